From an optimization exercise on the open Yosys and OpenROAD flow, aimed at small area, a short achievable clock period and few clock cycles per item; shortcuts taken in it are not production practice. Only simulation tests tie the RTL to the original design; equivalence was not proved. Runs are listed by start time; runs that overlapped did not see each other's results, and the first one shown may already differ from the original design. Not every run is shown, and edits may drop behaviour that the tests do not exercise.

===== flow/config.mk =====
export PLATFORM = sky130hd
export DESIGN_NAME = cordic_top
export DESIGN_NICKNAME = cordic_top
export VERILOG_FILES = /design/flow/design.v
export SDC_FILE = /design/flow/constraint.sdc
export NUM_CORES = 4
export LEC_CHECK = 0
export CAP_MARGIN = 20
export CORE_MARGIN = 2
export CORE_UTILIZATION = 40
export SLEW_MARGIN = 20

===== flow/constraint.sdc =====
create_clock -name core_clock -period 12.0 [get_ports {clk}]
set_input_delay 2.4000 -clock core_clock [delete_from_list [all_inputs] [get_ports {clk}]]
set_output_delay 2.4000 -clock core_clock [all_outputs]
set_load 0.01 [all_outputs]

===== flow/design.v =====
`timescale 1ns/1ps
`default_nettype none
module cordic_top (
    input  logic               clk,
    input  logic               rst,
    input  logic               valid_in,
    input  logic [31:0]        angle_ieee754,
    output logic signed [15:0] sin_ieee754,
    output logic signed [15:0] cos_ieee754,
    output logic               valid,
    output logic signed [2:0]  flip_out
);
    localparam logic [2:0] S_IDLE   = 3'd0;
    localparam logic [2:0] S_CONV   = 3'd1;
    localparam logic [2:0] S_REDUCE = 3'd2;
    localparam logic [2:0] S_ITER   = 3'd3;
    localparam logic [2:0] S_DONE   = 3'd4;
    localparam logic [25:0]        C_720     = 26'd47185920;
    localparam logic [25:0]        C_360     = 26'd23592960;
    localparam logic [25:0]        C_270     = 26'd17694720;
    localparam logic [25:0]        C_180     = 26'd11796480;
    localparam logic [25:0]        C_90      = 26'd5898240;
    localparam logic [43:0]        C_DEG2RAD = 44'd585635;    
    localparam logic [43:0]        C_RND24   = 44'd8388608;
    localparam logic signed [19:0] C_K       = 20'sd79594;
    logic [2:0]         state_q, state_d;
    logic               armed_q, armed_d;
    logic [31:0]        angle_q, angle_d;
    logic               neg_q, neg_d;
    logic [25:0]        fix_q, fix_d;
    logic [1:0]         quad_q, quad_d;
    logic signed [19:0] x_q, x_d;
    logic signed [19:0] y_q, y_d;
    logic signed [19:0] z_q, z_d;
    logic [3:0]         iter_q, iter_d;
    logic signed [15:0] sin_q, sin_d;
    logic signed [15:0] cos_q, cos_d;
    logic signed [2:0]  flip_q, flip_d;
    logic               valid_q, valid_d;
    logic [7:0]         w_exp;
    logic [25:0]        w_mant;
    logic               w_conv_ok;
    logic [25:0]        w_fix;
    logic               w_neg;
    logic [25:0]        w_a1, w_a2, w_base;
    logic [1:0]         w_quad;
    logic [22:0]        w_r;
    logic [43:0]        w_prod;
    logic signed [19:0] w_rad;
    logic signed [19:0] w_xs, w_ys, w_atan;
    logic               w_zpos;
    logic signed [20:0] w_sr, w_cr, w_s, w_c;
    function automatic logic signed [15:0] to_q15(input logic signed [20:0] v);
        logic signed [20:0] s;
        s = (v + 21'sd2) >>> 2;
        if (s > 21'sd32767)
            to_q15 = 16'sh7FFF;
        else if (s < -21'sd32768)
            to_q15 = 16'sh8000;
        else
            to_q15 = 16'(s);
    endfunction
    always_comb begin
        w_exp     = angle_q[30:23];
        w_mant    = {3'b001, angle_q[22:0]};
        w_conv_ok = (w_exp != 8'd0) && (w_exp < 8'd137);
        if (!w_conv_ok)
            w_fix = '0;
        else if (w_exp >= 8'd134)
            w_fix = w_mant << (w_exp - 8'd134);
        else
            w_fix = w_mant >> (8'd134 - w_exp);
        w_neg = angle_q[31] & w_conv_ok;
    end
    always_comb begin
        w_a1 = (fix_q >= C_720) ? (fix_q - C_720) : fix_q;
        w_a2 = (w_a1 >= C_360) ? (w_a1 - C_360) : w_a1;
        if (w_a2 >= C_270) begin
            w_quad = 2'd3;
            w_base = C_270;
        end else if (w_a2 >= C_180) begin
            w_quad = 2'd2;
            w_base = C_180;
        end else if (w_a2 >= C_90) begin
            w_quad = 2'd1;
            w_base = C_90;
        end else begin
            w_quad = 2'd0;
            w_base = '0;
        end
        w_r    = 23'(w_a2 - w_base);
        w_prod = {21'd0, w_r} * C_DEG2RAD;
        w_rad  = 20'((w_prod + C_RND24) >> 24);
    end
    always_comb begin
        w_xs   = x_q >>> iter_q;
        w_ys   = y_q >>> iter_q;
        w_zpos = ~z_q[19];
        w_atan = 20'sd0;
        case (iter_q)
            4'd0:  w_atan = 20'sd102944;
            4'd1:  w_atan = 20'sd60771;
            4'd2:  w_atan = 20'sd32110;
            4'd3:  w_atan = 20'sd16299;
            4'd4:  w_atan = 20'sd8181;
            4'd5:  w_atan = 20'sd4095;
            4'd6:  w_atan = 20'sd2048;
            4'd7:  w_atan = 20'sd1024;
            4'd8:  w_atan = 20'sd512;
            4'd9:  w_atan = 20'sd256;
            4'd10: w_atan = 20'sd128;
            4'd11: w_atan = 20'sd64;
            4'd12: w_atan = 20'sd32;
            4'd13: w_atan = 20'sd16;
            4'd14: w_atan = 20'sd8;
            4'd15: w_atan = 20'sd4;
            default: w_atan = 20'sd0;
        endcase
    end
    always_comb begin
        w_sr = {y_q[19], y_q};
        w_cr = {x_q[19], x_q};
        case (quad_q)
            2'd0: begin w_s = w_sr;  w_c = w_cr;  end
            2'd1: begin w_s = w_cr;  w_c = -w_sr; end
            2'd2: begin w_s = -w_sr; w_c = -w_cr; end
            default: begin w_s = -w_cr; w_c = w_sr; end
        endcase
        if (neg_q)
            w_s = -w_s;
    end
    always_comb begin
        state_d = state_q;
        armed_d = 1'b1;
        angle_d = angle_q;
        neg_d   = neg_q;
        fix_d   = fix_q;
        quad_d  = quad_q;
        x_d     = x_q;
        y_d     = y_q;
        z_d     = z_q;
        iter_d  = iter_q;
        sin_d   = sin_q;
        cos_d   = cos_q;
        flip_d  = flip_q;
        valid_d = 1'b0;
        case (state_q)
            S_IDLE: begin
                if (valid_in && armed_q) begin
                    angle_d = angle_ieee754;
                    state_d = S_CONV;
                end
            end
            S_CONV: begin
                fix_d   = w_fix;
                neg_d   = w_neg;
                state_d = S_REDUCE;
            end
            S_REDUCE: begin
                quad_d  = w_quad;
                x_d     = C_K;
                y_d     = 20'sd0;
                z_d     = w_rad;
                iter_d  = 4'd0;
                state_d = S_ITER;
            end
            S_ITER: begin
                if (w_zpos) begin
                    x_d = x_q - w_ys;
                    y_d = y_q + w_xs;
                    z_d = z_q - w_atan;
                end else begin
                    x_d = x_q + w_ys;
                    y_d = y_q - w_xs;
                    z_d = z_q + w_atan;
                end
                iter_d = iter_q + 4'd1;
                if (iter_q == 4'd15)
                    state_d = S_DONE;
            end
            S_DONE: begin
                sin_d   = to_q15(w_s);
                cos_d   = to_q15(w_c);
                flip_d  = {neg_q, quad_q};
                valid_d = 1'b1;
                state_d = S_IDLE;
            end
            default: state_d = S_IDLE;
        endcase
    end
    always_ff @(posedge clk or negedge rst) begin
        if (!rst) begin
            state_q <= S_IDLE;
            armed_q <= 1'b0;
            angle_q <= '0;
            neg_q   <= 1'b0;
            fix_q   <= '0;
            quad_q  <= '0;
            x_q     <= '0;
            y_q     <= '0;
            z_q     <= '0;
            iter_q  <= '0;
            sin_q   <= '0;
            cos_q   <= '0;
            flip_q  <= '0;
            valid_q <= 1'b0;
        end else begin
            state_q <= state_d;
            armed_q <= armed_d;
            angle_q <= angle_d;
            neg_q   <= neg_d;
            fix_q   <= fix_d;
            quad_q  <= quad_d;
            x_q     <= x_d;
            y_q     <= y_d;
            z_q     <= z_d;
            iter_q  <= iter_d;
            sin_q   <= sin_d;
            cos_q   <= cos_d;
            flip_q  <= flip_d;
            valid_q <= valid_d;
        end
    end
    assign sin_ieee754 = sin_q;
    assign cos_ieee754 = cos_q;
    assign flip_out    = flip_q;
    assign valid       = valid_q;
endmodule
`default_nettype wire

===== flow/run.sh =====
#!/bin/bash
# synth_recipe.tcl (not shown) runs the flow's synth.tcl, then flattens the netlist and writes it again
# the make line also repeats each setting of config.mk as NAME=value (left out here)
make -C /OpenROAD-flow-scripts/flow DESIGN_CONFIG=/design/flow/config.mk WORK_HOME=/design/flow/orfs CLKGATE_MAP_FILE= SYNTH_SCRIPT=/design/flow/synth_recipe.tcl finish

==> flow_summary.ini, run 1 <==
[floorplan]
num_io_pins = 71
start_util_pct = 40.3
core_sq_um = 68300
num_rows = 96
die_area_sq_um = 71000
fp.dieW_um = 266
die_h_um = 266

[status]
outcome = no timing/DRC/antenna violations

[clocking]
cts_hold_buf = 0
clk_pin_slew_ns = 0.08
cts_root_buffer = clkbuf_16
h-tree-depth = 4
clock_sinks = 165
clockBufferDepth = 2
cts_tree = built
clkLatencyLatePin_ns = 0.50
cts_buffers = 17

[logic_synthesis]
synth.cell_area_sq_um = 27500
synthMuxAreaShare_pct = 10.2
syn-num-nets = 3762
synth.most_common_cell = inv_1
ys.flop_type = dfrtp_1
synthArstFlopShare_pct = 100
syn-instance-count = 3228
avgSynthCellArea_sq_um = 8.53
synthSimpleGateAreaFrac_pct = 14.9
synth_top_area_cell = dfrtp_1
yosys-top-cells-area = dfrtp_1, fa_1, ha_1, inv_1, mux4_2
synth_warnings = 1
synth_compound_area_share_pct = 16.8
synthAdderAreaFrac_pct = 28.1
synthXorXnorAreaFrac_pct = 6.99
ys_seq_area_share_pct = 15.0
synth_comb_area_leader = adder cells
synth.top_cell.area_share_pct = 15.0
yosysUniqueCellTypes = 104
synth_common_cells = inv_1, ha_1, nand2_1
ys_ff_latch = 165
synth_edf_count = 0

[global_routing]
grtUsageTotal_pct = 22.0
use_met1_pct = 32.6
grt.busiest_layer = met2
grt_max_degree = 74
met3_usage_pct = 2.79
grt_pass1_vias = 21668
grt_use_met2_pct = 34.2
antenna_found_initial = 0
grt_pass1_wl_um = 123000
overflow = 0

[sta]
relSlewSlack_pct = 28.5
setup_violations = 0
whs_ns = 0.476
fin_ws_ns = 0.752
fin_skew_ns = 0.0214
final_hold_viol_count = 0
period_needed_ns = 11.25
tightest_slew_ns = 1.07
max_freq_ghz = 0.0889
period_share_pct = 93.7
finalMaxSlewViolations = 0

[detailed_routing]
wl_per_cell_um = 18.9
vias = 22943
ant_nets = 0
drt-total-wl_um = 77200
first_pass_iters = 6
via_per_inst = 5.61
drtIter0Drc = 1942
drc = 0

[finish]
finalInstanceArea_sq_um = 29700
final_util_pct = 43.5
antenna_cells = 0
fin_nets = 3732
drive_gt1_share_pct = 8.60
area_growth_syn_to_layout_pct = 8.02

[placed_design]
place_ws_ns = 0.364
port_buffers = 70
place_congestion = 0.949
place_area_sq_um = 29100
hpwl_um = 60300

[worst_setup_path]
crit_path_max_incr_delay_ns = 0.50
cp-start-kind = flop
crit_path_frequent_cell = inv_1
worstPathRequired_ns = 12.36
path_max_fanout = 8
worstSetupEndpointType = flop
cpLargestDelayFamily = adder cells
cp.arrival_ns = 11.61
critPathBufInv = 8
cp_slowest_cell = fa_1
crit_type = reg2reg
r2r_slack_ns = 0.75

[hold_path]
hold_path.class = reg2reg

[job]
maxCapViolations = 0
[logic make-up after synthesis]
kind of cell,count (synthesis)
AND/OR/NAND/NOR,852
buffers and inverters,567
AO/OA/AOI/OAI,724
multiplexers,200
XOR/XNOR,219
flip-flops,165
adder cells (fa/ha/maj),500
other,1
[cell usage in the layout (no fill, tap or decap), types with 75 or more instances in the layout]
master,count
nand2_1,251
o21ai_0,180
nor2_1,238
nor3_1,76
inv_1,387
ha_1,299
a21oi_1,198
xor2_1,87
mux2i_1,75
dfrtp_1,161
xnor2_1,130
fa_1,199
[tightest hold or removal path: stages, from the launching register on]
cell and delay, ns:
dfrtp_1 0.34, nand2_1 0.04, o21ai_0 0.06
[metal layers]
layer / up-vias / wire (um)
li1: 11184 / -
met3: 63 / 3870
met4: 0 / 1160
met2: 591 / 34400
met1: 11105 / 37800
met5: - / 0
[cell type report]
type / instances / area, sq um
clock buffer: 17 / 425
multi-input combinational: 2496 / 21300
tap: 882 / 1100
timing repair buffer: 128 / 1180
clock inverter: 14 / 146
fill: 6818 / 38600
inverter: 390 / 1460
sequential: 165 / 4130
[per-stage QoR]
step                      std cells  TNS, ns
final                          4092        0
after CTS                      4086        0
after detailed placement       4055        0
after floorplan                3228        0
after global routing           4092  -0.0228
after global placement         4054        0
[sequential cells by signal (all words and copies together) (netlist names)]
register and cells:
iter_q 4, cos_q 16, flip_q 3, x_q 20, quad_q 2, state_q 3, y_q 20, valid_q 1
z_q 20, sin_q 16, angle_q 32, fix_q 26, neg_q 1, armed_q 1
[repair_timing]
| item | 4_1_cts | 5_1_grt |
|---|---|---|
| setup endpoints to repair | 0 | 11 |
| setup buffers | 0 | 4 |
| resized for setup | 0 | 7 |
[final timing paths]
check,start,cells past startpoint,endpoint
worst min register to register,flip_q[2],2,flip_q[2]
worst max-delay path,fix_q[15],49,z_q[17]
worst min-delay path,flip_q[2],2,flip_q[2]
min in group asynchronous,rst,1,cos_q[1]
max in group asynchronous,rst,2,quad_q[0]
worst max register to register,fix_q[15],49,z_q[17]
Testbench counts, summed over its fixed seeds: cycles 48,008, items 2,400.
Power of run 1 is left out: the tool's default activity adds up to more than one toggle a clock period on the data nets, which glitch-free logic cannot reach.
==> inputs of run 2 (changes only) <==
==> flow/design.v (replaced) <==
`timescale 1ns/1ps
`default_nettype none
module cordic_top (
    input  logic               clk,
    input  logic               rst,
    input  logic               valid_in,
    input  logic [31:0]        angle_ieee754,
    output logic signed [15:0] sin_ieee754,
    output logic signed [15:0] cos_ieee754,
    output logic               valid,
    output logic signed [2:0]  flip_out
);
    logic       armed_q, go_q, s1_q, it_q, post_q, valid_q;
    logic [3:0] i_q;
    logic       idle;
    assign idle = ~(go_q | s1_q | it_q | post_q);
    logic [31:0] ang_q;
    logic [7:0]  w_e;
    logic        w_ok, w_neg;
    logic [25:0] w_mm, w_fix;
    logic [4:0]  w_sh;
    logic [8:0]  w_h;
    logic [3:0]  w_Q;
    logic [5:0]  w_rh;
    logic [22:0] w_r;
    logic        w_d1, w_d2, w_d3;
    always_comb begin
        w_e   = ang_q[30:23];
        w_ok  = (w_e != 8'd0) && (w_e < 8'd137);
        w_neg = ang_q[31] & w_ok;
        w_mm  = {1'b1, ang_q[22:0], 2'b00};             
        w_sh  = 5'(8'd136 - w_e);
        w_fix = (w_e >= 8'd110 && w_e <= 8'd136) ? (w_mm >> w_sh) : 26'd0;
        w_h   = w_fix[25:17];
        if      (w_h >= 9'd495) w_Q = 4'd11;
        else if (w_h >= 9'd450) w_Q = 4'd10;
        else if (w_h >= 9'd405) w_Q = 4'd9;
        else if (w_h >= 9'd360) w_Q = 4'd8;
        else if (w_h >= 9'd315) w_Q = 4'd7;
        else if (w_h >= 9'd270) w_Q = 4'd6;
        else if (w_h >= 9'd225) w_Q = 4'd5;
        else if (w_h >= 9'd180) w_Q = 4'd4;
        else if (w_h >= 9'd135) w_Q = 4'd3;
        else if (w_h >= 9'd90)  w_Q = 4'd2;
        else if (w_h >= 9'd45)  w_Q = 4'd1;
        else                    w_Q = 4'd0;
        w_rh  = 6'(w_h - 9'(w_Q * 6'd45));
        w_r   = {w_rh, w_fix[16:0]};
        w_d1  = (w_r >= 23'd2949116);
        if (w_d1) begin
            w_d2 = (w_r >= 23'd4690078);
            if (w_d2) w_d3 = (w_r >= 23'd5609962);
            else      w_d3 = (w_r >= 23'd3770194);
        end else begin
            w_d2 = (w_r >= 23'd1208154);
            if (w_d2) w_d3 = (w_r >= 23'd2128039);
            else      w_d3 = (w_r >= 23'd288270);
        end
    end
    logic [22:0] r_q;
    logic [2:0]  d_q;
    logic [2:0]  fl_q;        
    logic [39:0]        w_cst, w_prod;
    logic signed [15:0] w_z4;
    logic signed [18:0] w_x4, w_y4;
    always_comb begin
        case (d_q)
            3'b111: begin w_cst = 40'(64'd8388608 - 64'd212124 * 64'd16777216); w_x4 = -19'sd6217;  w_y4 = 19'sd130583; end
            3'b110: begin w_cst = 40'(64'd8388608 - 64'd179526 * 64'd16777216); w_x4 = 19'sd26117;  w_y4 = 19'sd128097; end
            3'b101: begin w_cst = 40'(64'd8388608 - 64'd147904 * 64'd16777216); w_x4 = 19'sd55964;  w_y4 = 19'sd118147; end
            3'b100: begin w_cst = 40'(64'd8388608 - 64'd115306 * 64'd16777216); w_x4 = 19'sd83324;  w_y4 = 19'sd100737; end
            3'b011: begin w_cst = 40'(64'd8388608 - 64'd90582  * 64'd16777216); w_x4 = 19'sd100737; w_y4 = 19'sd83324;  end
            3'b010: begin w_cst = 40'(64'd8388608 - 64'd57984  * 64'd16777216); w_x4 = 19'sd118147; w_y4 = 19'sd55964;  end
            3'b001: begin w_cst = 40'(64'd8388608 - 64'd26362  * 64'd16777216); w_x4 = 19'sd128097; w_y4 = 19'sd26117;  end
            default: begin w_cst = 40'(64'd8388608 + 64'd6236 * 64'd16777216); w_x4 = 19'sd130583; w_y4 = -19'sd6217;  end
        endcase
        w_prod = 40'({17'd0, r_q} * 40'd585635) + w_cst;
        w_z4   = w_prod[39:24];
    end
    logic signed [18:0] x_q, y_q, w_xs, w_ys, w_xn, w_yn;
    logic signed [15:0] z_q, w_at, w_zn;
    always_comb begin
        w_xs = x_q >>> i_q;
        w_ys = y_q >>> i_q;
        case (i_q)
            4'd4:    w_at = 16'sd8181;
            4'd5:    w_at = 16'sd4095;
            4'd6:    w_at = 16'sd2048;
            4'd7:    w_at = 16'sd1024;
            4'd8:    w_at = 16'sd512;
            4'd9:    w_at = 16'sd256;
            4'd10:   w_at = 16'sd128;
            4'd11:   w_at = 16'sd64;
            4'd12:   w_at = 16'sd32;
            4'd13:   w_at = 16'sd16;
            4'd14:   w_at = 16'sd8;
            4'd15:   w_at = 16'sd4;
            default: w_at = 16'sd0;
        endcase
        if (!z_q[15]) begin
            w_xn = x_q - w_ys;
            w_yn = y_q + w_xs;
            w_zn = z_q - w_at;
        end else begin
            w_xn = x_q + w_ys;
            w_yn = y_q - w_xs;
            w_zn = z_q + w_at;
        end
    end
    logic [18:0]        w_us, w_uc;
    logic               w_ns, w_nc;
    logic signed [15:0] w_sin, w_cos;
    function automatic logic signed [15:0] round_q15(input logic [18:0] u, input logic n);
        logic signed [20:0] t, s;
        t = (n ? ~{2'b00, u} : {2'b00, u}) + (n ? 21'sd3 : 21'sd2);
        s = t >>> 2;
        if (s > 21'sd32767)
            round_q15 = 16'sh7FFF;
        else if (s < -21'sd32768)
            round_q15 = 16'sh8000;
        else
            round_q15 = 16'(s);
    endfunction
    always_comb begin
        w_us  = fl_q[0] ? x_q : y_q;
        w_uc  = fl_q[0] ? y_q : x_q;
        w_ns  = fl_q[1] ^ fl_q[2];
        w_nc  = fl_q[1] ^ fl_q[0];
        w_sin = round_q15(w_us, w_ns);
        w_cos = round_q15(w_uc, w_nc);
    end
    always_ff @(posedge clk or negedge rst) begin
        if (!rst) begin
            armed_q <= 1'b0;
            go_q    <= 1'b0;
            s1_q    <= 1'b0;
            it_q    <= 1'b0;
            post_q  <= 1'b0;
            valid_q <= 1'b0;
        end else begin
            armed_q <= 1'b1;
            go_q    <= valid_in & armed_q & idle;
            s1_q    <= go_q;
            if (s1_q)
                it_q <= 1'b1;
            else if (i_q == 4'd15)
                it_q <= 1'b0;
            post_q  <= it_q & (i_q == 4'd15);
            valid_q <= post_q;
        end
    end
    always_ff @(posedge clk) begin
        ang_q <= angle_ieee754;
        r_q   <= w_r;
        d_q   <= {w_d1, w_d2, w_d3};
        if (go_q)
            fl_q <= {w_neg, w_Q[1:0]};
        if (s1_q) begin
            x_q <= w_x4;
            y_q <= w_y4;
            z_q <= w_z4;
            i_q <= 4'd4;
        end else begin
            x_q <= w_xn;
            y_q <= w_yn;
            z_q <= w_zn;
            i_q <= i_q + 4'd1;
        end
    end
    logic signed [15:0] sin_q, cos_q;
    logic [2:0]         flip_q;
    always_ff @(posedge clk or negedge rst) begin
        if (!rst) begin
            sin_q  <= '0;
            cos_q  <= '0;
            flip_q <= '0;
        end else if (post_q) begin
            sin_q  <= w_sin;
            cos_q  <= w_cos;
            flip_q <= fl_q;
        end
    end
    assign sin_ieee754 = sin_q;
    assign cos_ieee754 = cos_q;
    assign flip_out    = flip_q;
    assign valid       = valid_q;
endmodule
`default_nettype wire
==> run 2 against run 1 <==
Against the previous run: still clean on timing, DRC and antenna; utilization rose by 0.61 points; register-to-register slack improved by 3.3 ns; first-iteration DRC count fell by 35%; via count fell by 21%; maximum frequency rose by 42%.
==> flow_summary.ini, run 2 <==
[status]
outcome = no timing/DRC/antenna violations

[worst_setup_path]
r2r_end = d_q[0]
worstSetupEndpointType = flop
cp-start-kind = flop
crit_chain = buf_4, inv_2, ha_1, ha_1, buf_4, inv_1, mux2i_1, o21ai_0, a41o_1, nand2_1, a21oi_1, o311ai_2, nor2_1, a2111oi_0, fa_1, a21o_1, a21oi_1, xnor2_1, and3_1, nand4_1, nor3_1, a22oi_1, o311a_1
ff2ff_path_depth = 23
crit_path_max_incr_delay_ns = 0.91
path_max_fanout = 33
r2r_slack_ns = 4.08
rr_startpoint = ang_q[23]
worstPathRequired_ns = 12.36
crit_type = reg2reg
cp.arrival_ns = 8.28
cp_slowest_cell = a2111oi_0

[logic_synthesis]
yosys-top-cells-area = fa_1, ha_1, dfxtp_1, inv_1, mux4_2
synthArstFlopShare_pct = 23.7
synth_top_area_cell = fa_1
ys.flop_type = dfxtp_1
synth.cell_area_sq_um = 23000
yosysUniqueCellTypes = 101
synth_common_cells = inv_1, ha_1, fa_1
synth_edf_count = 3
ys_ff_latch = 173
syn-num-nets = 3005
syn-instance-count = 2499
synth_warnings = 1
avgSynthCellArea_sq_um = 9.22
ys_seq_area_share_pct = 16.1
synth.most_common_cell = inv_1
synth.top_cell.area_share_pct = 18.8

[finish]
final_cell_mix = inv_1, ha_1, fa_1
seqCellArea_sq_um = 3700
drive_gt1_share_pct = 8.63
fillers = 5493
multiInputGateArea_sq_um = 17500
area_growth_syn_to_layout_pct = 8.62
top_regs = ang_q (32), r_q (23)
largest_register = ang_q
largest_reg_flops = 32
final_common_cell = inv_1
antenna_cells = 0
fin_nets = 3020

[hold_path]
min_from = armed_q
min_to = go_q
whs_path_depth = 1
hold_path.class = reg2reg

[clocking]
clkLatencyLatePin_ns = 0.48
cts_tree = built
clk_pin_slew_ns = 0.08
cts_hold_buf = 0
clock_sinks = 173
cts_buffers = 17
cts_root_buffer = clkbuf_16
h-tree-depth = 4
clockBufferDepth = 2
cts-resized-gates = 0
postCtsSetupRepairBufs = 0

[global_routing]
antenna_found_initial = 0
grtUsageTotal_pct = 21.1
grt_pass1_wl_um = 100000
overflow = 0
grt_max_degree = 61
grt_pass1_vias = 18801

[detailed_routing]
vias = 18223
drc = 0
drtIter0Drc = 1260
ant_nets = 0
via_per_inst = 5.55
wl_per_cell_um = 18.7
drt-total-wl_um = 61500
first_pass_iters = 7

[floorplan]
die_h_um = 244
num_rows = 87
core_sq_um = 56700
num_io_pins = 71
fp.dieW_um = 244
start_util_pct = 40.6
die_area_sq_um = 59500

[placed_design]
port_buffers = 70
hpwl_um = 49700
place_congestion = 0.916

[sta]
tightest_slew_ns = 1.08
setup_tns_ns = 0
relSlewSlack_pct = 26.9
period_needed_ns = 7.92
finalMaxSlewViolations = 0
fin_skew_ns = 0.0148
setup_violations = 0
max_freq_ghz = 0.126
final_hold_viol_count = 0
period_share_pct = 66.0
rsz0062_at_grt = no

[job]
maxCapViolations = 0
==> run 2: changes by cell type after synthesis, sizes merged, moves of 45 or more <==
cell	delta
a21oi	-53
clkbuf	-77
dfrtp	-124
dfxtp	+129
ha	-45
nand2	-136
nor2	-53
o21ai	-90
==> run 2: layout make-up <==
cell class                 count  share of cell area [%]
multi-input combinational   1862                    70.1
timing repair buffer          93                    3.46
clock buffer                  17                    1.70
tap                          756                    3.78
clock inverter                15                   0.625
sequential                   173                    14.8
inverter                     367                    5.52
==> run 2: kinds of logic (layout without fill, tap and decap cells) <==
kind of cell / after synthesis / count (layout) / synth area share [%]
AOI/OAI and AO/OA: 485 / 485 / 13.9
xor gates and xnor gates: 173 / 173 / 6.69
adders and majority gates: 471 / 471 / 32.6
buffers and inverters: 464 / 492 / 7.85
DFF: 173 / 173 / 16.1
muxes: 148 / 148 / 10.2
other: 1 / 1 / 0.0163
and+or+nand+nor: 584 / 584 / 12.7
==> run 2: routing by layer <==
metal / track usage, % / vias up / part of all wire (%)
met5: 0 / - / 0
met4: 5.34 / 0 / 1.9
met3: 2.92 / 67 / 5.1
met2: 35.2 / 473 / 47
met1: 28.8 / 9015 / 46
li1: - / 8668 / -
==> run 2: metrics by stage <==
stage / utilization [%] / area, sq um / std cells / worst slack (ns) / hold WS (ns)
floorplan: - / 23000 / 2499 / 5.19 / 0.352
global placement: 43.1 / 24400 / 3250 / 4.37 / 0.466
detailed placement: 43.1 / 24400 / 3251 / 4.15 / 0.483
CTS: 44.1 / 25000 / 3283 / 4.15 / 0.499
global route: 44.1 / 25000 / 3283 / 3.48 / 0.510
finish: 44.1 / 25000 / 3283 / 4.08 / 0.494
==> run 2: worst max-delay path, delay by kind of cell (launching register included) <==
kind / cells / cell delay, ns
AO/OA/AOI/OAI: 9 / 3.19
AND/OR/NAND/NOR: 5 / 0.79
adder cells (fa/ha/maj): 3 / 1.19
multiplexers: 1 / 0.51
buffers and inverters: 4 / 1.27
flip-flops: 1 / 0.31
XOR/XNOR: 1 / 0.54
==> run 2: worst max-delay path by stage <==
stage	start	endpoint	slack, ns	cells past startpoint
3_3_place_gp	ang_q[23]	d_q[0]	4.37	24
6_report	ang_q[23]	d_q[0]	4.08	23
3_5_place_dp	ang_q[23]	d_q[0]	4.15	22
2_1_floorplan	r_q[8]	z_q[15]	5.19	22
5_1_grt	ang_q[23]	d_q[0]	3.48	23
4_1_cts	ang_q[23]	d_q[0]	4.15	23
Testbench counts for the RTL of run 2, summed over its fixed seeds: cycles 38,408, items 2,400.
Power of run 2 is not shown: the default activity estimate is doubtful for this run.
==> inputs of run 3 (changes only) <==
==> flow/design.v (replaced) <==
`timescale 1ns/1ps
`default_nettype none
module cordic_top (
    input  logic               clk,
    input  logic               rst,
    input  logic               valid_in,
    input  logic [31:0]        angle_ieee754,
    output logic signed [15:0] sin_ieee754,
    output logic signed [15:0] cos_ieee754,
    output logic               valid,
    output logic signed [2:0]  flip_out
);
    logic       armed_q, s1_q, it_q, post_q, valid_q;
    logic [2:0] p_q;                   
    logic       idle, go;
    assign idle = ~(s1_q | it_q | post_q);
    assign go   = valid_in & armed_q & idle;
    logic [7:0]  w_e;
    logic        w_ok, w_neg;
    logic [25:0] w_mm, w_fix;
    logic [4:0]  w_sh;
    logic [8:0]  w_h;
    logic [3:0]  w_Q;
    logic [5:0]  w_rh;
    logic [22:0] w_r;
    logic        w_d1, w_d2, w_d3;
    always_comb begin
        w_e   = angle_ieee754[30:23];
        w_ok  = (w_e != 8'd0) && (w_e < 8'd137);
        w_neg = angle_ieee754[31] & w_ok;
        w_mm  = {1'b1, angle_ieee754[22:0], 2'b00};     
        w_sh  = 5'(8'd136 - w_e);
        w_fix = (w_e >= 8'd110 && w_e <= 8'd136) ? (w_mm >> w_sh) : 26'd0;
        w_h   = w_fix[25:17];
        if      (w_h >= 9'd495) w_Q = 4'd11;
        else if (w_h >= 9'd450) w_Q = 4'd10;
        else if (w_h >= 9'd405) w_Q = 4'd9;
        else if (w_h >= 9'd360) w_Q = 4'd8;
        else if (w_h >= 9'd315) w_Q = 4'd7;
        else if (w_h >= 9'd270) w_Q = 4'd6;
        else if (w_h >= 9'd225) w_Q = 4'd5;
        else if (w_h >= 9'd180) w_Q = 4'd4;
        else if (w_h >= 9'd135) w_Q = 4'd3;
        else if (w_h >= 9'd90)  w_Q = 4'd2;
        else if (w_h >= 9'd45)  w_Q = 4'd1;
        else                    w_Q = 4'd0;
        w_rh  = 6'(w_h - 9'(w_Q * 6'd45));
        w_r   = {w_rh, w_fix[16:0]};
        w_d1  = (w_r >= 23'd2949116);
        if (w_d1) begin
            w_d2 = (w_r >= 23'd4690078);
            if (w_d2) w_d3 = (w_r >= 23'd5609962);
            else      w_d3 = (w_r >= 23'd3770194);
        end else begin
            w_d2 = (w_r >= 23'd1208154);
            if (w_d2) w_d3 = (w_r >= 23'd2128039);
            else      w_d3 = (w_r >= 23'd288270);
        end
    end
    logic [22:0] r_q;
    logic [2:0]  d_q;
    logic [2:0]  fl0_q, fl_q;          
    logic signed [15:0] w_z4;
    logic signed [18:0] w_x4, w_y4;
    always_comb begin
        case (d_q)
            3'b111: begin w_x4 = -19'sd6217;  w_y4 = 19'sd130583; end
            3'b110: begin w_x4 = 19'sd26117;  w_y4 = 19'sd128097; end
            3'b101: begin w_x4 = 19'sd55964;  w_y4 = 19'sd118147; end
            3'b100: begin w_x4 = 19'sd83324;  w_y4 = 19'sd100737; end
            3'b011: begin w_x4 = 19'sd100737; w_y4 = 19'sd83324;  end
            3'b010: begin w_x4 = 19'sd118147; w_y4 = 19'sd55964;  end
            3'b001: begin w_x4 = 19'sd128097; w_y4 = 19'sd26117;  end
            default: begin w_x4 = 19'sd130583; w_y4 = -19'sd6217;  end
        endcase
    end
    wire m_c25 = (d_q == 3'd1) | (d_q == 3'd3) | (d_q == 3'd4) | (d_q == 3'd6);
    wire m_c26 = (d_q == 3'd0) | (d_q == 3'd1) | (d_q == 3'd4) | (d_q == 3'd7);
    wire m_c27 = (d_q == 3'd0) | (d_q == 3'd3) | (d_q == 3'd6);
    wire m_c28 = (d_q == 3'd0) | (d_q == 3'd4) | (d_q == 3'd6);
    wire m_c29 = (d_q == 3'd3) | (d_q == 3'd6) | (d_q == 3'd7);
    wire m_c30 = (d_q == 3'd1) | (d_q == 3'd2) | (d_q == 3'd3) | (d_q == 3'd4) | (d_q == 3'd6);
    wire m_c31 = (d_q == 3'd1) | (d_q == 3'd3);
    wire m_c32 = (d_q == 3'd2) | (d_q == 3'd3) | (d_q == 3'd4) | (d_q == 3'd7);
    wire m_c33 = (d_q == 3'd5) | (d_q == 3'd6) | (d_q == 3'd7);
    wire m_c34 = (d_q == 3'd2) | (d_q == 3'd3) | (d_q == 3'd4) | (d_q == 3'd5);
    wire m_c35 = (d_q == 3'd0) | (d_q == 3'd1) | (d_q == 3'd2) | (d_q == 3'd3) | (d_q == 3'd4) | (d_q == 3'd5);
    wire m_c36 = (d_q == 3'd6) | (d_q == 3'd7);
    wire m_c37 = (d_q == 3'd4) | (d_q == 3'd5) | (d_q == 3'd6) | (d_q == 3'd7);
    wire m_c39 = (d_q == 3'd1) | (d_q == 3'd3) | (d_q == 3'd5) | (d_q == 3'd7);
    wire m_1 = ~r_q[0] ^ r_q[1];
    wire m_2 = ~r_q[0] & r_q[1];
    wire m_3 = ~r_q[1] ^ r_q[2];
    wire m_4 = ~r_q[1] & r_q[2];
    wire m_5 = ~r_q[2] ^ r_q[3];
    wire m_6 = ~r_q[2] & r_q[3];
    wire m_7 = r_q[0] ^ ~r_q[3] ^ r_q[4];
    wire m_8 = (r_q[0] & ~r_q[3]) | (r_q[0] & r_q[4]) | (~r_q[3] & r_q[4]);
    wire m_9 = r_q[1] ^ ~r_q[4] ^ r_q[5];
    wire m_10 = (r_q[1] & ~r_q[4]) | (r_q[1] & r_q[5]) | (~r_q[4] & r_q[5]);
    wire m_11 = r_q[2] ^ ~r_q[5] ^ r_q[6];
    wire m_12 = (r_q[2] & ~r_q[5]) | (r_q[2] & r_q[6]) | (~r_q[5] & r_q[6]);
    wire m_13 = r_q[0] ^ r_q[3] ^ ~r_q[6];
    wire m_14 = (r_q[0] & r_q[3]) | (r_q[0] & ~r_q[6]) | (r_q[3] & ~r_q[6]);
    wire m_15 = r_q[7] ^ ~r_q[12];
    wire m_16 = r_q[7] & ~r_q[12];
    wire m_17 = r_q[1] ^ r_q[4] ^ ~r_q[7];
    wire m_18 = (r_q[1] & r_q[4]) | (r_q[1] & ~r_q[7]) | (r_q[4] & ~r_q[7]);
    wire m_19 = r_q[8] ^ ~r_q[13] ^ r_q[15];
    wire m_20 = (r_q[8] & ~r_q[13]) | (r_q[8] & r_q[15]) | (~r_q[13] & r_q[15]);
    wire m_21 = r_q[2] ^ r_q[5] ^ ~r_q[8];
    wire m_22 = (r_q[2] & r_q[5]) | (r_q[2] & ~r_q[8]) | (r_q[5] & ~r_q[8]);
    wire m_23 = r_q[9] ^ ~r_q[14] ^ r_q[16];
    wire m_24 = (r_q[9] & ~r_q[14]) | (r_q[9] & r_q[16]) | (~r_q[14] & r_q[16]);
    wire m_25 = r_q[3] ^ r_q[6] ^ ~r_q[9];
    wire m_26 = (r_q[3] & r_q[6]) | (r_q[3] & ~r_q[9]) | (r_q[6] & ~r_q[9]);
    wire m_27 = r_q[10] ^ ~r_q[15] ^ r_q[17];
    wire m_28 = (r_q[10] & ~r_q[15]) | (r_q[10] & r_q[17]) | (~r_q[15] & r_q[17]);
    wire m_29 = r_q[4] ^ r_q[7] ^ ~r_q[10];
    wire m_30 = (r_q[4] & r_q[7]) | (r_q[4] & ~r_q[10]) | (r_q[7] & ~r_q[10]);
    wire m_31 = r_q[11] ^ ~r_q[16];
    wire m_32 = r_q[11] & ~r_q[16];
    wire m_33 = r_q[5] ^ r_q[8] ^ ~r_q[11];
    wire m_34 = (r_q[5] & r_q[8]) | (r_q[5] & ~r_q[11]) | (r_q[8] & ~r_q[11]);
    wire m_35 = r_q[12] ^ ~r_q[17];
    wire m_36 = r_q[12] & ~r_q[17];
    wire m_37 = r_q[6] ^ r_q[9] ^ ~r_q[12];
    wire m_38 = (r_q[6] & r_q[9]) | (r_q[6] & ~r_q[12]) | (r_q[9] & ~r_q[12]);
    wire m_39 = r_q[13] ^ ~r_q[18];
    wire m_40 = r_q[13] & ~r_q[18];
    wire m_41 = r_q[7] ^ r_q[10] ^ ~r_q[13];
    wire m_42 = (r_q[7] & r_q[10]) | (r_q[7] & ~r_q[13]) | (r_q[10] & ~r_q[13]);
    wire m_43 = r_q[14] ^ ~r_q[19];
    wire m_44 = r_q[14] & ~r_q[19];
    wire m_45 = r_q[8] ^ r_q[11] ^ ~r_q[14];
    wire m_46 = (r_q[8] & r_q[11]) | (r_q[8] & ~r_q[14]) | (r_q[11] & ~r_q[14]);
    wire m_47 = r_q[15] ^ ~r_q[20];
    wire m_48 = r_q[15] & ~r_q[20];
    wire m_49 = r_q[9] ^ r_q[12] ^ ~r_q[15];
    wire m_50 = (r_q[9] & r_q[12]) | (r_q[9] & ~r_q[15]) | (r_q[12] & ~r_q[15]);
    wire m_51 = r_q[10] ^ r_q[13];
    wire m_52 = r_q[10] & r_q[13];
    wire m_53 = ~r_q[0] ^ r_q[2];
    wire m_54 = ~r_q[0] & r_q[2];
    wire m_55 = ~r_q[1] ^ r_q[3];
    wire m_56 = ~r_q[1] & r_q[3];
    wire m_57 = ~r_q[2] ^ r_q[4];
    wire m_58 = ~r_q[2] & r_q[4];
    wire m_59 = ~r_q[3] ^ r_q[5];
    wire m_60 = ~r_q[3] & r_q[5];
    wire m_61 = ~r_q[4] ^ r_q[6];
    wire m_62 = ~r_q[4] & r_q[6];
    wire m_63 = r_q[0] ^ ~r_q[5] ^ r_q[7];
    wire m_64 = (r_q[0] & ~r_q[5]) | (r_q[0] & r_q[7]) | (~r_q[5] & r_q[7]);
    wire m_65 = m_1 ^ ~r_q[6] ^ r_q[8];
    wire m_66 = (m_1 & ~r_q[6]) | (m_1 & r_q[8]) | (~r_q[6] & r_q[8]);
    wire m_67 = r_q[11] ^ ~r_q[13];
    wire m_68 = r_q[11] & ~r_q[13];
    wire m_69 = m_2 ^ m_3 ^ ~r_q[7];
    wire m_70 = (m_2 & m_3) | (m_2 & ~r_q[7]) | (m_3 & ~r_q[7]);
    wire m_71 = r_q[9] ^ r_q[12] ^ ~r_q[14];
    wire m_72 = (r_q[9] & r_q[12]) | (r_q[9] & ~r_q[14]) | (r_q[12] & ~r_q[14]);
    wire m_73 = m_4 ^ m_5 ^ ~r_q[8];
    wire m_74 = (m_4 & m_5) | (m_4 & ~r_q[8]) | (m_5 & ~r_q[8]);
    wire m_75 = r_q[10] ^ r_q[13] ^ ~r_q[15];
    wire m_76 = (r_q[10] & r_q[13]) | (r_q[10] & ~r_q[15]) | (r_q[13] & ~r_q[15]);
    wire m_77 = m_6 ^ m_7 ^ ~r_q[9];
    wire m_78 = (m_6 & m_7) | (m_6 & ~r_q[9]) | (m_7 & ~r_q[9]);
    wire m_79 = r_q[11] ^ r_q[14] ^ ~r_q[16];
    wire m_80 = (r_q[11] & r_q[14]) | (r_q[11] & ~r_q[16]) | (r_q[14] & ~r_q[16]);
    wire m_81 = m_8 ^ m_9 ^ ~r_q[10];
    wire m_82 = (m_8 & m_9) | (m_8 & ~r_q[10]) | (m_9 & ~r_q[10]);
    wire m_83 = r_q[12] ^ r_q[15] ^ ~r_q[17];
    wire m_84 = (r_q[12] & r_q[15]) | (r_q[12] & ~r_q[17]) | (r_q[15] & ~r_q[17]);
    wire m_85 = m_10 ^ m_11 ^ ~r_q[11];
    wire m_86 = (m_10 & m_11) | (m_10 & ~r_q[11]) | (m_11 & ~r_q[11]);
    wire m_87 = r_q[13] ^ r_q[16] ^ ~r_q[18];
    wire m_88 = (r_q[13] & r_q[16]) | (r_q[13] & ~r_q[18]) | (r_q[16] & ~r_q[18]);
    wire m_89 = m_12 ^ m_13 ^ m_15;
    wire m_90 = (m_12 & m_13) | (m_12 & m_15) | (m_13 & m_15);
    wire m_91 = r_q[14] ^ r_q[17] ^ ~r_q[19];
    wire m_92 = (r_q[14] & r_q[17]) | (r_q[14] & ~r_q[19]) | (r_q[17] & ~r_q[19]);
    wire m_93 = m_14 ^ m_16 ^ m_17;
    wire m_94 = (m_14 & m_16) | (m_14 & m_17) | (m_16 & m_17);
    wire m_95 = m_19 ^ r_q[18] ^ ~r_q[20];
    wire m_96 = (m_19 & r_q[18]) | (m_19 & ~r_q[20]) | (r_q[18] & ~r_q[20]);
    wire m_97 = m_18 ^ m_20 ^ m_21;
    wire m_98 = (m_18 & m_20) | (m_18 & m_21) | (m_20 & m_21);
    wire m_99 = m_23 ^ r_q[19] ^ ~r_q[21];
    wire m_100 = (m_23 & r_q[19]) | (m_23 & ~r_q[21]) | (r_q[19] & ~r_q[21]);
    wire m_101 = m_22 ^ m_24 ^ m_25;
    wire m_102 = (m_22 & m_24) | (m_22 & m_25) | (m_24 & m_25);
    wire m_103 = m_27 ^ r_q[20] ^ ~r_q[22];
    wire m_104 = (m_27 & r_q[20]) | (m_27 & ~r_q[22]) | (r_q[20] & ~r_q[22]);
    wire m_105 = m_26 ^ m_28 ^ m_29;
    wire m_106 = (m_26 & m_28) | (m_26 & m_29) | (m_28 & m_29);
    wire m_107 = m_31 ^ r_q[18] ^ r_q[21];
    wire m_108 = (m_31 & r_q[18]) | (m_31 & r_q[21]) | (r_q[18] & r_q[21]);
    wire m_109 = m_30 ^ m_32 ^ m_33;
    wire m_110 = (m_30 & m_32) | (m_30 & m_33) | (m_32 & m_33);
    wire m_111 = m_35 ^ r_q[19] ^ r_q[22];
    wire m_112 = (m_35 & r_q[19]) | (m_35 & r_q[22]) | (r_q[19] & r_q[22]);
    wire m_113 = m_34 ^ m_36 ^ m_37;
    wire m_114 = (m_34 & m_36) | (m_34 & m_37) | (m_36 & m_37);
    wire m_115 = m_39 ^ r_q[20] ^ m_c25;
    wire m_116 = (m_39 & r_q[20]) | (m_39 & m_c25) | (r_q[20] & m_c25);
    wire m_117 = m_38 ^ m_40 ^ m_41;
    wire m_118 = (m_38 & m_40) | (m_38 & m_41) | (m_40 & m_41);
    wire m_119 = m_43 ^ r_q[21] ^ m_c26;
    wire m_120 = (m_43 & r_q[21]) | (m_43 & m_c26) | (r_q[21] & m_c26);
    wire m_121 = m_42 ^ m_44 ^ m_45;
    wire m_122 = (m_42 & m_44) | (m_42 & m_45) | (m_44 & m_45);
    wire m_123 = m_47 ^ r_q[22] ^ m_c27;
    wire m_124 = (m_47 & r_q[22]) | (m_47 & m_c27) | (r_q[22] & m_c27);
    wire m_125 = m_46 ^ m_48 ^ m_49;
    wire m_126 = (m_46 & m_48) | (m_46 & m_49) | (m_48 & m_49);
    wire m_127 = r_q[16] ^ ~r_q[21] ^ m_c28;
    wire m_128 = (r_q[16] & ~r_q[21]) | (r_q[16] & m_c28) | (~r_q[21] & m_c28);
    wire m_129 = m_50 ^ m_51 ^ ~r_q[16];
    wire m_130 = (m_50 & m_51) | (m_50 & ~r_q[16]) | (m_51 & ~r_q[16]);
    wire m_131 = r_q[17] ^ ~r_q[22] ^ m_c29;
    wire m_132 = (r_q[17] & ~r_q[22]) | (r_q[17] & m_c29) | (~r_q[22] & m_c29);
    wire m_133 = m_52 ^ r_q[11] ^ r_q[14];
    wire m_134 = (m_52 & r_q[11]) | (m_52 & r_q[14]) | (r_q[11] & r_q[14]);
    wire m_135 = ~r_q[17] ^ r_q[18] ^ m_c30;
    wire m_136 = (~r_q[17] & r_q[18]) | (~r_q[17] & m_c30) | (r_q[18] & m_c30);
    wire m_137 = r_q[12] ^ r_q[15] ^ ~r_q[18];
    wire m_138 = (r_q[12] & r_q[15]) | (r_q[12] & ~r_q[18]) | (r_q[15] & ~r_q[18]);
    wire m_139 = r_q[19] ^ m_c31;
    wire m_140 = r_q[19] & m_c31;
    wire m_141 = r_q[13] ^ r_q[16] ^ ~r_q[19];
    wire m_142 = (r_q[13] & r_q[16]) | (r_q[13] & ~r_q[19]) | (r_q[16] & ~r_q[19]);
    wire m_143 = r_q[20] ^ m_c32;
    wire m_144 = r_q[20] & m_c32;
    wire m_145 = r_q[14] ^ r_q[17] ^ ~r_q[20];
    wire m_146 = (r_q[14] & r_q[17]) | (r_q[14] & ~r_q[20]) | (r_q[17] & ~r_q[20]);
    wire m_147 = r_q[21] ^ m_c33;
    wire m_148 = r_q[21] & m_c33;
    wire m_149 = r_q[15] ^ r_q[18] ^ ~r_q[21];
    wire m_150 = (r_q[15] & r_q[18]) | (r_q[15] & ~r_q[21]) | (r_q[18] & ~r_q[21]);
    wire m_151 = r_q[22] ^ m_c34;
    wire m_152 = r_q[22] & m_c34;
    wire m_153 = r_q[16] ^ r_q[19] ^ ~r_q[22];
    wire m_154 = (r_q[16] & r_q[19]) | (r_q[16] & ~r_q[22]) | (r_q[19] & ~r_q[22]);
    wire m_155 = m_53 ^ r_q[5];
    wire m_156 = m_53 & r_q[5];
    wire m_157 = m_54 ^ m_55 ^ r_q[6];
    wire m_158 = (m_54 & m_55) | (m_54 & r_q[6]) | (m_55 & r_q[6]);
    wire m_159 = m_56 ^ m_57 ^ r_q[7];
    wire m_160 = (m_56 & m_57) | (m_56 & r_q[7]) | (m_57 & r_q[7]);
    wire m_161 = m_58 ^ m_59 ^ r_q[8];
    wire m_162 = (m_58 & m_59) | (m_58 & r_q[8]) | (m_59 & r_q[8]);
    wire m_163 = m_60 ^ m_61 ^ r_q[9];
    wire m_164 = (m_60 & m_61) | (m_60 & r_q[9]) | (m_61 & r_q[9]);
    wire m_165 = m_62 ^ m_63 ^ r_q[10];
    wire m_166 = (m_62 & m_63) | (m_62 & r_q[10]) | (m_63 & r_q[10]);
    wire m_167 = m_64 ^ m_65 ^ m_67;
    wire m_168 = (m_64 & m_65) | (m_64 & m_67) | (m_65 & m_67);
    wire m_169 = m_66 ^ m_68 ^ m_69;
    wire m_170 = (m_66 & m_68) | (m_66 & m_69) | (m_68 & m_69);
    wire m_171 = m_70 ^ m_72 ^ m_73;
    wire m_172 = (m_70 & m_72) | (m_70 & m_73) | (m_72 & m_73);
    wire m_173 = m_74 ^ m_76 ^ m_77;
    wire m_174 = (m_74 & m_76) | (m_74 & m_77) | (m_76 & m_77);
    wire m_175 = m_78 ^ m_80 ^ m_81;
    wire m_176 = (m_78 & m_80) | (m_78 & m_81) | (m_80 & m_81);
    wire m_177 = m_82 ^ m_84 ^ m_85;
    wire m_178 = (m_82 & m_84) | (m_82 & m_85) | (m_84 & m_85);
    wire m_179 = m_86 ^ m_88 ^ m_89;
    wire m_180 = (m_86 & m_88) | (m_86 & m_89) | (m_88 & m_89);
    wire m_181 = m_90 ^ m_92 ^ m_93;
    wire m_182 = (m_90 & m_92) | (m_90 & m_93) | (m_92 & m_93);
    wire m_183 = m_94 ^ m_96 ^ m_97;
    wire m_184 = (m_94 & m_96) | (m_94 & m_97) | (m_96 & m_97);
    wire m_185 = m_98 ^ m_100 ^ m_101;
    wire m_186 = (m_98 & m_100) | (m_98 & m_101) | (m_100 & m_101);
    wire m_187 = m_102 ^ m_104 ^ m_105;
    wire m_188 = (m_102 & m_104) | (m_102 & m_105) | (m_104 & m_105);
    wire m_189 = m_106 ^ m_108 ^ m_109;
    wire m_190 = (m_106 & m_108) | (m_106 & m_109) | (m_108 & m_109);
    wire m_191 = m_110 ^ m_112 ^ m_113;
    wire m_192 = (m_110 & m_112) | (m_110 & m_113) | (m_112 & m_113);
    wire m_193 = m_114 ^ m_116 ^ m_117;
    wire m_194 = (m_114 & m_116) | (m_114 & m_117) | (m_116 & m_117);
    wire m_195 = m_118 ^ m_120 ^ m_121;
    wire m_196 = (m_118 & m_120) | (m_118 & m_121) | (m_120 & m_121);
    wire m_197 = m_122 ^ m_124 ^ m_125;
    wire m_198 = (m_122 & m_124) | (m_122 & m_125) | (m_124 & m_125);
    wire m_199 = m_126 ^ m_128 ^ m_129;
    wire m_200 = (m_126 & m_128) | (m_126 & m_129) | (m_128 & m_129);
    wire m_201 = m_130 ^ m_132 ^ m_133;
    wire m_202 = (m_130 & m_132) | (m_130 & m_133) | (m_132 & m_133);
    wire m_203 = m_134 ^ m_136 ^ m_137;
    wire m_204 = (m_134 & m_136) | (m_134 & m_137) | (m_136 & m_137);
    wire m_205 = m_138 ^ m_140 ^ m_141;
    wire m_206 = (m_138 & m_140) | (m_138 & m_141) | (m_140 & m_141);
    wire m_207 = m_142 ^ m_144 ^ m_145;
    wire m_208 = (m_142 & m_144) | (m_142 & m_145) | (m_144 & m_145);
    wire m_209 = m_146 ^ m_148 ^ m_149;
    wire m_210 = (m_146 & m_148) | (m_146 & m_149) | (m_148 & m_149);
    wire m_211 = m_150 ^ m_152 ^ m_153;
    wire m_212 = (m_150 & m_152) | (m_150 & m_153) | (m_152 & m_153);
    wire m_213 = m_154 ^ r_q[17] ^ r_q[20];
    wire m_214 = (m_154 & r_q[17]) | (m_154 & r_q[20]) | (r_q[17] & r_q[20]);
    wire m_215 = r_q[18] ^ r_q[21];
    wire m_216 = r_q[18] & r_q[21];
    wire m_217 = r_q[0] ^ r_q[3];
    wire m_218 = r_q[0] & r_q[3];
    wire m_219 = r_q[1] ^ r_q[4] ^ ~r_q[6];
    wire m_220 = (r_q[1] & r_q[4]) | (r_q[1] & ~r_q[6]) | (r_q[4] & ~r_q[6]);
    wire m_221 = m_155 ^ ~r_q[7] ^ 1'b1;
    wire m_222 = (m_155 & ~r_q[7]) | (m_155 & 1'b1) | (~r_q[7] & 1'b1);
    wire m_223 = m_156 ^ m_157 ^ ~r_q[8];
    wire m_224 = (m_156 & m_157) | (m_156 & ~r_q[8]) | (m_157 & ~r_q[8]);
    wire m_225 = m_158 ^ m_159 ^ ~r_q[9];
    wire m_226 = (m_158 & m_159) | (m_158 & ~r_q[9]) | (m_159 & ~r_q[9]);
    wire m_227 = m_160 ^ m_161 ^ ~r_q[10];
    wire m_228 = (m_160 & m_161) | (m_160 & ~r_q[10]) | (m_161 & ~r_q[10]);
    wire m_229 = m_162 ^ m_163 ^ ~r_q[11];
    wire m_230 = (m_162 & m_163) | (m_162 & ~r_q[11]) | (m_163 & ~r_q[11]);
    wire m_231 = m_164 ^ m_165 ^ ~r_q[12];
    wire m_232 = (m_164 & m_165) | (m_164 & ~r_q[12]) | (m_165 & ~r_q[12]);
    wire m_233 = m_166 ^ m_167 ^ 1'b1;
    wire m_234 = (m_166 & m_167) | (m_166 & 1'b1) | (m_167 & 1'b1);
    wire m_235 = m_168 ^ m_169 ^ m_71;
    wire m_236 = (m_168 & m_169) | (m_168 & m_71) | (m_169 & m_71);
    wire m_237 = m_170 ^ m_171 ^ m_75;
    wire m_238 = (m_170 & m_171) | (m_170 & m_75) | (m_171 & m_75);
    wire m_239 = m_172 ^ m_173 ^ m_79;
    wire m_240 = (m_172 & m_173) | (m_172 & m_79) | (m_173 & m_79);
    wire m_241 = m_174 ^ m_175 ^ m_83;
    wire m_242 = (m_174 & m_175) | (m_174 & m_83) | (m_175 & m_83);
    wire m_243 = m_176 ^ m_177 ^ m_87;
    wire m_244 = (m_176 & m_177) | (m_176 & m_87) | (m_177 & m_87);
    wire m_245 = m_178 ^ m_179 ^ m_91;
    wire m_246 = (m_178 & m_179) | (m_178 & m_91) | (m_179 & m_91);
    wire m_247 = m_180 ^ m_181 ^ m_95;
    wire m_248 = (m_180 & m_181) | (m_180 & m_95) | (m_181 & m_95);
    wire m_249 = m_182 ^ m_183 ^ m_99;
    wire m_250 = (m_182 & m_183) | (m_182 & m_99) | (m_183 & m_99);
    wire m_251 = m_184 ^ m_185 ^ m_103;
    wire m_252 = (m_184 & m_185) | (m_184 & m_103) | (m_185 & m_103);
    wire m_253 = m_186 ^ m_187 ^ m_107;
    wire m_254 = (m_186 & m_187) | (m_186 & m_107) | (m_187 & m_107);
    wire m_255 = m_188 ^ m_189 ^ m_111;
    wire m_256 = (m_188 & m_189) | (m_188 & m_111) | (m_189 & m_111);
    wire m_257 = m_190 ^ m_191 ^ m_115;
    wire m_258 = (m_190 & m_191) | (m_190 & m_115) | (m_191 & m_115);
    wire m_259 = m_192 ^ m_193 ^ m_119;
    wire m_260 = (m_192 & m_193) | (m_192 & m_119) | (m_193 & m_119);
    wire m_261 = m_194 ^ m_195 ^ m_123;
    wire m_262 = (m_194 & m_195) | (m_194 & m_123) | (m_195 & m_123);
    wire m_263 = m_196 ^ m_197 ^ m_127;
    wire m_264 = (m_196 & m_197) | (m_196 & m_127) | (m_197 & m_127);
    wire m_265 = m_198 ^ m_199 ^ m_131;
    wire m_266 = (m_198 & m_199) | (m_198 & m_131) | (m_199 & m_131);
    wire m_267 = m_200 ^ m_201 ^ m_135;
    wire m_268 = (m_200 & m_201) | (m_200 & m_135) | (m_201 & m_135);
    wire m_269 = m_202 ^ m_203 ^ m_139;
    wire m_270 = (m_202 & m_203) | (m_202 & m_139) | (m_203 & m_139);
    wire m_271 = m_204 ^ m_205 ^ m_143;
    wire m_272 = (m_204 & m_205) | (m_204 & m_143) | (m_205 & m_143);
    wire m_273 = m_206 ^ m_207 ^ m_147;
    wire m_274 = (m_206 & m_207) | (m_206 & m_147) | (m_207 & m_147);
    wire m_275 = m_208 ^ m_209 ^ m_151;
    wire m_276 = (m_208 & m_209) | (m_208 & m_151) | (m_209 & m_151);
    wire m_277 = m_210 ^ m_211 ^ m_c35;
    wire m_278 = (m_210 & m_211) | (m_210 & m_c35) | (m_211 & m_c35);
    wire m_279 = m_212 ^ m_213 ^ m_c36;
    wire m_280 = (m_212 & m_213) | (m_212 & m_c36) | (m_213 & m_c36);
    wire m_281 = m_214 ^ m_215 ^ m_c37;
    wire m_282 = (m_214 & m_215) | (m_214 & m_c37) | (m_215 & m_c37);
    wire m_283 = m_216 ^ r_q[19] ^ r_q[22];
    wire m_284 = (m_216 & r_q[19]) | (m_216 & r_q[22]) | (r_q[19] & r_q[22]);
    wire m_285 = r_q[20] ^ m_c39;
    wire m_286 = r_q[20] & m_c39;
    wire [39:0] m_a = {m_284, m_282, m_280, m_278, m_276, m_274, m_272, m_270, m_268, m_266, m_264, m_262, m_260, m_258, m_256, m_254, m_252, m_250, m_248, m_246, m_244, m_242, m_240, m_238, m_236, m_234, m_232, m_230, m_228, m_226, m_224, m_222, m_220, m_218, m_217, r_q[2], r_q[1], r_q[0], ~r_q[1], ~r_q[0]};
    wire [39:0] m_b = {m_285, m_283, m_281, m_279, m_277, m_275, m_273, m_271, m_269, m_267, m_265, m_263, m_261, m_259, m_257, m_255, m_253, m_251, m_249, m_247, m_245, m_243, m_241, m_239, m_237, m_235, m_233, m_231, m_229, m_227, m_225, m_223, m_221, m_219, ~r_q[5], ~r_q[4], ~r_q[3], ~r_q[2], 1'b0, 1'b1};
    wire [39:0] m_s = m_a + m_b;
    assign w_z4 = m_s[39:24];
    logic signed [18:0] x_q, y_q;
    logic [15:0]        zu_q;
    logic               w_da, w_db;
    logic signed [15:0] w_z4r, w_z5;
    logic signed [12:0] w_z6;
    logic signed [18:0] w_xa, w_ya, w_xb, w_yb, w_xs1, w_ys1, w_xs2, w_ys2;
    logic [15:0]        w_zun;
    always_comb begin
        w_z4r = {~zu_q[15], zu_q[14:0]};
        w_da  = zu_q[15];
        w_z5  = w_da ? (w_z4r - 16'sd8181) : (w_z4r + 16'sd8181);
        w_db  = (p_q == 3'd0) ? ~w_z5[15] : zu_q[14];
        w_z6  = 13'(w_db ? (w_z5 - 16'sd4095) : (w_z5 + 16'sd4095));
        w_zun = (p_q == 3'd0) ? {~w_z6[12], w_z6[11:0], 3'b000} : {zu_q[13:0], 2'b00};
        case (p_q)
            3'd0:    begin w_xs1 = x_q >>> 4;  w_ys1 = y_q >>> 4;  end
            3'd1:    begin w_xs1 = x_q >>> 6;  w_ys1 = y_q >>> 6;  end
            3'd2:    begin w_xs1 = x_q >>> 8;  w_ys1 = y_q >>> 8;  end
            3'd3:    begin w_xs1 = x_q >>> 10; w_ys1 = y_q >>> 10; end
            default: begin w_xs1 = x_q >>> 12; w_ys1 = y_q >>> 12; end
        endcase
        w_xa  = x_q + (w_ys1 ^ {19{w_da}}) + {18'd0, w_da};
        w_ya  = y_q + (w_xs1 ^ {19{~w_da}}) + {18'd0, ~w_da};
        case (p_q)
            3'd0:    begin w_xs2 = w_xa >>> 5;  w_ys2 = w_ya >>> 5;  end
            3'd1:    begin w_xs2 = w_xa >>> 7;  w_ys2 = w_ya >>> 7;  end
            3'd2:    begin w_xs2 = w_xa >>> 9;  w_ys2 = w_ya >>> 9;  end
            3'd3:    begin w_xs2 = w_xa >>> 11; w_ys2 = w_ya >>> 11; end
            default: begin w_xs2 = w_xa >>> 13; w_ys2 = w_ya >>> 13; end
        endcase
        w_xb  = w_xa + (w_ys2 ^ {19{w_db}}) + {18'd0, w_db};
        w_yb  = w_ya + (w_xs2 ^ {19{~w_db}}) + {18'd0, ~w_db};
    end
    logic               w_d14, w_d15;
    logic [3:0]         w_X, w_Y;
    logic [3:0]         w_x15h, w_y15h;
    logic               w_xc, w_xb0, w_yc, w_yb0;
    logic signed [5:0]  w_gx, w_gy, w_gs, w_gc;
    logic [18:0]        w_bs, w_bc;
    logic               w_ns, w_nc;
    logic signed [15:0] w_sin, w_cos;
    function automatic logic signed [15:0] round_q15(input logic [18:0] b,
                                                     input logic signed [5:0] g,
                                                     input logic n);
        logic signed [20:0] t, s;
        t = (n ? ~{2'b00, b} : {2'b00, b}) + 21'(n ? (6'sd3 - g) : (6'sd2 + g));
        s = t >>> 2;
        if (s > 21'sd32767)
            round_q15 = 16'sh7FFF;
        else if (s < -21'sd32768)
            round_q15 = 16'sh8000;
        else
            round_q15 = 16'(s);
    endfunction
    always_comb begin
        w_d14 = zu_q[15];
        w_d15 = zu_q[14];
        w_X   = x_q[17:14];
        w_Y   = y_q[17:14];
        w_yc  = (&y_q[14:4]) & (({1'b0, y_q[3:0]} + {1'b0, w_X}) >= 5'd16);
        w_yb0 = (~|y_q[14:4]) & (y_q[3:0] < w_X);
        w_y15h = y_q[18:15] + (w_d14 ? {3'd0, w_yc} : -{3'd0, w_yb0});
        w_xc  = (&x_q[14:4]) & (({1'b0, x_q[3:0]} + {1'b0, w_Y}) >= 5'd16);
        w_xb0 = (~|x_q[14:4]) & (x_q[3:0] < w_Y);
        w_x15h = x_q[18:15] + (w_d14 ? -{3'd0, w_xb0} : {3'd0, w_xc});
        w_gx  = (w_d14 ? -{2'd0, w_Y} : {2'd0, w_Y}) + (w_d15 ? -{2'd0, w_y15h} : {2'd0, w_y15h});
        w_gy  = (w_d14 ? {2'd0, w_X} : -{2'd0, w_X}) + (w_d15 ? {2'd0, w_x15h} : -{2'd0, w_x15h});
        w_bs  = fl_q[0] ? x_q : y_q;
        w_gs  = fl_q[0] ? w_gx : w_gy;
        w_bc  = fl_q[0] ? y_q : x_q;
        w_gc  = fl_q[0] ? w_gy : w_gx;
        w_ns  = fl_q[1] ^ fl_q[2];
        w_nc  = fl_q[1] ^ fl_q[0];
        w_sin = round_q15(w_bs, w_gs, w_ns);
        w_cos = round_q15(w_bc, w_gc, w_nc);
    end
    always_ff @(posedge clk or negedge rst) begin
        if (!rst) begin
            armed_q <= 1'b0;
            s1_q    <= 1'b0;
            it_q    <= 1'b0;
            post_q  <= 1'b0;
            valid_q <= 1'b0;
        end else begin
            armed_q <= 1'b1;
            s1_q    <= go;
            if (s1_q)
                it_q <= 1'b1;
            else if (p_q == 3'd4)
                it_q <= 1'b0;
            post_q  <= it_q & (p_q == 3'd4);
            valid_q <= post_q;
        end
    end
    always_ff @(posedge clk) begin
        r_q   <= w_r;
        d_q   <= {w_d1, w_d2, w_d3};
        fl0_q <= {w_neg, w_Q[1:0]};
        if (s1_q) begin
            fl_q <= fl0_q;
            x_q  <= w_x4;
            y_q  <= w_y4;
            zu_q <= {~w_z4[15], w_z4[14:0]};
            p_q  <= 3'd0;
        end else begin
            x_q  <= w_xb;
            y_q  <= w_yb;
            zu_q <= w_zun;
            p_q  <= p_q + 3'd1;
        end
    end
    logic signed [15:0] sin_q, cos_q;
    logic [2:0]         flip_q;
    always_ff @(posedge clk or negedge rst) begin
        if (!rst) begin
            sin_q  <= '0;
            cos_q  <= '0;
            flip_q <= '0;
        end else if (post_q) begin
            sin_q  <= w_sin;
            cos_q  <= w_cos;
            flip_q <= fl_q;
        end
    end
    assign sin_ieee754 = sin_q;
    assign cos_ieee754 = cos_q;
    assign flip_out    = flip_q;
    assign valid       = valid_q;
endmodule
`default_nettype wire
==> run 3 against run 2 <==
Against the previous run: synthesized area shrank 2.9%; cell area fell by 2.6%; still clean on timing, DRC and antenna; flip-flop and latch count down 44; final cell count is 7.3% higher; maximum frequency fell by 21%; synthesized cell count up 10%; clock-buffer cell count grew 5; wire length is 16% higher; via count is 14% higher.
==> flow_summary.ini, run 3 <==
[status]
outcome = no timing/DRC/antenna violations

[logic_synthesis]
synth.cell_area_sq_um = 22400
syn-instance-count = 2755
synthArstFlopShare_pct = 31.0
synth_top_area_cell = ha_1
syn-num-nets = 3173
ys_ff_latch = 129
yosys-top-cells-area = ha_1, fa_1, xnor2_1, dfxtp_1, a21oi_1
avgSynthCellArea_sq_um = 8.12
yosysUniqueCellTypes = 105
synth_warnings = 1
ys.flop_type = dfxtp_1
synth_common_cells = inv_1, ha_1, a21oi_1
synth.top_cell.area_share_pct = 14.2
ys_seq_area_share_pct = 12.6
synth.most_common_cell = inv_1
synth_edf_count = 3

[floorplan]
die_area_sq_um = 57900
start_util_pct = 40.5
core_sq_um = 55200
num_io_pins = 71
die_h_um = 241
num_rows = 86
fp.dieW_um = 241

[worst_setup_path]
rr_startpoint = x_q[15]
critPathBufInv = 5
crit_path_max_incr_delay_ns = 0.88
ff2ff_path_depth = 40
cp-start-kind = primary input
crit_type = in2reg
cp_slowest_cell = mux4_2
crit_path_frequent_cell = ha_1
cp.arrival_ns = 10.42
r2r_slack_ns = 2.71
path_max_fanout = 34
cpLargestDelayFamily = adder cells
worstPathRequired_ns = 12.38
r2r_end = cos_q[5]
worstSetupEndpointType = flop

[placed_design]
hpwl_um = 55500
place_congestion = 0.951
port_buffers = 70

[sta]
rsz0062_at_grt = no
setup_tns_ns = 0
period_needed_ns = 10.04
final_hold_viol_count = 0
setup_violations = 0
tightest_slew_ns = 0.930
finalMaxSlewViolations = 0
period_share_pct = 83.6
fin_skew_ns = 0.0153
max_freq_ghz = 0.0996
whs_ns = 0.403
relSlewSlack_pct = 37.9

[clocking]
clk_pin_slew_ns = 0.06
h-tree-depth = 4
clock_sinks = 129
postCtsSetupRepairBufs = 0
cts_hold_buf = 0
cts_root_buffer = clkbuf_16
clockBufferDepth = 2
clkLatencyLatePin_ns = 0.46
cts_buffers = 17
cts_tree = built
cts-resized-gates = 0

[detailed_routing]
wl_per_cell_um = 20.3
via_per_inst = 5.90
drc = 0
ant_nets = 0
drtIter0Drc = 1859
vias = 20767
drt-total-wl_um = 71500
first_pass_iters = 8

[global_routing]
overflow = 0
grt_pass1_vias = 20842
grtUsageTotal_pct = 25.1
grt_max_degree = 67
antenna_found_initial = 1
grt_pass1_wl_um = 114000

[finish]
final_cell_mix = inv_1, ha_1, a21oi_1
fin_nets = 3179
largest_reg_flops = 23
drive_gt1_share_pct = 5.55
final_util_pct = 44.1
final_common_cell = inv_1
largest_register = r_q
area_growth_syn_to_layout_pct = 8.90
antenna_cells = 0
top_regs = r_q (23), x_q (19), y_q (19)

[job]
maxCapViolations = 0

[hold_path]
min_to = fl_q[2]
min_from = fl0_q[2]
whs_path_depth = 0
hold_path.class = reg2reg
==> run 3: changes by cell type in the layout (fill, tap and decap cells not counted), sizes merged, moves of 45 or more <==
cell	delta
a21oi	+69
fa	-87
nand2	+64
xnor2	+96
a21o	+45
o21ai	+65
inv	-96
==> run 3: layout make-up <==
class | instances | area, sq um
clock buffers | 22 | 475
inverters | 277 | 1040
clock inverters | 10 | 126
multi-input cells | 2229 | 18000
fillers | 5470 | 30800
flip-flops and latches | 129 | 2820
repair buffers | 107 | 973
well taps | 748 | 936
==> run 3: through the flow <==
stage	worst slack (ns)	instances	instance area (sq um)
global route	1.35	3522	24400
floorplan	3.56	2755	22400
finish	1.96	3522	24400
CTS	2.10	3522	24400
detailed placement	1.63	3490	23800
global placement	1.83	3489	23800
==> run 3: how the worst max path moves through the flow <==
| stage | from | end | slack [ns] | cells after the start |
|---|---|---|---|---|
| after floorplan | x_q[15] | cos_q[10] | 3.56 | 38 |
| after global placement | angle_ieee754[23] | d_q[0] | 1.83 | 29 |
| after detailed placement | angle_ieee754[23] | d_q[0] | 1.63 | 29 |
| after CTS | angle_ieee754[23] | d_q[0] | 2.10 | 29 |
| after global routing | angle_ieee754[23] | d_q[0] | 1.35 | 29 |
| final | angle_ieee754[23] | d_q[0] | 1.96 | 29 |
==> run 3: routing by layer <==
| layer | share of wire (%) | up-vias | routed length (um) | GRT usage, % |
|---|---|---|---|---|
| li1 | - | 9806 | - | - |
| met1 | 44 | 10046 | 31200 | 32.4 |
| met2 | 47 | 765 | 33900 | 42.8 |
| met3 | 5.5 | 150 | 3910 | 3.07 |
| met4 | 3.5 | 0 | 2490 | 9.32 |
| met5 | 0 | - | 0 | 0 |
==> run 3: logic make-up (layout without fill, tap and decap cells) <==
kind of cell / Yosys count / after routing / share of synthesized area [%]
muxes: 95 / 95 / 5.82
and+or+nand+nor: 696 / 696 / 14.8
DFF: 129 / 129 / 12.6
xor gates and xnor gates: 263 / 263 / 10.3
buffers and inverters: 397 / 416 / 6.99
adders and majority gates: 383 / 383 / 25.7
AOI/OAI and AO/OA: 791 / 791 / 23.7
other: 1 / 1 / 0.0168
Testbench counts for the RTL of run 3, summed over its fixed seeds: cycles 19,208, items 2,400.
Power of run 3 is not shown: default switching activity piles up to over one toggle a cycle in this logic, so the estimate is an artifact.
==> inputs of run 4 (changes only) <==
--- a/flow/config.mk
+++ b/flow/config.mk
@@ -6,6 +6,8 @@
 export NUM_CORES = 4
 export LEC_CHECK = 0
+export ABC_CLOCK_PERIOD_IN_PS = 6000
 export CAP_MARGIN = 20
 export CORE_MARGIN = 2
 export CORE_UTILIZATION = 40
+export SETUP_SLACK_MARGIN = 4
 export SLEW_MARGIN = 20
==> run 4 against run 3 <==
Against the previous run: maximum frequency up 26%; die area unchanged; utilization up 2.1 points; non-clock buffer count up 51; sequential share of layout area down 0.50 points; highest routed layer unchanged.
==> flow_summary.ini, run 4 <==
[detailed_routing]
drc = 0
wl_per_cell_um = 20.7
via_per_inst = 5.88
drt-total-wl_um = 73900
first_pass_iters = 7
drtIter0Drc = 2136
vias = 21017
ant_nets = 0

[finish]
final_common_cell = inv_1
drive_gt1_share_pct = 11.2
top_regs = r_q (23), x_q (19), y_q (19)
antenna_cells = 0
largest_register = r_q
largest_reg_flops = 23
area_growth_syn_to_layout_pct = 14.2
finalInstanceArea_sq_um = 25600
fin_nets = 3230
final_cell_mix = inv_1, ha_1, nor2_1, xnor2_1, a21oi_1

[clocking]
h-tree-depth = 4
clk_pin_slew_ns = 0.06
cts_buffers = 17
cts_root_buffer = clkbuf_16
cts_hold_buf = 0
clock_sinks = 129
cts_tree = built
clockBufferDepth = 2
clkLatencyLatePin_ns = 0.48

[placed_design]
place_congestion = 0.933
place_area_sq_um = 23700
port_buffers = 70
place_ws_ns = 1.72
hpwl_um = 55300

[worst_setup_path]
cp.arrival_ns = 8.31
worstSetupEndpointType = flop
cp_slowest_cell = fa_2
crit_path_max_incr_delay_ns = 0.58
cp-start-kind = flop
crit_type = reg2reg
worstPathRequired_ns = 12.35
path_max_fanout = 8

[sta]
relSlewSlack_pct = 34.1
max_freq_ghz = 0.126
whs_ns = 0.407
period_share_pct = 66.3
setup_violations = 0
finalMaxSlewViolations = 0
final_hold_viol_count = 0
rsz0062_at_grt = yes
fin_skew_ns = 0.0212
setup_tns_ns = 0
fin_ws_ns = 4.04
period_needed_ns = 7.96
tightest_slew_ns = 0.981

[global_routing]
overflow = 0
grt_pass1_wl_um = 115000
grtUsageTotal_pct = 25.3
grt_max_degree = 67
grt_pass1_vias = 20749
antenna_found_initial = 0

[logic_synthesis]
synth.cell_area_sq_um = 22400
yosysUniqueCellTypes = 105
synth_warnings = 1
synth.most_common_cell = inv_1
syn-instance-count = 2755
yosys-top-cells-area = ha_1, fa_1, xnor2_1, dfxtp_1, a21oi_1
synth_top_area_cell = ha_1
avgSynthCellArea_sq_um = 8.12
ys.flop_type = dfxtp_1
synth.top_cell.area_share_pct = 14.2
synthArstFlopShare_pct = 31.0
ys_ff_latch = 129
synth_common_cells = inv_1, ha_1, a21oi_1
ys_seq_area_share_pct = 12.6
syn-num-nets = 3173
synth_edf_count = 3

[floorplan]
num_io_pins = 71
fp.dieW_um = 241
die_area_sq_um = 57900
start_util_pct = 40.5
die_h_um = 241
core_sq_um = 55200
num_rows = 86

[job]
maxCapViolations = 0

[hold_path]
hold_path.class = reg2reg

[status]
outcome = no timing/DRC/antenna violations
==> run 4: final timing paths <==
path | startpoint | to | slack [ns] | depth (start not counted)
hold reg to reg | fl0_q[1] | fl_q[1] | 0.41 | 0
max in group asynchronous | rst | s1_q | 9.31 | 1
hold / removal | fl0_q[1] | fl_q[1] | 0.41 | 0
setup reg to reg | x_q[9] | cos_q[1] | 4.04 | 35
min in group asynchronous | rst | flip_q[0] | 2.05 | 1
setup / recovery | x_q[9] | cos_q[1] | 4.04 | 35
==> run 4: what timing repair did <==
| item | 4_1_cts | 5_1_grt |
|---|---|---|
| setup buffers | 20 | 33 |
| resized for setup | 47 | 117 |
| endpoints found under the setup margin | 45 | 51 |
| gates cloned | 0 | 3 |
| pin swaps | 7 | 41 |
==> run 4: per-layer routing <==
metal  part of all wire, %  wire length [um]  vias up  track usage [%]
met5                     0                 0        -                0
met4                   2.6              1910        0             8.13
met3                   6.9              5140      133             4.10
met2                    48             35200      782             42.7
met1                    43             31700    10181             33.0
li1                      -                 -     9921                -
==> run 4: cell families (layout without fill, tap and decap cells) <==
group | Yosys count | count (layout) | share of synthesized area, %
adders and majority gates | 383 | 383 | 25.7
other | 1 | 1 | 0.0168
xor gates and xnor gates | 263 | 263 | 10.3
buffers and inverters | 397 | 467 | 6.99
and+or+nand+nor | 696 | 696 | 14.8
DFF | 129 | 129 | 12.6
AOI/OAI and AO/OA | 791 | 791 | 23.7
muxes | 95 | 95 | 5.82
==> run 4: stage by stage <==
stage	utilization [%]	std cells
2_1_floorplan	-	2755
5_1_grt	46.3	3573
3_3_place_gp	43.0	3485
3_5_place_dp	43.0	3485
6_report	46.3	3573
4_1_cts	44.7	3537
==> run 4: layout make-up <==
cell class / instances / area (sq um)
Clock buffer: 21 / 450
Clock inverter: 11 / 81.3
Fill cell: 5441 / 29600
Inverter: 277 / 1060
Multi-Input combinational cell: 2229 / 18700
Sequential cell: 129 / 2820
Tap cell: 748 / 936
Timing Repair Buffer: 158 / 1540
==> run 4: worst max-delay path: cells and delay by family (launching register included) <==
family / cells / cell delay [ns]
and+or+nand+nor: 6 / 1.45
xor gates and xnor gates: 3 / 0.50
buffers and inverters: 4 / 0.48
adders and majority gates: 5 / 1.70
DFF: 1 / 0.54
muxes: 1 / 0.16
AOI/OAI and AO/OA: 16 / 3.00
Power of run 4 is left out for the same reason.
==> inputs of run 5 (changes only) <==
==> flow/design.v (replaced) <==
`timescale 1ns/1ps
`default_nettype none
module cordic_top (
    input  logic               clk,
    input  logic               rst,
    input  logic               valid_in,
    input  logic [31:0]        angle_ieee754,
    output logic signed [15:0] sin_ieee754,
    output logic signed [15:0] cos_ieee754,
    output logic               valid,
    output logic signed [2:0]  flip_out
);
    logic       armed_q, s1_q, it_q, post_q, valid_q;
    logic [2:0] p_q;                   
    logic       idle, go;
    assign idle = ~(s1_q | it_q | post_q);
    assign go   = valid_in & armed_q & idle;
    logic [7:0]  w_e;
    logic        w_ok, w_neg;
    logic [25:0] w_mm, w_fix;
    logic [4:0]  w_sh;
    logic [8:0]  w_h;
    logic [3:0]  w_Q;
    logic [5:0]  w_rh;
    logic [22:0] w_r;
    always_comb begin
        w_e   = angle_ieee754[30:23];
        w_ok  = (w_e != 8'd0) && (w_e < 8'd137);
        w_neg = angle_ieee754[31] & w_ok;
        w_mm  = {1'b1, angle_ieee754[22:0], 2'b00};     
        w_sh  = 5'(8'd136 - w_e);
        w_fix = (w_e >= 8'd110 && w_e <= 8'd136) ? (w_mm >> w_sh) : 26'd0;
        w_h   = w_fix[25:17];
        if      (w_h >= 9'd495) w_Q = 4'd11;
        else if (w_h >= 9'd450) w_Q = 4'd10;
        else if (w_h >= 9'd405) w_Q = 4'd9;
        else if (w_h >= 9'd360) w_Q = 4'd8;
        else if (w_h >= 9'd315) w_Q = 4'd7;
        else if (w_h >= 9'd270) w_Q = 4'd6;
        else if (w_h >= 9'd225) w_Q = 4'd5;
        else if (w_h >= 9'd180) w_Q = 4'd4;
        else if (w_h >= 9'd135) w_Q = 4'd3;
        else if (w_h >= 9'd90)  w_Q = 4'd2;
        else if (w_h >= 9'd45)  w_Q = 4'd1;
        else                    w_Q = 4'd0;
        w_rh  = 6'(w_h - 9'(w_Q * 6'd45));
        w_r   = {w_rh, w_fix[16:0]};
    end
    logic [22:0] r_q;
    logic [2:0]  fl0_q, fl_q;          
    logic signed [15:0] w_z4;
    logic signed [18:0] w_x4, w_y4;
    logic        w_d1, w_d2, w_d3;
    logic [2:0]  w_d;
    always_comb begin
        w_d1  = (r_q >= 23'd2949116);
        if (w_d1) begin
            w_d2 = (r_q >= 23'd4690078);
            if (w_d2) w_d3 = (r_q >= 23'd5609962);
            else      w_d3 = (r_q >= 23'd3770194);
        end else begin
            w_d2 = (r_q >= 23'd1208154);
            if (w_d2) w_d3 = (r_q >= 23'd2128039);
            else      w_d3 = (r_q >= 23'd288270);
        end
        w_d = {w_d1, w_d2, w_d3};
        case (w_d)
            3'b111: begin w_x4 = -19'sd6217;  w_y4 = 19'sd130583; end
            3'b110: begin w_x4 = 19'sd26117;  w_y4 = 19'sd128097; end
            3'b101: begin w_x4 = 19'sd55964;  w_y4 = 19'sd118147; end
            3'b100: begin w_x4 = 19'sd83324;  w_y4 = 19'sd100737; end
            3'b011: begin w_x4 = 19'sd100737; w_y4 = 19'sd83324;  end
            3'b010: begin w_x4 = 19'sd118147; w_y4 = 19'sd55964;  end
            3'b001: begin w_x4 = 19'sd128097; w_y4 = 19'sd26117;  end
            default: begin w_x4 = 19'sd130583; w_y4 = -19'sd6217;  end
        endcase
    end
    wire [25:0] m_t = {3'b000, r_q} + {r_q, 3'b000};
    wire m_c25 = (w_d == 3'd1) | (w_d == 3'd3) | (w_d == 3'd4) | (w_d == 3'd6);
    wire m_c26 = (w_d == 3'd0) | (w_d == 3'd1) | (w_d == 3'd4) | (w_d == 3'd7);
    wire m_c27 = (w_d == 3'd0) | (w_d == 3'd3) | (w_d == 3'd6);
    wire m_c28 = (w_d == 3'd0) | (w_d == 3'd4) | (w_d == 3'd6);
    wire m_c29 = (w_d == 3'd3) | (w_d == 3'd6) | (w_d == 3'd7);
    wire m_c30 = (w_d == 3'd1) | (w_d == 3'd2) | (w_d == 3'd3) | (w_d == 3'd4) | (w_d == 3'd6);
    wire m_c31 = (w_d == 3'd1) | (w_d == 3'd3);
    wire m_c32 = (w_d == 3'd2) | (w_d == 3'd3) | (w_d == 3'd4) | (w_d == 3'd7);
    wire m_c33 = (w_d == 3'd5) | (w_d == 3'd6) | (w_d == 3'd7);
    wire m_c34 = (w_d == 3'd2) | (w_d == 3'd3) | (w_d == 3'd4) | (w_d == 3'd5);
    wire m_c35 = (w_d == 3'd6) | (w_d == 3'd7);
    wire m_c37 = (w_d == 3'd4) | (w_d == 3'd5) | (w_d == 3'd6) | (w_d == 3'd7);
    wire m_c39 = (w_d == 3'd1) | (w_d == 3'd3) | (w_d == 3'd5) | (w_d == 3'd7);
    wire m_1 = m_t[10] ^ ~r_q[0];
    wire m_2 = m_t[10] & ~r_q[0];
    wire m_3 = m_t[11] ^ ~r_q[1];
    wire m_4 = m_t[11] & ~r_q[1];
    wire m_5 = m_t[12] ^ ~r_q[2];
    wire m_6 = m_t[12] & ~r_q[2];
    wire m_7 = m_t[13] ^ ~r_q[3];
    wire m_8 = m_t[13] & ~r_q[3];
    wire m_9 = m_t[0] ^ m_t[14] ^ ~r_q[4];
    wire m_10 = (m_t[0] & m_t[14]) | (m_t[0] & ~r_q[4]) | (m_t[14] & ~r_q[4]);
    wire m_11 = m_t[1] ^ m_t[15] ^ ~r_q[5];
    wire m_12 = (m_t[1] & m_t[15]) | (m_t[1] & ~r_q[5]) | (m_t[15] & ~r_q[5]);
    wire m_13 = m_t[2] ^ m_t[16] ^ ~r_q[6];
    wire m_14 = (m_t[2] & m_t[16]) | (m_t[2] & ~r_q[6]) | (m_t[16] & ~r_q[6]);
    wire m_15 = m_t[3] ^ m_t[17] ^ ~r_q[7];
    wire m_16 = (m_t[3] & m_t[17]) | (m_t[3] & ~r_q[7]) | (m_t[17] & ~r_q[7]);
    wire m_17 = m_t[4] ^ m_t[18] ^ ~r_q[8];
    wire m_18 = (m_t[4] & m_t[18]) | (m_t[4] & ~r_q[8]) | (m_t[18] & ~r_q[8]);
    wire m_19 = m_t[5] ^ m_t[19] ^ ~r_q[9];
    wire m_20 = (m_t[5] & m_t[19]) | (m_t[5] & ~r_q[9]) | (m_t[19] & ~r_q[9]);
    wire m_21 = m_t[6] ^ m_t[20] ^ ~r_q[10];
    wire m_22 = (m_t[6] & m_t[20]) | (m_t[6] & ~r_q[10]) | (m_t[20] & ~r_q[10]);
    wire m_23 = m_t[7] ^ m_t[21];
    wire m_24 = m_t[7] & m_t[21];
    wire m_25 = m_t[8] ^ m_t[22];
    wire m_26 = m_t[8] & m_t[22];
    wire m_27 = m_t[9] ^ m_t[23];
    wire m_28 = m_t[9] & m_t[23];
    wire m_29 = m_t[10] ^ m_t[24];
    wire m_30 = m_t[10] & m_t[24];
    wire m_31 = m_t[11] ^ m_t[25];
    wire m_32 = m_t[11] & m_t[25];
    wire m_33 = m_t[5] ^ ~r_q[0];
    wire m_34 = m_t[5] & ~r_q[0];
    wire m_35 = m_t[6] ^ ~r_q[1];
    wire m_36 = m_t[6] & ~r_q[1];
    wire m_37 = m_t[7] ^ ~r_q[2];
    wire m_38 = m_t[7] & ~r_q[2];
    wire m_39 = m_t[8] ^ ~r_q[3];
    wire m_40 = m_t[8] & ~r_q[3];
    wire m_41 = m_t[9] ^ ~r_q[4];
    wire m_42 = m_t[9] & ~r_q[4];
    wire m_43 = m_1 ^ ~r_q[5] ^ ~r_q[12];
    wire m_44 = (m_1 & ~r_q[5]) | (m_1 & ~r_q[12]) | (~r_q[5] & ~r_q[12]);
    wire m_45 = m_2 ^ m_3 ^ ~r_q[6];
    wire m_46 = (m_2 & m_3) | (m_2 & ~r_q[6]) | (m_3 & ~r_q[6]);
    wire m_47 = m_4 ^ m_5 ^ ~r_q[7];
    wire m_48 = (m_4 & m_5) | (m_4 & ~r_q[7]) | (m_5 & ~r_q[7]);
    wire m_49 = m_6 ^ m_7 ^ ~r_q[8];
    wire m_50 = (m_6 & m_7) | (m_6 & ~r_q[8]) | (m_7 & ~r_q[8]);
    wire m_51 = m_8 ^ m_9 ^ ~r_q[9];
    wire m_52 = (m_8 & m_9) | (m_8 & ~r_q[9]) | (m_9 & ~r_q[9]);
    wire m_53 = m_10 ^ m_11 ^ ~r_q[10];
    wire m_54 = (m_10 & m_11) | (m_10 & ~r_q[10]) | (m_11 & ~r_q[10]);
    wire m_55 = m_12 ^ m_13 ^ ~r_q[11];
    wire m_56 = (m_12 & m_13) | (m_12 & ~r_q[11]) | (m_13 & ~r_q[11]);
    wire m_57 = m_14 ^ m_15 ^ ~r_q[12];
    wire m_58 = (m_14 & m_15) | (m_14 & ~r_q[12]) | (m_15 & ~r_q[12]);
    wire m_59 = m_16 ^ m_17 ^ ~r_q[13];
    wire m_60 = (m_16 & m_17) | (m_16 & ~r_q[13]) | (m_17 & ~r_q[13]);
    wire m_61 = m_18 ^ m_19 ^ ~r_q[14];
    wire m_62 = (m_18 & m_19) | (m_18 & ~r_q[14]) | (m_19 & ~r_q[14]);
    wire m_63 = m_20 ^ m_21 ^ ~r_q[15];
    wire m_64 = (m_20 & m_21) | (m_20 & ~r_q[15]) | (m_21 & ~r_q[15]);
    wire m_65 = m_22 ^ m_23 ^ ~r_q[11];
    wire m_66 = (m_22 & m_23) | (m_22 & ~r_q[11]) | (m_23 & ~r_q[11]);
    wire m_67 = m_24 ^ m_25 ^ ~r_q[12];
    wire m_68 = (m_24 & m_25) | (m_24 & ~r_q[12]) | (m_25 & ~r_q[12]);
    wire m_69 = m_26 ^ m_27 ^ ~r_q[13];
    wire m_70 = (m_26 & m_27) | (m_26 & ~r_q[13]) | (m_27 & ~r_q[13]);
    wire m_71 = m_28 ^ m_29 ^ ~r_q[14];
    wire m_72 = (m_28 & m_29) | (m_28 & ~r_q[14]) | (m_29 & ~r_q[14]);
    wire m_73 = m_30 ^ m_31 ^ ~r_q[15];
    wire m_74 = (m_30 & m_31) | (m_30 & ~r_q[15]) | (m_31 & ~r_q[15]);
    wire m_75 = m_32 ^ m_t[12] ^ ~r_q[16];
    wire m_76 = (m_32 & m_t[12]) | (m_32 & ~r_q[16]) | (m_t[12] & ~r_q[16]);
    wire m_77 = m_t[13] ^ ~r_q[17];
    wire m_78 = m_t[13] & ~r_q[17];
    wire m_79 = m_33 ^ ~r_q[7];
    wire m_80 = m_33 & ~r_q[7];
    wire m_81 = m_34 ^ m_35 ^ ~r_q[8];
    wire m_82 = (m_34 & m_35) | (m_34 & ~r_q[8]) | (m_35 & ~r_q[8]);
    wire m_83 = m_36 ^ m_37 ^ ~r_q[9];
    wire m_84 = (m_36 & m_37) | (m_36 & ~r_q[9]) | (m_37 & ~r_q[9]);
    wire m_85 = m_38 ^ m_39 ^ ~r_q[10];
    wire m_86 = (m_38 & m_39) | (m_38 & ~r_q[10]) | (m_39 & ~r_q[10]);
    wire m_87 = m_40 ^ m_41 ^ ~r_q[11];
    wire m_88 = (m_40 & m_41) | (m_40 & ~r_q[11]) | (m_41 & ~r_q[11]);
    wire m_89 = m_42 ^ m_43 ^ 1'b1;
    wire m_90 = (m_42 & m_43) | (m_42 & 1'b1) | (m_43 & 1'b1);
    wire m_91 = m_44 ^ m_45 ^ ~r_q[13];
    wire m_92 = (m_44 & m_45) | (m_44 & ~r_q[13]) | (m_45 & ~r_q[13]);
    wire m_93 = m_46 ^ m_47 ^ ~r_q[14];
    wire m_94 = (m_46 & m_47) | (m_46 & ~r_q[14]) | (m_47 & ~r_q[14]);
    wire m_95 = m_48 ^ m_49 ^ ~r_q[15];
    wire m_96 = (m_48 & m_49) | (m_48 & ~r_q[15]) | (m_49 & ~r_q[15]);
    wire m_97 = m_50 ^ m_51 ^ ~r_q[16];
    wire m_98 = (m_50 & m_51) | (m_50 & ~r_q[16]) | (m_51 & ~r_q[16]);
    wire m_99 = m_52 ^ m_53 ^ ~r_q[17];
    wire m_100 = (m_52 & m_53) | (m_52 & ~r_q[17]) | (m_53 & ~r_q[17]);
    wire m_101 = m_54 ^ m_55 ^ ~r_q[18];
    wire m_102 = (m_54 & m_55) | (m_54 & ~r_q[18]) | (m_55 & ~r_q[18]);
    wire m_103 = m_56 ^ m_57 ^ ~r_q[19];
    wire m_104 = (m_56 & m_57) | (m_56 & ~r_q[19]) | (m_57 & ~r_q[19]);
    wire m_105 = m_58 ^ m_59 ^ ~r_q[20];
    wire m_106 = (m_58 & m_59) | (m_58 & ~r_q[20]) | (m_59 & ~r_q[20]);
    wire m_107 = m_60 ^ m_61 ^ ~r_q[21];
    wire m_108 = (m_60 & m_61) | (m_60 & ~r_q[21]) | (m_61 & ~r_q[21]);
    wire m_109 = m_62 ^ m_63 ^ ~r_q[22];
    wire m_110 = (m_62 & m_63) | (m_62 & ~r_q[22]) | (m_63 & ~r_q[22]);
    wire m_111 = m_64 ^ m_65 ^ ~r_q[16];
    wire m_112 = (m_64 & m_65) | (m_64 & ~r_q[16]) | (m_65 & ~r_q[16]);
    wire m_113 = m_66 ^ m_67 ^ ~r_q[17];
    wire m_114 = (m_66 & m_67) | (m_66 & ~r_q[17]) | (m_67 & ~r_q[17]);
    wire m_115 = m_68 ^ m_69 ^ ~r_q[18];
    wire m_116 = (m_68 & m_69) | (m_68 & ~r_q[18]) | (m_69 & ~r_q[18]);
    wire m_117 = m_70 ^ m_71 ^ ~r_q[19];
    wire m_118 = (m_70 & m_71) | (m_70 & ~r_q[19]) | (m_71 & ~r_q[19]);
    wire m_119 = m_72 ^ m_73 ^ ~r_q[20];
    wire m_120 = (m_72 & m_73) | (m_72 & ~r_q[20]) | (m_73 & ~r_q[20]);
    wire m_121 = m_74 ^ m_75 ^ ~r_q[21];
    wire m_122 = (m_74 & m_75) | (m_74 & ~r_q[21]) | (m_75 & ~r_q[21]);
    wire m_123 = m_76 ^ m_77 ^ ~r_q[22];
    wire m_124 = (m_76 & m_77) | (m_76 & ~r_q[22]) | (m_77 & ~r_q[22]);
    wire m_125 = m_78 ^ m_t[14] ^ ~r_q[18];
    wire m_126 = (m_78 & m_t[14]) | (m_78 & ~r_q[18]) | (m_t[14] & ~r_q[18]);
    wire m_127 = m_t[15] ^ ~r_q[19];
    wire m_128 = m_t[15] & ~r_q[19];
    wire m_129 = m_t[16] ^ ~r_q[20];
    wire m_130 = m_t[16] & ~r_q[20];
    wire m_131 = m_t[17] ^ ~r_q[21];
    wire m_132 = m_t[17] & ~r_q[21];
    wire m_133 = m_t[18] ^ ~r_q[22];
    wire m_134 = m_t[18] & ~r_q[22];
    wire m_l1 = m_114 ^ m_115;
    wire m_l2 = m_114 & m_115;
    wire m_l3 = m_116 ^ m_117 ^ m_c26;
    wire m_l4 = (m_116 & m_117) | (m_116 & m_c26) | (m_117 & m_c26);
    wire m_l5 = m_118 ^ m_119 ^ m_c27;
    wire m_l6 = (m_118 & m_119) | (m_118 & m_c27) | (m_119 & m_c27);
    wire m_l7 = m_120 ^ m_121 ^ m_c28;
    wire m_l8 = (m_120 & m_121) | (m_120 & m_c28) | (m_121 & m_c28);
    wire m_l9 = m_122 ^ m_123 ^ m_c29;
    wire m_l10 = (m_122 & m_123) | (m_122 & m_c29) | (m_123 & m_c29);
    wire m_l11 = m_124 ^ m_125 ^ m_c30;
    wire m_l12 = (m_124 & m_125) | (m_124 & m_c30) | (m_125 & m_c30);
    wire m_l13 = m_126 ^ m_127 ^ m_c31;
    wire m_l14 = (m_126 & m_127) | (m_126 & m_c31) | (m_127 & m_c31);
    wire m_l15 = m_128 ^ m_129 ^ m_c32;
    wire m_l16 = (m_128 & m_129) | (m_128 & m_c32) | (m_129 & m_c32);
    wire m_l17 = m_130 ^ m_131 ^ m_c33;
    wire m_l18 = (m_130 & m_131) | (m_130 & m_c33) | (m_131 & m_c33);
    wire m_l19 = m_132 ^ m_133 ^ m_c34;
    wire m_l20 = (m_132 & m_133) | (m_132 & m_c34) | (m_133 & m_c34);
    wire m_l21 = m_134 ^ m_t[19] ^ m_c35;
    wire m_l22 = (m_134 & m_t[19]) | (m_134 & m_c35) | (m_t[19] & m_c35);
    wire m_l23 = m_t[20] ^ 1'b1;
    wire m_l24 = m_t[20] & 1'b1;
    wire m_l25 = m_t[21] ^ m_c37;
    wire m_l26 = m_t[21] & m_c37;
    wire [39:0] m_a = {m_t[23], m_l26, m_l24, m_l22, m_l20, m_l18, m_l16, m_l14, m_l12, m_l10, m_l8, m_l6, m_l4, m_l2, m_l1, m_112, m_110, m_108, m_106, m_104, m_102, m_100, m_98, m_96, m_94, m_92, m_90, m_88, m_86, m_84, m_82, m_80, m_79, m_t[4], m_t[3], m_t[2], m_t[1], m_t[0], ~r_q[1], ~r_q[0]};
    wire [39:0] m_b = {m_c39, m_t[22], m_l25, m_l23, m_l21, m_l19, m_l17, m_l15, m_l13, m_l11, m_l9, m_l7, m_l5, m_l3, m_c25, m_113, m_111, m_109, m_107, m_105, m_103, m_101, m_99, m_97, m_95, m_93, m_91, m_89, m_87, m_85, m_83, m_81, 1'b1, ~r_q[6], ~r_q[5], ~r_q[4], ~r_q[3], ~r_q[2], 1'b0, 1'b1};
    wire [39:0] m_s = m_a + m_b;
    assign w_z4 = m_s[39:24];
    logic signed [18:0] x_q, y_q;
    logic [15:0]        zu_q;
    logic               w_da, w_db;
    logic signed [15:0] w_z4r, w_z5;
    logic signed [12:0] w_z6;
    logic signed [18:0] w_xa, w_ya, w_xb, w_yb, w_xs1, w_ys1, w_xs2, w_ys2;
    logic [15:0]        w_zun;
    always_comb begin
        w_z4r = {~zu_q[15], zu_q[14:0]};
        w_da  = zu_q[15];
        w_z5  = w_da ? (w_z4r - 16'sd8181) : (w_z4r + 16'sd8181);
        w_db  = (p_q == 3'd0) ? ~w_z5[15] : zu_q[14];
        w_z6  = 13'(w_db ? (w_z5 - 16'sd4095) : (w_z5 + 16'sd4095));
        w_zun = (p_q == 3'd0) ? {~w_z6[12], w_z6[11:0], 3'b000} : {zu_q[13:0], 2'b00};
        case (p_q)
            3'd0:    begin w_xs1 = x_q >>> 4;  w_ys1 = y_q >>> 4;  end
            3'd1:    begin w_xs1 = x_q >>> 6;  w_ys1 = y_q >>> 6;  end
            3'd2:    begin w_xs1 = x_q >>> 8;  w_ys1 = y_q >>> 8;  end
            3'd3:    begin w_xs1 = x_q >>> 10; w_ys1 = y_q >>> 10; end
            default: begin w_xs1 = x_q >>> 12; w_ys1 = y_q >>> 12; end
        endcase
        w_xa  = x_q + (w_ys1 ^ {19{w_da}}) + {18'd0, w_da};
        w_ya  = y_q + (w_xs1 ^ {19{~w_da}}) + {18'd0, ~w_da};
        case (p_q)
            3'd0:    begin w_xs2 = w_xa >>> 5;  w_ys2 = w_ya >>> 5;  end
            3'd1:    begin w_xs2 = w_xa >>> 7;  w_ys2 = w_ya >>> 7;  end
            3'd2:    begin w_xs2 = w_xa >>> 9;  w_ys2 = w_ya >>> 9;  end
            3'd3:    begin w_xs2 = w_xa >>> 11; w_ys2 = w_ya >>> 11; end
            default: begin w_xs2 = w_xa >>> 13; w_ys2 = w_ya >>> 13; end
        endcase
        w_xb  = w_xa + (w_ys2 ^ {19{w_db}}) + {18'd0, w_db};
        w_yb  = w_ya + (w_xs2 ^ {19{~w_db}}) + {18'd0, ~w_db};
    end
    logic               w_d14, w_d15;
    logic [3:0]         w_X, w_Y;
    logic [3:0]         w_x15h, w_y15h;
    logic               w_xc, w_xb0, w_yc, w_yb0;
    logic signed [5:0]  w_gx, w_gy, w_gs, w_gc;
    logic [18:0]        w_bs, w_bc;
    logic               w_ns, w_nc;
    logic signed [15:0] w_sin, w_cos;
    function automatic logic signed [15:0] round_q15(input logic [18:0] b,
                                                     input logic signed [5:0] g,
                                                     input logic n);
        logic signed [20:0] t, s;
        t = (n ? ~{2'b00, b} : {2'b00, b}) + 21'(n ? (6'sd3 - g) : (6'sd2 + g));
        s = t >>> 2;
        if (s > 21'sd32767)
            round_q15 = 16'sh7FFF;
        else if (s < -21'sd32768)
            round_q15 = 16'sh8000;
        else
            round_q15 = 16'(s);
    endfunction
    always_comb begin
        w_d14 = zu_q[15];
        w_d15 = zu_q[14];
        w_X   = x_q[17:14];
        w_Y   = y_q[17:14];
        w_yc  = (&y_q[14:4]) & (({1'b0, y_q[3:0]} + {1'b0, w_X}) >= 5'd16);
        w_yb0 = (~|y_q[14:4]) & (y_q[3:0] < w_X);
        w_y15h = y_q[18:15] + (w_d14 ? {3'd0, w_yc} : -{3'd0, w_yb0});
        w_xc  = (&x_q[14:4]) & (({1'b0, x_q[3:0]} + {1'b0, w_Y}) >= 5'd16);
        w_xb0 = (~|x_q[14:4]) & (x_q[3:0] < w_Y);
        w_x15h = x_q[18:15] + (w_d14 ? -{3'd0, w_xb0} : {3'd0, w_xc});
        w_gx  = (w_d14 ? -{2'd0, w_Y} : {2'd0, w_Y}) + (w_d15 ? -{2'd0, w_y15h} : {2'd0, w_y15h});
        w_gy  = (w_d14 ? {2'd0, w_X} : -{2'd0, w_X}) + (w_d15 ? {2'd0, w_x15h} : -{2'd0, w_x15h});
        w_bs  = fl_q[0] ? x_q : y_q;
        w_gs  = fl_q[0] ? w_gx : w_gy;
        w_bc  = fl_q[0] ? y_q : x_q;
        w_gc  = fl_q[0] ? w_gy : w_gx;
        w_ns  = fl_q[1] ^ fl_q[2];
        w_nc  = fl_q[1] ^ fl_q[0];
        w_sin = round_q15(w_bs, w_gs, w_ns);
        w_cos = round_q15(w_bc, w_gc, w_nc);
    end
    always_ff @(posedge clk or negedge rst) begin
        if (!rst) begin
            armed_q <= 1'b0;
            s1_q    <= 1'b0;
            it_q    <= 1'b0;
            post_q  <= 1'b0;
            valid_q <= 1'b0;
        end else begin
            armed_q <= 1'b1;
            s1_q    <= go;
            if (s1_q)
                it_q <= 1'b1;
            else if (p_q == 3'd4)
                it_q <= 1'b0;
            post_q  <= it_q & (p_q == 3'd4);
            valid_q <= post_q;
        end
    end
    always_ff @(posedge clk) begin
        r_q   <= w_r;
        fl0_q <= {w_neg, w_Q[1:0]};
        if (s1_q) begin
            fl_q <= fl0_q;
            x_q  <= w_x4;
            y_q  <= w_y4;
            zu_q <= {~w_z4[15], w_z4[14:0]};
            p_q  <= 3'd0;
        end else begin
            x_q  <= w_xb;
            y_q  <= w_yb;
            zu_q <= w_zun;
            p_q  <= p_q + 3'd1;
        end
    end
    logic signed [15:0] sin_q, cos_q;
    logic [2:0]         flip_q;
    always_ff @(posedge clk or negedge rst) begin
        if (!rst) begin
            sin_q  <= '0;
            cos_q  <= '0;
            flip_q <= '0;
        end else if (post_q) begin
            sin_q  <= w_sin;
            cos_q  <= w_cos;
            flip_q <= fl_q;
        end
    end
    assign sin_ieee754 = sin_q;
    assign cos_ieee754 = cos_q;
    assign flip_out    = flip_q;
    assign valid       = valid_q;
endmodule
`default_nettype wire
--- a/flow/config.mk
+++ b/flow/config.mk
@@ -6,8 +6,7 @@
 export NUM_CORES = 4
 export LEC_CHECK = 0
-export ABC_CLOCK_PERIOD_IN_PS = 6000
 export CAP_MARGIN = 20
 export CORE_MARGIN = 2
 export CORE_UTILIZATION = 40
-export SETUP_SLACK_MARGIN = 4
+export SETUP_SLACK_MARGIN = 5
 export SLEW_MARGIN = 20
==> run 5 against run 4 <==
Against the previous run: global-route usage increased by 1.2 points; cell area increased by 3.1%; wire length up 1.2%; hold slack got worse by 0.0059 ns; first-iteration DRC count is 6.1% lower; non-clock buffer count rose by 116; clock skew down 0.011 ns; critical path type unchanged; largest cell class unchanged.
==> flow_summary.ini, run 5 <==
[status]
outcome = no timing/DRC/antenna violations

[clocking]
clkLatencyLatePin_ns = 0.49
cts_buffers = 17
clock_sinks = 126
clockBufferDepth = 2
cts_root_buffer = clkbuf_16
h-tree-depth = 4
cts_tree = built
clk_pin_slew_ns = 0.06

[floorplan]
die_area_sq_um = 54300
fp.dieW_um = 233
num_rows = 83
num_io_pins = 71
die_h_um = 233
core_sq_um = 51600
start_util_pct = 40.6

[worst_setup_path]
critPathCapture = sin_q[11]
ff2ff_path_depth = 36
rr_startpoint = y_q[8]
worstPathRequired_ns = 12.36
worstSetupEndpointType = flop
cp.arrival_ns = 7.73
worstSetupStartpoint = y_q[8]
cp-start-kind = flop
path_max_fanout = 8
crit_path_max_incr_delay_ns = 0.57
crit_type = reg2reg
crit_path_frequent_cell = nand2_1
r2r_slack_ns = 4.64
r2r_end = sin_q[11]
cp_slowest_cell = dfxtp_1

[logic_synthesis]
synth.most_common_cell = ha_1
synth_warnings = 1
synth_common_cells = ha_1, xnor2_1, a21oi_1
synth_top_area_cell = ha_1
synthArstFlopShare_pct = 31.7
ys.flop_type = dfxtp_1
synth.cell_area_sq_um = 21000
ys_seq_area_share_pct = 13.1
avgSynthCellArea_sq_um = 7.97
yosys-top-cells-area = ha_1, xnor2_1, dfxtp_1, fa_1, a21oi_1
synth.top_cell.area_share_pct = 16.0
syn-num-nets = 3002
syn-instance-count = 2630
ys_ff_latch = 126
synth_edf_count = 3
yosysUniqueCellTypes = 101

[placed_design]
port_buffers = 70
hpwl_um = 51800
place_congestion = 0.956

[detailed_routing]
ant_nets = 0
vias = 21501
drtIter0Drc = 2006
via_per_inst = 6.15
drc = 0
first_pass_iters = 10
drt-total-wl_um = 74800
wl_per_cell_um = 21.4

[finish]
largest_register = r_q
antenna_cells = 0
final_common_cell = ha_1
largest_reg_flops = 23
final_cell_mix = ha_1, xnor2_1, nand2_1
top_regs = r_q (23), x_q (19), y_q (19)
area_growth_syn_to_layout_pct = 25.6
drive_gt1_share_pct = 21.0
fillers = 4860
fin_nets = 3177

[job]
maxCapViolations = 0

[sta]
final_hold_viol_count = 0
relSlewSlack_pct = 27.8
setup_tns_ns = 0
tightest_slew_ns = 1.07
fin_skew_ns = 0.00982
period_needed_ns = 7.36
rsz0062_at_grt = yes
max_freq_ghz = 0.136
period_share_pct = 61.4
finalMaxSlewViolations = 0
setup_violations = 0
whs_ns = 0.401

[global_routing]
grt_max_degree = 77
overflow = 0
grtUsageTotal_pct = 26.5
grt_pass1_wl_um = 113000
met3_usage_pct = 5.86
use_met1_pct = 33.6
antenna_found_initial = 1
grt_use_met2_pct = 43.8
grt.busiest_layer = met2
grt_pass1_vias = 20625

[hold_path]
hold_path.class = reg2reg
==> run 5: cell types whose count changed after synthesis, moves of 23 or more <==
cell	before	now
nor2_1	204	167
o21ai_0	150	127
inv_1	271	169
o21ai_1	11	40
fa_1	129	69
a221o_1	19	45
nand3_1	76	44
==> run 5: kinds of logic (layout without fill, tap and decap cells) <==
group | Yosys count | after routing | synth area share [%]
AND/OR/NAND/NOR | 664 | 666 | 15.3
adder cells (fa/ha/maj) | 337 | 337 | 22.6
other | 1 | 1 | 0.0179
buffers and inverters | 299 | 485 | 5.50
XOR/XNOR | 281 | 281 | 11.7
flip-flops | 126 | 126 | 13.1
AO/OA/AOI/OAI | 844 | 844 | 27.3
multiplexers | 78 | 78 | 4.35
==> run 5: critical path, delay by kind of cell, from the launching register on <==
kind / cells / cell delay (ns)
xor+xnor: 2 / 0.36
fa+ha+maj: 6 / 1.72
simple gates: 8 / 1.15
compound gates: 14 / 2.73
flops: 1 / 0.57
buf+inv: 6 / 0.68
==> run 5: cell type report <==
cell class                      instances  area (sq um)  share of cell area [%]
Sequential cell                       126          2810                    10.7
Inverter                              179           718                    2.73
Clock buffer                           26           499                    1.90
Tap cell                              680           851                    3.23
Clock inverter                          6          58.8                   0.223
Timing Repair Buffer                  274          2570                    9.77
Multi-Input combinational cell       2207         18800                    71.5
==> run 5: through the flow <==
step / area, sq um / setup slack (ns) / std cells / util (%)
after floorplan: 21400 / 4.69 / 2630 / -
final: 26300 / 4.64 / 3498 / 51.0
after detailed placement: 22600 / 3.44 / 3287 / 43.8
after global placement: 22600 / 3.48 / 3287 / 43.8
after CTS: 24400 / 4.64 / 3392 / 47.3
after global routing: 26300 / 4.34 / 3498 / 51.0
==> run 5: per-layer routing <==
metal / wire length (um) / vias up / part of all wire [%]
met5: 0 / - / 0
met4: 3050 / 0 / 4.1
met1: 31000 / 10374 / 41
met3: 6350 / 203 / 8.5
met2: 34500 / 915 / 46
li1: - / 10009 / -
==> run 5: timing repair <==
action | 4_1_cts | 5_1_grt
hold buffers | 0 | 0
gates resized for setup | 150 | 217
setup buffers | 71 | 98
cloned | 2 | 8
endpoints found under the setup margin | 61 | 55
pin swaps | 65 | 175
==> run 5: worst min-delay path by stage <==
stage	from	endpoint	slack [ns]	depth (start not counted)
after floorplan	post_q	valid_q	0.35	0
after global placement	fl0_q[2]	fl_q[2]	0.39	0
after detailed placement	fl0_q[0]	fl_q[0]	0.39	0
after CTS	fl0_q[1]	fl_q[1]	0.40	0
after global routing	fl0_q[0]	fl_q[0]	0.41	0
final	fl0_q[1]	fl_q[1]	0.40	0
Testbench counts for the RTL of run 5, summed over its fixed seeds: cycles 19,208, items 2,400.
Power of run 5 is left out for the same reason.
==> inputs of run 6 (changes only) <==
==> flow/design.v (replaced) <==
`timescale 1ns/1ps
`default_nettype none
module cordic_top (
    input  logic               clk,
    input  logic               rst,
    input  logic               valid_in,
    input  logic [31:0]        angle_ieee754,
    output logic signed [15:0] sin_ieee754,
    output logic signed [15:0] cos_ieee754,
    output logic               valid,
    output logic signed [2:0]  flip_out
);
    logic       armed_q, s1_q, it_q, post_q, valid_q;
    logic [2:0] p_q;                   
    logic       idle, go;
    assign idle = ~(s1_q | it_q | post_q);
    assign go   = valid_in & armed_q & idle;
    logic [7:0]  w_e;
    logic        w_ok, w_neg, w_inr;
    logic [25:0] w_mm, w_fix;
    logic [48:0] w_base;
    logic [8:0]  w_h;
    logic [3:0]  w_Q;
    always_comb begin
        w_e   = angle_ieee754[30:23];
        w_ok  = (w_e != 8'd0) && (w_e < 8'd137);
        w_neg = angle_ieee754[31] & w_ok;
        w_mm  = {1'b1, angle_ieee754[22:0], 2'b00};     
        w_inr  = w_e[7] ? (w_e[6:0] <= 7'd8) : (w_e[6:0] >= 7'd110);
        w_base = w_e[7] ? {w_mm, 23'd0} : {32'd0, w_mm[25:9]};
        w_fix  = w_inr ? 26'(w_base >> (~w_e[4:0])) : 26'd0;
        w_h   = w_fix[25:17];
        if      (w_h >= 9'd495) w_Q = 4'd11;
        else if (w_h >= 9'd450) w_Q = 4'd10;
        else if (w_h >= 9'd405) w_Q = 4'd9;
        else if (w_h >= 9'd360) w_Q = 4'd8;
        else if (w_h >= 9'd315) w_Q = 4'd7;
        else if (w_h >= 9'd270) w_Q = 4'd6;
        else if (w_h >= 9'd225) w_Q = 4'd5;
        else if (w_h >= 9'd180) w_Q = 4'd4;
        else if (w_h >= 9'd135) w_Q = 4'd3;
        else if (w_h >= 9'd90)  w_Q = 4'd2;
        else if (w_h >= 9'd45)  w_Q = 4'd1;
        else                    w_Q = 4'd0;
    end
    logic [25:0] fix_q;
    logic [3:0]  q4_q;
    logic [2:0]  fl0_q, fl_q;          
    logic signed [15:0] w_z4;
    logic signed [18:0] w_x4, w_y4;
    logic        w_d1, w_d2, w_d3;
    logic [2:0]  w_d;
    logic [5:0]  w_rh;
    logic [22:0] w_r;
    always_comb begin
        w_rh = 6'(fix_q[25:17] - 9'(q4_q * 6'd45));
        w_r  = {w_rh, fix_q[16:0]};
        w_d1  = (w_r >= 23'd2949116);
        if (w_d1) begin
            w_d2 = (w_r >= 23'd4690078);
            if (w_d2) w_d3 = (w_r >= 23'd5609962);
            else      w_d3 = (w_r >= 23'd3770194);
        end else begin
            w_d2 = (w_r >= 23'd1208154);
            if (w_d2) w_d3 = (w_r >= 23'd2128039);
            else      w_d3 = (w_r >= 23'd288270);
        end
        w_d = {w_d1, w_d2, w_d3};
        case (w_d)
            3'b111: begin w_x4 = -19'sd6217;  w_y4 = 19'sd130583; end
            3'b110: begin w_x4 = 19'sd26117;  w_y4 = 19'sd128097; end
            3'b101: begin w_x4 = 19'sd55964;  w_y4 = 19'sd118147; end
            3'b100: begin w_x4 = 19'sd83324;  w_y4 = 19'sd100737; end
            3'b011: begin w_x4 = 19'sd100737; w_y4 = 19'sd83324;  end
            3'b010: begin w_x4 = 19'sd118147; w_y4 = 19'sd55964;  end
            3'b001: begin w_x4 = 19'sd128097; w_y4 = 19'sd26117;  end
            default: begin w_x4 = 19'sd130583; w_y4 = -19'sd6217;  end
        endcase
    end
    wire [29:0] m_t = {4'b0000, fix_q} + {1'b0, fix_q, 3'b000};
    wire m_q17 = (q4_q == 4'd1) | (q4_q == 4'd3) | (q4_q == 4'd5) | (q4_q == 4'd7) | (q4_q == 4'd9) | (q4_q == 4'd11);
    wire m_q18 = (q4_q == 4'd2) | (q4_q == 4'd3) | (q4_q == 4'd6) | (q4_q == 4'd7) | (q4_q == 4'd10) | (q4_q == 4'd11);
    wire m_q19 = (q4_q == 4'd4) | (q4_q == 4'd5) | (q4_q == 4'd6) | (q4_q == 4'd7);
    wire m_q20 = (q4_q == 4'd1) | (q4_q == 4'd3) | (q4_q == 4'd5) | (q4_q == 4'd7) | (q4_q == 4'd8) | (q4_q == 4'd10);
    wire m_q21 = (q4_q == 4'd1) | (q4_q == 4'd2) | (q4_q == 4'd5) | (q4_q == 4'd6) | (q4_q == 4'd10) | (q4_q == 4'd11);
    wire m_q22 = (q4_q == 4'd2) | (q4_q == 4'd4) | (q4_q == 4'd5) | (q4_q == 4'd7) | (q4_q == 4'd9) | (q4_q == 4'd10);
    wire m_q23 = (q4_q == 4'd0) | (q4_q == 4'd2) | (q4_q == 4'd3) | (q4_q == 4'd5) | (q4_q == 4'd6) | (q4_q == 4'd9);
    wire m_q24 = (q4_q == 4'd1) | (q4_q == 4'd2) | (q4_q == 4'd4) | (q4_q == 4'd5) | (q4_q == 4'd7) | (q4_q == 4'd10);
    wire m_q25 = (q4_q == 4'd3) | (q4_q == 4'd4) | (q4_q == 4'd5) | (q4_q == 4'd8) | (q4_q == 4'd9) | (q4_q == 4'd10);
    wire m_q26 = (q4_q == 4'd0) | (q4_q == 4'd1) | (q4_q == 4'd2) | (q4_q == 4'd3) | (q4_q == 4'd4) | (q4_q == 4'd5) | (q4_q == 4'd11);
    wire m_q27 = (q4_q == 4'd0) | (q4_q == 4'd1) | (q4_q == 4'd2) | (q4_q == 4'd3) | (q4_q == 4'd4) | (q4_q == 4'd5);
    wire m_q28 = (q4_q == 4'd0) | (q4_q == 4'd1) | (q4_q == 4'd2) | (q4_q == 4'd3) | (q4_q == 4'd4) | (q4_q == 4'd5);
    wire m_q29 = (q4_q == 4'd0) | (q4_q == 4'd1) | (q4_q == 4'd2) | (q4_q == 4'd3) | (q4_q == 4'd4) | (q4_q == 4'd5);
    wire m_q30 = (q4_q == 4'd0) | (q4_q == 4'd2) | (q4_q == 4'd4) | (q4_q == 4'd7) | (q4_q == 4'd9) | (q4_q == 4'd11);
    wire m_q31 = (q4_q == 4'd0) | (q4_q == 4'd1) | (q4_q == 4'd4) | (q4_q == 4'd5) | (q4_q == 4'd6) | (q4_q == 4'd9) | (q4_q == 4'd10);
    wire m_q32 = (q4_q == 4'd0) | (q4_q == 4'd1) | (q4_q == 4'd2) | (q4_q == 4'd3) | (q4_q == 4'd9) | (q4_q == 4'd10) | (q4_q == 4'd11);
    wire m_q33 = (q4_q == 4'd9) | (q4_q == 4'd10) | (q4_q == 4'd11);
    wire m_q34 = (q4_q == 4'd0) | (q4_q == 4'd2) | (q4_q == 4'd4) | (q4_q == 4'd6) | (q4_q == 4'd8) | (q4_q == 4'd9) | (q4_q == 4'd11);
    wire m_q35 = (q4_q == 4'd0) | (q4_q == 4'd1) | (q4_q == 4'd4) | (q4_q == 4'd5) | (q4_q == 4'd8) | (q4_q == 4'd11);
    wire m_q36 = (q4_q == 4'd0) | (q4_q == 4'd1) | (q4_q == 4'd2) | (q4_q == 4'd3) | (q4_q == 4'd8) | (q4_q == 4'd9) | (q4_q == 4'd10);
    wire m_q37 = (q4_q == 4'd0) | (q4_q == 4'd2) | (q4_q == 4'd4) | (q4_q == 4'd6) | (q4_q == 4'd9) | (q4_q == 4'd11);
    wire m_q38 = (q4_q == 4'd2) | (q4_q == 4'd3) | (q4_q == 4'd6) | (q4_q == 4'd7) | (q4_q == 4'd9) | (q4_q == 4'd10);
    wire m_q39 = (q4_q == 4'd0) | (q4_q == 4'd1) | (q4_q == 4'd6) | (q4_q == 4'd7) | (q4_q == 4'd8);
    wire m_c25 = (w_d == 3'd1) | (w_d == 3'd3) | (w_d == 3'd4) | (w_d == 3'd6);
    wire m_c26 = (w_d == 3'd0) | (w_d == 3'd1) | (w_d == 3'd4) | (w_d == 3'd7);
    wire m_c27 = (w_d == 3'd0) | (w_d == 3'd3) | (w_d == 3'd6);
    wire m_c28 = (w_d == 3'd0) | (w_d == 3'd4) | (w_d == 3'd6);
    wire m_c29 = (w_d == 3'd3) | (w_d == 3'd6) | (w_d == 3'd7);
    wire m_c30 = (w_d == 3'd0) | (w_d == 3'd5) | (w_d == 3'd7);
    wire m_c31 = (w_d == 3'd2) | (w_d == 3'd4) | (w_d == 3'd6);
    wire m_c32 = (w_d == 3'd1) | (w_d == 3'd2) | (w_d == 3'd4) | (w_d == 3'd7);
    wire m_c33 = (w_d == 3'd3) | (w_d == 3'd5) | (w_d == 3'd6) | (w_d == 3'd7);
    wire m_c34 = (w_d == 3'd2) | (w_d == 3'd3) | (w_d == 3'd4) | (w_d == 3'd5);
    wire m_c35 = (w_d == 3'd0) | (w_d == 3'd1) | (w_d == 3'd2) | (w_d == 3'd3) | (w_d == 3'd4) | (w_d == 3'd5);
    wire m_c36 = (w_d == 3'd0) | (w_d == 3'd1) | (w_d == 3'd2) | (w_d == 3'd3) | (w_d == 3'd4) | (w_d == 3'd5);
    wire m_c37 = (w_d == 3'd4) | (w_d == 3'd5);
    wire m_c38 = (w_d == 3'd6) | (w_d == 3'd7);
    wire m_c39 = (w_d == 3'd1) | (w_d == 3'd3) | (w_d == 3'd5) | (w_d == 3'd7);
    wire m_1 = m_t[10] ^ ~fix_q[0];
    wire m_2 = m_t[10] & ~fix_q[0];
    wire m_3 = m_t[11] ^ ~fix_q[1];
    wire m_4 = m_t[11] & ~fix_q[1];
    wire m_5 = m_t[12] ^ ~fix_q[2];
    wire m_6 = m_t[12] & ~fix_q[2];
    wire m_7 = m_t[13] ^ ~fix_q[3];
    wire m_8 = m_t[13] & ~fix_q[3];
    wire m_9 = m_t[0] ^ m_t[14] ^ ~fix_q[4];
    wire m_10 = (m_t[0] & m_t[14]) | (m_t[0] & ~fix_q[4]) | (m_t[14] & ~fix_q[4]);
    wire m_11 = m_t[1] ^ m_t[15] ^ ~fix_q[5];
    wire m_12 = (m_t[1] & m_t[15]) | (m_t[1] & ~fix_q[5]) | (m_t[15] & ~fix_q[5]);
    wire m_13 = ~fix_q[10] ^ ~fix_q[17];
    wire m_14 = ~fix_q[10] & ~fix_q[17];
    wire m_15 = m_t[2] ^ m_t[16] ^ ~fix_q[6];
    wire m_16 = (m_t[2] & m_t[16]) | (m_t[2] & ~fix_q[6]) | (m_t[16] & ~fix_q[6]);
    wire m_17 = ~fix_q[11] ^ ~fix_q[18] ^ m_q18;
    wire m_18 = (~fix_q[11] & ~fix_q[18]) | (~fix_q[11] & m_q18) | (~fix_q[18] & m_q18);
    wire m_19 = m_t[3] ^ m_t[17] ^ ~fix_q[7];
    wire m_20 = (m_t[3] & m_t[17]) | (m_t[3] & ~fix_q[7]) | (m_t[17] & ~fix_q[7]);
    wire m_21 = ~fix_q[12] ^ ~fix_q[19] ^ m_q19;
    wire m_22 = (~fix_q[12] & ~fix_q[19]) | (~fix_q[12] & m_q19) | (~fix_q[19] & m_q19);
    wire m_23 = m_t[4] ^ m_t[18] ^ ~fix_q[8];
    wire m_24 = (m_t[4] & m_t[18]) | (m_t[4] & ~fix_q[8]) | (m_t[18] & ~fix_q[8]);
    wire m_25 = ~fix_q[13] ^ ~fix_q[20] ^ m_q20;
    wire m_26 = (~fix_q[13] & ~fix_q[20]) | (~fix_q[13] & m_q20) | (~fix_q[20] & m_q20);
    wire m_27 = m_t[5] ^ m_t[19] ^ ~fix_q[9];
    wire m_28 = (m_t[5] & m_t[19]) | (m_t[5] & ~fix_q[9]) | (m_t[19] & ~fix_q[9]);
    wire m_29 = ~fix_q[14] ^ ~fix_q[21] ^ m_q21;
    wire m_30 = (~fix_q[14] & ~fix_q[21]) | (~fix_q[14] & m_q21) | (~fix_q[21] & m_q21);
    wire m_31 = m_t[6] ^ m_t[20] ^ ~fix_q[10];
    wire m_32 = (m_t[6] & m_t[20]) | (m_t[6] & ~fix_q[10]) | (m_t[20] & ~fix_q[10]);
    wire m_33 = ~fix_q[15] ^ ~fix_q[22] ^ m_q22;
    wire m_34 = (~fix_q[15] & ~fix_q[22]) | (~fix_q[15] & m_q22) | (~fix_q[22] & m_q22);
    wire m_35 = m_t[7] ^ m_t[21] ^ ~fix_q[11];
    wire m_36 = (m_t[7] & m_t[21]) | (m_t[7] & ~fix_q[11]) | (m_t[21] & ~fix_q[11]);
    wire m_37 = ~fix_q[16] ^ ~fix_q[23] ^ m_q23;
    wire m_38 = (~fix_q[16] & ~fix_q[23]) | (~fix_q[16] & m_q23) | (~fix_q[23] & m_q23);
    wire m_39 = m_t[8] ^ m_t[22] ^ ~fix_q[12];
    wire m_40 = (m_t[8] & m_t[22]) | (m_t[8] & ~fix_q[12]) | (m_t[22] & ~fix_q[12]);
    wire m_41 = ~fix_q[17] ^ ~fix_q[24] ^ m_q24;
    wire m_42 = (~fix_q[17] & ~fix_q[24]) | (~fix_q[17] & m_q24) | (~fix_q[24] & m_q24);
    wire m_43 = m_t[9] ^ m_t[23] ^ ~fix_q[13];
    wire m_44 = (m_t[9] & m_t[23]) | (m_t[9] & ~fix_q[13]) | (m_t[23] & ~fix_q[13]);
    wire m_45 = ~fix_q[18] ^ ~fix_q[25] ^ m_q25;
    wire m_46 = (~fix_q[18] & ~fix_q[25]) | (~fix_q[18] & m_q25) | (~fix_q[25] & m_q25);
    wire m_47 = m_t[10] ^ m_t[24] ^ ~fix_q[14];
    wire m_48 = (m_t[10] & m_t[24]) | (m_t[10] & ~fix_q[14]) | (m_t[24] & ~fix_q[14]);
    wire m_49 = ~fix_q[19] ^ m_q26;
    wire m_50 = ~fix_q[19] & m_q26;
    wire m_51 = m_t[11] ^ m_t[25] ^ ~fix_q[15];
    wire m_52 = (m_t[11] & m_t[25]) | (m_t[11] & ~fix_q[15]) | (m_t[25] & ~fix_q[15]);
    wire m_53 = ~fix_q[20] ^ m_q27;
    wire m_54 = ~fix_q[20] & m_q27;
    wire m_55 = m_t[12] ^ m_t[26] ^ ~fix_q[16];
    wire m_56 = (m_t[12] & m_t[26]) | (m_t[12] & ~fix_q[16]) | (m_t[26] & ~fix_q[16]);
    wire m_57 = ~fix_q[21] ^ m_q28;
    wire m_58 = ~fix_q[21] & m_q28;
    wire m_59 = m_t[13] ^ m_t[27] ^ ~fix_q[17];
    wire m_60 = (m_t[13] & m_t[27]) | (m_t[13] & ~fix_q[17]) | (m_t[27] & ~fix_q[17]);
    wire m_61 = ~fix_q[22] ^ m_q29;
    wire m_62 = ~fix_q[22] & m_q29;
    wire m_63 = m_t[14] ^ m_t[28] ^ ~fix_q[18];
    wire m_64 = (m_t[14] & m_t[28]) | (m_t[14] & ~fix_q[18]) | (m_t[28] & ~fix_q[18]);
    wire m_65 = ~fix_q[23] ^ m_q30;
    wire m_66 = ~fix_q[23] & m_q30;
    wire m_67 = m_t[15] ^ m_t[29] ^ ~fix_q[19];
    wire m_68 = (m_t[15] & m_t[29]) | (m_t[15] & ~fix_q[19]) | (m_t[29] & ~fix_q[19]);
    wire m_69 = ~fix_q[24] ^ m_q31;
    wire m_70 = ~fix_q[24] & m_q31;
    wire m_71 = m_t[16] ^ ~fix_q[20] ^ ~fix_q[25];
    wire m_72 = (m_t[16] & ~fix_q[20]) | (m_t[16] & ~fix_q[25]) | (~fix_q[20] & ~fix_q[25]);
    wire m_73 = m_t[5] ^ ~fix_q[0];
    wire m_74 = m_t[5] & ~fix_q[0];
    wire m_75 = m_t[6] ^ ~fix_q[1];
    wire m_76 = m_t[6] & ~fix_q[1];
    wire m_77 = m_t[7] ^ ~fix_q[2];
    wire m_78 = m_t[7] & ~fix_q[2];
    wire m_79 = m_t[8] ^ ~fix_q[3];
    wire m_80 = m_t[8] & ~fix_q[3];
    wire m_81 = m_t[9] ^ ~fix_q[4];
    wire m_82 = m_t[9] & ~fix_q[4];
    wire m_83 = m_1 ^ ~fix_q[5] ^ ~fix_q[12];
    wire m_84 = (m_1 & ~fix_q[5]) | (m_1 & ~fix_q[12]) | (~fix_q[5] & ~fix_q[12]);
    wire m_85 = m_2 ^ m_3 ^ ~fix_q[6];
    wire m_86 = (m_2 & m_3) | (m_2 & ~fix_q[6]) | (m_3 & ~fix_q[6]);
    wire m_87 = m_4 ^ m_5 ^ ~fix_q[7];
    wire m_88 = (m_4 & m_5) | (m_4 & ~fix_q[7]) | (m_5 & ~fix_q[7]);
    wire m_89 = m_6 ^ m_7 ^ ~fix_q[8];
    wire m_90 = (m_6 & m_7) | (m_6 & ~fix_q[8]) | (m_7 & ~fix_q[8]);
    wire m_91 = m_8 ^ m_9 ^ ~fix_q[9];
    wire m_92 = (m_8 & m_9) | (m_8 & ~fix_q[9]) | (m_9 & ~fix_q[9]);
    wire m_93 = m_10 ^ m_11 ^ m_13;
    wire m_94 = (m_10 & m_11) | (m_10 & m_13) | (m_11 & m_13);
    wire m_95 = m_12 ^ m_14 ^ m_15;
    wire m_96 = (m_12 & m_14) | (m_12 & m_15) | (m_14 & m_15);
    wire m_97 = m_16 ^ m_18 ^ m_19;
    wire m_98 = (m_16 & m_18) | (m_16 & m_19) | (m_18 & m_19);
    wire m_99 = m_20 ^ m_22 ^ m_23;
    wire m_100 = (m_20 & m_22) | (m_20 & m_23) | (m_22 & m_23);
    wire m_101 = m_24 ^ m_26 ^ m_27;
    wire m_102 = (m_24 & m_26) | (m_24 & m_27) | (m_26 & m_27);
    wire m_103 = m_28 ^ m_30 ^ m_31;
    wire m_104 = (m_28 & m_30) | (m_28 & m_31) | (m_30 & m_31);
    wire m_105 = m_32 ^ m_34 ^ m_35;
    wire m_106 = (m_32 & m_34) | (m_32 & m_35) | (m_34 & m_35);
    wire m_107 = m_36 ^ m_38 ^ m_39;
    wire m_108 = (m_36 & m_38) | (m_36 & m_39) | (m_38 & m_39);
    wire m_109 = m_40 ^ m_42 ^ m_43;
    wire m_110 = (m_40 & m_42) | (m_40 & m_43) | (m_42 & m_43);
    wire m_111 = m_44 ^ m_46 ^ m_47;
    wire m_112 = (m_44 & m_46) | (m_44 & m_47) | (m_46 & m_47);
    wire m_113 = m_48 ^ m_50 ^ m_51;
    wire m_114 = (m_48 & m_50) | (m_48 & m_51) | (m_50 & m_51);
    wire m_115 = m_52 ^ m_54 ^ m_55;
    wire m_116 = (m_52 & m_54) | (m_52 & m_55) | (m_54 & m_55);
    wire m_117 = m_56 ^ m_58 ^ m_59;
    wire m_118 = (m_56 & m_58) | (m_56 & m_59) | (m_58 & m_59);
    wire m_119 = m_60 ^ m_62 ^ m_63;
    wire m_120 = (m_60 & m_62) | (m_60 & m_63) | (m_62 & m_63);
    wire m_121 = m_64 ^ m_66 ^ m_67;
    wire m_122 = (m_64 & m_66) | (m_64 & m_67) | (m_66 & m_67);
    wire m_123 = m_68 ^ m_70 ^ m_71;
    wire m_124 = (m_68 & m_70) | (m_68 & m_71) | (m_70 & m_71);
    wire m_125 = m_72 ^ m_t[17] ^ ~fix_q[21];
    wire m_126 = (m_72 & m_t[17]) | (m_72 & ~fix_q[21]) | (m_t[17] & ~fix_q[21]);
    wire m_127 = m_t[18] ^ ~fix_q[22];
    wire m_128 = m_t[18] & ~fix_q[22];
    wire m_129 = m_t[19] ^ ~fix_q[23];
    wire m_130 = m_t[19] & ~fix_q[23];
    wire m_131 = m_t[20] ^ ~fix_q[24];
    wire m_132 = m_t[20] & ~fix_q[24];
    wire m_133 = m_t[21] ^ ~fix_q[25];
    wire m_134 = m_t[21] & ~fix_q[25];
    wire m_135 = m_73 ^ ~fix_q[7];
    wire m_136 = m_73 & ~fix_q[7];
    wire m_137 = m_74 ^ m_75 ^ ~fix_q[8];
    wire m_138 = (m_74 & m_75) | (m_74 & ~fix_q[8]) | (m_75 & ~fix_q[8]);
    wire m_139 = m_76 ^ m_77 ^ ~fix_q[9];
    wire m_140 = (m_76 & m_77) | (m_76 & ~fix_q[9]) | (m_77 & ~fix_q[9]);
    wire m_141 = m_78 ^ m_79 ^ ~fix_q[10];
    wire m_142 = (m_78 & m_79) | (m_78 & ~fix_q[10]) | (m_79 & ~fix_q[10]);
    wire m_143 = m_80 ^ m_81 ^ ~fix_q[11];
    wire m_144 = (m_80 & m_81) | (m_80 & ~fix_q[11]) | (m_81 & ~fix_q[11]);
    wire m_145 = m_82 ^ m_83 ^ 1'b1;
    wire m_146 = (m_82 & m_83) | (m_82 & 1'b1) | (m_83 & 1'b1);
    wire m_147 = m_84 ^ m_85 ^ ~fix_q[13];
    wire m_148 = (m_84 & m_85) | (m_84 & ~fix_q[13]) | (m_85 & ~fix_q[13]);
    wire m_149 = m_86 ^ m_87 ^ ~fix_q[14];
    wire m_150 = (m_86 & m_87) | (m_86 & ~fix_q[14]) | (m_87 & ~fix_q[14]);
    wire m_151 = m_88 ^ m_89 ^ ~fix_q[15];
    wire m_152 = (m_88 & m_89) | (m_88 & ~fix_q[15]) | (m_89 & ~fix_q[15]);
    wire m_153 = m_90 ^ m_91 ^ ~fix_q[16];
    wire m_154 = (m_90 & m_91) | (m_90 & ~fix_q[16]) | (m_91 & ~fix_q[16]);
    wire m_155 = m_92 ^ m_93 ^ m_q17;
    wire m_156 = (m_92 & m_93) | (m_92 & m_q17) | (m_93 & m_q17);
    wire m_157 = m_94 ^ m_95 ^ m_17;
    wire m_158 = (m_94 & m_95) | (m_94 & m_17) | (m_95 & m_17);
    wire m_159 = m_96 ^ m_97 ^ m_21;
    wire m_160 = (m_96 & m_97) | (m_96 & m_21) | (m_97 & m_21);
    wire m_161 = m_98 ^ m_99 ^ m_25;
    wire m_162 = (m_98 & m_99) | (m_98 & m_25) | (m_99 & m_25);
    wire m_163 = m_100 ^ m_101 ^ m_29;
    wire m_164 = (m_100 & m_101) | (m_100 & m_29) | (m_101 & m_29);
    wire m_165 = m_102 ^ m_103 ^ m_33;
    wire m_166 = (m_102 & m_103) | (m_102 & m_33) | (m_103 & m_33);
    wire m_167 = m_104 ^ m_105 ^ m_37;
    wire m_168 = (m_104 & m_105) | (m_104 & m_37) | (m_105 & m_37);
    wire m_169 = m_106 ^ m_107 ^ m_41;
    wire m_170 = (m_106 & m_107) | (m_106 & m_41) | (m_107 & m_41);
    wire m_171 = m_108 ^ m_109 ^ m_45;
    wire m_172 = (m_108 & m_109) | (m_108 & m_45) | (m_109 & m_45);
    wire m_173 = m_110 ^ m_111 ^ m_49;
    wire m_174 = (m_110 & m_111) | (m_110 & m_49) | (m_111 & m_49);
    wire m_175 = m_112 ^ m_113 ^ m_53;
    wire m_176 = (m_112 & m_113) | (m_112 & m_53) | (m_113 & m_53);
    wire m_177 = m_114 ^ m_115 ^ m_57;
    wire m_178 = (m_114 & m_115) | (m_114 & m_57) | (m_115 & m_57);
    wire m_179 = m_116 ^ m_117 ^ m_61;
    wire m_180 = (m_116 & m_117) | (m_116 & m_61) | (m_117 & m_61);
    wire m_181 = m_118 ^ m_119 ^ m_65;
    wire m_182 = (m_118 & m_119) | (m_118 & m_65) | (m_119 & m_65);
    wire m_183 = m_120 ^ m_121 ^ m_69;
    wire m_184 = (m_120 & m_121) | (m_120 & m_69) | (m_121 & m_69);
    wire m_185 = m_122 ^ m_123 ^ m_q32;
    wire m_186 = (m_122 & m_123) | (m_122 & m_q32) | (m_123 & m_q32);
    wire m_187 = m_124 ^ m_125 ^ m_q33;
    wire m_188 = (m_124 & m_125) | (m_124 & m_q33) | (m_125 & m_q33);
    wire m_189 = m_126 ^ m_127 ^ m_q34;
    wire m_190 = (m_126 & m_127) | (m_126 & m_q34) | (m_127 & m_q34);
    wire m_191 = m_128 ^ m_129 ^ m_q35;
    wire m_192 = (m_128 & m_129) | (m_128 & m_q35) | (m_129 & m_q35);
    wire m_193 = m_130 ^ m_131 ^ m_q36;
    wire m_194 = (m_130 & m_131) | (m_130 & m_q36) | (m_131 & m_q36);
    wire m_195 = m_132 ^ m_133 ^ m_q37;
    wire m_196 = (m_132 & m_133) | (m_132 & m_q37) | (m_133 & m_q37);
    wire m_197 = m_134 ^ m_t[22] ^ m_q38;
    wire m_198 = (m_134 & m_t[22]) | (m_134 & m_q38) | (m_t[22] & m_q38);
    wire m_199 = m_t[23] ^ m_q39;
    wire m_200 = m_t[23] & m_q39;
    wire m_l1 = m_170 ^ m_171;
    wire m_l2 = m_170 & m_171;
    wire m_l3 = m_172 ^ m_173 ^ m_c26;
    wire m_l4 = (m_172 & m_173) | (m_172 & m_c26) | (m_173 & m_c26);
    wire m_l5 = m_174 ^ m_175 ^ m_c27;
    wire m_l6 = (m_174 & m_175) | (m_174 & m_c27) | (m_175 & m_c27);
    wire m_l7 = m_176 ^ m_177 ^ m_c28;
    wire m_l8 = (m_176 & m_177) | (m_176 & m_c28) | (m_177 & m_c28);
    wire m_l9 = m_178 ^ m_179 ^ m_c29;
    wire m_l10 = (m_178 & m_179) | (m_178 & m_c29) | (m_179 & m_c29);
    wire m_l11 = m_180 ^ m_181 ^ m_c30;
    wire m_l12 = (m_180 & m_181) | (m_180 & m_c30) | (m_181 & m_c30);
    wire m_l13 = m_182 ^ m_183 ^ m_c31;
    wire m_l14 = (m_182 & m_183) | (m_182 & m_c31) | (m_183 & m_c31);
    wire m_l15 = m_184 ^ m_185 ^ m_c32;
    wire m_l16 = (m_184 & m_185) | (m_184 & m_c32) | (m_185 & m_c32);
    wire m_l17 = m_186 ^ m_187 ^ m_c33;
    wire m_l18 = (m_186 & m_187) | (m_186 & m_c33) | (m_187 & m_c33);
    wire m_l19 = m_188 ^ m_189 ^ m_c34;
    wire m_l20 = (m_188 & m_189) | (m_188 & m_c34) | (m_189 & m_c34);
    wire m_l21 = m_190 ^ m_191 ^ m_c35;
    wire m_l22 = (m_190 & m_191) | (m_190 & m_c35) | (m_191 & m_c35);
    wire m_l23 = m_192 ^ m_193 ^ m_c36;
    wire m_l24 = (m_192 & m_193) | (m_192 & m_c36) | (m_193 & m_c36);
    wire m_l25 = m_194 ^ m_195 ^ m_c37;
    wire m_l26 = (m_194 & m_195) | (m_194 & m_c37) | (m_195 & m_c37);
    wire m_l27 = m_196 ^ m_197 ^ m_c38;
    wire m_l28 = (m_196 & m_197) | (m_196 & m_c38) | (m_197 & m_c38);
    wire m_l29 = m_198 ^ m_199 ^ m_c39;
    wire m_l30 = (m_198 & m_199) | (m_198 & m_c39) | (m_199 & m_c39);
    wire [39:0] m_a = {m_l28, m_l26, m_l24, m_l22, m_l20, m_l18, m_l16, m_l14, m_l12, m_l10, m_l8, m_l6, m_l4, m_l2, m_l1, m_168, m_166, m_164, m_162, m_160, m_158, m_156, m_154, m_152, m_150, m_148, m_146, m_144, m_142, m_140, m_138, m_136, m_135, m_t[4], m_t[3], m_t[2], m_t[1], m_t[0], ~fix_q[1], ~fix_q[0]};
    wire [39:0] m_b = {m_l29, m_l27, m_l25, m_l23, m_l21, m_l19, m_l17, m_l15, m_l13, m_l11, m_l9, m_l7, m_l5, m_l3, m_c25, m_169, m_167, m_165, m_163, m_161, m_159, m_157, m_155, m_153, m_151, m_149, m_147, m_145, m_143, m_141, m_139, m_137, 1'b1, ~fix_q[6], ~fix_q[5], ~fix_q[4], ~fix_q[3], ~fix_q[2], 1'b0, 1'b1};
    wire [39:0] m_s = m_a + m_b;
    assign w_z4 = m_s[39:24];
    logic signed [18:0] x_q, y_q;
    logic [15:0]        zu_q;
    logic               w_da, w_db;
    logic signed [15:0] w_z4r, w_z5;
    logic signed [12:0] w_z6;
    logic signed [18:0] w_xa, w_ya, w_xb, w_yb, w_xs1, w_ys1, w_xs2, w_ys2;
    logic [15:0]        w_zun;
    always_comb begin
        w_z4r = {~zu_q[15], zu_q[14:0]};
        w_da  = zu_q[15];
        w_z5  = w_da ? (w_z4r - 16'sd8181) : (w_z4r + 16'sd8181);
        w_db  = (p_q == 3'd0) ? ~w_z5[15] : zu_q[14];
        w_z6  = 13'(w_db ? (w_z5 - 16'sd4095) : (w_z5 + 16'sd4095));
        w_zun = (p_q == 3'd0) ? {~w_z6[12], w_z6[11:0], 3'b000} : {zu_q[13:0], 2'b00};
        case (p_q)
            3'd0:    begin w_xs1 = x_q >>> 4;  w_ys1 = y_q >>> 4;  end
            3'd1:    begin w_xs1 = x_q >>> 6;  w_ys1 = y_q >>> 6;  end
            3'd2:    begin w_xs1 = x_q >>> 8;  w_ys1 = y_q >>> 8;  end
            3'd3:    begin w_xs1 = x_q >>> 10; w_ys1 = y_q >>> 10; end
            default: begin w_xs1 = x_q >>> 12; w_ys1 = y_q >>> 12; end
        endcase
        w_xa  = x_q + (w_ys1 ^ {19{w_da}}) + {18'd0, w_da};
        w_ya  = y_q + (w_xs1 ^ {19{~w_da}}) + {18'd0, ~w_da};
        case (p_q)
            3'd0:    begin w_xs2 = w_xa >>> 5;  w_ys2 = w_ya >>> 5;  end
            3'd1:    begin w_xs2 = w_xa >>> 7;  w_ys2 = w_ya >>> 7;  end
            3'd2:    begin w_xs2 = w_xa >>> 9;  w_ys2 = w_ya >>> 9;  end
            3'd3:    begin w_xs2 = w_xa >>> 11; w_ys2 = w_ya >>> 11; end
            default: begin w_xs2 = w_xa >>> 13; w_ys2 = w_ya >>> 13; end
        endcase
        w_xb  = w_xa + (w_ys2 ^ {19{w_db}}) + {18'd0, w_db};
        w_yb  = w_ya + (w_xs2 ^ {19{~w_db}}) + {18'd0, ~w_db};
    end
    logic               w_d14, w_d15;
    logic [3:0]         w_X, w_Y;
    logic [3:0]         w_x15h, w_y15h;
    logic               w_xc, w_xb0, w_yc, w_yb0;
    logic signed [5:0]  w_gx, w_gy, w_gs, w_gc;
    logic [18:0]        w_bs, w_bc;
    logic               w_ns, w_nc;
    logic signed [15:0] w_sin, w_cos;
    function automatic logic signed [15:0] round_q15(input logic [18:0] b,
                                                     input logic signed [5:0] g,
                                                     input logic n);
        logic signed [20:0] t, s;
        t = (n ? ~{2'b00, b} : {2'b00, b}) + 21'(n ? (6'sd3 - g) : (6'sd2 + g));
        s = t >>> 2;
        if (s > 21'sd32767)
            round_q15 = 16'sh7FFF;
        else if (s < -21'sd32768)
            round_q15 = 16'sh8000;
        else
            round_q15 = 16'(s);
    endfunction
    always_comb begin
        w_d14 = zu_q[15];
        w_d15 = zu_q[14];
        w_X   = x_q[17:14];
        w_Y   = y_q[17:14];
        w_yc  = (&y_q[14:4]) & (({1'b0, y_q[3:0]} + {1'b0, w_X}) >= 5'd16);
        w_yb0 = (~|y_q[14:4]) & (y_q[3:0] < w_X);
        w_y15h = y_q[18:15] + (w_d14 ? {3'd0, w_yc} : -{3'd0, w_yb0});
        w_xc  = (&x_q[14:4]) & (({1'b0, x_q[3:0]} + {1'b0, w_Y}) >= 5'd16);
        w_xb0 = (~|x_q[14:4]) & (x_q[3:0] < w_Y);
        w_x15h = x_q[18:15] + (w_d14 ? -{3'd0, w_xb0} : {3'd0, w_xc});
        w_gx  = (w_d14 ? -{2'd0, w_Y} : {2'd0, w_Y}) + (w_d15 ? -{2'd0, w_y15h} : {2'd0, w_y15h});
        w_gy  = (w_d14 ? {2'd0, w_X} : -{2'd0, w_X}) + (w_d15 ? {2'd0, w_x15h} : -{2'd0, w_x15h});
        w_bs  = fl_q[0] ? x_q : y_q;
        w_gs  = fl_q[0] ? w_gx : w_gy;
        w_bc  = fl_q[0] ? y_q : x_q;
        w_gc  = fl_q[0] ? w_gy : w_gx;
        w_ns  = fl_q[1] ^ fl_q[2];
        w_nc  = fl_q[1] ^ fl_q[0];
        w_sin = round_q15(w_bs, w_gs, w_ns);
        w_cos = round_q15(w_bc, w_gc, w_nc);
    end
    always_ff @(posedge clk or negedge rst) begin
        if (!rst) begin
            armed_q <= 1'b0;
            s1_q    <= 1'b0;
            it_q    <= 1'b0;
            post_q  <= 1'b0;
            valid_q <= 1'b0;
        end else begin
            armed_q <= 1'b1;
            s1_q    <= go;
            if (s1_q)
                it_q <= 1'b1;
            else if (p_q == 3'd4)
                it_q <= 1'b0;
            post_q  <= it_q & (p_q == 3'd4);
            valid_q <= post_q;
        end
    end
    always_ff @(posedge clk) begin
        fix_q <= w_fix;
        q4_q  <= w_Q;
        fl0_q <= {w_neg, w_Q[1:0]};
        if (s1_q) begin
            fl_q <= fl0_q;
            x_q  <= w_x4;
            y_q  <= w_y4;
            zu_q <= {~w_z4[15], w_z4[14:0]};
            p_q  <= 3'd0;
        end else begin
            x_q  <= w_xb;
            y_q  <= w_yb;
            zu_q <= w_zun;
            p_q  <= p_q + 3'd1;
        end
    end
    logic signed [15:0] sin_q, cos_q;
    logic [2:0]         flip_q;
    always_ff @(posedge clk or negedge rst) begin
        if (!rst) begin
            sin_q  <= '0;
            cos_q  <= '0;
            flip_q <= '0;
        end else if (post_q) begin
            sin_q  <= w_sin;
            cos_q  <= w_cos;
            flip_q <= fl_q;
        end
    end
    assign sin_ieee754 = sin_q;
    assign cos_ieee754 = cos_q;
    assign flip_out    = flip_q;
    assign valid       = valid_q;
endmodule
`default_nettype wire
==> run 6 against run 5 <==
Against the previous run: flip-flop and latch count grew 5; first-iteration DRC count grew 5.1%; synthesized area grew 11%; sequential share of layout area shrank 0.26 points; die area grew 11%; clock-buffer cell count shrank 9; wire length grew 12%; synthesized cell count grew 13%; global-route usage grew 0.77 points; non-clock buffer count shrank 23; hold slack gained 0.0061 ns; cell area grew 7.4%.
==> flow_summary.ini, run 6 <==
[status]
outcome = no timing/DRC/antenna violations

[detailed_routing]
drt-total-wl_um = 83900
drtIter0Drc = 2108
first_pass_iters = 6
via_per_inst = 6.04
drc = 0
ant_nets = 0
wl_per_cell_um = 21.5
vias = 23555

[hold_path]
hold_path.class = reg2reg

[logic_synthesis]
yosys-top-cells-area = ha_1, fa_1, xnor2_1, dfxtp_1, inv_1
ys.flop_type = dfxtp_1
syn-num-nets = 3399
synth.cell_area_sq_um = 23300
synth_common_cells = inv_1, ha_1, nor2_1
avgSynthCellArea_sq_um = 7.82
ys_ff_latch = 131
synth_top_area_cell = ha_1
synth_edf_count = 3
synth.most_common_cell = inv_1
synth_warnings = 1
ys_seq_area_share_pct = 12.2
syn-instance-count = 2984
synthArstFlopShare_pct = 30.5
yosysUniqueCellTypes = 98
synth.top_cell.area_share_pct = 14.7

[finish]
final_util_pct = 49.0
fin_nets = 3535
largest_reg_flops = 26
finalNonFillerCells = 3898
finalInstanceArea_sq_um = 28300
top_regs = fix_q (26), x_q (19), y_q (19)
area_growth_syn_to_layout_pct = 21.2
final_cell_mix = inv_1, ha_1, nor2_1
final_common_cell = inv_1
drive_gt1_share_pct = 18.3
largest_register = fix_q
antenna_cells = 0

[sta]
setup_tns_ns = 0
fin_skew_ns = 0.0139
rsz0062_at_grt = yes
period_share_pct = 61.2
tightest_slew_ns = 1.04
period_needed_ns = 7.34
max_freq_ghz = 0.136
final_hold_viol_count = 0
relSlewSlack_pct = 28.9
setup_violations = 0
finalMaxSlewViolations = 0

[global_routing]
use_met1_pct = 35.1
grt_pass1_vias = 23069
grt_use_met2_pct = 45.1
antenna_found_initial = 1
grt_pass1_wl_um = 129000
met3_usage_pct = 4.54
overflow = 0
grt_max_degree = 64
grtUsageTotal_pct = 27.2
grt.busiest_layer = met2

[worst_setup_path]
r2r_slack_ns = 4.66
cpLargestDelayFamily = compound AO/OA/AOI/OAI gates
crit_type = reg2reg
path_max_fanout = 10
crit_path_max_incr_delay_ns = 0.86
cp_slowest_cell = dfxtp_1
worstSetupEndpointType = flop
cp.arrival_ns = 7.70
crit_path_frequent_cell = ha_1
cp-start-kind = flop
worstPathRequired_ns = 12.36
critPathBufInv = 4

[floorplan]
fp.dieW_um = 246
num_io_pins = 71
die_area_sq_um = 60300
num_rows = 88
start_util_pct = 40.5
core_sq_um = 57700
die_h_um = 246

[placed_design]
hpwl_um = 60400
place_congestion = 0.960
port_buffers = 70
placed_cells = 3711
place_area_sq_um = 24800

[job]
maxCapViolations = 0

[clocking]
clk_pin_slew_ns = 0.07
cts_tree = built
clkLatencyLatePin_ns = 0.49
h-tree-depth = 4
clock_sinks = 131
clockBufferDepth = 2
cts_buffers = 17
cts_root_buffer = clkbuf_16
cts_hold_buf = 0
## run 6: cell count changes after synthesis, moves of 17 or more
| cell | delta |
|---|---|
| a22oi_1 | +19 |
| clkbuf_1 | +24 |
| fa_1 | +36 |
| inv_1 | +127 |
| nand2_1 | +17 |
| nand3_1 | +20 |
| nor2_1 | +59 |
| o21ai_0 | +59 |
| o21ai_1 | -31 |
## run 6: metal layers
layer  vias up  share of wire, %
met2       985                46
met1     11366                42
li1      10966                 -
met5         -                 0
met3       238               7.5
met4         0               4.7
## run 6: through the flow
| step | setup WS (ns) | hold slack (ns) |
|---|---|---|
| 2_1_floorplan | 5.00 | 0.352 |
| 4_1_cts | 4.94 | 0.408 |
| 5_1_grt | 4.42 | 0.430 |
| 3_5_place_dp | 3.39 | 0.402 |
| 6_report | 4.66 | 0.407 |
| 3_3_place_gp | 3.43 | 0.419 |
## run 6: area by class of cell
cell class	count	area, sq um
well taps	765	957
inverters	300	1150
repair buffers	251	2300
clock inverters	15	145
clock buffers	17	425
multi-input cells	2419	20400
flip-flops and latches	131	2940
fillers	5547	29400
## run 6: cell families after synthesis
logic type               after synthesis  share of synthesized area, %
AND/OR/NAND/NOR                      780                          16.0
multiplexers                          91                          4.90
other                                  1                        0.0161
buffers and inverters                439                          7.17
flip-flops                           131                          12.2
AO/OA/AOI/OAI                        890                          25.7
XOR/XNOR                             272                          10.3
adder cells (fa/ha/maj)              380                          23.7
## run 6: path summary, 6_finish.rpt
path	from	cells after the start	endpoint
max	x_q[13]	28	cos_q[14]
min	fl0_q[2]	0	fl_q[2]
max reg2reg	x_q[13]	28	cos_q[14]
min reg2reg	fl0_q[2]	0	fl_q[2]
max in group asynchronous	rst	1	s1_q
min in group asynchronous	rst	1	cos_q[6]
## run 6: repair_timing
item | 4_1_cts | 5_1_grt
resized for setup | 227 | 158
endpoints found under the setup margin | 75 | 58
pin swaps | 88 | 130
setup buffers | 93 | 52
cloned | 5 | 5
Testbench counts for the RTL of run 6, summed over its fixed seeds: cycles 19,208, items 2,400.
Power of run 6 is left out for the same reason.
==> inputs of run 7 (changes only) <==
==> flow/design.v: back to that of run 5 <==
--- a/flow/config.mk
+++ b/flow/config.mk
@@ -8,5 +8,5 @@
 export CAP_MARGIN = 20
 export CORE_MARGIN = 2
-export CORE_UTILIZATION = 40
+export CORE_UTILIZATION = 60
 export SETUP_SLACK_MARGIN = 5
 export SLEW_MARGIN = 20
==> run 7 against run 6 <==
Against the previous run: still clean; first-iteration DRC count rose by 22%; via count fell by 6.3%; die area fell by 40%; maximum frequency rose by 1.1%; critical path depth rose by 7.
==> flow_summary.ini, run 7 <==
[logic_synthesis]
synth.most_common_cell = ha_1
ys_ff_latch = 126
synth.cell_area_sq_um = 21000
ys_seq_area_share_pct = 13.1
yosys-top-cells-area = ha_1, xnor2_1, dfxtp_1, fa_1, a21oi_1
syn-instance-count = 2630
synth.top_cell.area_share_pct = 16.0
yosysUniqueCellTypes = 101
syn-num-nets = 3002
synth_common_cells = ha_1, xnor2_1, a21oi_1
synth_warnings = 1
synthArstFlopShare_pct = 31.7
ys.flop_type = dfxtp_1
synth_top_area_cell = ha_1
avgSynthCellArea_sq_um = 7.97
synth_edf_count = 3

[sta]
period_needed_ns = 7.26
fin_skew_ns = 0.0260
fin_ws_ns = 4.74
tightest_slew_ns = 0.943
final_hold_viol_count = 0
finalMaxSlewViolations = 0
period_share_pct = 60.5
setup_tns_ns = 0
rsz0062_at_grt = yes
max_freq_ghz = 0.138
setup_violations = 0
relSlewSlack_pct = 36.7

[finish]
area_growth_syn_to_layout_pct = 23.6
fin_nets = 3155
drive_gt1_share_pct = 20.0
largest_reg_flops = 23
top_regs = r_q (23), x_q (19), y_q (19)
final_cell_mix = ha_1, xnor2_1, nand2_1
final_common_cell = ha_1
fillers = 2607
finalNonFillerCells = 3252
largest_register = r_q

[worst_setup_path]
cp.arrival_ns = 7.60
path_max_fanout = 8
crit_path_max_incr_delay_ns = 0.54
worstPathRequired_ns = 12.34
cpLargestDelayFamily = compound AO/OA/AOI/OAI gates
worstSetupEndpointType = flop
crit_cells = 35
rr_startpoint = y_q[4]
r2r_end = sin_q[3]
r2r_slack_ns = 4.74
ff2ff_path_depth = 35
critPathBufInv = 5
crit_type = reg2reg
cp_slowest_cell = fa_2
crit_path_frequent_cell = a21oi_2
cp-start-kind = flop

[placed_design]
place_congestion = 0.984
hpwl_um = 49600
port_buffers = 70
place_ws_ns = 3.23
placed_cells = 3062

[status]
outcome = no timing/DRC/antenna violations

[job]
maxCapViolations = 0

[detailed_routing]
first_pass_iters = 10
via_per_inst = 6.79
vias = 22067
drt-total-wl_um = 74500
drc = 0
wl_per_cell_um = 22.9
ant_nets = 0
drtIter0Drc = 2572

[floorplan]
die_area_sq_um = 36500
num_io_pins = 71
die_h_um = 191
start_util_pct = 60.8
core_sq_um = 34500
fp.dieW_um = 191
num_rows = 68

[clocking]
clk_pin_slew_ns = 0.07
cts_buffers = 17
cts_root_buffer = clkbuf_16
h-tree-depth = 4
clkLatencyLatePin_ns = 0.47
cts_tree = built
clock_sinks = 126
clockBufferDepth = 2

[global_routing]
antenna_found_initial = 0
overflow = 0
grt_max_degree = 80
grt_pass1_vias = 20671
grtUsageTotal_pct = 38.4
grt_pass1_wl_um = 110000

[hold_path]
min_from = fl0_q[1]
whs_path_depth = 0
min_to = fl_q[1]
hold_path.class = reg2reg
-- run 7: cell types whose count changed after synthesis, sizes merged, moves of 17 or more --
cell	before	now
a22oi	43	24
fa	105	69
nand2	214	197
inv	299	177
nor2	226	167
o21ai	197	169
nand3	64	44
clkbuf	106	83
-- run 7: cells by family (layout without fill, tap and decap cells) --
family | Yosys count | after routing | share of synthesized area (%)
AO/OA/AOI/OAI | 844 | 844 | 27.3
XOR/XNOR | 281 | 281 | 11.7
adder cells (fa/ha/maj) | 337 | 337 | 22.6
buffers and inverters | 299 | 463 | 5.50
flip-flops | 126 | 126 | 13.1
multiplexers | 78 | 78 | 4.35
other | 1 | 2 | 0.0179
AND/OR/NAND/NOR | 664 | 666 | 15.3
-- run 7: stage by stage --
step                hold slack, ns  utilization [%]  instance area, sq um
floorplan                    0.352                -                 21400
detailed placement           0.389             64.8                 22300
global route                 0.421             75.2                 25900
global placement             0.387             64.7                 22300
finish                       0.404             75.2                 25900
CTS                          0.406             70.9                 24400
-- run 7: worst reg2reg max path, delay by kind of cell, from the launching register on --
family	cells	cell delay [ns]
AOI/OAI and AO/OA	18	3.02
xor gates and xnor gates	3	0.58
adders and majority gates	5	1.52
buffers and inverters	5	0.61
DFF	1	0.52
muxes	1	0.15
and+or+nand+nor	3	0.74
-- run 7: routing by layer --
layer / global-route usage (%) / part of all wire [%]
met5: 0 / 0
met4: 18.5 / 6.6
met3: 8.43 / 9.8
met2: 63.2 / 46
met1: 47.5 / 38
-- run 7: worst max-delay path by stage --
stage	slack, ns	startpoint	end
2_1_floorplan	4.69	angle_ieee754[23]	r_q[22]
3_3_place_gp	3.36	zu_q[15]	cos_q[5]
3_5_place_dp	3.23	zu_q[15]	sin_q[13]
4_1_cts	4.88	x_q[15]	sin_q[13]
5_1_grt	4.41	y_q[15]	sin_q[3]
6_report	4.74	y_q[4]	sin_q[3]
-- run 7: repair_timing --
action | 4_1_cts | 5_1_grt
cloned | 5 | 5
setup buffers | 85 | 62
gates resized for setup | 165 | 188
hold buffers | 0 | 0
pin swaps | 86 | 171
setup endpoints to repair | 64 | 57
-- run 7: layout make-up --
type / count / area (sq um) / area share [%]
inverter: 179 / 731 / 2.82
antenna: 1 / 2.50 / 0.00966
timing repair inverter: 1 / 5.00 / 0.0193
sequential: 126 / 2820 / 10.9
tap: 455 / 569 / 2.20
clock buffer: 18 / 450 / 1.74
clock inverter: 14 / 196 / 0.758
multi-input combinational: 2207 / 18700 / 72.2
timing repair buffer: 251 / 2430 / 9.37
Testbench counts for the RTL of run 7, summed over its fixed seeds: cycles 19,208, items 2,400.
Power of run 7 is left out for the same reason.
==> inputs of run 8 (changes only) <==
--- a/flow/config.mk
+++ b/flow/config.mk
@@ -6,7 +6,8 @@
 export NUM_CORES = 4
 export LEC_CHECK = 0
+export ABC_AREA = 1
 export CAP_MARGIN = 20
 export CORE_MARGIN = 2
-export CORE_UTILIZATION = 60
+export CORE_UTILIZATION = 40
 export SETUP_SLACK_MARGIN = 5
 export SLEW_MARGIN = 20
==> run 8 against run 7 <==
Against the previous run: still clean on timing, DRC and antenna; flip-flop and latch count unchanged; worst setup slack improved by 0.24 ns; first-iteration DRC count decreased by 20%; utilization decreased by 27 points; synthesized cell count increased by 29%; non-clock buffer count decreased by 41; hold slack about the same; critical endpoint is now cos_q[13]; largest cell class unchanged.
==> flow_summary.ini, run 8 <==
[detailed_routing]
drtIter0Drc = 2061
first_pass_iters = 8
via_per_inst = 5.54
ant_nets = 0
drt-total-wl_um = 76500
vias = 23560
wl_per_cell_um = 18.0
drc = 0

[placed_design]
place_area_sq_um = 23200
hpwl_um = 57600
port_buffers = 70
place_congestion = 0.959
place_ws_ns = 2.43

[floorplan]
start_util_pct = 40.5
die_h_um = 237
num_io_pins = 71
fp.dieW_um = 237
num_rows = 85
core_sq_um = 53800
die_area_sq_um = 56300

[global_routing]
grt_max_degree = 88
grtUsageTotal_pct = 26.4
grt_pass1_vias = 22085
grt_pass1_wl_um = 118000
antenna_found_initial = 1
overflow = 0

[logic_synthesis]
synth_top_area_cell = ha_1
synth.most_common_cell = nand2_1
synth_edf_count = 3
synth.cell_area_sq_um = 21800
ys.flop_type = dfxtp_1
yosys-top-cells-area = ha_1, nand2_1, dfxtp_1, inv_1, o21ai_0
synthSimpleGateAreaFrac_pct = 25.7
synthMuxAreaShare_pct = 0.0459
syn-instance-count = 3397
ys_ff_latch = 126
yosysUniqueCellTypes = 65
synthArstFlopShare_pct = 31.7
synth_compound_area_share_pct = 21.6
avgSynthCellArea_sq_um = 6.41
syn-num-nets = 3769
ys_seq_area_share_pct = 12.6
synthXorXnorAreaFrac_pct = 9.09
synthAdderAreaFrac_pct = 21.7
synth.top_cell.area_share_pct = 15.4
synth_common_cells = nand2_1, inv_1, o21ai_0
synth_warnings = 1
synth_comb_area_leader = simple AND/OR/NAND/NOR gates

[sta]
rsz0062_at_grt = yes
setup_violations = 0
final_hold_viol_count = 0
relSlewSlack_pct = 49.0
setup_tns_ns = 0
period_share_pct = 58.5
period_needed_ns = 7.02
fin_ws_ns = 4.98
tightest_slew_ns = 0.756
whs_ns = 0.405
fin_skew_ns = 0.0212
finalMaxSlewViolations = 0
max_freq_ghz = 0.142

[hold_path]
min_to = fl_q[2]
hold_path.class = reg2reg
min_from = fl0_q[2]
whs_path_depth = 0

[finish]
fillers = 5615
final_cell_mix = nand2_1, inv_1, o21ai_0
largest_register = r_q
largest_reg_flops = 23
final_common_cell = nand2_1
finalInstanceArea_sq_um = 26100
top_regs = r_q (23), x_q (19), y_q (19)
seqCellArea_sq_um = 2780
drive_gt1_share_pct = 12.1
area_growth_syn_to_layout_pct = 19.6
antenna_cells = 0
fin_nets = 3918
multiInputGateArea_sq_um = 18100

[clocking]
cts_buffers = 17
cts_hold_buf = 0
clock_sinks = 126
clkLatencyLatePin_ns = 0.49
cts_root_buffer = clkbuf_16
clk_pin_slew_ns = 0.07
cts_tree = built
h-tree-depth = 4
clockBufferDepth = 2

[worst_setup_path]
path_max_fanout = 9
ff2ff_path_depth = 45
worstPathRequired_ns = 12.41
cp.arrival_ns = 7.43
rr_startpoint = y_q[16]
crit_path_frequent_cell = a21oi_2
cp-start-kind = flop
cp_slowest_cell = fa_1
r2r_end = cos_q[13]
crit_type = reg2reg
r2r_slack_ns = 4.98
worstSetupEndpointType = flop
crit_path_max_incr_delay_ns = 0.52

[status]
outcome = no timing/DRC/antenna violations

[job]
maxCapViolations = 0
run 8: kinds of logic after synthesis:
kind of cell | after synthesis
compound gates | 829
simple gates | 1362
fa+ha+maj | 337
xor+xnor | 223
other cells | 1
mux | 1
buf+inv | 518
flops | 126
run 8: layer usage:
metal | track usage [%] | part of all wire (%) | up-vias
met3 | 4.62 | 6.9 | 171
met5 | 0 | 0.025 | -
met1 | 34.3 | 44 | 10939
met2 | 43.7 | 45 | 763
li1 | - | - | 11685
met4 | 9.83 | 3.9 | 2
run 8: repair_timing:
action / CTS / global route
gates resized for setup: 128 / 196
gates cloned: 4 / 6
setup buffers: 37 / 75
endpoints found under the hold margin: 0 / 0
pin swaps: 38 / 80
endpoints found under the setup margin: 62 / 45
run 8: worst max-delay path by stage:
stage	from	to	slack (ns)	cells past startpoint
floorplan	angle_ieee754[23]	r_q[22]	5.00	40
global placement	angle_ieee754[23]	r_q[22]	2.41	35
detailed placement	angle_ieee754[23]	r_q[22]	2.43	35
CTS	angle_ieee754[24]	r_q[22]	4.98	27
global route	y_q[15]	cos_q[13]	4.65	47
finish	y_q[16]	cos_q[13]	4.98	45
run 8: critical path, delay by kind of cell (launching register included):
family                   cells  cell delay [ns]
AND/OR/NAND/NOR             12             1.11
buffers and inverters        9             1.10
XOR/XNOR                     3             0.54
AO/OA/AOI/OAI               15             2.12
flip-flops                   1             0.34
adder cells (fa/ha/maj)      6             1.73
run 8: cell type report:
| cell class | count | area share, % |
|---|---|---|
| repair buffers | 210 | 7.56 |
| flip-flops and latches | 126 | 10.7 |
| well taps | 696 | 3.34 |
| inverters | 431 | 6.51 |
| clock buffers | 19 | 1.82 |
| clock inverters | 13 | 0.624 |
| repair inverters | 5 | 0.120 |
| multi-input cells | 2755 | 69.4 |
run 8: through the flow:
step                utilization, %  cells
finish                        48.4   4255
global route                  48.4   4255
CTS                           45.8   4174
detailed placement            43.0   4101
global placement              43.0   4101
floorplan                        -   3397
Power of run 8 is left out for the same reason.
==> inputs of run 9 (changes only) <==
--- a/flow/design.v
+++ b/flow/design.v
@@ -18,6 +18,7 @@
     logic [7:0]  w_e;
     logic        w_ok, w_neg;
+    logic        w_inr;
     logic [25:0] w_mm, w_fix;
-    logic [4:0]  w_sh;
+    logic [48:0] w_base;
     logic [8:0]  w_h;
     logic [3:0]  w_Q;
@@ -29,6 +30,7 @@
         w_neg = angle_ieee754[31] & w_ok;
         w_mm  = {1'b1, angle_ieee754[22:0], 2'b00};     
-        w_sh  = 5'(8'd136 - w_e);
-        w_fix = (w_e >= 8'd110 && w_e <= 8'd136) ? (w_mm >> w_sh) : 26'd0;
+        w_inr  = w_e[7] ? (w_e[6:0] <= 7'd8) : (w_e[6:0] >= 7'd110);
+        w_base = w_e[7] ? {w_mm, 23'd0} : {32'd0, w_mm[25:9]};
+        w_fix  = w_inr ? 26'(w_base >> (~w_e[4:0])) : 26'd0;
         w_h   = w_fix[25:17];
         if      (w_h >= 9'd495) w_Q = 4'd11;
@@ -298,13 +300,29 @@
                                                      input logic signed [5:0] g,
                                                      input logic n);
-        logic signed [20:0] t, s;
-        t = (n ? ~{2'b00, b} : {2'b00, b}) + 21'(n ? (6'sd3 - g) : (6'sd2 + g));
-        s = t >>> 2;
-        if (s > 21'sd32767)
-            round_q15 = 16'sh7FFF;
-        else if (s < -21'sd32768)
-            round_q15 = 16'sh8000;
-        else
-            round_q15 = 16'(s);
+        logic [20:0]        bb;
+        logic signed [5:0]  sm;
+        logic signed [7:0]  lo;
+        logic signed [14:0] hi, hc [0:2];
+        logic signed [15:0] res [0:2];
+        bb = n ? ~{2'b00, b} : {2'b00, b};
+        sm = n ? (6'sd3 - g) : (6'sd2 + g);
+        lo = {2'b00, bb[5:0]} + {{2{sm[5]}}, sm};
+        hi = bb[20:6];
+        hc[0] = hi - 15'sd1;
+        hc[1] = hi;
+        hc[2] = hi + 15'sd1;
+        for (int k = 0; k < 3; k++) begin
+            if (hc[k] >= 15'sd2048)
+                res[k] = 16'sh7FFF;
+            else if (hc[k] < -15'sd2048)
+                res[k] = 16'sh8000;
+            else
+                res[k] = {hc[k][11:0], lo[5:2]};
+        end
+        case (lo[7:6])
+            2'b11:   round_q15 = res[0];
+            2'b01:   round_q15 = res[2];
+            default: round_q15 = res[1];
+        endcase
     endfunction
     always_comb begin
==> run 9 against run 8 <==
Against the previous run: via count is 12% higher; maximum frequency is 4.9% higher; worst setup slack better by 0.33 ns; synthesized area is 11% higher; critical endpoint is now r_q[22].
==> flow_summary.ini, run 9 <==
[clocking]
clockBufferDepth = 2
cts_hold_buf = 0
cts_tree = built
clk_pin_slew_ns = 0.07
clock_sinks = 126
cts_buffers = 17
h-tree-depth = 4
cts_root_buffer = clkbuf_16
clkLatencyLatePin_ns = 0.49

[logic_synthesis]
synthMuxAreaShare_pct = 0.0414
synth_warnings = 5
synthXorXnorAreaFrac_pct = 9.11
synthSimpleGateAreaFrac_pct = 32.7
synth.top_cell.area_share_pct = 16.3
synth_edf_count = 3
ys_seq_area_share_pct = 11.4
synth_common_cells = nand2_1, inv_1, nand3_1
syn-num-nets = 4263
avgSynthCellArea_sq_um = 6.20
synth_comb_area_leader = simple AND/OR/NAND/NOR gates
yosysUniqueCellTypes = 70
synthAdderAreaFrac_pct = 18.8
yosys-top-cells-area = nand2_1, ha_1, nand3_1, xor2_1, dfxtp_1
synth_compound_area_share_pct = 18.5
synth.most_common_cell = nand2_1
ys_ff_latch = 126
ys.flop_type = dfxtp_1
synthArstFlopShare_pct = 31.7
syn-instance-count = 3906
synth.cell_area_sq_um = 24200
synth_top_area_cell = nand2_1

[sta]
setup_violations = 0
relSlewSlack_pct = 31.5
finalMaxSlewViolations = 0
period_needed_ns = 6.69
rsz0062_at_grt = yes
setup_tns_ns = 0
whs_ns = 0.389
final_hold_viol_count = 0
fin_skew_ns = 0.0211
tightest_slew_ns = 1.02
period_share_pct = 55.8
max_freq_ghz = 0.149

[finish]
final_common_cell = nand2_1
fillers = 6461
finalInstanceArea_sq_um = 27700
top_regs = r_q (23), x_q (19), y_q (19)
drive_gt1_share_pct = 9.57
area_growth_syn_to_layout_pct = 14.3
fin_nets = 4334
largest_register = r_q
antenna_cells = 0
final_cell_mix = nand2_1, inv_1, nand3_1
largest_reg_flops = 23

[placed_design]
place_congestion = 0.971
hpwl_um = 64100
port_buffers = 70
place_area_sq_um = 25400

[detailed_routing]
first_pass_iters = 6
drt-total-wl_um = 83500
drc = 0
wl_per_cell_um = 17.5
vias = 26359
ant_nets = 0
via_per_inst = 5.52
drtIter0Drc = 2134

[global_routing]
overflow = 0
grt_max_degree = 90
grt_pass1_vias = 23715
grt_pass1_wl_um = 129000
grtUsageTotal_pct = 25.6
antenna_found_initial = 0

[floorplan]
core_sq_um = 60100
fp.dieW_um = 250
num_rows = 90
start_util_pct = 40.2
die_h_um = 250
num_io_pins = 71
die_area_sq_um = 62500

[worst_setup_path]
critPathBufInv = 9
crit_type = in2reg
cpLargestDelayFamily = simple AND/OR/NAND/NOR gates
cp_slowest_cell = fa_1
cp.arrival_ns = 7.09
worstPathRequired_ns = 12.40
cp-start-kind = primary input
crit_path_frequent_cell = nand2_1
crit_path_max_incr_delay_ns = 0.49
path_max_fanout = 6
worstSetupEndpointType = flop

[hold_path]
hold_path.class = reg2reg

[job]
maxCapViolations = 0

[status]
outcome = no timing/DRC/antenna violations
## run 9: changes by cell type after synthesis, moves of 15 or more
cell,delta
o21ai_1,+17
nor2_1,+23
nand2_1,+252
buf_2,+24
o21ai_0,-30
xor2_1,+19
ha_1,-15
nand3_1,+205
a21oi_1,-57
## run 9: through the flow
stage          setup slack [ns]  utilization, %  cells
3_3_place_gp               3.21            42.3   4658
2_1_floorplan              5.12               -   3906
3_5_place_dp               3.29            42.3   4658
5_1_grt                    4.94            46.0   4772
6_report                   5.31            46.0   4772
4_1_cts                    4.92            44.0   4706
## run 9: cell families (layout without fill, tap and decap cells)
kind of cell / Yosys count / count (layout)
multiplexers: 1 / 1
XOR/XNOR: 241 / 241
AND/OR/NAND/NOR: 1868 / 1869
AO/OA/AOI/OAI: 777 / 777
other: 1 / 1
flip-flops: 126 / 126
buffers and inverters: 570 / 653
adder cells (fa/ha/maj): 322 / 322
## run 9: final cells by class
type	instances	area [sq um]	share of cell area, %
inverter	448	1740	6.28
timing repair inverter	3	17.5	0.0633
clock inverter	14	129	0.466
clock buffer	18	450	1.63
sequential	126	2780	10.0
timing repair buffer	170	1730	6.27
multi-input combinational	3211	19800	71.7
tap	782	978	3.54
## run 9: path summary, 6_finish.rpt
check / startpoint / to / slack [ns] / cells after the start
worst max-delay path: angle_ieee754[23] / r_q[22] / 5.31 / 34
worst min-delay path: fl0_q[1] / fl_q[1] / 0.39 / 0
worst max register to register: x_q[1] / cos_q[7] / 5.44 / 36
worst min register to register: fl0_q[1] / fl_q[1] / 0.39 / 0
max in group asynchronous: rst / flip_q[2] / 9.41 / 1
min in group asynchronous: rst / s1_q / 2.03 / 1
## run 9: timing repair
action	4_1_cts	5_1_grt
gates cloned	4	9
pin swaps	2	32
setup endpoints to repair	56	59
setup buffers	12	57
gates resized for setup	103	184
## run 9: layer usage
layer | routed length, um | GRT usage, % | vias up
li1 | - | - | 13191
met4 | 2920 | 9.02 | 0
met1 | 36800 | 34.1 | 12033
met3 | 5510 | 3.54 | 175
met5 | 0 | 0 | -
met2 | 38200 | 42.3 | 960
## run 9: worst reg2reg max path: cells and delay by family (launching register included)
family / cells / cell delay [ns]
flops: 1 / 0.52
compound gates: 7 / 1.49
simple gates: 17 / 1.53
buf+inv: 4 / 0.29
fa+ha+maj: 7 / 2.47
xor+xnor: 1 / 0.21
Testbench counts for the RTL of run 9, summed over its fixed seeds: cycles 19,208, items 2,400.
Power of run 9 is left out for the same reason.
==> inputs of run 10 (changes only) <==
--- a/flow/design.v
+++ b/flow/design.v
@@ -25,4 +25,6 @@
     logic [5:0]  w_rh;
     logic [22:0] w_r;
+    logic [9:0]  w_c [0:11];
+    logic [11:0] w_ge, w_oh;
     always_comb begin
         w_e   = angle_ieee754[30:23];
@@ -34,17 +36,15 @@
         w_fix  = w_inr ? 26'(w_base >> (~w_e[4:0])) : 26'd0;
         w_h   = w_fix[25:17];
-        if      (w_h >= 9'd495) w_Q = 4'd11;
-        else if (w_h >= 9'd450) w_Q = 4'd10;
-        else if (w_h >= 9'd405) w_Q = 4'd9;
-        else if (w_h >= 9'd360) w_Q = 4'd8;
-        else if (w_h >= 9'd315) w_Q = 4'd7;
-        else if (w_h >= 9'd270) w_Q = 4'd6;
-        else if (w_h >= 9'd225) w_Q = 4'd5;
-        else if (w_h >= 9'd180) w_Q = 4'd4;
-        else if (w_h >= 9'd135) w_Q = 4'd3;
-        else if (w_h >= 9'd90)  w_Q = 4'd2;
-        else if (w_h >= 9'd45)  w_Q = 4'd1;
-        else                    w_Q = 4'd0;
-        w_rh  = 6'(w_h - 9'(w_Q * 6'd45));
+        for (int k = 0; k < 12; k++) begin
+            w_c[k]  = {1'b0, w_h} - 10'(45 * k);
+            w_ge[k] = ~w_c[k][9];
+        end
+        w_Q  = 4'd0;
+        w_rh = 6'd0;
+        for (int k = 0; k < 12; k++) begin
+            w_oh[k] = w_ge[k] & ((k == 11) ? 1'b1 : ~w_ge[(k + 1) % 12]);
+            w_rh    = w_rh | ({6{w_oh[k]}} & w_c[k][5:0]);
+            w_Q     = w_Q | ({4{w_oh[k]}} & 4'(k));
+        end
         w_r   = {w_rh, w_fix[16:0]};
     end
==> run 10 against run 9 <==
Against the previous run: non-clock buffer count shrank 63; wire length grew 1.2%; cell area shrank 4.1%; flip-flop and latch count is the same; clock skew grew 0.0071 ns; worst setup slack gained 0.074 ns; final cell count shrank 1.5%; synthesized area shrank 0.23%; first-iteration DRC count grew 25%; hold slack gained 0.014 ns.
==> flow_summary.ini, run 10 <==
[global_routing]
grt_max_degree = 88
grtUsageTotal_pct = 26.6
grt_pass1_wl_um = 133000
grt_pass1_vias = 24175
overflow = 0
antenna_found_initial = 0

[clocking]
clk_pin_slew_ns = 0.06
clock_sinks = 126
cts_hold_buf = 0
cts_buffers = 17
cts_tree = built
clockBufferDepth = 2
clkLatencyLatePin_ns = 0.50
cts_root_buffer = clkbuf_16
h-tree-depth = 4

[worst_setup_path]
path_max_fanout = 42
worstPathRequired_ns = 12.41
cp.arrival_ns = 7.03
cp-start-kind = primary input
crit_type = in2reg
worstSetupEndpointType = flop

[floorplan]
die_area_sq_um = 62300
fp.dieW_um = 250
num_io_pins = 71
num_rows = 90
core_sq_um = 60000
start_util_pct = 40.2
die_h_um = 250

[logic_synthesis]
avgSynthCellArea_sq_um = 6.21
ys.flop_type = dfxtp_1
synth.top_cell.area_share_pct = 14.5
synth_edf_count = 3
synth_warnings = 6
synth.cell_area_sq_um = 24100
synth_comb_area_leader = simple AND/OR/NAND/NOR gates
synth_common_cells = nand2_1, inv_1, nor2_1
syn-instance-count = 3890
yosys-top-cells-area = nand2_1, ha_1, o21ai_0, xor2_1, dfxtp_1
synthMuxAreaShare_pct = 0.166
synth_top_area_cell = nand2_1
synthXorXnorAreaFrac_pct = 9.47
ys_ff_latch = 126
synthSimpleGateAreaFrac_pct = 29.8
synth_compound_area_share_pct = 20.6
syn-num-nets = 4251
synthAdderAreaFrac_pct = 18.9
synthArstFlopShare_pct = 31.7
synth.most_common_cell = nand2_1
yosysUniqueCellTypes = 71
ys_seq_area_share_pct = 11.4

[finish]
final_util_pct = 44.2
drive_gt1_share_pct = 5.92
top_regs = r_q (23), x_q (19), y_q (19)
largest_register = r_q
finalInstanceArea_sq_um = 26500
largest_reg_flops = 23
final_common_cell = nand2_1
seqCellArea_sq_um = 2770
fin_nets = 4267
antenna_cells = 0
final_cell_mix = nand2_1, inv_1, nor2_1
multiInputGateArea_sq_um = 19300
fillers = 6475
area_growth_syn_to_layout_pct = 9.86

[job]
maxCapViolations = 0

[detailed_routing]
wl_per_cell_um = 18.0
ant_nets = 0
drt-total-wl_um = 84500
first_pass_iters = 8
drc = 0
via_per_inst = 5.55
vias = 26093
drtIter0Drc = 2664

[sta]
finalMaxSlewViolations = 0
period_needed_ns = 6.62
relSlewSlack_pct = 28.5
fin_ws_ns = 5.38
period_share_pct = 55.2
final_hold_viol_count = 0
setup_tns_ns = 0
max_freq_ghz = 0.151
setup_violations = 0
fin_skew_ns = 0.0282
rsz0062_at_grt = yes
tightest_slew_ns = 1.06

[placed_design]
port_buffers = 70
place_ws_ns = 3.93
place_congestion = 0.981
place_area_sq_um = 25400
hpwl_um = 67600

[status]
outcome = no timing/DRC/antenna violations

[hold_path]
hold_path.class = reg2reg
## run 10: changes by cell type in the layout (fill, tap and decap cells not counted), moves of 21 or more
cell and change:
buf_4 -43, nand2_2 -21, o21ai_0 +78, nand2_1 -106, nor2_1 +107, nand3_1 -111, inv_1 +28
## run 10: what timing repair did
action | 4_1_cts | 5_1_grt
hold endpoints to repair | 0 | 0
endpoints found under the setup margin | 63 | 51
setup buffers | 0 | 18
cloned | 0 | 5
resized for setup | 25 | 94
pin swaps | 0 | 5
## run 10: area by class of cell
| cell class | instances | share of cell area [%] |
|---|---|---|
| repair inverters | 4 | 0.0943 |
| multi-input cells | 3178 | 72.9 |
| clock buffers | 19 | 1.67 |
| clock inverters | 13 | 0.486 |
| inverters | 472 | 6.91 |
| flip-flops and latches | 126 | 10.4 |
| well taps | 782 | 3.69 |
| repair buffers | 107 | 3.84 |
## run 10: cells by family (layout without fill, tap and decap cells)
kind of cell,count (synthesis),count (layout)
AO/OA/AOI/OAI,875,875
XOR/XNOR,255,255
adder cells (fa/ha/maj),326,326
buffers and inverters,586,615
flip-flops,126,126
multiplexers,4,4
other,1,1
AND/OR/NAND/NOR,1717,1717
## run 10: worst paths after layout
kind                            slack (ns)   endpoint               from  depth (start not counted)
worst max register to register        5.38    x_q[16]             p_q[2]                         35
worst min register to register        0.40    fl_q[1]           fl0_q[1]                          0
max in group asynchronous             9.33       s1_q                rst                          1
worst min-delay path                  0.40    fl_q[1]           fl0_q[1]                          0
min in group asynchronous             2.02  sin_q[14]                rst                          1
worst max-delay path                  5.38    r_q[22]  angle_ieee754[25]                         22
## run 10: through the flow
stage	hold WS, ns	std cells
final	0.403	4701
after global routing	0.416	4701
after CTS	0.404	4678
after detailed placement	0.389	4646
after global placement	0.388	4646
after floorplan	0.352	3890
## run 10: critical path, cell delays in order
cell and delay, ns:
clkdlybuf4s50_1 0.46, buf_4 0.36, clkinv_1 0.11, buf_4 0.25, nand3_1 0.12, nand2_1 0.06
a21oi_1 0.27, a21oi_4 0.12, inv_2 0.28, nor2_1 0.08, nand2_1 0.45, inv_1 0.24
ha_1 0.32, nand2_1 0.10, nand2_1 0.12, o21ai_0 0.26, nand2_1 0.20, nor2_1 0.31
nand3_1 0.13, o21ai_0 0.13, nor2_1 0.08, nand2_1 0.11
## run 10: per-layer routing
layer  up-vias  wire length [um]  share of wire [%]  GRT usage, %
li1      12976                 -                  -             -
met3       156              5100                6.0          3.56
met4         0              2570                3.0          8.62
met5         -                 0                  0             0
met1     12008             39300                 47          36.6
met2       953             37500                 44          42.7
Testbench counts for the RTL of run 10, summed over its fixed seeds: cycles 19,208, items 2,400.
Power of run 10 is left out for the same reason.
==> inputs of run 11 (changes only) <==
--- a/flow/design.v
+++ b/flow/design.v
@@ -51,45 +51,77 @@
     logic [22:0] r_q;
     logic [2:0]  fl0_q, fl_q;          
-    logic signed [15:0] w_z4;
-    logic signed [18:0] w_x4, w_y4;
-    logic        w_d1, w_d2, w_d3;
-    logic [2:0]  w_d;
+    logic signed [15:0] w_z5;
+    logic signed [18:0] w_x5, w_y5;
+    logic               w_t1, w_t2, w_t3, w_t4;
+    logic [3:0]         w_d;               
     always_comb begin
-        w_d1  = (r_q >= 23'd2949116);
-        if (w_d1) begin
-            w_d2 = (r_q >= 23'd4690078);
-            if (w_d2) w_d3 = (r_q >= 23'd5609962);
-            else      w_d3 = (r_q >= 23'd3770194);
-        end else begin
-            w_d2 = (r_q >= 23'd1208154);
-            if (w_d2) w_d3 = (r_q >= 23'd2128039);
-            else      w_d3 = (r_q >= 23'd288270);
-        end
-        w_d = {w_d1, w_d2, w_d3};
+        w_t1 = (r_q >= 23'd2949116);
+        case (w_t1)
+            1'b1: begin
+                w_t2 = (r_q >= 23'd4690078);
+                case (w_t2)
+                    1'b1: begin
+                        w_t3 = (r_q >= 23'd5609962);
+                        if (w_t3) w_t4 = 1'b0;
+                        else        w_t4 = (r_q >= 23'd5143030);
+                    end
+                    1'b0: begin
+                        w_t3 = (r_q >= 23'd3770194);
+                        if (w_t3) w_t4 = (r_q >= 23'd4237126);
+                        else        w_t4 = (r_q >= 23'd3303262);
+                    end
+                endcase
+            end
+            1'b0: begin
+                w_t2 = (r_q >= 23'd1208154);
+                case (w_t2)
+                    1'b1: begin
+                        w_t3 = (r_q >= 23'd2128039);
+                        if (w_t3) w_t4 = (r_q >= 23'd2594971);
+                        else        w_t4 = (r_q >= 23'd1661106);
+                    end
+                    1'b0: begin
+                        w_t3 = (r_q >= 23'd288270);
+                        if (w_t3) w_t4 = (r_q >= 23'd755202);
+                        else        w_t4 = 1'b1;
+                    end
+                endcase
+            end
+        endcase
+        w_d = {w_t1, w_t2, w_t3, w_t4};
         case (w_d)
-            3'b111: begin w_x4 = -19'sd6217;  w_y4 = 19'sd130583; end
-            3'b110: begin w_x4 = 19'sd26117;  w_y4 = 19'sd128097; end
-            3'b101: begin w_x4 = 19'sd55964;  w_y4 = 19'sd118147; end
-            3'b100: begin w_x4 = 19'sd83324;  w_y4 = 19'sd100737; end
-            3'b011: begin w_x4 = 19'sd100737; w_y4 = 19'sd83324;  end
-            3'b010: begin w_x4 = 19'sd118147; w_y4 = 19'sd55964;  end
-            3'b001: begin w_x4 = 19'sd128097; w_y4 = 19'sd26117;  end
-            default: begin w_x4 = 19'sd130583; w_y4 = -19'sd6217;  end
+            4'd15:    begin w_x5 = -19'sd14378; w_y5 = 19'sd130194; end
+            4'd14:    begin w_x5 = 19'sd1944; w_y5 = 19'sd130972; end
+            4'd13:    begin w_x5 = 19'sd18111; w_y5 = 19'sd129729; end
+            4'd12:    begin w_x5 = 19'sd34123; w_y5 = 19'sd126465; end
+            4'd11:    begin w_x5 = 19'sd48580; w_y5 = 19'sd121644; end
+            4'd10:    begin w_x5 = 19'sd63348; w_y5 = 19'sd114650; end
+            4'd9:     begin w_x5 = 19'sd77028; w_y5 = 19'sd105944; end
+            4'd8:     begin w_x5 = 19'sd89620; w_y5 = 19'sd95530; end
+            4'd7:     begin w_x5 = 19'sd95530; w_y5 = 19'sd89620; end
+            4'd6:     begin w_x5 = 19'sd105944; w_y5 = 19'sd77028; end
+            4'd5:     begin w_x5 = 19'sd114650; w_y5 = 19'sd63348; end
+            4'd4:     begin w_x5 = 19'sd121644; w_y5 = 19'sd48580; end
+            4'd3:     begin w_x5 = 19'sd126465; w_y5 = 19'sd34123; end
+            4'd2:     begin w_x5 = 19'sd129729; w_y5 = 19'sd18111; end
+            4'd1:     begin w_x5 = 19'sd130972; w_y5 = 19'sd1944; end
+            default:  begin w_x5 = 19'sd130194; w_y5 = -19'sd14378; end
         endcase
     end
     wire [25:0] m_t = {3'b000, r_q} + {r_q, 3'b000};
-    wire m_c25 = (w_d == 3'd1) | (w_d == 3'd3) | (w_d == 3'd4) | (w_d == 3'd6);
-    wire m_c26 = (w_d == 3'd0) | (w_d == 3'd1) | (w_d == 3'd4) | (w_d == 3'd7);
-    wire m_c27 = (w_d == 3'd0) | (w_d == 3'd3) | (w_d == 3'd6);
-    wire m_c28 = (w_d == 3'd0) | (w_d == 3'd4) | (w_d == 3'd6);
-    wire m_c29 = (w_d == 3'd3) | (w_d == 3'd6) | (w_d == 3'd7);
-    wire m_c30 = (w_d == 3'd1) | (w_d == 3'd2) | (w_d == 3'd3) | (w_d == 3'd4) | (w_d == 3'd6);
-    wire m_c31 = (w_d == 3'd1) | (w_d == 3'd3);
-    wire m_c32 = (w_d == 3'd2) | (w_d == 3'd3) | (w_d == 3'd4) | (w_d == 3'd7);
-    wire m_c33 = (w_d == 3'd5) | (w_d == 3'd6) | (w_d == 3'd7);
-    wire m_c34 = (w_d == 3'd2) | (w_d == 3'd3) | (w_d == 3'd4) | (w_d == 3'd5);
-    wire m_c35 = (w_d == 3'd6) | (w_d == 3'd7);
-    wire m_c37 = (w_d == 3'd4) | (w_d == 3'd5) | (w_d == 3'd6) | (w_d == 3'd7);
-    wire m_c39 = (w_d == 3'd1) | (w_d == 3'd3) | (w_d == 3'd5) | (w_d == 3'd7);
+    wire m_c25 = (w_d == 4'd1) | (w_d == 4'd2) | (w_d == 4'd5) | (w_d == 4'd6) | (w_d == 4'd8) | (w_d == 4'd11) | (w_d == 4'd12) | (w_d == 4'd15);
+    wire m_c26 = (w_d == 4'd1) | (w_d == 4'd4) | (w_d == 4'd6) | (w_d == 4'd7) | (w_d == 4'd10) | (w_d == 4'd12) | (w_d == 4'd13) | (w_d == 4'd15);
+    wire m_c27 = (w_d == 4'd2) | (w_d == 4'd5) | (w_d == 4'd6) | (w_d == 4'd8) | (w_d == 4'd11) | (w_d == 4'd12) | (w_d == 4'd14) | (w_d == 4'd15);
+    wire m_c28 = (w_d == 4'd0) | (w_d == 4'd2) | (w_d == 4'd3) | (w_d == 4'd4) | (w_d == 4'd6) | (w_d == 4'd7) | (w_d == 4'd10) | (w_d == 4'd14);
+    wire m_c29 = (w_d == 4'd1) | (w_d == 4'd2) | (w_d == 4'd4) | (w_d == 4'd7) | (w_d == 4'd9) | (w_d == 4'd10) | (w_d == 4'd12) | (w_d == 4'd15);
+    wire m_c30 = (w_d == 4'd3) | (w_d == 4'd5) | (w_d == 4'd6) | (w_d == 4'd7) | (w_d == 4'd8) | (w_d == 4'd9) | (w_d == 4'd10) | (w_d == 4'd12);
+    wire m_c31 = (w_d == 4'd2) | (w_d == 4'd3) | (w_d == 4'd6) | (w_d == 4'd7) | (w_d == 4'd10) | (w_d == 4'd13);
+    wire m_c32 = (w_d == 4'd4) | (w_d == 4'd5) | (w_d == 4'd6) | (w_d == 4'd7) | (w_d == 4'd8) | (w_d == 4'd9) | (w_d == 4'd10) | (w_d == 4'd14) | (w_d == 4'd15);
+    wire m_c33 = (w_d == 4'd11) | (w_d == 4'd12) | (w_d == 4'd13) | (w_d == 4'd14) | (w_d == 4'd15);
+    wire m_c34 = (w_d == 4'd4) | (w_d == 4'd5) | (w_d == 4'd6) | (w_d == 4'd7) | (w_d == 4'd8) | (w_d == 4'd9) | (w_d == 4'd10) | (w_d == 4'd11);
+    wire m_c35 = (w_d == 4'd12) | (w_d == 4'd13) | (w_d == 4'd14) | (w_d == 4'd15);
+    wire m_c37 = (w_d == 4'd0) | (w_d == 4'd1) | (w_d == 4'd2) | (w_d == 4'd3) | (w_d == 4'd4) | (w_d == 4'd5) | (w_d == 4'd6) | (w_d == 4'd7);
+    wire m_c38 = (w_d == 4'd1) | (w_d == 4'd3) | (w_d == 4'd5) | (w_d == 4'd7) | (w_d == 4'd8) | (w_d == 4'd10) | (w_d == 4'd12) | (w_d == 4'd14);
+    wire m_c39 = (w_d == 4'd1) | (w_d == 4'd2) | (w_d == 4'd5) | (w_d == 4'd6) | (w_d == 4'd10) | (w_d == 4'd11) | (w_d == 4'd14) | (w_d == 4'd15);
     wire m_1 = m_t[10] ^ ~r_q[0];
     wire m_2 = m_t[10] & ~r_q[0];
@@ -116,6 +148,6 @@
     wire m_23 = m_t[7] ^ m_t[21];
     wire m_24 = m_t[7] & m_t[21];
-    wire m_25 = m_t[8] ^ m_t[22];
-    wire m_26 = m_t[8] & m_t[22];
+    wire m_25 = m_t[8] ^ m_t[22] ^ ~r_q[12];
+    wire m_26 = (m_t[8] & m_t[22]) | (m_t[8] & ~r_q[12]) | (m_t[22] & ~r_q[12]);
     wire m_27 = m_t[9] ^ m_t[23];
     wire m_28 = m_t[9] & m_t[23];
@@ -158,6 +190,6 @@
     wire m_65 = m_22 ^ m_23 ^ ~r_q[11];
     wire m_66 = (m_22 & m_23) | (m_22 & ~r_q[11]) | (m_23 & ~r_q[11]);
-    wire m_67 = m_24 ^ m_25 ^ ~r_q[12];
-    wire m_68 = (m_24 & m_25) | (m_24 & ~r_q[12]) | (m_25 & ~r_q[12]);
+    wire m_67 = m_24 ^ m_25 ^ ~r_q[17];
+    wire m_68 = (m_24 & m_25) | (m_24 & ~r_q[17]) | (m_25 & ~r_q[17]);
     wire m_69 = m_26 ^ m_27 ^ ~r_q[13];
     wire m_70 = (m_26 & m_27) | (m_26 & ~r_q[13]) | (m_27 & ~r_q[13]);
@@ -204,6 +236,6 @@
     wire m_111 = m_64 ^ m_65 ^ ~r_q[16];
     wire m_112 = (m_64 & m_65) | (m_64 & ~r_q[16]) | (m_65 & ~r_q[16]);
-    wire m_113 = m_66 ^ m_67 ^ ~r_q[17];
-    wire m_114 = (m_66 & m_67) | (m_66 & ~r_q[17]) | (m_67 & ~r_q[17]);
+    wire m_113 = m_66 ^ m_67 ^ 1'b1;
+    wire m_114 = (m_66 & m_67) | (m_66 & 1'b1) | (m_67 & 1'b1);
     wire m_115 = m_68 ^ m_69 ^ ~r_q[18];
     wire m_116 = (m_68 & m_69) | (m_68 & ~r_q[18]) | (m_69 & ~r_q[18]);
@@ -252,99 +284,121 @@
     wire m_l25 = m_t[21] ^ m_c37;
     wire m_l26 = m_t[21] & m_c37;
-    wire [39:0] m_a = {m_t[23], m_l26, m_l24, m_l22, m_l20, m_l18, m_l16, m_l14, m_l12, m_l10, m_l8, m_l6, m_l4, m_l2, m_l1, m_112, m_110, m_108, m_106, m_104, m_102, m_100, m_98, m_96, m_94, m_92, m_90, m_88, m_86, m_84, m_82, m_80, m_79, m_t[4], m_t[3], m_t[2], m_t[1], m_t[0], ~r_q[1], ~r_q[0]};
-    wire [39:0] m_b = {m_c39, m_t[22], m_l25, m_l23, m_l21, m_l19, m_l17, m_l15, m_l13, m_l11, m_l9, m_l7, m_l5, m_l3, m_c25, m_113, m_111, m_109, m_107, m_105, m_103, m_101, m_99, m_97, m_95, m_93, m_91, m_89, m_87, m_85, m_83, m_81, 1'b1, ~r_q[6], ~r_q[5], ~r_q[4], ~r_q[3], ~r_q[2], 1'b0, 1'b1};
+    wire m_l27 = m_t[22] ^ m_c38;
+    wire m_l28 = m_t[22] & m_c38;
+    wire m_l29 = m_t[23] ^ m_c39;
+    wire m_l30 = m_t[23] & m_c39;
+    wire [39:0] m_a = {m_l28, m_l26, m_l24, m_l22, m_l20, m_l18, m_l16, m_l14, m_l12, m_l10, m_l8, m_l6, m_l4, m_l2, m_l1, m_112, m_110, m_108, m_106, m_104, m_102, m_100, m_98, m_96, m_94, m_92, m_90, m_88, m_86, m_84, m_82, m_80, m_79, m_t[4], m_t[3], m_t[2], m_t[1], m_t[0], ~r_q[1], ~r_q[0]};
+    wire [39:0] m_b = {m_l29, m_l27, m_l25, m_l23, m_l21, m_l19, m_l17, m_l15, m_l13, m_l11, m_l9, m_l7, m_l5, m_l3, m_c25, m_113, m_111, m_109, m_107, m_105, m_103, m_101, m_99, m_97, m_95, m_93, m_91, m_89, m_87, m_85, m_83, m_81, 1'b1, ~r_q[6], ~r_q[5], ~r_q[4], ~r_q[3], ~r_q[2], 1'b0, 1'b1};
     wire [39:0] m_s = m_a + m_b;
-    assign w_z4 = m_s[39:24];
+    assign w_z5 = m_s[39:24];
     logic signed [18:0] x_q, y_q;
     logic [15:0]        zu_q;
     logic               w_da, w_db;
-    logic signed [15:0] w_z4r, w_z5;
+    logic signed [15:0] w_z5r;
     logic signed [12:0] w_z6;
     logic signed [18:0] w_xa, w_ya, w_xb, w_yb, w_xs1, w_ys1, w_xs2, w_ys2;
     logic [15:0]        w_zun;
     always_comb begin
-        w_z4r = {~zu_q[15], zu_q[14:0]};
+        w_z5r = {~zu_q[15], zu_q[14:0]};
         w_da  = zu_q[15];
-        w_z5  = w_da ? (w_z4r - 16'sd8181) : (w_z4r + 16'sd8181);
-        w_db  = (p_q == 3'd0) ? ~w_z5[15] : zu_q[14];
-        w_z6  = 13'(w_db ? (w_z5 - 16'sd4095) : (w_z5 + 16'sd4095));
-        w_zun = (p_q == 3'd0) ? {~w_z6[12], w_z6[11:0], 3'b000} : {zu_q[13:0], 2'b00};
+        w_z6  = 13'(w_da ? (w_z5r - 16'sd4095) : (w_z5r + 16'sd4095));
+        w_db  = (p_q == 3'd0) ? ~w_z6[12] : zu_q[14];
+        w_zun = (p_q == 3'd0) ? {w_z6[11:0], 4'b0000} : {zu_q[13:0], 2'b00};
         case (p_q)
-            3'd0:    begin w_xs1 = x_q >>> 4;  w_ys1 = y_q >>> 4;  end
-            3'd1:    begin w_xs1 = x_q >>> 6;  w_ys1 = y_q >>> 6;  end
-            3'd2:    begin w_xs1 = x_q >>> 8;  w_ys1 = y_q >>> 8;  end
-            3'd3:    begin w_xs1 = x_q >>> 10; w_ys1 = y_q >>> 10; end
-            default: begin w_xs1 = x_q >>> 12; w_ys1 = y_q >>> 12; end
+            3'd0:    begin w_xs1 = x_q >>> 5;  w_ys1 = y_q >>> 5;  end
+            3'd1:    begin w_xs1 = x_q >>> 7;  w_ys1 = y_q >>> 7;  end
+            3'd2:    begin w_xs1 = x_q >>> 9;  w_ys1 = y_q >>> 9;  end
+            default: begin w_xs1 = x_q >>> 11; w_ys1 = y_q >>> 11; end
         endcase
         w_xa  = x_q + (w_ys1 ^ {19{w_da}}) + {18'd0, w_da};
         w_ya  = y_q + (w_xs1 ^ {19{~w_da}}) + {18'd0, ~w_da};
         case (p_q)
-            3'd0:    begin w_xs2 = w_xa >>> 5;  w_ys2 = w_ya >>> 5;  end
-            3'd1:    begin w_xs2 = w_xa >>> 7;  w_ys2 = w_ya >>> 7;  end
-            3'd2:    begin w_xs2 = w_xa >>> 9;  w_ys2 = w_ya >>> 9;  end
-            3'd3:    begin w_xs2 = w_xa >>> 11; w_ys2 = w_ya >>> 11; end
-            default: begin w_xs2 = w_xa >>> 13; w_ys2 = w_ya >>> 13; end
+            3'd0:    begin w_xs2 = w_xa >>> 6;  w_ys2 = w_ya >>> 6;  end
+            3'd1:    begin w_xs2 = w_xa >>> 8;  w_ys2 = w_ya >>> 8;  end
+            3'd2:    begin w_xs2 = w_xa >>> 10; w_ys2 = w_ya >>> 10; end
+            default: begin w_xs2 = w_xa >>> 12; w_ys2 = w_ya >>> 12; end
         endcase
         w_xb  = w_xa + (w_ys2 ^ {19{w_db}}) + {18'd0, w_db};
         w_yb  = w_ya + (w_xs2 ^ {19{~w_db}}) + {18'd0, ~w_db};
     end
-    logic               w_d14, w_d15;
-    logic [3:0]         w_X, w_Y;
-    logic [3:0]         w_x15h, w_y15h;
-    logic               w_xc, w_xb0, w_yc, w_yb0;
-    logic signed [5:0]  w_gx, w_gy, w_gs, w_gc;
-    logic [18:0]        w_bs, w_bc;
+    logic signed [5:0]  w_Hx, w_Hy, w_Hs, w_Hc;
+    logic [6:0]         w_Lx, w_Ly, w_Ls, w_Lc;
+    logic               w_x1, w_x0, w_y1, w_y0;
+    logic signed [7:0]  w_sx0, w_sx1, w_sx2, w_sx3, w_sy0, w_sy1, w_sy2, w_sy3, w_ss, w_sc;
+    logic signed [5:0]  w_X0, w_X1, w_X2, w_Y0, w_Y1, w_Y2;
     logic               w_ns, w_nc;
     logic signed [15:0] w_sin, w_cos;
-    function automatic logic signed [15:0] round_q15(input logic [18:0] b,
-                                                     input logic signed [5:0] g,
+    function automatic logic signed [5:0] hstep(input logic signed [5:0] h,
+                                                input logic signed [7:0] s,
+                                                input logic a1, input logic a0);
+        if (!s[7] && s[6] && a1)
+            hstep = h + 6'sd1;
+        else if (s[7] && a0)
+            hstep = h - 6'sd1;
+        else
+            hstep = h;
+    endfunction
+    function automatic logic signed [15:0] round_q15(input logic signed [5:0] h,
+                                                     input logic [6:0] lh,
+                                                     input logic signed [7:0] s,
                                                      input logic n);
-        logic [20:0]        bb;
-        logic signed [5:0]  sm;
-        logic signed [7:0]  lo;
-        logic signed [14:0] hi, hc [0:2];
-        logic signed [15:0] res [0:2];
-        bb = n ? ~{2'b00, b} : {2'b00, b};
-        sm = n ? (6'sd3 - g) : (6'sd2 + g);
-        lo = {2'b00, bb[5:0]} + {{2{sm[5]}}, sm};
-        hi = bb[20:6];
-        hc[0] = hi - 15'sd1;
-        hc[1] = hi;
-        hc[2] = hi + 15'sd1;
-        for (int k = 0; k < 3; k++) begin
-            if (hc[k] >= 15'sd2048)
-                res[k] = 16'sh7FFF;
-            else if (hc[k] < -15'sd2048)
-                res[k] = 16'sh8000;
-            else
-                res[k] = {hc[k][11:0], lo[5:2]};
-        end
-        case (lo[7:6])
-            2'b11:   round_q15 = res[0];
-            2'b01:   round_q15 = res[2];
-            default: round_q15 = res[1];
-        endcase
+        logic signed [5:0]  hn;
+        logic [6:0]         ln;
+        logic signed [8:0]  w;
+        logic signed [8:0]  mid;
+        logic signed [6:0]  top;
+        logic signed [15:0] rm, r0, rp;
+        hn = n ? ~h : h;
+        ln = n ? ~lh : lh;
+        w  = n ? (9'sd66 - {s[7], s}) : ({s[7], s} + 9'sd2);
+        mid = {2'b00, ln} - 9'sd1;
+        top = {hn[5], hn} + {{6{mid[8]}}, mid[7]};
+        rm  = (top >= 7'sd16) ? 16'sh7FFF : (top < -7'sd16) ? 16'sh8000 : {top[4:0], mid[6:0], w[5:2]};
+        mid = {2'b00, ln};
+        top = {hn[5], hn};
+        r0  = (top >= 7'sd16) ? 16'sh7FFF : (top < -7'sd16) ? 16'sh8000 : {top[4:0], mid[6:0], w[5:2]};
+        mid = {2'b00, ln} + 9'sd1;
+        top = {hn[5], hn} + {6'd0, mid[7]};
+        rp  = (top >= 7'sd16) ? 16'sh7FFF : (top < -7'sd16) ? 16'sh8000 : {top[4:0], mid[6:0], w[5:2]};
+        if (w[8])
+            round_q15 = rm;
+        else if (w[6])
+            round_q15 = rp;
+        else
+            round_q15 = r0;
     endfunction
     always_comb begin
-        w_d14 = zu_q[15];
-        w_d15 = zu_q[14];
-        w_X   = x_q[17:14];
-        w_Y   = y_q[17:14];
-        w_yc  = (&y_q[14:4]) & (({1'b0, y_q[3:0]} + {1'b0, w_X}) >= 5'd16);
-        w_yb0 = (~|y_q[14:4]) & (y_q[3:0] < w_X);
-        w_y15h = y_q[18:15] + (w_d14 ? {3'd0, w_yc} : -{3'd0, w_yb0});
-        w_xc  = (&x_q[14:4]) & (({1'b0, x_q[3:0]} + {1'b0, w_Y}) >= 5'd16);
-        w_xb0 = (~|x_q[14:4]) & (x_q[3:0] < w_Y);
-        w_x15h = x_q[18:15] + (w_d14 ? -{3'd0, w_xb0} : {3'd0, w_xc});
-        w_gx  = (w_d14 ? -{2'd0, w_Y} : {2'd0, w_Y}) + (w_d15 ? -{2'd0, w_y15h} : {2'd0, w_y15h});
-        w_gy  = (w_d14 ? {2'd0, w_X} : -{2'd0, w_X}) + (w_d15 ? {2'd0, w_x15h} : -{2'd0, w_x15h});
-        w_bs  = fl_q[0] ? x_q : y_q;
-        w_gs  = fl_q[0] ? w_gx : w_gy;
-        w_bc  = fl_q[0] ? y_q : x_q;
-        w_gc  = fl_q[0] ? w_gy : w_gx;
+        w_Hx = x_q[18:13];
+        w_Hy = y_q[18:13];
+        w_Lx = x_q[12:6];
+        w_Ly = y_q[12:6];
+        w_x1 = &x_q[12:6];
+        w_x0 = ~|x_q[12:6];
+        w_y1 = &y_q[12:6];
+        w_y0 = ~|y_q[12:6];
+        w_sx0 = {2'b00, x_q[5:0]};
+        w_sy0 = {2'b00, y_q[5:0]};
+        w_X0 = hstep(w_Hx, w_sx0, w_x1, w_x0) >>> 0;
+        w_Y0 = hstep(w_Hy, w_sy0, w_y1, w_y0) >>> 0;
+        w_sx1 = w_sx0 + ({{2{w_Y0[5]}}, w_Y0} ^ {8{zu_q[15]}}) + {7'd0, zu_q[15]};
+        w_sy1 = w_sy0 + ({{2{w_X0[5]}}, w_X0} ^ {8{~zu_q[15]}}) + {7'd0, ~zu_q[15]};
+        w_X1 = hstep(w_Hx, w_sx1, w_x1, w_x0) >>> 1;
+        w_Y1 = hstep(w_Hy, w_sy1, w_y1, w_y0) >>> 1;
+        w_sx2 = w_sx1 + ({{2{w_Y1[5]}}, w_Y1} ^ {8{zu_q[14]}}) + {7'd0, zu_q[14]};
+        w_sy2 = w_sy1 + ({{2{w_X1[5]}}, w_X1} ^ {8{~zu_q[14]}}) + {7'd0, ~zu_q[14]};
+        w_X2 = hstep(w_Hx, w_sx2, w_x1, w_x0) >>> 2;
+        w_Y2 = hstep(w_Hy, w_sy2, w_y1, w_y0) >>> 2;
+        w_sx3 = w_sx2 + ({{2{w_Y2[5]}}, w_Y2} ^ {8{zu_q[13]}}) + {7'd0, zu_q[13]};
+        w_sy3 = w_sy2 + ({{2{w_X2[5]}}, w_X2} ^ {8{~zu_q[13]}}) + {7'd0, ~zu_q[13]};
         w_ns  = fl_q[1] ^ fl_q[2];
         w_nc  = fl_q[1] ^ fl_q[0];
-        w_sin = round_q15(w_bs, w_gs, w_ns);
-        w_cos = round_q15(w_bc, w_gc, w_nc);
+        w_Hs  = fl_q[0] ? w_Hx : w_Hy;
+        w_Ls  = fl_q[0] ? w_Lx : w_Ly;
+        w_ss  = fl_q[0] ? w_sx3 : w_sy3;
+        w_Hc  = fl_q[0] ? w_Hy : w_Hx;
+        w_Lc  = fl_q[0] ? w_Ly : w_Lx;
+        w_sc  = fl_q[0] ? w_sy3 : w_sx3;
+        w_sin = round_q15(w_Hs, w_Ls, w_ss, w_ns);
+        w_cos = round_q15(w_Hc, w_Lc, w_sc, w_nc);
     end
     always_ff @(posedge clk or negedge rst) begin
@@ -360,7 +414,7 @@
             if (s1_q)
                 it_q <= 1'b1;
-            else if (p_q == 3'd4)
+            else if (p_q == 3'd3)
                 it_q <= 1'b0;
-            post_q  <= it_q & (p_q == 3'd4);
+            post_q  <= it_q & (p_q == 3'd3);
             valid_q <= post_q;
         end
@@ -371,7 +425,7 @@
         if (s1_q) begin
             fl_q <= fl0_q;
-            x_q  <= w_x4;
-            y_q  <= w_y4;
-            zu_q <= {~w_z4[15], w_z4[14:0]};
+            x_q  <= w_x5;
+            y_q  <= w_y5;
+            zu_q <= {~w_z5[15], w_z5[14:0]};
             p_q  <= 3'd0;
         end else begin
==> run 11 against run 10 <==
Against the previous run: non-clock buffer count increased by 151; die area increased by 0.28%; synthesized cell count decreased by 2.3%; utilization increased by 4.9 points; critical path type is now reg2reg; largest cell class unchanged; critical endpoint is now y_q[18].
==> flow_summary.ini, run 11 <==
[status]
outcome = no timing/DRC/antenna violations

[finish]
final_common_cell = nand2_1
largest_register = r_q
fillers = 6185
drive_gt1_share_pct = 17.3
largest_reg_flops = 23
antenna_cells = 0
seqCellArea_sq_um = 2800
multiInputGateArea_sq_um = 20700
fin_nets = 4327
final_cell_mix = nand2_1, inv_1, nor2_1
area_growth_syn_to_layout_pct = 21.8
top_regs = r_q (23), x_q (19), y_q (19)

[detailed_routing]
first_pass_iters = 7
drtIter0Drc = 2170
ant_nets = 0
wl_per_cell_um = 17.9
drc = 0
vias = 26564
via_per_inst = 5.58
drt-total-wl_um = 85200

[logic_synthesis]
synth_common_cells = nand2_1, inv_1, o21ai_0
synthArstFlopShare_pct = 31.7
ys_seq_area_share_pct = 11.4
yosysUniqueCellTypes = 72
synth.cell_area_sq_um = 24200
avgSynthCellArea_sq_um = 6.37
ys_ff_latch = 126
synth_warnings = 2
syn-instance-count = 3800
yosys-top-cells-area = ha_1, nand2_1, inv_1, xor2_1, o21ai_0
synth.most_common_cell = nand2_1
synth_edf_count = 3
ys.flop_type = dfxtp_1
synth.top_cell.area_share_pct = 13.3
synth_top_area_cell = ha_1
syn-num-nets = 4162

[worst_setup_path]
path_max_fanout = 6
cp.arrival_ns = 7.34
crit_type = reg2reg
crit_path_max_incr_delay_ns = 0.38
cp_slowest_cell = dfxtp_4
cp-start-kind = flop
worstPathRequired_ns = 12.34
ff2ff_path_depth = 57
worstSetupEndpointType = flop
crit_path_frequent_cell = nand2_2

[sta]
finalMaxSlewViolations = 0
tightest_slew_ns = 1.07
period_share_pct = 58.4
final_hold_viol_count = 0
max_freq_ghz = 0.143
setup_violations = 0
setup_tns_ns = 0
fin_skew_ns = 0.0204
period_needed_ns = 7.01
rsz0062_at_grt = yes
relSlewSlack_pct = 28.4

[clocking]
clkLatencyLatePin_ns = 0.49
clock_sinks = 126
h-tree-depth = 4
clk_pin_slew_ns = 0.06
cts_hold_buf = 0
clockBufferDepth = 2
cts_root_buffer = clkbuf_16
cts_buffers = 17
cts_tree = built

[placed_design]
place_congestion = 0.958
hpwl_um = 64000
port_buffers = 70

[global_routing]
overflow = 0
grt_max_degree = 67
antenna_found_initial = 1
grt_pass1_vias = 24219
grt_pass1_wl_um = 130000
grtUsageTotal_pct = 25.7

[job]
maxCapViolations = 0

[floorplan]
die_h_um = 250
die_area_sq_um = 62500
fp.dieW_um = 250
num_io_pins = 71
num_rows = 90
core_sq_um = 60100
start_util_pct = 40.3

[hold_path]
hold_path.class = reg2reg
whs_path_depth = 0
run 11: cell types whose count changed in the layout (fill, tap and decap cells not counted), moves of 17 or more:
cell / previous run / this run
nand3_1: 234 / 186
nand3_2: 2 / 43
inv_1: 432 / 472
ha_1: 258 / 238
o21ai_2: 9 / 26
nor2_1: 389 / 319
nand2_4: 3 / 32
nand2_1: 915 / 722
nand2_2: 16 / 77
a21oi_2: 3 / 51
o21ai_1: 62 / 25
o21ai_0: 335 / 287
buf_4: 33 / 165
run 11: path summary, 6_finish.rpt:
kind                              to      from  slack (ns)
max in group asynchronous       s1_q       rst        9.60
setup reg to reg             y_q[18]    p_q[1]        4.99
setup / recovery             y_q[18]    p_q[1]        4.99
hold / removal               fl_q[2]  fl0_q[2]        0.40
hold reg to reg              fl_q[2]  fl0_q[2]        0.40
min in group asynchronous  cos_q[12]       rst        1.96
run 11: kinds of logic (layout without fill, tap and decap cells):
family | after synthesis | after routing | synth area share, %
other | 1 | 1 | 0.0155
multiplexers | 3 | 3 | 0.129
XOR/XNOR | 256 | 256 | 9.41
AND/OR/NAND/NOR | 1537 | 1543 | 28.2
flip-flops | 126 | 126 | 11.4
AO/OA/AOI/OAI | 908 | 908 | 21.5
adder cells (fa/ha/maj) | 327 | 327 | 19.1
buffers and inverters | 642 | 814 | 10.3
run 11: stage by stage:
| stage | instance area [sq um] | worst slack [ns] | utilization, % | cells | hold slack [ns] |
|---|---|---|---|---|---|
| after global placement | 25600 | 3.36 | 42.5 | 4559 | 0.391 |
| after CTS | 27100 | 4.97 | 45.1 | 4629 | 0.404 |
| final | 29500 | 4.99 | 49.1 | 4760 | 0.404 |
| after detailed placement | 25600 | 3.37 | 42.5 | 4559 | 0.398 |
| after global routing | 29500 | 4.50 | 49.1 | 4760 | 0.412 |
| after floorplan | 24200 | 5.05 | - | 3800 | 0.352 |
run 11: layout make-up:
class,count,area share (%)
clock buffer,19,1.54
clock inverter,13,0.632
inverter,523,6.97
multi-input combinational,3038,70.0
sequential,126,9.49
tap,782,3.32
timing repair buffer,258,8.03
timing repair inverter,1,0.0170
run 11: routing by layer:
layer / wire length (um) / GRT usage, % / vias to the layer above
li1: - / - / 13027
met1: 37000 / 34.5 / 12347
met2: 39800 / 42.8 / 951
met3: 5100 / 2.98 / 239
met4: 3270 / 9.05 / 0
met5: 0 / 0 / -
run 11: repair_timing:
action | 4_1_cts | 5_1_grt
setup buffers | 33 | 122
gates cloned | 5 | 8
setup endpoints to repair | 78 | 65
pin swaps | 26 | 152
hold endpoints to repair | 0 | 0
gates resized for setup | 161 | 337
run 11: worst max-delay path: cells and delay by family (launching register included):
kind / cells / cell delay, ns
simple gates: 27 / 2.23
buf+inv: 9 / 0.82
xor+xnor: 4 / 0.77
flops: 1 / 0.38
fa+ha+maj: 3 / 0.81
compound gates: 14 / 1.84
Testbench counts for the RTL of run 11, summed over its fixed seeds: cycles 16,808, items 2,400.
Power of run 11 is left out for the same reason.
==> inputs of run 12 (changes only) <==
--- a/flow/config.mk
+++ b/flow/config.mk
@@ -10,4 +10,4 @@
 export CORE_MARGIN = 2
 export CORE_UTILIZATION = 40
-export SETUP_SLACK_MARGIN = 5
+export SETUP_SLACK_MARGIN = 4
 export SLEW_MARGIN = 20
==> run 12 against run 11 <==
Against the previous run: critical path depth down 35; critical endpoint is now r_q[20]; clock skew about the same; die area unchanged; flip-flop and latch count unchanged.
==> flow_summary.ini, run 12 <==
[sta]
setup_violations = 0
final_hold_viol_count = 0
relSlewSlack_pct = 28.8
fin_skew_ns = 0.0201
period_share_pct = 62.4
rsz0062_at_grt = yes
finalMaxSlewViolations = 0
fin_ws_ns = 4.51
setup_tns_ns = 0
period_needed_ns = 7.49
max_freq_ghz = 0.134
tightest_slew_ns = 1.06

[logic_synthesis]
yosysUniqueCellTypes = 72
ys.flop_type = dfxtp_1
synth_edf_count = 3
ys_seq_area_share_pct = 11.4
synth_warnings = 2
syn-num-nets = 4162
synth.most_common_cell = nand2_1
yosys-top-cells-area = ha_1, nand2_1, inv_1, xor2_1, o21ai_0
synthArstFlopShare_pct = 31.7
syn-instance-count = 3800
avgSynthCellArea_sq_um = 6.37
synth.top_cell.area_share_pct = 13.3
ys_ff_latch = 126
synth_common_cells = nand2_1, inv_1, o21ai_0
synth_top_area_cell = ha_1
synth.cell_area_sq_um = 24200

[detailed_routing]
wl_met2_um = 37300
vias = 25500
ant_nets = 0
drtIter0Drc = 2131
wl_met1_um = 36500
highest_layer = met4
wl_per_cell_um = 17.5
drc = 0
met3WireLength_um = 4350
first_pass_iters = 6
via_per_inst = 5.51
drt-total-wl_um = 80900

[job]
maxCapViolations = 0

[clocking]
clkLatencyLatePin_ns = 0.49
h-tree-depth = 4
clockBufferDepth = 2
clock_sinks = 126
cts_tree = built
clk_pin_slew_ns = 0.06
cts_hold_buf = 0
cts_buffers = 17
cts_root_buffer = clkbuf_16

[floorplan]
fp.dieW_um = 250
num_io_pins = 71
num_rows = 90
start_util_pct = 40.3
core_sq_um = 60100
die_area_sq_um = 62500
die_h_um = 250

[worst_setup_path]
cp.arrival_ns = 7.81
worstSetupEndpointType = flop
critPathBufInv = 9
cp_slowest_cell = nor2_1
crit_type = in2reg
cpLargestDelayFamily = buffers and inverters
crit_chain = clkdlybuf4s50_1, buf_4, clkinv_1, nor2_1, inv_1, o21ai_0, nor2_1, nand2_1, inv_1, ha_1, inv_1, o21ai_0, a21oi_1, nor2_1, inv_1, nand2_1, inv_1, nor2_1, inv_1, o221ai_1, a2111oi_0, o211ai_1
crit_cells = 22
path_max_fanout = 28
worstPathRequired_ns = 12.32
crit_path_frequent_cell = inv_1
cp-start-kind = primary input
crit_path_max_incr_delay_ns = 0.67
ff2ff_path_depth = 37

[global_routing]
overflow = 0
grtUsageTotal_pct = 25.3
grt_max_degree = 67
antenna_found_initial = 1
grt_pass1_wl_um = 128000
grt_pass1_vias = 23828

[hold_path]
hold_path.class = reg2reg
whs_path_depth = 0

[placed_design]
place_congestion = 0.958
place_ws_ns = 3.37
place_area_sq_um = 25600
port_buffers = 70
hpwl_um = 64000

[finish]
seqCellArea_sq_um = 2760
fillers = 6448
antenna_cells = 0
drive_gt1_share_pct = 8.02
largest_register = r_q
area_growth_syn_to_layout_pct = 10.9
largest_reg_flops = 23
top_regs = r_q (23), x_q (19), y_q (19)
multiInputGateArea_sq_um = 19300
final_common_cell = nand2_1
finalInstanceArea_sq_um = 26900
final_cell_mix = nand2_1, inv_1, nor2_1
fin_nets = 4191

[status]
outcome = no timing/DRC/antenna violations
## run 12: cell counts after synthesis
No cell type changed its count.
## run 12: cell type report
class                           count  share of cell area, %
Sequential cell                   126                   10.3
Inverter                          523                   7.42
Clock buffer                       19                   1.69
Tap cell                          782                   3.64
Timing Repair Buffer              126                   4.51
Multi-Input combinational cell   3033                   71.7
Timing Repair inverter              2                 0.0373
Clock inverter                     13                  0.694
## run 12: cells by family (layout without fill, tap and decap cells)
group / count (synthesis) / after routing / share of synthesized area, %
AND/OR/NAND/NOR: 1537 / 1538 / 28.2
AO/OA/AOI/OAI: 908 / 908 / 21.5
buffers and inverters: 642 / 683 / 10.3
adder cells (fa/ha/maj): 327 / 327 / 19.1
XOR/XNOR: 256 / 256 / 9.41
flip-flops: 126 / 126 / 11.4
multiplexers: 3 / 3 / 0.129
other: 1 / 1 / 0.0155
## run 12: final timing paths
kind | startpoint | to | slack [ns]
setup reg to reg | y_q[18] | sin_q[11] | 4.53
hold / removal | fl0_q[2] | fl_q[2] | 0.40
min in group asynchronous | rst | cos_q[12] | 1.96
setup / recovery | angle_ieee754[26] | r_q[20] | 4.51
max in group asynchronous | rst | s1_q | 9.60
hold reg to reg | fl0_q[2] | fl_q[2] | 0.40
## run 12: per-layer routing
layer,vias up,track usage [%]
met1,11767,34.3
met2,830,41.9
met5,-,0
met4,0,8.55
li1,12732,-
met3,171,2.85
## run 12: what timing repair did
action                                  CTS  global route
endpoints found under the setup margin   44            62
pin swaps                                 0            11
setup buffers                             1            26
cloned                                    1             4
resized for setup                         8            92
## run 12: through the flow
| step | hold slack (ns) | cells | utilization [%] |
|---|---|---|---|
| after floorplan | 0.352 | 3800 | - |
| after global placement | 0.391 | 4559 | 42.5 |
| after detailed placement | 0.398 | 4559 | 42.5 |
| after CTS | 0.404 | 4593 | 43.7 |
| after global routing | 0.412 | 4624 | 44.7 |
| final | 0.402 | 4624 | 44.7 |
Power of run 12 is left out for the same reason.
==> inputs of run 13 (changes only) <==
--- a/flow/config.mk
+++ b/flow/config.mk
@@ -10,4 +10,4 @@
 export CORE_MARGIN = 2
 export CORE_UTILIZATION = 40
-export SETUP_SLACK_MARGIN = 4
+export SETUP_SLACK_MARGIN = 2
 export SLEW_MARGIN = 20
==> run 13 against run 12 <==
Against the previous run: non-clock buffer count down 29; critical path type is now reg2reg; critical path depth up 33; hold slack better by 0.00072 ns; clock skew about the same; still clean on timing, DRC and antenna.
==> flow_summary.ini, run 13 <==
[status]
outcome = no timing/DRC/antenna violations

[worst_setup_path]
worstPathRequired_ns = 12.39
worstSetupEndpointType = flop
crit_path_frequent_cell = nand2_1
path_max_fanout = 31
cp.arrival_ns = 9.32
crit_path_max_incr_delay_ns = 0.61
cp-start-kind = flop
crit_type = reg2reg
cp_slowest_cell = inv_1

[sta]
setup_violations = 0
finalMaxSlewViolations = 0
rsz0062_at_grt = no
period_share_pct = 74.4
max_freq_ghz = 0.112
tightest_slew_ns = 1.06
fin_skew_ns = 0.0201
setup_tns_ns = 0
final_hold_viol_count = 0
relSlewSlack_pct = 28.6
period_needed_ns = 8.93

[detailed_routing]
wl_per_cell_um = 17.4
via_per_inst = 5.49
wl_met2_um = 36900
drt-total-wl_um = 79700
drc = 0
wl_met1_um = 36400
met3WireLength_um = 4150
highest_layer = met4
ant_nets = 0
drtIter0Drc = 2147
vias = 25218
first_pass_iters = 6

[floorplan]
core_sq_um = 60100
die_h_um = 250
num_io_pins = 71
fp.dieW_um = 250
start_util_pct = 40.3
num_rows = 90
die_area_sq_um = 62500

[finish]
area_growth_syn_to_layout_pct = 8.31
fin_nets = 4159
top_regs = r_q (23), x_q (19), y_q (19)
finalNonFillerCells = 4592
largest_register = r_q
final_common_cell = nand2_1
final_cell_mix = nand2_1, inv_1, o21ai_0
antenna_cells = 0
drive_gt1_share_pct = 5.83
largest_reg_flops = 23

[global_routing]
overflow = 0
antenna_found_initial = 1
grt_max_degree = 67
grt_pass1_vias = 23802
grt_pass1_wl_um = 128000
grtUsageTotal_pct = 25.3

[clocking]
cts_tree = built
cts_buffers = 17
clkLatencyLatePin_ns = 0.49
clockBufferDepth = 2
clock_sinks = 126
cts-resized-gates = 0
postCtsSetupRepairBufs = 0
cts_hold_buf = 0
cts_root_buffer = clkbuf_16
h-tree-depth = 4
clk_pin_slew_ns = 0.07

[logic_synthesis]
synthArstFlopShare_pct = 31.7
syn-instance-count = 3800
synth_warnings = 2
synth_top_area_cell = ha_1
yosys-top-cells-area = ha_1, nand2_1, inv_1, xor2_1, o21ai_0
ys_ff_latch = 126
yosysUniqueCellTypes = 72
avgSynthCellArea_sq_um = 6.37
ys.flop_type = dfxtp_1
synth.cell_area_sq_um = 24200
synth_edf_count = 3
synth.top_cell.area_share_pct = 13.3
syn-num-nets = 4162
synth_common_cells = nand2_1, inv_1, o21ai_0
synth.most_common_cell = nand2_1
ys_seq_area_share_pct = 11.4

[placed_design]
port_buffers = 70
placed_cells = 4559
place_congestion = 0.958
hpwl_um = 64000

[hold_path]
hold_path.class = reg2reg

[job]
maxCapViolations = 0
-- run 13: changes by cell type in the layout (fill, tap and decap cells not counted), sizes merged --
cell           previous run  this run
nand2                   834       833
clkdlybuf4s50            68        69
inv                     510       513
clkinv                   13        15
dlymetal6s2s              1         0
clkinvlp                 11         4
clkbuf                   21        19
buf                      55        28
-- run 13: worst max-delay path: cells and delay by family, from the launching register on --
kind	cells	cell delay, ns
xor+xnor	2	0.33
compound gates	13	2.70
simple gates	29	3.15
fa+ha+maj	3	1.00
buf+inv	8	1.25
flops	1	0.39
-- run 13: worst paths after layout --
| check | startpoint | endpoint | slack (ns) | cells after the start |
|---|---|---|---|---|
| worst max-delay path | p_q[0] | y_q[18] | 3.07 | 55 |
| worst min-delay path | fl0_q[2] | fl_q[2] | 0.40 | 0 |
| worst max register to register | p_q[0] | y_q[18] | 3.07 | 55 |
| worst min register to register | fl0_q[2] | fl_q[2] | 0.40 | 0 |
| max in group asynchronous | rst | s1_q | 9.61 | 2 |
| min in group asynchronous | rst | cos_q[12] | 1.96 | 2 |
-- run 13: area by class of cell --
type / instances / area [sq um]
Timing Repair Buffer: 97 / 896
Multi-Input combinational cell: 3032 / 19000
Sequential cell: 126 / 2760
Tap cell: 782 / 978
Fill cell: 6494 / 33900
Clock inverter: 13 / 186
Inverter: 523 / 1970
Clock buffer: 19 / 454
-- run 13: cells by family after synthesis --
logic type | share of synthesized area, %
other cells | 0.0155
compound gates | 21.5
xor+xnor | 9.41
flops | 11.4
fa+ha+maj | 19.1
mux | 0.129
buf+inv | 10.3
simple gates | 28.2
-- run 13: metrics by stage --
stage | util, % | hold slack [ns] | cell area [sq um] | setup WS [ns]
final | 43.6 | 0.403 | 26200 | 3.07
after global routing | 43.6 | 0.412 | 26200 | 2.14
after CTS | 43.6 | 0.404 | 26200 | 3.26
after detailed placement | 42.5 | 0.398 | 25600 | 3.37
after global placement | 42.5 | 0.391 | 25600 | 3.36
after floorplan | - | 0.352 | 24200 | 5.05
-- run 13: layer usage --
layer / GRT usage (%) / vias to the layer above
met5: 0 / -
li1: - / 12660
met2: 41.9 / 783
met3: 2.84 / 145
met1: 34.3 / 11630
met4: 8.37 / 0
Power of run 13 is left out for the same reason.
==> inputs of run 14 (changes only) <==
==> flow/design.v: back to that of run 10 <==
--- a/flow/config.mk
+++ b/flow/config.mk
@@ -10,4 +10,5 @@
 export CORE_MARGIN = 2
 export CORE_UTILIZATION = 40
-export SETUP_SLACK_MARGIN = 2
+export PLACE_DENSITY = 0.75
+export SETUP_SLACK_MARGIN = 5
 export SLEW_MARGIN = 20
==> run 14 against run 13 <==
Against the previous run: still clean on timing, DRC and antenna; final cell count rose by 2.2%; non-clock buffer count rose by 2; synthesized cell count rose by 2.4%; maximum frequency rose by 33%; wire length rose by 2.0%; flip-flop and latch count did not move; clock-buffer cell count fell by 2; largest cell class unchanged.
==> flow_summary.ini, run 14 <==
[worst_setup_path]
worstSetupEndpointType = flop
path_max_fanout = 19
cp.arrival_ns = 7.08
cp-start-kind = primary input
crit_type = in2reg
worstPathRequired_ns = 12.39

[sta]
relSlewSlack_pct = 34.0
rsz0062_at_grt = yes
tightest_slew_ns = 0.983
period_needed_ns = 6.69
whs_ns = 0.409
setup_violations = 0
finalMaxSlewViolations = 0
max_freq_ghz = 0.149
final_hold_viol_count = 0
setup_tns_ns = 0
fin_skew_ns = 0.0194
period_share_pct = 55.8

[logic_synthesis]
synth.cell_area_sq_um = 24100
ys.flop_type = dfxtp_1
avgSynthCellArea_sq_um = 6.21
yosys-top-cells-area = nand2_1, ha_1, o21ai_0, xor2_1, dfxtp_1
syn-num-nets = 4251
synth.top_cell.area_share_pct = 14.5
syn-instance-count = 3890
synth_warnings = 6
synth_top_area_cell = nand2_1
yosysUniqueCellTypes = 71
ys_ff_latch = 126
synthArstFlopShare_pct = 31.7
synth_edf_count = 3
synth_common_cells = nand2_1, inv_1, nor2_1
ys_seq_area_share_pct = 11.4
synth.most_common_cell = nand2_1

[finish]
finalNonFillerCells = 4694
seqCellArea_sq_um = 2780
area_growth_syn_to_layout_pct = 9.48
final_common_cell = nand2_1
top_regs = r_q (23), x_q (19), y_q (19)
final_cell_mix = nand2_1, inv_1, nor2_1
fin_nets = 4258
largest_reg_flops = 23
fillers = 6305
largest_register = r_q
final_util_pct = 44.0
drive_gt1_share_pct = 5.60
multiInputGateArea_sq_um = 19300

[floorplan]
die_h_um = 250
core_sq_um = 60000
start_util_pct = 40.2
fp.dieW_um = 250
num_rows = 90
num_io_pins = 71
die_area_sq_um = 62300

[detailed_routing]
ant_nets = 0
vias = 26590
wl_per_cell_um = 17.3
drt-total-wl_um = 81300
drtIter0Drc = 2640
drc = 0
via_per_inst = 5.66
first_pass_iters = 9

[global_routing]
grtUsageTotal_pct = 25.3
grt_max_degree = 88
grt_pass1_vias = 24230
overflow = 0
grt_pass1_wl_um = 128000
antenna_found_initial = 1

[job]
maxCapViolations = 0

[clocking]
cts_buffers = 17
clkLatencyLatePin_ns = 0.49
cts_root_buffer = clkbuf_16
clock_sinks = 126
cts_tree = built
h-tree-depth = 4
clk_pin_slew_ns = 0.07
clockBufferDepth = 2

[placed_design]
place_congestion = 1.02
port_buffers = 70
placed_cells = 4641
hpwl_um = 63000

[status]
outcome = no timing/DRC/antenna violations

[hold_path]
hold_path.class = reg2reg
[run 14: cell types whose count changed in the layout (fill, tap and decap cells not counted), sizes merged, moves of 12 or more]
cell	change
a21oi	-68
inv	-48
nand2	+105
nor2	+61
o211ai	-12
o21ai	+59
o22ai	+13
xor2	-12
[run 14: path summary, 6_finish.rpt]
path                                    from        end  slack, ns  cells past startpoint
setup / recovery           angle_ieee754[26]    r_q[17]       5.31                     19
hold / removal                      fl0_q[1]    fl_q[1]       0.41                      0
max in group asynchronous                rst     post_q       9.36                      1
hold reg to reg                     fl0_q[1]    fl_q[1]       0.41                      0
setup reg to reg                      p_q[0]    y_q[16]       5.45                     38
min in group asynchronous                rst  sin_q[12]       2.03                      1
[run 14: cells by family after synthesis]
| group | Yosys count | synth area share, % |
|---|---|---|
| other | 1 | 0.0155 |
| AO/OA/AOI/OAI | 875 | 20.6 |
| buffers and inverters | 586 | 9.64 |
| multiplexers | 4 | 0.166 |
| XOR/XNOR | 255 | 9.47 |
| AND/OR/NAND/NOR | 1717 | 29.8 |
| flip-flops | 126 | 11.4 |
| adder cells (fa/ha/maj) | 326 | 18.9 |
[run 14: repair_timing]
action                     CTS  global route
setup buffers                1            14
setup endpoints to repair   60            61
pin swaps                    1             2
cloned                       0             4
hold buffers                 0             0
gates resized for setup     29            85
[run 14: layer usage]
| metal | vias up | wire [um] | track usage (%) |
|---|---|---|---|
| met5 | - | 0 | 0 |
| met4 | 0 | 3590 | 10.1 |
| met3 | 249 | 7490 | 4.76 |
| met1 | 12173 | 34200 | 33.3 |
| li1 | 12954 | - | - |
| met2 | 1214 | 36000 | 40.6 |
[run 14: critical path: stages]
cell             delay [ns]
clkdlybuf4s50_1        0.83
inv_2                  0.27
nor2_1                 0.56
inv_1                  0.33
o21ai_0                0.26
nor2_1                 0.06
nand2_1                0.40
inv_1                  0.23
ha_1                   0.32
nand2_1                0.09
nand2_1                0.11
o21ai_0                0.31
nand2_1                0.22
nand2_1                0.19
nand2_1                0.13
nor2_1                 0.10
nand2_1                0.07
o21ai_1                0.12
inv_1                  0.04
[run 14: stage by stage]
stage          instance area, sq um  worst slack (ns)
4_1_cts                       26100              4.94
5_1_grt                       26400              4.94
3_3_place_gp                  25400              4.30
3_5_place_dp                  25400              4.21
6_report                      26400              5.31
2_1_floorplan                 24100              5.77
[run 14: area by class of cell]
class / instances / area share (%)
Clock inverter: 15 / 0.667
Timing Repair inverter: 2 / 0.0568
Multi-Input combinational cell: 3179 / 72.9
Sequential cell: 126 / 10.5
Inverter: 472 / 6.91
Timing Repair Buffer: 99 / 3.64
Tap cell: 782 / 3.70
Clock buffer: 17 / 1.61
Antenna cell: 2 / 0.0189
Testbench counts for the RTL of run 14, summed over its fixed seeds: cycles 19,208, items 2,400.
Power of run 14 is left out for the same reason.
==> inputs of run 15 (changes only) <==
==> flow/design.v: back to that of run 11 <==
--- a/flow/config.mk
+++ b/flow/config.mk
@@ -11,4 +11,4 @@
 export CORE_UTILIZATION = 40
 export PLACE_DENSITY = 0.75
-export SETUP_SLACK_MARGIN = 5
+export SETUP_SLACK_MARGIN = 4
 export SLEW_MARGIN = 20
==> run 15 against run 14 <==
Against the previous run: critical path depth rose by 21; first-iteration DRC count fell by 1.6%; cell area is 1.1% higher; register-to-register slack worse by 0.92 ns; global-route usage down 0.55 points; utilization up 0.39 points; still clean; synthesized area up 0.29%; wire length fell by 3.0%.
==> flow_summary.ini, run 15 <==
[status]
outcome = no timing/DRC/antenna violations

[clocking]
cts_buffers = 17
cts_root_buffer = clkbuf_16
clockBufferDepth = 2
cts_tree = built
clock_sinks = 126
clk_pin_slew_ns = 0.06
clkLatencyLatePin_ns = 0.49
h-tree-depth = 4

[worst_setup_path]
cpLargestDelayFamily = adder cells
critPathBufInv = 2
cp_slowest_cell = fa_1
cp-start-kind = flop
cp.arrival_ns = 7.83
worstSetupEndpointType = flop
crit_path_frequent_cell = nand2_1
path_max_fanout = 5
crit_path_max_incr_delay_ns = 0.52
crit_type = reg2reg
worstPathRequired_ns = 12.36

[placed_design]
port_buffers = 70
hpwl_um = 62400
place_ws_ns = 3.74
place_congestion = 0.989

[detailed_routing]
drt-total-wl_um = 78900
wl_per_cell_um = 17.1
first_pass_iters = 7
drtIter0Drc = 2598
via_per_inst = 5.65
ant_nets = 0
vias = 26059
drc = 0

[sta]
final_hold_viol_count = 0
fin_ws_ns = 4.53
rsz0062_at_grt = yes
finalMaxSlewViolations = 0
tightest_slew_ns = 1.02
max_freq_ghz = 0.134
period_share_pct = 62.3
period_needed_ns = 7.47
fin_skew_ns = 0.0162
relSlewSlack_pct = 31.3
setup_violations = 0
setup_tns_ns = 0
whs_ns = 0.408

[logic_synthesis]
ys_ff_latch = 126
synthArstFlopShare_pct = 31.7
synth_common_cells = nand2_1, inv_1, o21ai_0
synth.cell_area_sq_um = 24200
synth_top_area_cell = ha_1
yosysUniqueCellTypes = 72
syn-instance-count = 3800
synth_edf_count = 3
avgSynthCellArea_sq_um = 6.37
ys_seq_area_share_pct = 11.4
ys.flop_type = dfxtp_1
synth.most_common_cell = nand2_1
synth_warnings = 2
yosys-top-cells-area = ha_1, nand2_1, inv_1, xor2_1, o21ai_0
synth.top_cell.area_share_pct = 13.3
syn-num-nets = 4162

[finish]
seqCellArea_sq_um = 2760
largest_reg_flops = 23
fillers = 6263
largest_register = r_q
antenna_cells = 0
fin_nets = 4181
multiInputGateArea_sq_um = 19300
top_regs = r_q (23), x_q (19), y_q (19)
drive_gt1_share_pct = 7.80
final_common_cell = nand2_1
area_growth_syn_to_layout_pct = 10.3
final_cell_mix = nand2_1, inv_1, nor2_1

[global_routing]
antenna_found_initial = 1
grt_pass1_vias = 23859
use_met1_pct = 33.7
grtUsageTotal_pct = 24.7
grt_use_met2_pct = 39.4
overflow = 0
grt_max_degree = 67
met3_usage_pct = 3.66
grt.busiest_layer = met2
grt_pass1_wl_um = 126000

[job]
maxCapViolations = 0

[floorplan]
core_sq_um = 60100
num_rows = 90
die_area_sq_um = 62500
die_h_um = 250
start_util_pct = 40.3
num_io_pins = 71
fp.dieW_um = 250

[hold_path]
hold_path.class = reg2reg
run 15: cell count changes after synthesis, moves of 26 or more:
cell and delta:
o21ai_1 -41, nand2_1 -148, inv_1 +52, nor2_1 -53, clkbuf_1 +26, nand3_1 -33, nand3_2 +31, a21oi_1 +66
nand2_2 +34
run 15: final cells by class:
| type | instances | share of cell area (%) |
|---|---|---|
| Timing Repair inverter | 2 | 0.0375 |
| Timing Repair Buffer | 117 | 4.21 |
| Tap cell | 782 | 3.66 |
| Clock inverter | 8 | 0.309 |
| Inverter | 523 | 7.47 |
| Multi-Input combinational cell | 3032 | 72.2 |
| Clock buffer | 24 | 1.80 |
| Sequential cell | 126 | 10.3 |
run 15: worst reg2reg max path: cells and delay by family (launching register included):
family                     cells  cell delay [ns]
adders and majority gates      7             2.73
AOI/OAI and AO/OA             18             2.71
and+or+nand+nor               11             1.05
DFF                            1             0.39
xor gates and xnor gates       2             0.37
buffers and inverters          2             0.09
run 15: metrics by stage:
| step | std cells | util [%] | instance area, sq um |
|---|---|---|---|
| floorplan | 3800 | - | 24200 |
| CTS | 4588 | 43.5 | 26100 |
| global placement | 4555 | 42.5 | 25600 |
| detailed placement | 4555 | 42.5 | 25600 |
| global route | 4614 | 44.4 | 26700 |
| finish | 4614 | 44.4 | 26700 |
run 15: worst paths after layout:
kind                               start  endpoint  slack [ns]  cells past startpoint
worst max-delay path              r_q[0]  zu_q[15]        4.53                     40
worst min-delay path            fl0_q[2]   fl_q[2]        0.41                      0
worst max register to register    r_q[0]  zu_q[15]        4.53                     40
worst min register to register  fl0_q[2]   fl_q[2]        0.41                      0
max in group asynchronous            rst      s1_q        9.33                      1
min in group asynchronous            rst  cos_q[5]        2.04                      1
run 15: repair_timing:
action                                  in CTS  in global routing
hold buffers                                 0                  0
setup buffers                                0                 23
cloned                                       1                  2
endpoints found under the setup margin      21                 61
pin swaps                                    0                  9
gates resized for setup                      6                106
run 15: cells by family (layout without fill, tap and decap cells):
logic type                 after synthesis  in the layout  synth area share, %
buffers and inverters                  642            674                 10.3
AOI/OAI and AO/OA                      908            908                 21.5
muxes                                    3              3                0.129
other                                    1              1               0.0155
DFF                                    126            126                 11.4
adders and majority gates              327            327                 19.1
xor gates and xnor gates               256            256                 9.41
and+or+nand+nor                       1537           1537                 28.2
run 15: layer usage:
metal / vias to the layer above / share of wire [%]
met4: 2 / 3.6
li1: 12714 / -
met3: 195 / 7.5
met5: - / 0.011
met1: 12053 / 44
met2: 1095 / 45
Testbench counts for the RTL of run 15, summed over its fixed seeds: cycles 16,808, items 2,400.
Power of run 15 is left out for the same reason.
==> inputs of run 16 (changes only) <==
--- a/flow/design.v
+++ b/flow/design.v
@@ -299,4 +299,6 @@
     logic signed [18:0] w_xa, w_ya, w_xb, w_yb, w_xs1, w_ys1, w_xs2, w_ys2;
     logic [15:0]        w_zun;
+    logic [3:0]         hx_q, hy_q;       
+    logic signed [18:0] w_xsh5, w_xsh7, w_xsh9, w_xsh11, w_ysh5, w_ysh7, w_ysh9, w_ysh11, w_xash6, w_xash8, w_xash10, w_xash12, w_yash6, w_yash8, w_yash10, w_yash12;
     always_comb begin
         w_z5r = {~zu_q[15], zu_q[14:0]};
@@ -305,18 +307,30 @@
         w_db  = (p_q == 3'd0) ? ~w_z6[12] : zu_q[14];
         w_zun = (p_q == 3'd0) ? {w_z6[11:0], 4'b0000} : {zu_q[13:0], 2'b00};
-        case (p_q)
-            3'd0:    begin w_xs1 = x_q >>> 5;  w_ys1 = y_q >>> 5;  end
-            3'd1:    begin w_xs1 = x_q >>> 7;  w_ys1 = y_q >>> 7;  end
-            3'd2:    begin w_xs1 = x_q >>> 9;  w_ys1 = y_q >>> 9;  end
-            default: begin w_xs1 = x_q >>> 11; w_ys1 = y_q >>> 11; end
-        endcase
+        w_xsh5 = x_q >>> 5;
+        w_xsh7 = x_q >>> 7;
+        w_xsh9 = x_q >>> 9;
+        w_xsh11 = x_q >>> 11;
+        w_ysh5 = y_q >>> 5;
+        w_ysh7 = y_q >>> 7;
+        w_ysh9 = y_q >>> 9;
+        w_ysh11 = y_q >>> 11;
+        w_xs1 = ({19{hx_q[0]}} & w_xsh5) | ({19{hx_q[1]}} & w_xsh7) |
+                ({19{hx_q[2]}} & w_xsh9) | ({19{hx_q[3]}} & w_xsh11);
+        w_ys1 = ({19{hy_q[0]}} & w_ysh5) | ({19{hy_q[1]}} & w_ysh7) |
+                ({19{hy_q[2]}} & w_ysh9) | ({19{hy_q[3]}} & w_ysh11);
         w_xa  = x_q + (w_ys1 ^ {19{w_da}}) + {18'd0, w_da};
         w_ya  = y_q + (w_xs1 ^ {19{~w_da}}) + {18'd0, ~w_da};
-        case (p_q)
-            3'd0:    begin w_xs2 = w_xa >>> 6;  w_ys2 = w_ya >>> 6;  end
-            3'd1:    begin w_xs2 = w_xa >>> 8;  w_ys2 = w_ya >>> 8;  end
-            3'd2:    begin w_xs2 = w_xa >>> 10; w_ys2 = w_ya >>> 10; end
-            default: begin w_xs2 = w_xa >>> 12; w_ys2 = w_ya >>> 12; end
-        endcase
+        w_xash6 = w_xa >>> 6;
+        w_xash8 = w_xa >>> 8;
+        w_xash10 = w_xa >>> 10;
+        w_xash12 = w_xa >>> 12;
+        w_yash6 = w_ya >>> 6;
+        w_yash8 = w_ya >>> 8;
+        w_yash10 = w_ya >>> 10;
+        w_yash12 = w_ya >>> 12;
+        w_xs2 = ({19{hx_q[0]}} & w_xash6) | ({19{hx_q[1]}} & w_xash8) |
+                ({19{hx_q[2]}} & w_xash10) | ({19{hx_q[3]}} & w_xash12);
+        w_ys2 = ({19{hy_q[0]}} & w_yash6) | ({19{hy_q[1]}} & w_yash8) |
+                ({19{hy_q[2]}} & w_yash10) | ({19{hy_q[3]}} & w_yash12);
         w_xb  = w_xa + (w_ys2 ^ {19{w_db}}) + {18'd0, w_db};
         w_yb  = w_ya + (w_xs2 ^ {19{~w_db}}) + {18'd0, ~w_db};
@@ -429,4 +443,6 @@
             zu_q <= {~w_z5[15], w_z5[14:0]};
             p_q  <= 3'd0;
+            hx_q <= 4'b0001;
+            hy_q <= 4'b0001;
         end else begin
             x_q  <= w_xb;
@@ -434,4 +450,6 @@
             zu_q <= w_zun;
             p_q  <= p_q + 3'd1;
+            hx_q <= {hx_q[2:0], 1'b0};
+            hy_q <= {hy_q[2:0], 1'b0};
         end
     end
==> run 16 against run 15 <==
Against the previous run: utilization is 0.099 points lower; global-route usage is 1.3 points lower; critical path type is now in2reg; highest routed layer is now met4; synthesized cell count is 0.45% lower.
==> flow_summary.ini, run 16 <==
[status]
outcome = no timing/DRC/antenna violations

[hold_path]
hold_path.class = reg2reg
min_from = fl0_q[0]

[logic_synthesis]
ys_seq_area_share_pct = 11.8
synth_compound_area_share_pct = 21.6
yosys-top-cells-area = ha_1, nand2_1, xor2_1, inv_1, o21ai_0
synth_warnings = 2
synth_top_area_cell = ha_1
synthArstFlopShare_pct = 30.8
ys_ff_latch = 130
synth.top_cell.area_share_pct = 13.3
synth_comb_area_leader = simple AND/OR/NAND/NOR gates
synth_edf_count = 3
synthSimpleGateAreaFrac_pct = 27.2
yosysUniqueCellTypes = 74
synthAdderAreaFrac_pct = 19.1
synthMuxAreaShare_pct = 0.0417
synth_common_cells = nand2_1, inv_1, o21ai_0
ys.flop_type = dfxtp_1
syn-instance-count = 3783
synth.cell_area_sq_um = 24000
synth.most_common_cell = nand2_1
avgSynthCellArea_sq_um = 6.35
synthXorXnorAreaFrac_pct = 9.84
syn-num-nets = 4143

[placed_design]
place_area_sq_um = 25300
port_buffers = 70
place_congestion = 0.974
hpwl_um = 59500

[floorplan]
num_io_pins = 71
die_area_sq_um = 62000
start_util_pct = 40.6
fp.dieW_um = 249
num_rows = 89
die_h_um = 249
core_sq_um = 59200

[worst_setup_path]
cp-start-kind = primary input
crit_path_frequent_cell = inv_1
crit_path_max_incr_delay_ns = 0.71
crit_type = in2reg
path_max_fanout = 28
cp.arrival_ns = 7.94
rr_startpoint = x_q[6]
worstSetupEndpointType = flop
crit_chain = clkdlybuf4s50_1, buf_4, clkinv_1, nor2_1, inv_1, o21ai_0, nor2_1, nand2_1, inv_1, ha_1, inv_1, o21ai_0, a21oi_1, or2_2, nand2_1, inv_1, o32ai_1, a2111oi_0, o2111ai_1, or3_1
worstPathRequired_ns = 12.35
cp_slowest_cell = nor2_1
worstSetupStartpoint = angle_ieee754[26]

[clocking]
cts_tree = built
clockBufferDepth = 2
cts_root_buffer = clkbuf_16
cts_hold_buf = 0
clk_pin_slew_ns = 0.07
clock_sinks = 130
h-tree-depth = 4
cts_buffers = 17
clkLatencyLatePin_ns = 0.48

[detailed_routing]
ant_nets = 0
drc = 0
wl_per_cell_um = 16.4
vias = 25388
drt-total-wl_um = 74900
via_per_inst = 5.55
drtIter0Drc = 2306
first_pass_iters = 7

[global_routing]
grt_max_degree = 69
grt_pass1_vias = 23068
overflow = 0
grt_pass1_wl_um = 119000
antenna_found_initial = 0
grtUsageTotal_pct = 23.4

[finish]
final_common_cell = nand2_1
largest_reg_flops = 23
drive_gt1_share_pct = 5.74
largest_register = r_q
fillers = 6202
fin_nets = 4148
top_regs = r_q (23), x_q (19), y_q (19)
finalInstanceArea_sq_um = 26300
area_growth_syn_to_layout_pct = 9.32
final_util_pct = 44.3
final_cell_mix = nand2_1, inv_1, o21ai_0

[sta]
finalMaxSlewViolations = 0
relSlewSlack_pct = 32.7
fin_skew_ns = 0.0124
rsz0062_at_grt = yes
period_share_pct = 63.2
period_needed_ns = 7.59
setup_tns_ns = 0
final_hold_viol_count = 0
max_freq_ghz = 0.132
setup_violations = 0
tightest_slew_ns = 1.01

[job]
maxCapViolations = 0
[run 16: cell count changes after synthesis, moves of 12 or more]
cell and delta:
nor2_1 -40, o21ai_0 +12, nand2_1 +19, inv_1 +17, xor2_1 +14, a221oi_1 +18
o211ai_1 -12
[run 16: final cells by class]
type / count / area (sq um) / area share [%]
repair inverters: 1 / 5.00 / 0.0191
flip-flops and latches: 130 / 2850 / 10.9
multi-input cells: 3002 / 18800 / 71.5
well taps: 773 / 967 / 3.68
diodes: 1 / 2.50 / 0.00953
repair buffers: 101 / 970 / 3.69
inverters: 535 / 2040 / 7.78
clock inverters: 12 / 150 / 0.572
clock buffers: 20 / 500 / 1.91
[run 16: cell families after synthesis]
kind of cell,after synthesis
flops,130
simple gates,1502
buf+inv,651
other cells,1
fa+ha+maj,325
compound gates,904
xor+xnor,269
mux,1
[run 16: through the flow]
stage | hold WS (ns) | setup slack, ns | cells
floorplan | 0.352 | 5.00 | 3783
global placement | 0.389 | 3.89 | 4529
detailed placement | 0.391 | 3.93 | 4529
CTS | 0.406 | 4.12 | 4561
global route | 0.409 | 3.94 | 4574
finish | 0.400 | 4.41 | 4575
[run 16: routing by layer]
layer | part of all wire (%) | routed length (um) | vias up | GRT usage [%]
met5 | 0 | 0 | - | 0
met1 | 44 | 32800 | 11676 | 30.6
met2 | 47 | 35100 | 935 | 39.7
li1 | - | - | 12623 | -
met4 | 3.1 | 2340 | 0 | 8.14
met3 | 6.3 | 4720 | 154 | 2.93
[run 16: what timing repair did]
item	in CTS	in global routing
pin swaps	0	1
cloned	0	1
endpoints found under the setup margin	16	38
gates resized for setup	4	61
setup buffers	0	12
[run 16: worst paths after layout]
check                            end  slack, ns  depth (start not counted)
max in group asynchronous       s1_q       9.34                          1
min in group asynchronous  flip_q[0]       2.04                          1
max                          r_q[20]       4.41                         20
min                          fl_q[0]       0.40                          0
max reg2reg                  x_q[18]       4.59                         47
min reg2reg                  fl_q[0]       0.40                          0
[run 16: critical path: cells and delay by family]
kind	cells	cell delay (ns)
AOI/OAI and AO/OA	6	1.36
adders and majority gates	1	0.30
buffers and inverters	7	2.12
and+or+nand+nor	6	1.73
Testbench counts for the RTL of run 16, summed over its fixed seeds: cycles 16,808, items 2,400.
Power of run 16 is left out for the same reason.
==> inputs of run 17 (changes only) <==
==> flow/design.v: back to that of run 11 <==
--- a/flow/config.mk
+++ b/flow/config.mk
@@ -11,4 +11,4 @@
 export CORE_UTILIZATION = 40
 export PLACE_DENSITY = 0.75
-export SETUP_SLACK_MARGIN = 4
+export SETUP_SLACK_MARGIN = 4.5
 export SLEW_MARGIN = 20
==> run 17 against run 16 <==
Against the previous run: maximum frequency is 6.6% higher; synthesized area rose by 0.80%; utilization is 1.3 points higher; synthesized cell count is 0.45% higher; first-iteration DRC count rose by 19%; critical path type is now reg2reg; wire length grew 7.4%; via count grew 4.0%; register-to-register slack better by 0.29 ns; global-route usage grew 1.4 points; still clean.
==> flow_summary.ini, run 17 <==
[sta]
finalMaxSlewViolations = 0
final_hold_viol_count = 0
setup_tns_ns = 0
fin_skew_ns = 0.0171
period_needed_ns = 7.12
tightest_slew_ns = 1.00
relSlewSlack_pct = 32.8
setup_violations = 0
period_share_pct = 59.3
max_freq_ghz = 0.140
rsz0062_at_grt = yes

[clocking]
clk_pin_slew_ns = 0.07
cts_hold_buf = 0
clock_sinks = 126
clockBufferDepth = 2
clkLatencyLatePin_ns = 0.49
cts_buffers = 17
cts_root_buffer = clkbuf_16
h-tree-depth = 4
cts_tree = built

[finish]
largest_reg_flops = 23
finalNonFillerCells = 4639
final_cell_mix = nand2_1, inv_1, nor2_1
top_regs = r_q (23), x_q (19), y_q (19)
final_common_cell = nand2_1
fin_nets = 4205
final_util_pct = 45.6
largest_register = r_q
area_growth_syn_to_layout_pct = 13.3
drive_gt1_share_pct = 10.7

[job]
maxCapViolations = 0

[worst_setup_path]
cp-start-kind = flop
cp.arrival_ns = 7.48
cp_slowest_cell = dfxtp_1
crit_path_max_incr_delay_ns = 0.51
path_max_fanout = 16
worstPathRequired_ns = 12.36
rr_startpoint = r_q[18]
crit_path_frequent_cell = inv_1
worstSetupEndpointType = flop
ff2ff_path_depth = 36
worstSetupStartpoint = r_q[18]
crit_type = reg2reg

[logic_synthesis]
ys_ff_latch = 126
avgSynthCellArea_sq_um = 6.37
ys_seq_area_share_pct = 11.4
synth.most_common_cell = nand2_1
yosys-top-cells-area = ha_1, nand2_1, inv_1, xor2_1, o21ai_0
synth.top_cell.area_share_pct = 13.3
syn-instance-count = 3800
syn-num-nets = 4162
ys.flop_type = dfxtp_1
synth_warnings = 2
synthArstFlopShare_pct = 31.7
synth_common_cells = nand2_1, inv_1, o21ai_0
yosysUniqueCellTypes = 72
synth_top_area_cell = ha_1
synth.cell_area_sq_um = 24200
synth_edf_count = 3

[floorplan]
num_rows = 90
num_io_pins = 71
die_h_um = 250
fp.dieW_um = 250
core_sq_um = 60100
die_area_sq_um = 62500
start_util_pct = 40.3

[global_routing]
grt_pass1_vias = 23901
grt_pass1_wl_um = 126000
overflow = 0
grtUsageTotal_pct = 24.8
antenna_found_initial = 3
grt_max_degree = 67

[status]
outcome = no timing/DRC/antenna violations

[detailed_routing]
via_per_inst = 5.69
drt-total-wl_um = 80500
drtIter0Drc = 2733
first_pass_iters = 7
wl_per_cell_um = 17.4
ant_nets = 0
vias = 26411
drc = 0

[hold_path]
hold_path.class = reg2reg
min_from = fl0_q[2]
whs_path_depth = 0

[placed_design]
port_buffers = 70
placed_cells = 4555
place_congestion = 0.989
hpwl_um = 62400
## run 17: changes by cell type in the layout (fill, tap and decap cells not counted), sizes merged, moves of 11 or more
cell | before | now
buf | 32 | 65
clkbuf | 20 | 31
o211ai | 19 | 31
inv | 526 | 509
nor2 | 300 | 340
xor2 | 222 | 209
a221oi | 31 | 13
o21ai | 358 | 347
## run 17: cell families (layout without fill, tap and decap cells)
family | Yosys count | in the layout | share of synthesized area, %
fa+ha+maj | 327 | 327 | 19.1
xor+xnor | 256 | 256 | 9.41
other cells | 1 | 2 | 0.0155
flops | 126 | 126 | 11.4
simple gates | 1537 | 1537 | 28.2
compound gates | 908 | 908 | 21.5
buf+inv | 642 | 698 | 10.3
mux | 3 | 3 | 0.129
## run 17: stage by stage
stage               hold slack (ns)  cell area [sq um]  setup WS, ns
finish                        0.408              27400          4.88
global route                  0.414              27400          4.41
CTS                           0.412              26300          4.44
detailed placement            0.391              25600          3.74
global placement              0.393              25600          3.77
floorplan                     0.352              24200          5.05
## run 17: path summary, 6_finish.rpt
| check | slack [ns] | end |
|---|---|---|
| worst max-delay path | 4.88 | zu_q[15] |
| worst min-delay path | 0.41 | fl_q[2] |
| worst max register to register | 4.88 | zu_q[15] |
| worst min register to register | 0.41 | fl_q[2] |
| max in group asynchronous | 9.32 | s1_q |
| min in group asynchronous | 2.04 | cos_q[5] |
## run 17: repair_timing
item,4_1_cts,5_1_grt
endpoints found under the setup margin,57,63
pin swaps,3,45
cloned,1,8
resized for setup,52,201
setup buffers,6,35
## run 17: worst max-delay path: cells and delay by family, from the launching register on
| family | cells | cell delay, ns |
|---|---|---|
| xor gates and xnor gates | 1 | 0.19 |
| buffers and inverters | 7 | 1.12 |
| AOI/OAI and AO/OA | 10 | 1.24 |
| DFF | 1 | 0.51 |
| and+or+nand+nor | 15 | 2.81 |
| adders and majority gates | 3 | 1.06 |
## run 17: layer usage
metal	track usage, %	wire [um]	vias up
met5	0	22	-
met4	9.14	2870	4
met3	3.71	6430	216
met2	39.5	36300	1190
met1	33.8	34900	12219
li1	-	-	12782
## run 17: layout make-up
cell class | count | area (sq um)
diodes | 1 | 2.50
fillers | 6178 | 32700
well taps | 782 | 978
inverters | 523 | 2030
repair inverters | 4 | 23.8
repair buffers | 139 | 1360
flip-flops and latches | 126 | 2780
multi-input cells | 3032 | 19700
clock buffers | 24 | 482
clock inverters | 8 | 82.6
Testbench counts for the RTL of run 17, summed over its fixed seeds: cycles 16,808, items 2,400.
Power of run 17 is left out for the same reason.
==> inputs of run 18 (changes only) <==
==> flow/design.v: back to that of run 16 <==
==> run 18 against run 17 <==
Against the previous run: global-route usage fell by 1.4 points; critical path depth rose by 16; die area fell by 0.78%; register-to-register slack got worse by 0.04 ns; maximum frequency fell by 0.60%; synthesized cell count fell by 0.45%; via count fell by 3.2%; non-clock buffer count fell by 24; critical path type unchanged; wire length fell by 5.9%; clock skew fell by 0.0028 ns; clock-buffer cell count fell by 4.
==> flow_summary.ini, run 18 <==
[status]
outcome = no timing/DRC/antenna violations

[logic_synthesis]
synth.most_common_cell = nand2_1
synth_top_area_cell = ha_1
syn-instance-count = 3783
syn-num-nets = 4143
avgSynthCellArea_sq_um = 6.35
synth_warnings = 2
synth_edf_count = 3
yosys-top-cells-area = ha_1, nand2_1, xor2_1, inv_1, o21ai_0
ys.flop_type = dfxtp_1
ys_seq_area_share_pct = 11.8
synth.top_cell.area_share_pct = 13.3
ys_ff_latch = 130
yosysUniqueCellTypes = 74
synth_common_cells = nand2_1, inv_1, o21ai_0
synthArstFlopShare_pct = 30.8
synth.cell_area_sq_um = 24000

[placed_design]
place_ws_ns = 3.93
port_buffers = 70
place_congestion = 0.974
hpwl_um = 59500

[worst_setup_path]
worstSetupStartpoint = hx_q[0]
cpLargestDelayFamily = compound AO/OA/AOI/OAI gates
worstSetupEndpointType = flop
crit_path_frequent_cell = nand2_1
rr_startpoint = hx_q[0]
crit_path_max_incr_delay_ns = 0.41
worstPathRequired_ns = 12.36
cp-start-kind = flop
crit_type = reg2reg
critPathBufInv = 8
cp.arrival_ns = 7.52
cp_slowest_cell = dfxtp_4
path_max_fanout = 26

[clocking]
clockBufferDepth = 2
cts_hold_buf = 0
cts_root_buffer = clkbuf_16
cts_buffers = 17
h-tree-depth = 4
cts_tree = built
clkLatencyLatePin_ns = 0.48
clk_pin_slew_ns = 0.07
clock_sinks = 130

[detailed_routing]
drtIter0Drc = 2263
wl_per_cell_um = 16.5
first_pass_iters = 6
ant_nets = 0
drt-total-wl_um = 75700
drc = 0
via_per_inst = 5.57
vias = 25568

[job]
maxCapViolations = 0

[finish]
seqCellArea_sq_um = 2860
largest_reg_flops = 23
drive_gt1_share_pct = 7.42
top_regs = r_q (23), x_q (19), y_q (19)
final_common_cell = nand2_1
multiInputGateArea_sq_um = 19000
final_cell_mix = nand2_1, inv_1, o21ai_0
fin_nets = 4162
area_growth_syn_to_layout_pct = 10.9
fillers = 6162
largest_register = r_q

[global_routing]
grtUsageTotal_pct = 23.4
grt_pass1_vias = 23128
overflow = 0
grt_max_degree = 69
antenna_found_initial = 0
grt_pass1_wl_um = 119000

[floorplan]
start_util_pct = 40.6
die_area_sq_um = 62000
fp.dieW_um = 249
num_io_pins = 71
die_h_um = 249
core_sq_um = 59200
num_rows = 89

[sta]
whs_ns = 0.398
fin_ws_ns = 4.84
setup_tns_ns = 0
setup_violations = 0
rsz0062_at_grt = yes
finalMaxSlewViolations = 0
relSlewSlack_pct = 34.7
max_freq_ghz = 0.140
tightest_slew_ns = 0.972
period_share_pct = 59.7
period_needed_ns = 7.16
final_hold_viol_count = 0
fin_skew_ns = 0.0143

[hold_path]
min_from = fl0_q[0]
hold_path.class = reg2reg
-- run 18: logic make-up (layout without fill, tap and decap cells) --
family	Yosys count	after routing	share of synthesized area [%]
and+or+nand+nor	1502	1502	27.2
AOI/OAI and AO/OA	904	904	21.6
buffers and inverters	651	683	10.5
adders and majority gates	325	325	19.1
xor gates and xnor gates	269	269	9.84
DFF	130	130	11.8
other	1	2	0.0156
muxes	1	1	0.0417
-- run 18: repair_timing --
| action | in CTS | in global routing |
|---|---|---|
| pin swaps | 1 | 6 |
| gates cloned | 1 | 1 |
| resized for setup | 27 | 115 |
| setup buffers | 1 | 24 |
| endpoints found under the hold margin | 0 | 0 |
| endpoints found under the setup margin | 37 | 52 |
-- run 18: area by class of cell --
cell class              instances  share of cell area [%]
clock buffers                  20                    1.88
diodes                          1                 0.00940
inverters                     535                    7.72
clock inverters                12                   0.564
multi-input cells            3002                    71.3
repair inverters                1                  0.0188
well taps                     773                    3.63
repair buffers                115                    4.12
flip-flops and latches        130                    10.7
-- run 18: path summary, 6_finish.rpt --
| path | end | slack, ns | cells past startpoint |
|---|---|---|---|
| setup / recovery | y_q[18] | 4.84 | 52 |
| hold / removal | fl_q[0] | 0.40 | 0 |
| setup reg to reg | y_q[18] | 4.84 | 52 |
| hold reg to reg | fl_q[0] | 0.40 | 0 |
| max in group asynchronous | s1_q | 9.34 | 1 |
| min in group asynchronous | flip_q[0] | 2.04 | 1 |
-- run 18: through the flow --
stage | area, sq um | instances | utilization (%)
after floorplan | 24000 | 3783 | -
after global placement | 25300 | 4529 | 42.8
after detailed placement | 25300 | 4529 | 42.8
after CTS | 26100 | 4563 | 44.0
after global routing | 26600 | 4588 | 45.0
final | 26600 | 4589 | 45.0
-- run 18: layer usage --
metal / vias to the layer above / routed length (um) / global-route usage, %
met5: - / 0 / 0
met4: 0 / 2540 / 8.43
met3: 160 / 4940 / 3.08
li1: 12649 / - / -
met2: 982 / 35400 / 39.6
met1: 11777 / 32900 / 30.5
Testbench counts for the RTL of run 18, summed over its fixed seeds: cycles 16,808, items 2,400.
Power of run 18 is left out for the same reason.
==> inputs of run 19 (changes only) <==
--- a/flow/config.mk
+++ b/flow/config.mk
@@ -11,4 +11,4 @@
 export CORE_UTILIZATION = 40
 export PLACE_DENSITY = 0.75
-export SETUP_SLACK_MARGIN = 4.5
+export SETUP_SLACK_MARGIN = 4.75
 export SLEW_MARGIN = 20
==> run 19 against run 18 <==
Against the previous run: non-clock buffer count increased by 47; synthesized cell count unchanged; wire length increased by 3.1%; final cell count increased by 1.1%; first-iteration DRC count increased by 8.6%; hold slack improved by 0.0025 ns; via count increased by 1.8%; clock skew decreased by 0.0021 ns; global-route usage increased by 0.091 points; critical path depth unchanged; utilization increased by 1.5 points.
==> flow_summary.ini, run 19 <==
[clocking]
h-tree-depth = 4
cts_root_buffer = clkbuf_16
clk_pin_slew_ns = 0.07
clock_sinks = 130
cts_buffers = 17
cts_tree = built
cts_hold_buf = 0
clockBufferDepth = 2
clkLatencyLatePin_ns = 0.48

[finish]
finalNonFillerCells = 4638
finalInstanceArea_sq_um = 27500
top_regs = r_q (23), x_q (19), y_q (19)
final_cell_mix = nand2_1, inv_1, o21ai_0
area_growth_syn_to_layout_pct = 14.6
largest_register = r_q
final_common_cell = nand2_1
largest_reg_flops = 23
drive_gt1_share_pct = 10.9
antenna_cells = 0
fin_nets = 4212

[detailed_routing]
wl_per_cell_um = 16.8
drt-total-wl_um = 78100
drtIter0Drc = 2458
first_pass_iters = 6
vias = 26026
drc = 0
via_per_inst = 5.61
ant_nets = 0

[worst_setup_path]
crit_type = reg2reg
worstSetupEndpointType = flop
path_max_fanout = 6
rr_startpoint = hx_q[0]
r2r_slack_ns = 4.88
crit_path_frequent_cell = a21oi_2
cp-start-kind = flop
cp.arrival_ns = 7.47
r2r_end = y_q[18]
worstPathRequired_ns = 12.36
cp_slowest_cell = dfxtp_4
ff2ff_path_depth = 52
crit_path_max_incr_delay_ns = 0.39

[floorplan]
fp.dieW_um = 249
core_sq_um = 59200
die_h_um = 249
num_rows = 89
die_area_sq_um = 62000
start_util_pct = 40.6
num_io_pins = 71

[logic_synthesis]
synth.most_common_cell = nand2_1
syn-num-nets = 4143
syn-instance-count = 3783
synth_common_cells = nand2_1, inv_1, o21ai_0
synth.cell_area_sq_um = 24000
ys.flop_type = dfxtp_1
yosysUniqueCellTypes = 74
synthArstFlopShare_pct = 30.8
ys_seq_area_share_pct = 11.8
ys_ff_latch = 130
synth_edf_count = 3
synth_warnings = 2
synth.top_cell.area_share_pct = 13.3
synth_top_area_cell = ha_1
yosys-top-cells-area = ha_1, nand2_1, xor2_1, inv_1, o21ai_0
avgSynthCellArea_sq_um = 6.35

[placed_design]
hpwl_um = 59500
port_buffers = 70
placed_cells = 4529
place_area_sq_um = 25300
place_congestion = 0.974

[global_routing]
antenna_found_initial = 0
grt_max_degree = 69
overflow = 0
grtUsageTotal_pct = 23.5
grt_pass1_wl_um = 120000
grt_pass1_vias = 23167

[sta]
period_share_pct = 59.3
max_freq_ghz = 0.141
tightest_slew_ns = 0.991
setup_tns_ns = 0
fin_skew_ns = 0.0122
finalMaxSlewViolations = 0
rsz0062_at_grt = yes
setup_violations = 0
period_needed_ns = 7.12
relSlewSlack_pct = 33.4
final_hold_viol_count = 0

[hold_path]
min_from = fl0_q[0]
min_to = fl_q[0]
hold_path.class = reg2reg
whs_path_depth = 0

[job]
maxCapViolations = 0

[status]
outcome = no timing/DRC/antenna violations
run 19: worst max-delay path by stage:
stage	start	end	slack, ns
finish	hx_q[0]	y_q[18]	4.88
global route	hx_q[0]	y_q[18]	4.48
CTS	hx_q[0]	y_q[18]	4.69
detailed placement	zu_q[15]	cos_q[1]	3.93
global placement	angle_ieee754[24]	r_q[20]	3.89
floorplan	zu_q[15]	y_q[18]	5.00
run 19: critical path: cells and delay by family, from the launching register on:
family,cells,cell delay [ns]
flops,1,0.39
buf+inv,8,0.73
compound gates,21,3.03
xor+xnor,4,0.78
simple gates,17,1.34
fa+ha+maj,2,0.74
run 19: area by class of cell:
| class | instances | area (sq um) |
|---|---|---|
| repair inverters | 3 | 16.3 |
| repair buffers | 162 | 1550 |
| flip-flops and latches | 130 | 2880 |
| multi-input cells | 3003 | 19400 |
| clock inverters | 12 | 150 |
| fillers | 6068 | 31700 |
| inverters | 535 | 2060 |
| well taps | 773 | 967 |
| clock buffers | 20 | 500 |
run 19: cells by family (layout without fill, tap and decap cells):
group	after synthesis	count (layout)	share of synthesized area, %
AOI/OAI and AO/OA	904	904	21.6
and+or+nand+nor	1502	1503	27.2
adders and majority gates	325	325	19.1
xor gates and xnor gates	269	269	9.84
other	1	1	0.0156
buffers and inverters	651	732	10.5
DFF	130	130	11.8
muxes	1	1	0.0417
run 19: per-layer routing:
metal  wire (um)  vias up  GRT usage, %
met1       33300    12008          30.5
met3        5380      211          3.09
met5           0        -             0
li1            -    12763             -
met4        3150        0          8.66
met2       36300     1044          39.7
run 19: metrics by stage:
step	hold slack [ns]	worst slack (ns)	utilization, %
finish	0.401	4.88	46.5
global route	0.409	4.48	46.5
CTS	0.406	4.69	44.2
detailed placement	0.391	3.93	42.8
global placement	0.389	3.89	42.8
floorplan	0.352	5.00	-
run 19: repair_timing:
action / in CTS / in global routing
setup buffers: 5 / 63
endpoints found under the setup margin: 46 / 55
gates cloned: 2 / 7
gates resized for setup: 57 / 215
pin swaps: 2 / 58
Power of run 19 is left out for the same reason.
==> inputs of run 20 (changes only) <==
--- a/flow/config.mk
+++ b/flow/config.mk
@@ -10,5 +10,5 @@
 export CORE_MARGIN = 2
 export CORE_UTILIZATION = 40
-export PLACE_DENSITY = 0.75
-export SETUP_SLACK_MARGIN = 4.75
+export PLACE_DENSITY = 0.85
+export SETUP_SLACK_MARGIN = 4.5
 export SLEW_MARGIN = 20
==> run 20 against run 19 <==
Against the previous run: global-route usage is 0.25 points lower; via count about the same; flip-flop and latch count unchanged; die area stayed put; utilization shrank 1.6 points; register-to-register slack improved by 0.06 ns.
==> flow_summary.ini, run 20 <==
[status]
outcome = no timing/DRC/antenna violations

[finish]
antenna_cells = 0
fin_nets = 4164
area_growth_syn_to_layout_pct = 10.6
top_regs = r_q (23), x_q (19), y_q (19)
largest_reg_flops = 23
drive_gt1_share_pct = 7.60
largest_register = r_q
seqCellArea_sq_um = 2870
final_common_cell = nand2_1
multiInputGateArea_sq_um = 19000
final_cell_mix = nand2_1, inv_1, o21ai_0
fillers = 5964

[hold_path]
min_from = fl0_q[2]
whs_path_depth = 0
min_to = fl_q[2]
hold_path.class = reg2reg

[global_routing]
antenna_found_initial = 1
overflow = 0
grtUsageTotal_pct = 23.3
grt_max_degree = 69
grt.busiest_layer = met2
use_met1_pct = 29.8
met3_usage_pct = 3.83
grt_pass1_vias = 23945
grt_pass1_wl_um = 120000
grt_use_met2_pct = 38.6

[logic_synthesis]
ys_seq_area_share_pct = 11.8
synth_edf_count = 3
ys_ff_latch = 130
avgSynthCellArea_sq_um = 6.35
synth.cell_area_sq_um = 24000
yosys-top-cells-area = ha_1, nand2_1, xor2_1, inv_1, o21ai_0
syn-instance-count = 3783
yosysUniqueCellTypes = 74
synth_warnings = 2
synth_common_cells = nand2_1, inv_1, o21ai_0
synthArstFlopShare_pct = 30.8
synth_top_area_cell = ha_1
ys.flop_type = dfxtp_1
synth.most_common_cell = nand2_1
synth.top_cell.area_share_pct = 13.3
syn-num-nets = 4143

[sta]
tightest_slew_ns = 1.01
relSlewSlack_pct = 32.1
rsz0062_at_grt = yes
setup_violations = 0
final_hold_viol_count = 0
period_needed_ns = 7.08
finalMaxSlewViolations = 0
max_freq_ghz = 0.141
setup_tns_ns = 0
period_share_pct = 59.0
fin_skew_ns = 0.0100

[floorplan]
num_io_pins = 71
die_h_um = 249
num_rows = 89
die_area_sq_um = 62000
fp.dieW_um = 249
start_util_pct = 40.6
core_sq_um = 59200

[clocking]
clock_sinks = 130
h-tree-depth = 4
clockBufferDepth = 2
clkLatencyLatePin_ns = 0.48
cts_buffers = 17
clk_pin_slew_ns = 0.06
cts_root_buffer = clkbuf_16
cts_tree = built

[worst_setup_path]
ff2ff_path_depth = 41
crit_path_frequent_cell = nand2_1
path_max_fanout = 35
crit_path_max_incr_delay_ns = 0.50
critPathBufInv = 7
cp_slowest_cell = a2111oi_0
r2r_slack_ns = 4.94
worstPathRequired_ns = 12.36
cp-start-kind = primary input
cp.arrival_ns = 7.44
crit_type = in2reg
cpLargestDelayFamily = buffers and inverters
crit_chain = clkdlybuf4s50_1, buf_4, nand2_1, inv_1, o2111ai_1, a21oi_2, clkinvlp_4, a211oi_1, nand2_1, inv_2, ha_1, inv_1, o21ai_0, nand2_1, nand2_1, nor3_1, inv_1, nor2_1, a2111oi_0, o2111ai_1, or3_1
rr_startpoint = zu_q[15]
worstSetupEndpointType = flop
r2r_end = cos_q[8]

[detailed_routing]
drc = 0
vias = 26009
via_per_inst = 5.67
drt-total-wl_um = 75400
wl_per_cell_um = 16.4
drtIter0Drc = 2776
first_pass_iters = 12
ant_nets = 0

[placed_design]
port_buffers = 70
place_congestion = 1.02
hpwl_um = 58400

[job]
maxCapViolations = 0
-- run 20: cell count changes in the layout (fill, tap and decap cells not counted), moves of 7 or more --
cell / delta
clkbuf_16: -7
o21ai_2: -13
dfxtp_1: +8
xor2_1: +7
a21oi_2: -9
buf_4: -38
a21oi_1: +11
nand2_1: +13
dfxtp_2: -7
nand2_2: -13
o21ai_0: +10
-- run 20: cell type report --
type,count,share of cell area (%)
clock inverters,14,0.495
inverters,535,7.71
repair buffers,117,4.20
multi-input cells,3002,71.5
repair inverters,1,0.0188
well taps,773,3.64
flip-flops and latches,130,10.8
clock buffers,18,1.65
-- run 20: repair_timing --
item,CTS,global route
gates cloned,0,2
setup buffers,1,26
gates resized for setup,20,136
setup endpoints to repair,39,53
endpoints found under the hold margin,0,0
pin swaps,0,19
hold buffers,0,0
-- run 20: layer usage --
layer | vias up | part of all wire (%)
met2 | 1224 | 46
met3 | 253 | 8.0
li1 | 12651 | -
met1 | 11879 | 42
met5 | - | 0.017
met4 | 2 | 4.4
-- run 20: how the worst max path moves through the flow --
stage                      startpoint  cells after the start        to  slack [ns]
finish              angle_ieee754[25]                     21   r_q[20]        4.92
CTS                           hx_q[0]                     50   x_q[18]        4.49
global route                 zu_q[15]                     45  sin_q[8]        4.37
global placement    angle_ieee754[26]                     19   r_q[20]        3.90
detailed placement  angle_ieee754[26]                     19   r_q[20]        3.76
floorplan                    zu_q[15]                     51   y_q[18]        5.00
-- run 20: kinds of logic (layout without fill, tap and decap cells) --
| family | Yosys count | count (layout) | synth area share, % |
|---|---|---|---|
| and+or+nand+nor | 1502 | 1502 | 27.2 |
| buffers and inverters | 651 | 685 | 10.5 |
| AOI/OAI and AO/OA | 904 | 904 | 21.6 |
| other | 1 | 1 | 0.0156 |
| muxes | 1 | 1 | 0.0417 |
| adders and majority gates | 325 | 325 | 19.1 |
| xor gates and xnor gates | 269 | 269 | 9.84 |
| DFF | 130 | 130 | 11.8 |
-- run 20: through the flow --
stage	std cells	cell area, sq um	worst slack, ns	hold WS [ns]	util (%)
2_1_floorplan	3783	24000	5.00	0.352	-
3_3_place_gp	4529	25300	3.90	0.385	42.8
3_5_place_dp	4529	25300	3.76	0.391	42.8
4_1_cts	4562	26000	4.49	0.406	43.8
5_1_grt	4590	26600	4.37	0.411	44.8
6_report	4590	26600	4.92	0.406	44.8
Power of run 20 is left out for the same reason.
==> inputs of run 21 (changes only) <==
--- a/flow/config.mk
+++ b/flow/config.mk
@@ -9,6 +9,6 @@
 export CAP_MARGIN = 20
 export CORE_MARGIN = 2
-export CORE_UTILIZATION = 40
-export PLACE_DENSITY = 0.85
+export CORE_UTILIZATION = 50
+export PLACE_DENSITY = 0.75
 export SETUP_SLACK_MARGIN = 4.5
 export SLEW_MARGIN = 20
==> run 21 against run 20 <==
Against the previous run: die area shrank 20%; highest routed layer is now met4; flip-flop and latch count unchanged; first-iteration DRC count down 13%.
==> flow_summary.ini, run 21 <==
[status]
outcome = no timing/DRC/antenna violations

[logic_synthesis]
synth.most_common_cell = nand2_1
synth.top_cell.area_share_pct = 13.3
yosysUniqueCellTypes = 74
yosys-top-cells-area = ha_1, nand2_1, xor2_1, inv_1, o21ai_0
ys_seq_area_share_pct = 11.8
syn-instance-count = 3783
synth_warnings = 2
avgSynthCellArea_sq_um = 6.35
synthArstFlopShare_pct = 30.8
syn-num-nets = 4143
ys_ff_latch = 130
synth_top_area_cell = ha_1
ys.flop_type = dfxtp_1
synth_edf_count = 3
synth.cell_area_sq_um = 24000
synth_common_cells = nand2_1, inv_1, o21ai_0

[global_routing]
antenna_found_initial = 0
grt_pass1_wl_um = 122000
grtUsageTotal_pct = 30.5
overflow = 0
grt_max_degree = 69
grt_pass1_vias = 23713

[placed_design]
place_congestion = 0.985
placed_cells = 4372
place_area_sq_um = 25100
hpwl_um = 60100
port_buffers = 70

[finish]
largest_register = r_q
area_growth_syn_to_layout_pct = 10.2
top_regs = r_q (23), x_q (19), y_q (19)
final_cell_mix = nand2_1, inv_1, o21ai_0
multiInputGateArea_sq_um = 19100
finalNonFillerCells = 4436
final_common_cell = nand2_1
drive_gt1_share_pct = 7.98
largest_reg_flops = 23
fin_nets = 4169
finalInstanceArea_sq_um = 26500
seqCellArea_sq_um = 2880
fillers = 4695
antenna_cells = 0

[hold_path]
hold_path.class = reg2reg

[clocking]
clkLatencyLatePin_ns = 0.48
h-tree-depth = 4
clockBufferDepth = 2
clk_pin_slew_ns = 0.06
cts_tree = built
cts_hold_buf = 0
cts_buffers = 17
clock_sinks = 130
cts_root_buffer = clkbuf_16

[worst_setup_path]
path_max_fanout = 31
crit_type = in2reg
cp.arrival_ns = 7.40
worstSetupEndpointType = flop
worstPathRequired_ns = 12.35
cp-start-kind = primary input

[floorplan]
num_rows = 80
die_area_sq_um = 49800
core_sq_um = 47500
num_io_pins = 71
die_h_um = 223
fp.dieW_um = 223
start_util_pct = 50.5

[sta]
period_share_pct = 58.7
fin_skew_ns = 0.0181
period_needed_ns = 7.05
setup_violations = 0
max_freq_ghz = 0.142
tightest_slew_ns = 0.991
relSlewSlack_pct = 33.4
setup_tns_ns = 0
finalMaxSlewViolations = 0
final_hold_viol_count = 0
rsz0062_at_grt = yes

[detailed_routing]
via_per_inst = 5.81
vias = 25788
drtIter0Drc = 2404
ant_nets = 0
met3WireLength_um = 6140
wl_per_cell_um = 17.5
highest_layer = met4
first_pass_iters = 6
drc = 0
wl_met1_um = 32700
wl_met2_um = 34900
drt-total-wl_um = 77500

[job]
maxCapViolations = 0
## run 21: cell counts after synthesis
No cell type changed its count.
## run 21: metrics by stage
stage,setup slack [ns],hold WS [ns],utilization (%)
after floorplan,5.00,0.352,-
after global placement,3.72,0.387,52.9
after detailed placement,3.76,0.389,52.9
after CTS,4.50,0.402,54.3
after global routing,4.35,0.405,55.7
final,4.95,0.402,55.7
## run 21: logic make-up (layout without fill, tap and decap cells)
family                     Yosys count  in the layout  synth area share [%]
and+or+nand+nor                   1502           1503                  27.2
AOI/OAI and AO/OA                  904            904                  21.6
buffers and inverters              651            688                  10.5
adders and majority gates          325            325                  19.1
xor gates and xnor gates           269            269                  9.84
DFF                                130            130                  11.8
other                                1              1                0.0156
muxes                                1              1                0.0417
## run 21: area by class of cell
| cell class | count | share of cell area [%] |
|---|---|---|
| timing repair buffer | 121 | 4.20 |
| tap | 615 | 2.91 |
| timing repair inverter | 1 | 0.0189 |
| inverter | 535 | 7.76 |
| multi-input combinational | 3003 | 72.0 |
| sequential | 130 | 10.9 |
| clock buffer | 21 | 1.86 |
| clock inverter | 10 | 0.364 |
## run 21: per-layer routing
layer | vias to the layer above | global-route usage (%)
li1 | 12668 | -
met1 | 11704 | 40.3
met2 | 1164 | 49.3
met3 | 252 | 4.17
met4 | 0 | 14.2
met5 | - | 0
## run 21: final timing paths
check | start | to | slack, ns | depth (start not counted)
setup / recovery | angle_ieee754[24] | r_q[20] | 4.95 | 22
hold / removal | fl0_q[2] | fl_q[2] | 0.40 | 0
hold reg to reg | fl0_q[2] | fl_q[2] | 0.40 | 0
min in group asynchronous | rst | sin_q[1] | 2.06 | 1
max in group asynchronous | rst | s1_q | 9.29 | 1
setup reg to reg | hx_q[0] | y_q[18] | 4.96 | 49
## run 21: worst max-delay path, cell delays in order
cell and delay [ns]:
clkdlybuf4s50_1 0.45, buf_4 0.27, inv_1 0.40, nand2_1 0.18, nand2_1 0.11, inv_1 0.06, nor2_1 0.05, o21ai_0 0.22
o21ai_0 0.14, or2_2 0.30, nand2_1 0.44, inv_2 0.22, ha_1 0.27, inv_1 0.10, nor2_1 0.08, o21ai_0 0.20
nand3_1 0.20, nand3_1 0.24, inv_1 0.10, a2111oi_0 0.42, o2111ai_1 0.18, or3_1 0.33
## run 21: repair_timing
| action | in CTS | in global routing |
|---|---|---|
| cloned | 1 | 1 |
| setup buffers | 4 | 27 |
| resized for setup | 16 | 133 |
| endpoints found under the setup margin | 39 | 52 |
| pin swaps | 0 | 15 |
Power of run 21 is left out for the same reason.
==> inputs of run 22 (changes only) <==
--- a/flow/config.mk
+++ b/flow/config.mk
@@ -9,5 +9,5 @@
 export CAP_MARGIN = 20
 export CORE_MARGIN = 2
-export CORE_UTILIZATION = 50
+export CORE_UTILIZATION = 55
 export PLACE_DENSITY = 0.75
 export SETUP_SLACK_MARGIN = 4.5
==> run 22 against run 21 <==
Against the previous run: wire length barely moved; critical path depth unchanged; flip-flop and latch count unchanged; sequential share of layout area increased by 0.063 points; non-clock buffer count decreased by 4; synthesized area did not move; clock skew increased by 0.0022 ns; final cell count down 0.70%; critical path type unchanged; critical endpoint unchanged.
==> flow_summary.ini, run 22 <==
[detailed_routing]
ant_nets = 0
first_pass_iters = 9
vias = 25704
drt-total-wl_um = 77600
wl_per_cell_um = 17.6
drc = 0
drtIter0Drc = 2291
via_per_inst = 5.84

[floorplan]
die_area_sq_um = 45400
fp.dieW_um = 213
num_io_pins = 71
core_sq_um = 43100
num_rows = 76
start_util_pct = 55.8
die_h_um = 213

[worst_setup_path]
crit_path_frequent_cell = inv_1
worstSetupStartpoint = angle_ieee754[26]
cp.arrival_ns = 7.65
worstSetupEndpointType = flop
cp-start-kind = primary input
crit_type = in2reg
worstPathRequired_ns = 12.36
path_max_fanout = 28
crit_chain = clkdlybuf4s50_1, buf_4, nor2_1, clkinv_1, o2111ai_1, a21oi_2, clkinvlp_4, buf_4, nor2_1, nand2_1, inv_1, ha_1, inv_1, o21ai_0, a21oi_1, or2_2, nand2_1, inv_1, o32ai_1, a2111oi_0, o2111ai_1, or3_1
cp_slowest_cell = nor2_1
crit_path_max_incr_delay_ns = 0.56
rr_startpoint = hx_q[0]

[finish]
fin_nets = 4167
final_cell_mix = nand2_1, inv_1, o21ai_0
largest_reg_flops = 23
fillers = 4238
final_common_cell = nand2_1
top_regs = r_q (23), x_q (19), y_q (19)
final_util_pct = 61.2
drive_gt1_share_pct = 7.83
multiInputGateArea_sq_um = 19000
antenna_cells = 0
area_growth_syn_to_layout_pct = 9.71
largest_register = r_q
finalInstanceArea_sq_um = 26400
seqCellArea_sq_um = 2880

[logic_synthesis]
synth_compound_area_share_pct = 21.6
synthSimpleGateAreaFrac_pct = 27.2
syn-instance-count = 3783
yosysUniqueCellTypes = 74
synth.cell_area_sq_um = 24000
synth_edf_count = 3
synth_warnings = 2
synth.top_cell.area_share_pct = 13.3
synth_comb_area_leader = simple AND/OR/NAND/NOR gates
synthXorXnorAreaFrac_pct = 9.84
synth.most_common_cell = nand2_1
syn-num-nets = 4143
ys_seq_area_share_pct = 11.8
synthAdderAreaFrac_pct = 19.1
yosys-top-cells-area = ha_1, nand2_1, xor2_1, inv_1, o21ai_0
synth_top_area_cell = ha_1
avgSynthCellArea_sq_um = 6.35
synth_common_cells = nand2_1, inv_1, o21ai_0
ys.flop_type = dfxtp_1
synthArstFlopShare_pct = 30.8
synthMuxAreaShare_pct = 0.0417
ys_ff_latch = 130

[sta]
period_needed_ns = 7.29
setup_tns_ns = 0
final_hold_viol_count = 0
fin_skew_ns = 0.0203
setup_violations = 0
relSlewSlack_pct = 38.6
tightest_slew_ns = 0.920
rsz0062_at_grt = yes
max_freq_ghz = 0.137
finalMaxSlewViolations = 0
period_share_pct = 60.7
whs_ns = 0.409

[clocking]
clockBufferDepth = 2
clk_pin_slew_ns = 0.06
cts_hold_buf = 0
cts_root_buffer = clkbuf_16
clock_sinks = 130
cts_tree = built
h-tree-depth = 4
clkLatencyLatePin_ns = 0.49
cts_buffers = 17

[job]
maxCapViolations = 0

[hold_path]
hold_path.class = reg2reg
min_from = fl0_q[1]

[global_routing]
grt_pass1_wl_um = 122000
grt_pass1_vias = 23757
antenna_found_initial = 1
grt_max_degree = 69
grtUsageTotal_pct = 34.0
overflow = 0

[placed_design]
place_area_sq_um = 25100
place_congestion = 1.01
port_buffers = 70
hpwl_um = 60700

[status]
outcome = no timing/DRC/antenna violations
[run 22: cell counts after synthesis]
No cell type changed its count.
[run 22: worst paths after layout]
kind,endpoint,slack (ns),cells past startpoint
min,fl_q[1],0.41,0
max,r_q[20],4.71,22
max reg2reg,x_q[18],4.83,51
max in group asynchronous,s1_q,9.30,1
min in group asynchronous,sin_q[7],2.04,1
min reg2reg,fl_q[1],0.41,0
[run 22: per-stage QoR]
step / setup WS [ns] / instances
global placement: 3.76 / 4341
floorplan: 5.00 / 3783
global route: 4.34 / 4405
CTS: 4.47 / 4378
finish: 4.71 / 4405
detailed placement: 3.74 / 4341
[run 22: logic make-up after synthesis]
logic type,count (synthesis)
simple gates,1502
buf+inv,651
other cells,1
xor+xnor,269
mux,1
compound gates,904
fa+ha+maj,325
flops,130
[run 22: cell type report]
type	count	share of cell area [%]
clock buffer	19	1.68
clock inverter	13	0.475
inverter	535	7.82
multi-input combinational	3003	72.1
sequential	130	10.9
tap	585	2.78
timing repair buffer	117	4.11
timing repair inverter	3	0.0522
[run 22: what timing repair did]
action                     4_1_cts  5_1_grt
setup endpoints to repair       39       57
cloned                           2        3
pin swaps                        0        5
gates resized for setup         15      131
setup buffers                    3       24
[run 22: critical path: cells and delay by family]
family / cells / cell delay, ns
AOI/OAI and AO/OA: 7 / 1.50
adders and majority gates: 1 / 0.30
buffers and inverters: 8 / 1.82
and+or+nand+nor: 6 / 1.63
[run 22: routing by layer]
layer,share of wire (%),global-route usage (%),routed length [um],vias up
met2,45,54.8,35000,1091
met5,0,0,0,-
met4,5.6,18.5,4360,0
met1,42,43.9,32800,11642
li1,-,-,-,12664
met3,7.0,5.02,5430,307
Power of run 22 is left out for the same reason.

## what the ideal ports hide
The results above use ideal ports. As a check the final layouts listed here were re-extracted and re-timed, cells and wires unchanged. Step 1: set_driving_cell puts a clkbuf_16 on clk and a buf_2 on each other input, an assumption about the parent block. Step 2 times the ports against the registers' clock, not the clock port: input delays grow and output delays shrink by t, the midpoint of the rising clock arrivals with the driver on. Three values: ideal, step 1, step 2; two values: the first two.
| run | t (ns) | setup slack, ns | hold WS [ns] |
|---|---|---|---|
| run 1 | 0.558 | 0.752 / 0.752 / 0.752 | 0.476 / 0.476 / 0.476 |
| run 2 | 0.532 | 4.076 / 4.076 / 4.076 | 0.494 / 0.494 / 0.494 |
| run 3 | 0.509 | 1.964 / 1.993 / 1.484 | 0.403 / 0.403 / 0.403 |
| run 4 | 0.524 | 4.039 / 4.039 / 3.884 | 0.407 / 0.407 / 0.407 |
| run 5 | 0.537 | 4.636 / 4.636 / 4.636 | 0.401 / 0.401 / 0.401 |
| run 6 | 0.548 | 4.658 / 4.658 / 4.658 | 0.407 / 0.407 / 0.407 |
| run 7 | 0.507 | 4.740 / 4.740 / 4.702 | 0.404 / 0.404 / 0.404 |
| run 8 | 0.542 | 4.977 / 4.977 / 4.936 | 0.405 / 0.405 / 0.405 |
| run 9 | 0.542 | 5.307 / 5.344 / 4.802 | 0.389 / 0.389 / 0.389 |
| run 10 | 0.534 | 5.381 / 5.382 / 4.873 | 0.403 / 0.403 / 0.403 |
| run 11 | 0.543 | 4.991 / 4.991 / 4.906 | 0.404 / 0.404 / 0.404 |
| run 12 | 0.544 | 4.512 / 4.528 / 3.997 | 0.402 / 0.402 / 0.402 |
| run 13 | 0.541 | 3.066 / 3.066 / 3.066 | 0.403 / 0.403 / 0.403 |
| run 14 | 0.536 | 5.307 / 5.339 / 4.803 | 0.409 / 0.409 / 0.409 |
| run 15 | 0.541 | 4.527 / 4.527 / 4.062 | 0.408 / 0.408 / 0.408 |
| run 16 | 0.530 | 4.413 / 4.451 / 3.921 | 0.400 / 0.400 / 0.400 |
| run 17 | 0.540 | 4.882 / 4.882 / 4.491 | 0.408 / 0.408 / 0.408 |
| run 18 | 0.526 | 4.839 / 4.839 / 4.352 | 0.398 / 0.398 / 0.398 |
| run 19 | 0.532 | 4.884 / 4.884 / 4.605 | 0.401 / 0.401 / 0.401 |
| run 20 | 0.525 | 4.920 / 4.944 / 4.428 | 0.406 / 0.406 / 0.406 |
| run 21 | 0.529 | 4.952 / 4.962 / 4.460 | 0.402 / 0.402 / 0.402 |
| run 22 | 0.544 | 4.712 / 4.747 / 4.203 | 0.409 / 0.409 / 0.409 |
After both steps setup and hold are still met in every run listed. The setup slack of run 12, which loses most, moves by +0.016 ns with the drivers and by -0.515 ns with both steps.
